What follows belongs to an exercise in optimizing a design on an open flow for small area and a short achievable clock period; a production flow would make more cautious choices. RTL that was checked went through simulation tests only; none was proved equivalent to the original. Runs are listed by start time; runs that overlapped did not see each other's results, and the first one shown may already differ from the original design. Not every run is shown, and edits may drop behaviour that the tests do not exercise. No functional check of the RTL was part of runs 2 and 5.

==> flow/design.v <==
`timescale 1ns/1ps
package audioPkg;
  localparam int addrWidth = 8;
  localparam int memDepth = 256;
  localparam int dataWidth = 8;
  localparam int spiAddrBits = 16;    
  localparam int writeFlagBit = 15;
  localparam int dacMsb = 12;         
  localparam logic [addrWidth-1:0] sampleLoAddr = 8'd254;
  localparam logic [addrWidth-1:0] sampleHiAddr = 8'd255;
  localparam int fetchInterval = 256;
  typedef enum logic {
    opRead  = 1'b0,
    opWrite = 1'b1
  } memOp_t;
  typedef struct packed {
    memOp_t                 op;
    logic [addrWidth-1:0]   addr;
    logic [dataWidth-1:0]   wdata;
  } memReq_t;
  typedef logic [dacMsb:0] dacWord_t;
endpackage
`timescale 1ns/1ps
module spiMemBridge (
  input  logic              clk,
  input  logic              Reset,
  input  logic              sck,
  input  logic              mosi,
  input  logic              ssel,
  output logic              miso,
  output audioPkg::memReq_t request,
  output logic              req,
  input  logic              ack,
  input  logic [7:0]        rdata
);
  logic [2:0] sckSync;
  logic [1:0] sselSync;
  logic [1:0] mosiSync;
  logic sckRise;
  logic sckFall;
  logic sselActive;
  logic mosiBit;
  logic step;
  logic [4:0] count;
  logic [4:0] countNext;
  logic writeFlag;
  logic [audioPkg::spiAddrBits-1:0] addrShift;
  logic [audioPkg::spiAddrBits-1:0] addrNext;
  logic [audioPkg::spiAddrBits-1:0] addrIncr;
  logic [audioPkg::dataWidth-1:0] dataIn;
  logic [audioPkg::dataWidth-1:0] byteNext;
  logic [audioPkg::dataWidth-1:0] readData;
  logic [audioPkg::dataWidth-1:0] shiftOut;
  logic issueRead;
  logic issueWrite;
  always_ff @(posedge clk or posedge Reset) begin
    if (Reset) begin
      sckSync <= '0;
      sselSync <= '1;    
      mosiSync <= '0;
    end else begin
      sckSync <= {sckSync[1:0], sck};
      sselSync <= {sselSync[0], ssel};
      mosiSync <= {mosiSync[0], mosi};
    end
  end
  assign sckRise = (sckSync[2:1] == 2'b01);
  assign sckFall = (sckSync[2:1] == 2'b10);
  assign sselActive = ~sselSync[1];
  assign mosiBit = mosiSync[1];
  assign step = sselActive & sckRise;
  assign countNext = (count == 5'd23) ? 5'd16 : count + 5'd1;
  assign addrNext = {addrShift[audioPkg::spiAddrBits-2:0], mosiBit};
  assign addrIncr = addrShift + 16'd1;
  assign byteNext = {dataIn[audioPkg::dataWidth-2:0], mosiBit};
  assign issueRead = step & (((count == 5'd15) & ~addrNext[audioPkg::writeFlagBit]) |
                             ((count == 5'd23) & ~writeFlag));
  assign issueWrite = step & (count == 5'd23) & writeFlag;
  always_ff @(posedge clk or posedge Reset) begin
    if (Reset) begin
      count <= '0;
      writeFlag <= 1'b0;
      req <= 1'b0;
      shiftOut <= '0;
    end else begin
      if (issueRead | issueWrite) begin
        req <= 1'b1;
      end else if (ack) begin
        req <= 1'b0;
      end
      if (!sselActive) begin
        count <= '0;
        writeFlag <= 1'b0;
        shiftOut <= '0;
      end else begin
        if (sckRise) begin
          count <= countNext;
          if (count == 5'd15) writeFlag <= addrNext[audioPkg::writeFlagBit];
        end
        if (sckFall) begin
          shiftOut <= (count == 5'd16) ? readData : {shiftOut[audioPkg::dataWidth-2:0], 1'b0};
        end
      end
    end
  end
  always_ff @(posedge clk) begin
    if (step) begin
      if (!count[4]) begin
        addrShift <= addrNext;
      end else begin
        dataIn <= byteNext;
        if (count == 5'd23) addrShift <= addrIncr;
      end
    end
    if (issueRead | issueWrite) begin
      request.op <= issueWrite ? audioPkg::opWrite : audioPkg::opRead;
      if (count == 5'd15) begin
        request.addr <= addrNext[audioPkg::addrWidth-1:0];    
      end else if (issueWrite) begin
        request.addr <= addrShift[audioPkg::addrWidth-1:0];
      end else begin
        request.addr <= addrIncr[audioPkg::addrWidth-1:0];    
      end
      request.wdata <= byteNext;
    end
    if (ack && request.op == audioPkg::opRead) readData <= rdata;
  end
  assign miso = shiftOut[audioPkg::dataWidth-1];
endmodule
`timescale 1ns/1ps
module sharedMemory (
  input  logic              clk,
  input  logic              Reset,
  input  audioPkg::memReq_t hostRequest,
  input  logic              hostReq,
  output logic              hostAck,
  input  audioPkg::memReq_t fetchRequest,
  input  logic              fetchReq,
  output logic              fetchAck,
  output logic [7:0]        rdata
);
  typedef enum logic [1:0] {
    arbIdle,
    arbServe,
    arbRelease
  } arbState_t;
  arbState_t state;
  logic grantFetch;    
  logic lastFetch;     
  audioPkg::memReq_t active;
  logic activeReq;
  logic [audioPkg::memDepth-1:0][audioPkg::dataWidth-1:0] mem;
  assign active = grantFetch ? fetchRequest : hostRequest;
  assign activeReq = grantFetch ? fetchReq : hostReq;
  always_ff @(posedge clk or posedge Reset) begin
    if (Reset) begin
      state <= arbIdle;
      grantFetch <= 1'b0;
      lastFetch <= 1'b1;
      hostAck <= 1'b0;
      fetchAck <= 1'b0;
    end else begin
      case (state)
        arbIdle: begin
          if (hostReq | fetchReq) begin
            if (hostReq & fetchReq) begin
              grantFetch <= ~lastFetch;
              lastFetch <= ~lastFetch;
            end else begin
              grantFetch <= fetchReq;
              lastFetch <= fetchReq;
            end
            state <= arbServe;
          end
        end
        arbServe: begin
          hostAck <= ~grantFetch;
          fetchAck <= grantFetch;
          state <= arbRelease;
        end
        arbRelease: begin
          if (!activeReq) begin
            hostAck <= 1'b0;
            fetchAck <= 1'b0;
            state <= arbIdle;
          end
        end
        default: state <= arbIdle;
      endcase
    end
  end
  for (genvar i = 0; i < audioPkg::memDepth; i++) begin : gWord
    always_ff @(posedge clk) begin
      if (state == arbServe && active.op == audioPkg::opWrite &&
          active.addr == audioPkg::addrWidth'(i))
        mem[i] <= active.wdata;
    end
  end
  always_ff @(posedge clk) begin
    if (state == arbServe) rdata <= mem[active.addr];
  end
endmodule
`timescale 1ns/1ps
module sampleFetch (
  input  logic               clk,
  input  logic               Reset,
  output audioPkg::memReq_t  request,
  output logic               req,
  input  logic               ack,
  input  logic [7:0]         rdata,
  output audioPkg::dacWord_t sample
);
  typedef enum logic [1:0] {
    fetchWait,
    fetchLo,
    fetchHi
  } fetchState_t;
  fetchState_t state;
  logic [$clog2(audioPkg::fetchInterval)-1:0] intervalCount;
  logic [audioPkg::dataWidth-1:0] loByte;
  assign request.op = audioPkg::opRead;
  assign request.addr = (state == fetchHi) ? audioPkg::sampleHiAddr : audioPkg::sampleLoAddr;
  assign request.wdata = '0;
  always_ff @(posedge clk or posedge Reset) begin
    if (Reset) begin
      state <= fetchWait;
      intervalCount <= '0;
      req <= 1'b0;
      sample <= audioPkg::dacWord_t'(1 << audioPkg::dacMsb);    
    end else begin
      case (state)
        fetchWait: begin
          intervalCount <= intervalCount + 1'b1;
          if (intervalCount == ($clog2(audioPkg::fetchInterval))'(audioPkg::fetchInterval - 1)) begin
            req <= 1'b1;
            state <= fetchLo;
          end
        end
        fetchLo: begin
          if (req & ack) begin
            req <= 1'b0;
          end else if (!req & !ack) begin
            req <= 1'b1;    
            state <= fetchHi;
          end
        end
        fetchHi: begin
          if (req & ack) begin
            req <= 1'b0;
            sample <= {rdata[audioPkg::dacMsb-audioPkg::dataWidth:0], loByte};
            intervalCount <= '0;
            state <= fetchWait;
          end
        end
        default: state <= fetchWait;
      endcase
    end
  end
  always_ff @(posedge clk) begin
    if (state == fetchLo && req && ack) loByte <= rdata;
  end
endmodule
`timescale 1ns/1ps
module sigmaDeltaDac (
  input  logic               clk,
  input  logic               Reset,
  input  audioPkg::dacWord_t sample,
  output logic               audio
);
  logic [audioPkg::dacMsb+2:0] deltaB;
  logic [audioPkg::dacMsb+2:0] deltaAdder;
  logic [audioPkg::dacMsb+2:0] sigmaAdder;
  logic [audioPkg::dacMsb+2:0] sigmaLatch;
  assign deltaB = {sigmaLatch[audioPkg::dacMsb+2], sigmaLatch[audioPkg::dacMsb+2], {(audioPkg::dacMsb+1){1'b0}}};
  assign deltaAdder = {2'b00, sample} + deltaB;
  assign sigmaAdder = deltaAdder + sigmaLatch;
  always_ff @(posedge clk or posedge Reset) begin
    if (Reset) begin
      sigmaLatch <= {2'b01, {(audioPkg::dacMsb+1){1'b0}}};    
      audio <= 1'b0;
    end else begin
      sigmaLatch <= sigmaAdder;
      audio <= sigmaLatch[audioPkg::dacMsb+2];
    end
  end
endmodule
`timescale 1ns/1ps
module audioTop (
  input  logic clk,
  input  logic Reset,
  input  logic sck,
  input  logic mosi,
  input  logic ssel,
  output logic miso,
  output logic audio
);
  audioPkg::memReq_t hostRequest;
  audioPkg::memReq_t fetchRequest;
  logic hostReq;
  logic hostAck;
  logic fetchReq;
  logic fetchAck;
  logic [audioPkg::dataWidth-1:0] memRdata;    
  audioPkg::dacWord_t sample;
  spiMemBridge spiMemBridge_inst (
    .clk(clk), .Reset(Reset),
    .sck(sck), .mosi(mosi), .ssel(ssel), .miso(miso),
    .request(hostRequest), .req(hostReq), .ack(hostAck), .rdata(memRdata)
  );
  sampleFetch sampleFetch_inst (
    .clk(clk), .Reset(Reset),
    .request(fetchRequest), .req(fetchReq), .ack(fetchAck), .rdata(memRdata),
    .sample(sample)
  );
  sharedMemory sharedMemory_inst (
    .clk(clk), .Reset(Reset),
    .hostRequest(hostRequest), .hostReq(hostReq), .hostAck(hostAck),
    .fetchRequest(fetchRequest), .fetchReq(fetchReq), .fetchAck(fetchAck),
    .rdata(memRdata)
  );
  sigmaDeltaDac sigmaDeltaDac_inst (
    .clk(clk), .Reset(Reset), .sample(sample), .audio(audio)
  );
endmodule
==> flow/constraint.sdc <==
create_clock -name core_clock -period 10.0 [get_ports {clk}]
set_input_delay 2.0000 -clock core_clock [delete_from_list [all_inputs] [get_ports {clk}]]
set_output_delay 2.0000 -clock core_clock [all_outputs]
set_load 0.01 [all_outputs]
==> flow/config.mk <==
export PLATFORM = sky130hd
export DESIGN_NAME = audioTop
export DESIGN_NICKNAME = audioTop
export VERILOG_FILES = /design/flow/design.v
export SDC_FILE = /design/flow/constraint.sdc
export NUM_CORES = 4
export LEC_CHECK = 0
export CAP_MARGIN = 70
export CORE_MARGIN = 2
export CORE_UTILIZATION = 40
export SLEW_MARGIN = 40
==> flow/run.sh <==
#!/bin/bash
# synth_recipe.tcl (not shown) runs the flow's synth.tcl, then flattens the netlist and writes it again
# the make line also repeats each setting of config.mk as NAME=value (left out here)
make -C /OpenROAD-flow-scripts/flow DESIGN_CONFIG=/design/flow/config.mk WORK_HOME=/design/flow/orfs CLKGATE_MAP_FILE= SYNTH_SCRIPT=/design/flow/synth_recipe.tcl finish
==> summary.md, run 1 <==
| Metric | Value |
|---|---|
| R2R Path Start | `sharedMemory_inst.grantFetch` |
| Die area | `between 0.2 and 0.25 sq mm` |
| # clock sinks | `2179` |
| Net Count, Synth | `a little under 5k` |
| Remaining Overflow, GRT | `0` |
| Post-CTS sizing | `0` |
| Rel. slew slack | `around 46%` |
| Via-per-instance ratio | `6.18` |
| Reg2reg end | `sharedMemory_inst.rdata[4]` |
| Slowest cell delay on critical path | `~700 ps` |
| GPL Wtd Cong | `0.933` |
| Post-synth cell types | `85` |
| Setup Viol. Count Final | `0` |
| Layout area overhead | `18.4%` |
| Post-synth EDFFs | `2111` |
| Final Max Tran Viols | `0` |
| Hold_sp | `spiMemBridge_inst.mosiSync[0]` |
| Antenna violations before repair | `9` |
| Number of routed nets with antenna violations | `0` |
| CTS tree | `built` |
| Drt wl/cell | `between 30 and 40 microns` |
| Most used cell, CP | `buf_4` |
| Run status | `finished clean` |
| Clock Skew | `about 45 ps` |
| Ys async rst share | `approximately 3.1%` |
| Core Area | `roughly 0.20 sq mm` |
| CTS Hold Bufs | `0` |
| Synth top area share | `between 70% and 80%` |
| Via count | `slightly above 50k` |
| FF+latch count, synth | `about 2.2k` |
| Worst-Margin Slew | `around 810 ps` |
| CP Class | `flip-flop to flip-flop` |
| Fraction of layout cells with a size suffix above 1 | `~21%` |
| Reg2Reg Setup Slack | `~4500 ps` |
| Setup Buffers After CTS | `0` |
| Clock root buffer | `clkbuf_16` |
| Initial Utilization | `between 40% and 50%` |
| Worst-case clock buffer depth | `3` |
| Final Hold Viols | `0` |
| Largest net degree at the start of global routing | `193` |
| Data required, critical path | `around 11000 ps` |
| # nets final | `5485` |
| Main synth FF type | `edfxtp_1` |
| Crit-path slowest cell | `dfrtp_4` |
| Maxcap violations | `0` |
| Hold Path Depth | `0` |
| FF-to-FF path depth | `16` |
| Commonest cells after routing, fill and taps aside | `edfxtp_1, buf_4, nand2_1` |
| Port Buffers | `6` |
| Seq/Total Area, Yosys | `78.9%` |
| Post-route setup TNS | `0 ps` |
| Synth area leader | `edfxtp_1` |
| CTS H-tree lvls | `4` |
| Fmax | `between 150 and 200 MHz` |
| Total wire length | `between 200 and 300 mm` |
| Vias in the first global route | `~50k` |
| Unrepaired setup endpoints after global routing | `no` |
| CP Launch Type | `flip-flop` |
| CP Capture Type | `flip-flop` |
| GRT Util Overall | `a little under a quarter` |
| Worst path cell trace | `buf_4 -> buf_12 -> nand3b_1 -> nand2_4 -> buf_4 -> buf_16 -> buf_4 -> buf_12 -> a222oi_1 -> o221ai_1 -> a2111oi_1 -> buf_1 -> o22ai_1 -> clkdlybuf4s15_2 -> o221a_2 -> a31o_1` |
| DP HPWL | `160 mm` |
| Die X | `approximately 460 microns` |
| Final min period | `about 5500 ps` |
| Num CTS Buffers | `~220` |
| Clk latency of the worst-skew pair | `just under 900 ps` |
| Worst min-delay path class | `flip-flop to flip-flop` |
| Gate Count Post-Synth | `slightly below 5k` |
| Hold EP | `spiMemBridge_inst.mosiSync[1]` |
| Synthesized cell area | `about 0.083 sq mm` |
| CP Max Fanout | `32` |
| Die height | `~460 microns` |
| DRT Pass-1 Iters | `9` |
| Critical Path AT | `between 6000 and 7000 ps` |
| YS warnings | `4` |
| Most common cell after layout, fill and taps aside | `edfxtp_1` |
| # rows | `about 170` |
| Global-route wire length before repair | `between 300 and 400 mm` |
| DR iter-0 viols | `8944` |
| Final Util | `47.7%` |
| Clock slew at reported path FFs | `about 70 ps` |
| Synth area leaders | `edfxtp_1, a222oi_1, a22o_1` |
| Boundary pin count | `7` |
| FILL cells | `roughly 17k` |
| Syn avg cell area | `16.8 sq um` |
| DRC viols | `0` |
| Tcrit/Tclk final | `a little under three fifths` |
## layout make-up
class / count / area, sq um / share of cell area (%)
Clock inverter: 114 / 1070 / 1.10
Sequential cell: 2179 / 65100 / 66.6
Tap cell: 2688 / 3360 / 3.44
Multi-Input combinational cell: 2359 / 16500 / 16.9
Clock buffer: 278 / 5680 / 5.81
Antenna cell: 2 / 5.00 / 0.00512
Timing Repair Buffer: 690 / 5910 / 6.04
Inverter: 15 / 56.3 / 0.0576
## worst max-delay path by stage
stage / to / cells past startpoint / slack, ps / start
detailed placement: sharedMemory_inst.rdata[4] / 16 / 4690 / sharedMemory_inst.grantFetch
floorplan: sharedMemory_inst.mem[1001] / 7 / 880 / sharedMemory_inst.grantFetch
global placement: sharedMemory_inst.rdata[0] / 10 / 4400 / spiMemBridge_inst.request[8]
finish: sharedMemory_inst.rdata[4] / 16 / 4460 / sharedMemory_inst.grantFetch
CTS: sharedMemory_inst.rdata[4] / 16 / 4670 / sharedMemory_inst.grantFetch
global route: sharedMemory_inst.rdata[4] / 16 / 4340 / sharedMemory_inst.grantFetch
## sequential cells by signal, indices dropped and copies added (netlist names), 5 cells and up
| signal | cells |
|---|---|
| spiMemBridge_inst.count | 5 |
| sigmaDeltaDac_inst.sigmaLatch | 15 |
| spiMemBridge_inst.shiftOut | 8 |
| spiMemBridge_inst.request | 17 |
| spiMemBridge_inst.addrShift | 15 |
| sharedMemory_inst.mem | 2048 |
| sampleFetch_inst.sample | 13 |
| sharedMemory_inst.rdata | 8 |
| spiMemBridge_inst.dataIn | 7 |
| spiMemBridge_inst.readData | 8 |
| sampleFetch_inst.intervalCount | 8 |
| sampleFetch_inst.loByte | 8 |
## worst max-delay path, delay by kind of cell (launching register included)
kind,cells,cell delay (ps)
AND/OR/NAND/NOR,2,630
flip-flops,1,680
buffers and inverters,8,2150
AO/OA/AOI/OAI,6,1790
## synthesized netlist by cell type, types with 13 or more instances
cell type	instances
xnor2_1	14
nor4_1	23
nor3_1	31
o31ai_1	22
a21oi_1	223
mux2i_1	83
buf_1	71
nand4_1	19
nand2_1	262
nand3_1	24
buf_2	133
nor2b_1	20
a31oi_1	25
nor2_1	359
o211ai_1	15
o21ai_0	97
o22ai_1	139
mux2_2	47
clkbuf_1	134
a221oi_1	191
dfrtp_1	63
a221o_1	13
a22oi_1	151
ha_1	19
a211oi_1	19
a222oi_1	195
a22o_1	192
edfxtp_1	2111
## logic make-up (layout without fill, tap and decap cells)
group / after synthesis / in the layout / synth area share [%]
xor gates and xnor gates: 22 / 22 / 0.234
AOI/OAI and AO/OA: 1367 / 1367 / 12.6
and+or+nand+nor: 812 / 812 / 4.26
DFF: 2179 / 2179 / 78.9
buffers and inverters: 363 / 1097 / 1.90
other: 0 / 2 / 0
muxes: 138 / 138 / 1.85
adders and majority gates: 20 / 20 / 0.312
## metal layers
metal	GRT usage [%]	up-vias	wire [microns]
li1	-	21300	-
met1	32.1	26000	96300
met2	35.6	3471	113000
met3	6.23	624	30800
met4	10.2	6	12200
met5	0	-	42
## per-stage QoR
step	cell area (sq um)	instances	setup slack, ps	hold slack, ps
after floorplan	82500	4901	880	331
after global placement	85700	7367	4400	344
after detailed placement	90700	7905	4690	338
after CTS	97500	8297	4670	361
after global routing	97700	8323	4340	367
final	97700	8325	4460	356
Power of run 1 is not shown: the default activity estimate is doubtful for this run.
==> run 2, diff against run 1 <==
==> flow/design.v (replaced) <==
`timescale 1ns/1ps
package audioPkg;
  localparam int addrWidth = 8;
  localparam int memDepth = 256;
  localparam int dataWidth = 8;
  localparam int spiAddrBits = 16;    
  localparam int writeFlagBit = 15;
  localparam int dacMsb = 12;         
  localparam logic [addrWidth-1:0] sampleLoAddr = 8'd254;
  localparam logic [addrWidth-1:0] sampleHiAddr = 8'd255;
  localparam int fetchInterval = 256;
  typedef enum logic {
    opRead  = 1'b0,
    opWrite = 1'b1
  } memOp_t;
  typedef struct packed {
    memOp_t                 op;
    logic [addrWidth-1:0]   addr;
    logic [dataWidth-1:0]   wdata;
  } memReq_t;
  typedef logic [dacMsb:0] dacWord_t;
endpackage
`timescale 1ns/1ps
module spiMemBridge (
  input  logic       clk,
  input  logic       Reset,
  input  logic       sck,
  input  logic       mosi,
  input  logic       ssel,
  output logic       miso,
  output logic       reqOp,       
  output logic [7:0] reqAddr,
  output logic [7:0] reqWdata,
  output logic       req,
  input  logic       ack,
  input  logic [7:0] memQ         
);
  logic [2:0] sckSync;
  logic [1:0] sselSync;
  logic [1:0] mosiSync;
  logic sckRise;
  logic sckFall;
  logic sselActive;
  logic mosiBit;
  logic step;
  logic [4:0] count;
  logic [4:0] countNext;
  logic writeFlag;
  logic [7:0] addrShift;    
  logic [7:0] addrNext;
  logic [7:0] addrIncr;
  logic [7:0] dataIn;
  logic [7:0] byteNext;
  logic [7:0] readData;
  logic [7:0] shiftOut;
  logic issueRead;
  logic issueWrite;
  always_ff @(posedge clk or posedge Reset) begin
    if (Reset) begin
      sckSync <= '0;
      sselSync <= '1;
      mosiSync <= '0;
    end else begin
      sckSync <= {sckSync[1:0], sck};
      sselSync <= {sselSync[0], ssel};
      mosiSync <= {mosiSync[0], mosi};
    end
  end
  assign sckRise = (sckSync[2:1] == 2'b01);
  assign sckFall = (sckSync[2:1] == 2'b10);
  assign sselActive = ~sselSync[1];
  assign mosiBit = mosiSync[1];
  assign step = sselActive & sckRise;
  assign countNext = (count == 5'd23) ? 5'd16 : count + 5'd1;
  assign addrNext = {addrShift[6:0], mosiBit};
  assign addrIncr = addrShift + 8'd1;
  assign byteNext = {dataIn[6:0], mosiBit};
  assign issueRead = step & (((count == 5'd15) & ~writeFlag) |
                             ((count == 5'd23) & ~writeFlag));
  assign issueWrite = step & (count == 5'd23) & writeFlag;
  always_ff @(posedge clk or posedge Reset) begin
    if (Reset) begin
      count <= '0;
      writeFlag <= 1'b0;
      req <= 1'b0;
      shiftOut <= '0;
    end else begin
      if (issueRead | issueWrite) begin
        req <= 1'b1;
      end else if (ack) begin
        req <= 1'b0;
      end
      if (!sselActive) begin
        count <= '0;
        writeFlag <= 1'b0;
        shiftOut <= '0;
      end else begin
        if (sckRise) begin
          count <= countNext;
          if (count == 5'd0) writeFlag <= mosiBit;
        end
        if (sckFall) begin
          shiftOut <= (count == 5'd16) ? readData : {shiftOut[6:0], 1'b0};
        end
      end
    end
  end
  always_ff @(posedge clk) begin
    if (step) begin
      if (!count[4]) begin
        addrShift <= addrNext;
      end else begin
        dataIn <= byteNext;
        if (count == 5'd23) addrShift <= addrIncr;
      end
    end
    if (issueRead | issueWrite) begin
      reqOp <= issueWrite;
      if (count == 5'd15) begin
        reqAddr <= addrNext;
      end else if (issueWrite) begin
        reqAddr <= addrShift;
      end else begin
        reqAddr <= addrIncr;
      end
      reqWdata <= byteNext;
    end
    if (ack && !reqOp) readData <= memQ;
  end
  assign miso = shiftOut[7];
endmodule
`timescale 1ns/1ps
module sharedMemory (
  input  logic       clk,
  input  logic       Reset,
  input  logic       hostOp,
  input  logic [7:0] hostAddr,
  input  logic [7:0] hostWdata,
  input  logic       hostReq,
  output logic       hostAck,
  input  logic       fetchReq,
  output logic       fetchAck,
  output logic [7:0] hostQ,
  output logic [7:0] loQ,
  output logic [7:0] hiQ
);
  typedef enum logic [1:0] {
    arbIdle,
    arbServe,
    arbRelease
  } arbState_t;
  arbState_t state;
  logic grantFetch;
  logic lastFetch;
  logic activeReq;
  logic doWrite;
  logic [255:0][7:0] mem;
  assign activeReq = grantFetch ? fetchReq : hostReq;
  always_ff @(posedge clk or posedge Reset) begin
    if (Reset) begin
      state <= arbIdle;
      grantFetch <= 1'b0;
      lastFetch <= 1'b1;
      hostAck <= 1'b0;
      fetchAck <= 1'b0;
    end else begin
      case (state)
        arbIdle: begin
          if (hostReq | fetchReq) begin
            if (hostReq & fetchReq) begin
              grantFetch <= ~lastFetch;
              lastFetch <= ~lastFetch;
            end else begin
              grantFetch <= fetchReq;
              lastFetch <= fetchReq;
            end
            state <= arbServe;
          end
        end
        arbServe: begin
          hostAck <= ~grantFetch;
          fetchAck <= grantFetch;
          state <= arbRelease;
        end
        arbRelease: begin
          if (!activeReq) begin
            hostAck <= 1'b0;
            fetchAck <= 1'b0;
            state <= arbIdle;
          end
        end
        default: state <= arbIdle;
      endcase
    end
  end
  assign doWrite = (state == arbServe) & ~grantFetch & hostOp;
  for (genvar i = 0; i < 256; i++) begin : gWord
    always_ff @(posedge clk) begin
      if (doWrite && hostAddr == 8'(i)) mem[i] <= hostWdata;
    end
  end
  assign hostQ = mem[hostAddr];
  assign loQ = mem[254];
  assign hiQ = mem[255];
endmodule
`timescale 1ns/1ps
module sampleFetch (
  input  logic               clk,
  input  logic               Reset,
  output logic               fetchHi,    
  output logic               req,
  input  logic               ack,
  input  logic [7:0]         loQ,        
  input  logic [4:0]         hiQ,        
  output audioPkg::dacWord_t sample
);
  typedef enum logic [1:0] {
    fetchWait,
    fetchLo,
    fetchHiS
  } fetchState_t;
  fetchState_t state;
  logic [7:0] intervalCount;
  logic [7:0] loByte;
  assign fetchHi = (state == fetchHiS);
  always_ff @(posedge clk or posedge Reset) begin
    if (Reset) begin
      state <= fetchWait;
      intervalCount <= '0;
      req <= 1'b0;
      sample <= 13'h1000;    
    end else begin
      case (state)
        fetchWait: begin
          intervalCount <= intervalCount + 1'b1;
          if (intervalCount == 8'hff) begin
            req <= 1'b1;
            state <= fetchLo;
          end
        end
        fetchLo: begin
          if (req & ack) begin
            req <= 1'b0;
          end else if (!req & !ack) begin
            req <= 1'b1;
            state <= fetchHiS;
          end
        end
        fetchHiS: begin
          if (req & ack) begin
            req <= 1'b0;
            sample <= {hiQ, loByte};
            state <= fetchWait;
          end
        end
        default: state <= fetchWait;
      endcase
    end
  end
  always_ff @(posedge clk) begin
    if (state == fetchLo && req && ack) loByte <= loQ;
  end
endmodule
`timescale 1ns/1ps
module sigmaDeltaDac (
  input  logic               clk,
  input  logic               Reset,
  input  audioPkg::dacWord_t sample,
  output logic               audio
);
  logic [12:0] acc;
  logic        carry;
  always_ff @(posedge clk or posedge Reset) begin
    if (Reset) begin
      acc <= '0;
      carry <= 1'b0;
      audio <= 1'b0;
    end else begin
      {carry, acc} <= {1'b0, acc} + {1'b0, sample};
      audio <= carry;
    end
  end
endmodule
`timescale 1ns/1ps
module audioTop (
  input  logic clk,
  input  logic Reset,
  input  logic sck,
  input  logic mosi,
  input  logic ssel,
  output logic miso,
  output logic audio
);
  logic       hostOp;
  logic [7:0] hostAddr;
  logic [7:0] hostWdata;
  logic       hostReq;
  logic       hostAck;
  logic       fetchReq;
  logic       fetchAck;
  logic       fetchHi;
  logic [7:0] hostQ;
  logic [7:0] loQ;
  logic [7:0] hiQ;
  audioPkg::dacWord_t sample;
  spiMemBridge spiMemBridge_inst (
    .clk(clk), .Reset(Reset),
    .sck(sck), .mosi(mosi), .ssel(ssel), .miso(miso),
    .reqOp(hostOp), .reqAddr(hostAddr), .reqWdata(hostWdata),
    .req(hostReq), .ack(hostAck), .memQ(hostQ)
  );
  sampleFetch sampleFetch_inst (
    .clk(clk), .Reset(Reset),
    .fetchHi(fetchHi), .req(fetchReq), .ack(fetchAck),
    .loQ(loQ), .hiQ(hiQ[4:0]), .sample(sample)
  );
  sharedMemory sharedMemory_inst (
    .clk(clk), .Reset(Reset),
    .hostOp(hostOp), .hostAddr(hostAddr), .hostWdata(hostWdata),
    .hostReq(hostReq), .hostAck(hostAck),
    .fetchReq(fetchReq), .fetchAck(fetchAck),
    .hostQ(hostQ), .loQ(loQ), .hiQ(hiQ)
  );
  sigmaDeltaDac sigmaDeltaDac_inst (
    .clk(clk), .Reset(Reset), .sample(sample), .audio(audio)
  );
endmodule
==> run 2 against run 1 <==
Net effect: synthesized cell count fell by 21%; die area is 0.72% higher; still clean; worst setup slack better by 750 ps; synthesized area rose by 0.72%; critical path depth decreased by 4; critical path type unchanged; wire length is 19% lower; first-iteration DRC count fell by 45%; via count is 19% lower; global-route usage decreased by 4.3 points; fmax up 16%.
==> summary.md, run 2 <==
| Metric | Value |
|---|---|
| Final Util | `47.2% (was 47.7%)` |
| CP Class | `flip-flop to flip-flop (unchanged)` |
| Post-synth EDFFs | `2096 (was 2111)` |
| Synth top area share | `75.7% (was 76.8%)` |
| Setup Buffers After CTS | `0 (unchanged)` |
| Fmax | `208 MHz (was 180 MHz)` |
| DP HPWL | `133 mm (was 160 mm)` |
| DRT Pass-1 Iters | `6 (was 9)` |
| Placed Area | `0.0904 sq mm (was 0.0907 sq mm)` |
| Biggest register | `sharedMemory_inst.mem (unchanged)` |
| # nets final | `4504 (was 5485)` |
| Clk latency of the worst-skew pair | `860 ps (was 880 ps)` |
| Synth area leader | `edfxtp_1 (unchanged)` |
| Ys async rst share | `3.10% (was 3.12%)` |
| Fraction of layout cells with a size suffix above 1 | `31.7% (was 21.5%)` |
| Placed instance count | `6906 (was 7905)` |
| Largest register FFs | `2048 (unchanged)` |
| Largest net degree at the start of global routing | `161 (was 193)` |
| Clock Skew | `39.0 ps (was 45.3 ps)` |
| Design area | `0.0976 sq mm (was 0.0977 sq mm)` |
| CP Launch Type | `flip-flop (unchanged)` |
| Main synth FF type | `edfxtp_1 (unchanged)` |
| Die area | `0.211 sq mm (was 0.210 sq mm)` |
| DRC viols | `0 (unchanged)` |
| Biggest regs | `sharedMemory_inst.mem x2048, sampleFetch_inst.sample x13, sigmaDeltaDac_inst.acc x13 (was sharedMemory_inst.mem x2048, spiMemBridge_inst.request x17)` |
| Final min period | `4800 ps (was 5540 ps)` |
| Synth area leaders | `edfxtp_1, mux4_2, dfrtp_1 (was edfxtp_1, a222oi_1, a22o_1)` |
| CP Capture Type | `flip-flop (unchanged)` |
| Total wire length | `204 mm (was 252 mm)` |
| Unrepaired setup endpoints after global routing | `no (unchanged)` |
| Layout area overhead | `17.4% (was 18.4%)` |
| FF+latch count, synth | `2163 (was 2179)` |
| Vias in the first global route | `42.5k (was 49.9k)` |
| Tcrit/Tclk final | `48.0% (was 55.4%)` |
| Worst min-delay path class | `flip-flop to flip-flop (unchanged)` |
| Via-per-instance ratio | `5.69 (was 6.18)` |
| Max layer used | `met4 (was met5)` |
| Reg2Reg Setup Slack | `5200 ps (was 4460 ps)` |
| Syn avg cell area | `21.4 sq um (was 16.8 sq um)` |
| CP Max Fanout | `54 (was 32)` |
| WL met2 | `99.1 mm (was 113 mm)` |
| Area of the multi-input gates | `0.0175 sq mm (was 0.0165 sq mm)` |
| Data required, critical path | `10570 ps (was 10630 ps)` |
| Die X | `460 microns (was 458 microns)` |
| FILL cells | `16.9k (was 17.0k)` |
| Setup Viol. Count Final | `0 (unchanged)` |
| Wl on met1 | `84.9 mm (was 96.3 mm)` |
| Most common cell after layout, fill and taps aside | `edfxtp_1 (unchanged)` |
| Commonest cells after routing, fill and taps aside | `edfxtp_1, mux4_2, nor2_1 (was edfxtp_1, buf_4, nand2_1)` |
| Antenna violations before repair | `3 (was 9)` |
| CTS Hold Bufs | `0 (unchanged)` |
| Clock root buffer | `clkbuf_16 (unchanged)` |
| Boundary pin count | `7 (unchanged)` |
| CTS tree | `built (unchanged)` |
| Final Max Tran Viols | `0 (unchanged)` |
| Worst-Margin Slew | `874 ps (was 809 ps)` |
| # clock sinks | `2163 (was 2179)` |
| WL met3 | `14.5 mm (was 30.8 mm)` |
| Remaining Overflow, GRT | `0 (unchanged)` |
| Global-route wire length before repair | `298 mm (was 362 mm)` |
| Final non-filler cell total | `7363 (was 8325)` |
| Num CTS Buffers | `215 (unchanged)` |
| Core Area | `0.207 sq mm (was 0.205 sq mm)` |
| Most common library cells after synthesis | `edfxtp_1, mux4_2, nor2_1 (was edfxtp_1, nor2_1, nand2_1)` |
| Post-CTS sizing | `0 (unchanged)` |
| Most used standard cell by instance count after synthesis | `edfxtp_1 (unchanged)` |
| Initial Utilization | `40.2% (was 40.3%)` |
| Port Buffers | `6 (unchanged)` |
| GPL Wtd Cong | `0.797 (was 0.933)` |
| Number of routed nets with antenna violations | `0 (unchanged)` |
| Final Hold Viols | `0 (unchanged)` |
| Worst-case clock buffer depth | `3 (unchanged)` |
| Via count | `41.9k (was 51.5k)` |
| Run status | `finished clean (unchanged)` |
| Post-synth cell types | `46 (was 85)` |
| Critical Path AT | `5370 ps (was 6180 ps)` |
| Gate Count Post-Synth | `3877 (was 4901)` |
| CTS H-tree lvls | `4 (unchanged)` |
| YS warnings | `4 (unchanged)` |
| Reg area | `0.0646 sq mm (was 0.0651 sq mm)` |
| Net Count, Synth | `3901 (was 4926)` |
| Clock slew at reported path FFs | `60 ps (was 70 ps)` |
| DR iter-0 viols | `4898 (was 8944)` |
| GRT Util Overall | `19.2% (was 23.6%)` |
| Synthesized cell area | `0.0831 sq mm (was 0.0825 sq mm)` |
| # rows | `167 (was 166)` |
| Post-route setup TNS | `0 ps (unchanged)` |
| Drt wl/cell | `27.7 microns (was 30.3 microns)` |
| Seq/Total Area, Yosys | `77.7% (was 78.9%)` |
| Maxcap violations | `0 (unchanged)` |
| Rel. slew slack | `41.7% (was 46.1%)` |
| Die height | `460 microns (was 458 microns)` |
## run 2: area by class of cell
cell class	count	share of cell area, %
diodes	2	0.00513
clock buffers	268	5.82
clock inverters	126	1.18
inverters	14	0.0539
multi-input cells	1464	17.9
flip-flops and latches	2163	66.2
well taps	2704	3.47
repair buffers	622	5.29
## run 2: worst paths after layout
kind	startpoint	end	cells after the start
worst max-delay path	spiMemBridge_inst.reqAddr[0]	spiMemBridge_inst.readData[4]	12
worst min-delay path	sigmaDeltaDac_inst.carry	sigmaDeltaDac_inst.audio	0
worst max register to register	spiMemBridge_inst.reqAddr[0]	spiMemBridge_inst.readData[4]	12
worst min register to register	sigmaDeltaDac_inst.carry	sigmaDeltaDac_inst.audio	0
max in group asynchronous	Reset	sharedMemory_inst.lastFetch	4
min in group asynchronous	Reset	spiMemBridge_inst.mosiSync[0]	3
## run 2: per-layer routing
layer,GRT usage [%],up-vias
met4,5.43,0
met2,30.9,1594
met5,0,-
met3,3.28,308
li1,-,17500
met1,27.1,22500
## run 2: critical path: stages (launching register included)
cell and delay (ps):
edfxtp_1 410, buf_4 290, buf_12 240, buf_12 420
buf_16 370, buf_6 370, buf_16 270, mux4_2 520
a22o_1 250, a221oi_1 360, o22ai_1 210, o21ai_0 490
o211ai_1 160
## run 2: cells by family after synthesis
group	after synthesis	share of synthesized area, %
buffers and inverters	250	1.40
AOI/OAI and AO/OA	448	3.96
and+or+nand+nor	434	2.13
DFF	2163	77.7
adders and majority gates	19	0.295
xor gates and xnor gates	24	0.253
muxes	539	14.2
## run 2: metrics by stage
stage          hold slack [ps]  setup WS, ps
4_1_cts                    357          5160
6_report                   354          5200
2_1_floorplan              331          5950
5_1_grt                    359          4890
3_3_place_gp               343          4720
3_5_place_dp               338          5160
Power of run 2 is not shown: the default activity estimate is doubtful for this run.
==> run 3, diff against run 2 <==
--- a/flow/design.v
+++ b/flow/design.v
@@ -33,2 +33,6 @@
   output logic [7:0] reqWdata,
+  output logic       addrLoad,     
+  output logic [7:0] addrLoadVal,
+  output logic       partLoad,     
+  output logic [4:0] partHi,
   output logic       req,
@@ -118,9 +122,3 @@
       reqOp <= issueWrite;
-      if (count == 5'd15) begin
-        reqAddr <= addrNext;
-      end else if (issueWrite) begin
-        reqAddr <= addrShift;
-      end else begin
-        reqAddr <= addrIncr;
-      end
+      reqAddr <= addrLoadVal;
       reqWdata <= byteNext;
@@ -129,2 +127,6 @@
   end
+  assign addrLoad = issueRead | issueWrite;
+  assign addrLoadVal = (count == 5'd15) ? addrNext : (issueWrite ? addrShift : addrIncr);
+  assign partLoad = step & (count == 5'd12);
+  assign partHi = {addrShift[3:0], mosiBit};
   assign miso = shiftOut[7];
@@ -138,2 +140,6 @@
   input  logic [7:0] hostWdata,
+  input  logic       addrLoad,
+  input  logic [7:0] addrLoadVal,
+  input  logic       partLoad,
+  input  logic [4:0] partHi,
   input  logic       hostReq,
@@ -156,3 +162,16 @@
   logic doWrite;
-  logic [255:0][7:0] mem;
+  logic [4:0] phase;           
+  logic [4:0] phase1;          
+  logic [4:0] place;           
+  logic [2:0] lo;
+  logic       pending;         
+  logic       at7;
+  logic       at0;
+  logic [1:0] tapA;
+  logic [1:0] tapB;
+  logic       land;
+  logic [7:0][31:0][7:0] ring;
+  logic [7:0][7:0] hold;
+  logic [7:0] sample254;
+  logic [7:0] sample255;
   assign activeReq = grantFetch ? fetchReq : hostReq;
@@ -196,10 +215,44 @@
   assign doWrite = (state == arbServe) & ~grantFetch & hostOp;
-  for (genvar i = 0; i < 256; i++) begin : gWord
+  always_ff @(posedge clk) begin
+    phase <= phase + 5'd1;
+    phase1 <= phase1 + 5'd1;
+    if (addrLoad) begin
+      place <= addrLoadVal[7:3] + phase1;
+      lo <= addrLoadVal[2:0];
+    end else if (partLoad) begin
+      place <= partHi + phase1;
+      lo <= 3'd0;
+    end else begin
+      place <= place + 5'd1;
+    end
+  end
+  assign at7 = (place[2:0] == 3'd7);     
+  assign at0 = (place[2:0] == 3'd0);     
+  assign tapA = place[4:3];
+  assign tapB = place[4:3] + 2'd1;
+  assign land = (doWrite | pending) & at7;
+  always_ff @(posedge clk) begin
+    pending <= (doWrite | pending) & ~at7;
+  end
+  for (genvar j = 0; j < 8; j++) begin : gRing
+    logic lt;    
+    assign lt = (3'(j) < lo);
+    for (genvar k = 0; k < 4; k++) begin : gTap
+      always_ff @(posedge clk) begin
+        ring[j][8*k+7:8*k+1] <= ring[j][8*k+6:8*k];
+        ring[j][8*k] <= (land && hostAddr[2:0] == 3'(j) && tapB == 2'(k)) ?
+                        hostWdata : ring[j][(8*k+31)%32];
+      end
+    end
     always_ff @(posedge clk) begin
-      if (doWrite && hostAddr == 8'(i)) mem[i] <= hostWdata;
+      if (lt ? at7 : at0) hold[j] <= ring[j][{(lt ? tapB : tapA), 3'd0}];
     end
   end
-  assign hostQ = mem[hostAddr];
-  assign loQ = mem[254];
-  assign hiQ = mem[255];
+  always_ff @(posedge clk) begin
+    if (doWrite && hostAddr == 8'd254) sample254 <= hostWdata;
+    if (doWrite && hostAddr == 8'd255) sample255 <= hostWdata;
+  end
+  assign hostQ = hold[hostAddr[2:0]];
+  assign loQ = sample254;
+  assign hiQ = sample255;
 endmodule
@@ -295,2 +348,6 @@
   logic [7:0] hostAddr;
+  logic       addrLoad;
+  logic [7:0] addrLoadVal;
+  logic       partLoad;
+  logic [4:0] partHi;
   logic [7:0] hostWdata;
@@ -308,3 +365,5 @@
     .sck(sck), .mosi(mosi), .ssel(ssel), .miso(miso),
-    .reqOp(hostOp), .reqAddr(hostAddr), .reqWdata(hostWdata),
+    .reqOp(hostOp), .reqAddr(hostAddr),
+    .addrLoad(addrLoad), .addrLoadVal(addrLoadVal),
+    .partLoad(partLoad), .partHi(partHi), .reqWdata(hostWdata),
     .req(hostReq), .ack(hostAck), .memQ(hostQ)
@@ -319,2 +378,4 @@
     .hostOp(hostOp), .hostAddr(hostAddr), .hostWdata(hostWdata),
+    .addrLoad(addrLoad), .addrLoadVal(addrLoadVal),
+    .partLoad(partLoad), .partHi(partHi),
     .hostReq(hostReq), .hostAck(hostAck),
==> run 3 against run 2 <==
Net effect: synthesized cell count decreased by 20%; global-route usage down 6.6 points; register-to-register slack improved by 1600 ps; utilization is 0.38 points higher; non-clock buffer count is 526 lower; worst hold slack got worse by 44 ps; fmax grew 30%; final area shrank 34%; die area is 34% lower; critical endpoint is now miso.
==> summary.md, run 3 <==
| Metric | Value |
|---|---|
| Remaining Overflow, GRT | `0 (unchanged)` |
| Synthesized cell area | `0.0549 sq mm (was 0.0831 sq mm)` |
| Fraction of layout cells with a size suffix above 1 | `22.6% (was 31.7%)` |
| Gate Count Post-Synth | `3092 (was 3877)` |
| Rel. slew slack | `68.5% (was 41.7%)` |
| YS warnings | `4 (unchanged)` |
| Num CTS Buffers | `196 (was 215)` |
| Largest register FFs | `2048 (unchanged)` |
| Critical Path AT | `1680 ps (was 5370 ps)` |
| Slowest cell delay on critical path | `550 ps (was 520 ps)` |
| Area of the multi-input gates | `0.00782 sq mm (was 0.0175 sq mm)` |
| Post-synth cell types | `58 (was 46)` |
| Total wire length | `87.0 mm (was 204 mm)` |
| Clock root buffer | `clkbuf_16 (unchanged)` |
| Antenna violations before repair | `6 (was 3)` |
| Boundary pin count | `7 (unchanged)` |
| Main synth FF type | `dfxtp_1 (was edfxtp_1)` |
| Die height | `374 microns (was 460 microns)` |
| CP Capture Type | `output port (was flip-flop)` |
| Layout area overhead | `17.7% (was 17.4%)` |
| Vias in the first global route | `22.4k (was 42.5k)` |
| # rows | `135 (was 167)` |
| DR iter-0 viols | `1175 (was 4898)` |
| FILL cells | `11.4k (was 16.9k)` |
| Synth area leader | `dfxtp_1 (was edfxtp_1)` |
| Most used standard cell by instance count after synthesis | `dfxtp_1 (was edfxtp_1)` |
| Worst-Margin Slew | `473 ps (was 874 ps)` |
| CTS Hold Bufs | `0 (unchanged)` |
| # nets final | `3369 (was 4504)` |
| Synth top area share | `75.1% (was 75.7%)` |
| Run status | `finished clean (unchanged)` |
| Clock slew at reported path FFs | `70 ps (was 60 ps)` |
| Most common cell after layout, fill and taps aside | `dfxtp_1 (was edfxtp_1)` |
| Worst-case clock buffer depth | `3 (unchanged)` |
| Seq/Total Area, Yosys | `85.2% (was 77.7%)` |
| Worst path cell trace | `clkdlybuf4s50_1 (was buf_4 -> buf_12 -> buf_12 -> buf_16 -> buf_6 -> buf_16 -> mux4_2 -> a22o_1 -> a221oi_1 -> o22ai_1 -> o21ai_0 -> o211ai_1)` |
| Crit-path slowest cell | `clkdlybuf4s50_1 (was mux4_2)` |
| Core Area | `0.136 sq mm (was 0.207 sq mm)` |
| Most common library cells after synthesis | `dfxtp_1, mux2_2, edfxtp_1 (was edfxtp_1, mux4_2, nor2_1)` |
| DRT Pass-1 Iters | `5 (was 6)` |
| Tcrit/Tclk final | `36.8% (was 48.0%)` |
| Top Family by Delay on Critical Path | `buffers and inverters (unchanged)` |
| Maxcap violations | `0 (unchanged)` |
| Unrepaired setup endpoints after global routing | `no (unchanged)` |
| FF+latch count, synth | `2254 (was 2163)` |
| Die X | `374 microns (was 460 microns)` |
| Post-CTS sizing | `0 (unchanged)` |
| CP Launch Type | `flip-flop (unchanged)` |
| Hold Slack | `309 ps (was 354 ps)` |
| Commonest cells after routing, fill and taps aside | `dfxtp_1, mux2_2, clkbuf_16 (was edfxtp_1, mux4_2, nor2_1)` |
| Reg area | `0.0467 sq mm (was 0.0646 sq mm)` |
| Number of routed nets with antenna violations | `0 (unchanged)` |
| Via count | `22.4k (was 41.9k)` |
| DRC viols | `0 (unchanged)` |
| Final min period | `3680 ps (was 4800 ps)` |
| Die area | `0.140 sq mm (was 0.211 sq mm)` |
| Worst min-delay path class | `flip-flop to flip-flop (unchanged)` |
| GPL Wtd Cong | `0.794 (was 0.797)` |
| Drt wl/cell | `16.5 microns (was 27.7 microns)` |
| CP Class | `flip-flop to output port (was flip-flop to flip-flop)` |
| CTS tree | `built (unchanged)` |
| Post-synth EDFFs | `128 (was 2096)` |
| DP HPWL | `54.4 mm (was 133 mm)` |
| Fmax | `271 MHz (was 208 MHz)` |
| Design area | `0.0646 sq mm (was 0.0976 sq mm)` |
| Final Max Tran Viols | `0 (unchanged)` |
| CTS H-tree lvls | `4 (unchanged)` |
| Initial Utilization | `40.4% (was 40.2%)` |
| Clock Skew | `19.8 ps (was 39.0 ps)` |
| # clock sinks | `2254 (was 2163)` |
| Placed Area | `0.0577 sq mm (was 0.0904 sq mm)` |
| GRT Util Overall | `12.6% (was 19.2%)` |
| CP Max Fanout | `2 (was 54)` |
| Global-route wire length before repair | `134 mm (was 298 mm)` |
| Port Buffers | `6 (unchanged)` |
| Ys async rst share | `2.97% (was 3.10%)` |
| Setup Viol. Count Final | `0 (unchanged)` |
| Post-route setup TNS | `0 ps (unchanged)` |
| Net Count, Synth | `3135 (was 3901)` |
| Clk latency of the worst-skew pair | `790 ps (was 860 ps)` |
| Data required, critical path | `8000 ps (was 10570 ps)` |
| Biggest register | `sharedMemory_inst.ring (was sharedMemory_inst.mem)` |
| Synth area leaders | `dfxtp_1, edfxtp_1, mux2_2 (was edfxtp_1, mux4_2, dfrtp_1)` |
| Final Hold Viols | `0 (unchanged)` |
| Syn avg cell area | `17.7 sq um (was 21.4 sq um)` |
| Biggest regs | `sharedMemory_inst.ring x2048, sharedMemory_inst.hold x64 (was sharedMemory_inst.mem x2048, sampleFetch_inst.sample x13, sigmaDeltaDac_inst.acc x13)` |
| Via-per-instance ratio | `4.24 (was 5.69)` |
| Setup Buffers After CTS | `0 (unchanged)` |
| Largest net degree at the start of global routing | `41 (was 161)` |
| Buf/Inv on CP | `1 (was 6)` |
run 3: cell count changes in the layout (fill, tap and decap cells not counted), sizes merged, moves of 79 or more:
cell,delta
a22o,-81
a221oi,-79
buf,-487
a22oi,-104
edfxtp,-1968
nor2,-271
mux4,-432
dfxtp,+2059
mux2,+271
run 3: path summary, 6_finish.rpt:
check	depth (start not counted)	end	startpoint	slack (ps)
min in group asynchronous	3	spiMemBridge_inst.shiftOut[6]	Reset	1570
worst min-delay path	0	sharedMemory_inst.ring[625]	sharedMemory_inst.ring[617]	310
worst max-delay path	1	miso	spiMemBridge_inst.shiftOut[7]	6320
worst max register to register	13	sharedMemory_inst.place[4]	spiMemBridge_inst.count[0]	6800
max in group asynchronous	4	sampleFetch_inst.sample[12]	Reset	7870
worst min register to register	0	sharedMemory_inst.ring[625]	sharedMemory_inst.ring[617]	310
run 3: cells by family after synthesis:
logic type,synth area share [%]
adder cells (fa/ha/maj),0.908
AO/OA/AOI/OAI,1.05
flip-flops,85.2
buffers and inverters,0.664
XOR/XNOR,0.718
AND/OR/NAND/NOR,1.77
multiplexers,9.70
run 3: cell type report:
cell class	instances	area share, %
sequential	2254	72.4
multi-input combinational	748	12.1
clock buffer	280	8.93
tap	1781	3.45
clock inverter	85	1.72
timing repair buffer	96	1.21
inverter	30	0.174
antenna	3	0.0116
run 3: per-stage QoR:
stage	std cells	util, %	setup slack (ps)
2_1_floorplan	3092	-	6320
4_1_cts	5273	47.5	6220
3_5_place_dp	4908	42.5	6860
5_1_grt	5274	47.5	6220
6_report	5277	47.5	6320
3_3_place_gp	4841	42.0	6670
run 3: metal layers:
layer	global-route usage (%)	vias to the layer above	part of all wire, %
li1	-	10900	-
met1	18.3	10900	51
met2	18.0	410	42
met3	2.93	159	4.4
met4	5.14	0	2.8
met5	0	-	0
Power of run 3 is not shown: the default activity estimate is doubtful for this run.
==> run 4, diff against run 3 <==
==> flow/flow/run.sh (new file) <==
#!/bin/bash
set -euo pipefail
bash standard.sh "BUFFER_PORTS_ARGS=-buffer_cell sky130_fd_sc_hd__buf_4" \
  SETUP_SLACK_MARGIN=6.7 finish > make_finish.log 2>&1
==> flow/standard.sh (new file) <==
#!/bin/bash
# synth_recipe.tcl (not shown) runs the flow's synth.tcl, then flattens the netlist and writes it again
# the make line also repeats each setting of config.mk as NAME=value (left out here)
make -C /OpenROAD-flow-scripts/flow DESIGN_CONFIG=/design/flow/config.mk WORK_HOME=/design/flow/orfs CLKGATE_MAP_FILE= SYNTH_SCRIPT=/design/flow/synth_recipe.tcl "${@:-finish}"
--- a/flow/config.mk
+++ b/flow/config.mk
@@ -7,5 +7,7 @@
 export LEC_CHECK = 0
-export CAP_MARGIN = 70
+export CAP_MARGIN = 20
 export CORE_MARGIN = 2
 export CORE_UTILIZATION = 40
-export SLEW_MARGIN = 40
+export CTS_CLUSTER_DIAMETER = 100
+export CTS_CLUSTER_SIZE = 22
+export SLEW_MARGIN = 20
removed: flow/run.sh
==> run 4 against run 3 <==
Net effect: critical path type unchanged; utilization decreased by 3.1 points; final area decreased by 6.5%; register-to-register slack improved by 150 ps; critical endpoint unchanged; clock skew increased by 22 ps; still clean; cell count decreased by 4.7%; via count decreased by 4.3%; worst hold slack got worse by 11 ps; non-clock buffer count decreased by 56; fmax increased by 11%; die area unchanged; global-route usage decreased by 0.64 points; sequential cell count unchanged.
==> summary.md, run 4 <==
| Metric | Value |
|---|---|
| Via count | `21.4k (was 22.4k)` |
| Port Buffers | `6 (unchanged)` |
| # nets final | `3230 (was 3369)` |
| GRT Util Overall | `11.9% (was 12.6%)` |
| Buf/Inv on CP | `1 (unchanged)` |
| Clock slew at reported path FFs | `90 ps (was 70 ps)` |
| # clock sinks | `2254 (unchanged)` |
| Layout area overhead | `10.1% (was 17.7%)` |
| Adder-Cell Fraction of Synth Area | `0.908% (unchanged)` |
| Fraction of layout cells with a size suffix above 1 | `17.0% (was 22.6%)` |
| Clock root buffer | `clkbuf_16 (unchanged)` |
| FILL cells | `11.8k (was 11.4k)` |
| Largest family of logic cells by synthesized area | `multiplexers (unchanged)` |
| FF+latch count, synth | `2254 (unchanged)` |
| Clk latency of the worst-skew pair | `730 ps (was 790 ps)` |
| CTS Hold Bufs | `0 (unchanged)` |
| Unrepaired setup endpoints after global routing | `yes (was no)` |
| Biggest regs | `sharedMemory_inst.ring x2048, sharedMemory_inst.hold x64 (unchanged)` |
| Die area | `0.140 sq mm (unchanged)` |
| CP Max Fanout | `2 (unchanged)` |
| Seq/Total Area, Yosys | `85.2% (unchanged)` |
| Synth area leader | `dfxtp_1 (unchanged)` |
| R2R Path Start | `spiMemBridge_inst.count[0] (unchanged)` |
| Commonest cells after routing, fill and taps aside | `dfxtp_1, mux2_2, edfxtp_1 (was dfxtp_1, mux2_2, clkbuf_16)` |
| Reg2Reg Setup Slack | `6950 ps (was 6800 ps)` |
| Vias in the first global route | `21.2k (was 22.4k)` |
| Slowest cell delay on critical path | `450 ps (was 550 ps)` |
| Ys async rst share | `2.97% (unchanged)` |
| Final Hold Viols | `0 (unchanged)` |
| Via-per-instance ratio | `4.27 (was 4.24)` |
| Worst path cell trace | `buf_6 (was clkdlybuf4s50_1)` |
| Hold Slack | `298 ps (was 309 ps)` |
| Initial Utilization | `40.4% (unchanged)` |
| Final Max Tran Viols | `0 (unchanged)` |
| GPL Wtd Cong | `0.815 (was 0.794)` |
| Net Count, Synth | `3135 (unchanged)` |
| DRC viols | `0 (unchanged)` |
| Crit. path cell count | `1 (unchanged)` |
| Post-synthesis simple-gate area fraction | `1.77% (unchanged)` |
| Most common cell after layout, fill and taps aside | `dfxtp_1 (unchanged)` |
| CTS H-tree lvls | `3 (was 4)` |
| Post-route setup TNS | `0 ps (unchanged)` |
| Most used standard cell by instance count after synthesis | `dfxtp_1 (unchanged)` |
| Compound-gate portion of the synthesized area | `1.05% (unchanged)` |
| Setup crit start | `spiMemBridge_inst.shiftOut[7] (unchanged)` |
| DRT Pass-1 Iters | `5 (unchanged)` |
| CP endpoint | `miso (unchanged)` |
| Main synth FF type | `dfxtp_1 (unchanged)` |
| Critical Path AT | `1310 ps (was 1680 ps)` |
| Worst-case clock buffer depth | `3 (unchanged)` |
| DR iter-0 viols | `1314 (was 1175)` |
| Global-route wire length before repair | `128 mm (was 134 mm)` |
| Gate Count Post-Synth | `3092 (unchanged)` |
| # rows | `135 (unchanged)` |
| Num CTS Buffers | `113 (was 196)` |
| Boundary pin count | `7 (unchanged)` |
| CP Capture Type | `output port (unchanged)` |
| Tcrit/Tclk final | `33.1% (was 36.8%)` |
| Core Area | `0.136 sq mm (unchanged)` |
| Antenna violations before repair | `2 (was 6)` |
| Final min period | `3310 ps (was 3680 ps)` |
| Fmax | `302 MHz (was 271 MHz)` |
| CP Launch Type | `flip-flop (unchanged)` |
| Xor-xnor portion of the synthesized cell area | `0.718% (unchanged)` |
| Maxcap violations | `0 (unchanged)` |
| Post-synth cell types | `58 (unchanged)` |
| Synthesized cell area | `0.0549 sq mm (unchanged)` |
| DP HPWL | `50.5 mm (was 54.4 mm)` |
| Die height | `374 microns (unchanged)` |
| Synth top area share | `75.1% (unchanged)` |
| Worst-Margin Slew | `940 ps (was 473 ps)` |
| Clock Skew | `41.9 ps (was 19.8 ps)` |
| Crit-path slowest cell | `dfrtp_2 (was clkdlybuf4s50_1)` |
| Data required, critical path | `8000 ps (about the same)` |
| Biggest register | `sharedMemory_inst.ring (unchanged)` |
| Setup Viol. Count Final | `0 (unchanged)` |
| Rel. slew slack | `37.1% (was 68.5%)` |
| Reg2reg end | `sharedMemory_inst.place[4] (unchanged)` |
| Most common library cells after synthesis | `dfxtp_1, mux2_2, edfxtp_1 (unchanged)` |
| Drt wl/cell | `16.5 microns (about the same)` |
| Mux cell area share after synthesis | `9.70% (unchanged)` |
| Post-synth EDFFs | `128 (unchanged)` |
| Largest net degree at the start of global routing | `68 (was 41)` |
| Syn avg cell area | `17.7 sq um (unchanged)` |
| Top Family by Delay on Critical Path | `flip-flops (was buffers and inverters)` |
| Total wire length | `83.1 mm (was 87.0 mm)` |
| CP Class | `flip-flop to output port (unchanged)` |
| Worst min-delay path class | `flip-flop to flip-flop (unchanged)` |
| Run status | `finished clean (unchanged)` |
| Synth area leaders | `dfxtp_1, edfxtp_1, mux2_2 (unchanged)` |
| FF-to-FF path depth | `13 (unchanged)` |
| CTS tree | `built (unchanged)` |
| Die X | `374 microns (unchanged)` |
| YS warnings | `4 (unchanged)` |
| Number of routed nets with antenna violations | `0 (unchanged)` |
| Largest register FFs | `2048 (unchanged)` |
| Remaining Overflow, GRT | `0 (unchanged)` |
-- run 4: changes by cell type in the layout (fill, tap and decap cells not counted), sizes merged --
cell | before | now
clkinvlp | 9 | 3
inv | 40 | 33
diode | 3 | 1
buf | 87 | 40
clkinv | 46 | 5
bufinv | 20 | 0
clkdlybuf4s18 | 2 | 0
clkdlybuf4s50 | 6 | 0
clkbuf | 281 | 162
-- run 4: through the flow --
stage          util [%]  cells  cell area [sq um]  setup slack [ps]
2_1_floorplan         -   3092              54900              7180
3_3_place_gp       42.0   4845              57100              6780
3_5_place_dp       42.1   4845              57100              6830
4_1_cts            44.4   5019              60300              6610
5_1_grt            44.5   5026              60400              6640
6_report           44.5   5027              60400              6690
-- run 4: final cells by class --
cell class / count / area, sq um / share of cell area (%)
clock buffers: 162 / 3030 / 5.02
clock inverters: 11 / 161 / 0.267
inverters: 30 / 120 / 0.199
diodes: 1 / 2.50 / 0.00414
flip-flops and latches: 2254 / 46700 / 77.4
multi-input cells: 748 / 7790 / 12.9
repair buffers: 40 / 312 / 0.516
well taps: 1781 / 2230 / 3.69
-- run 4: worst min-delay path by stage --
stage	start	endpoint	slack [ps]	cells after the start
4_1_cts	sharedMemory_inst.ring[785]	sharedMemory_inst.ring[793]	290	0
3_3_place_gp	sharedMemory_inst.ring[78]	sharedMemory_inst.ring[86]	310	0
6_report	sharedMemory_inst.ring[849]	sharedMemory_inst.ring[857]	300	0
3_5_place_dp	sharedMemory_inst.ring[180]	sharedMemory_inst.ring[188]	310	0
2_1_floorplan	sharedMemory_inst.ring[992]	sharedMemory_inst.ring[1000]	310	0
5_1_grt	sharedMemory_inst.ring[1522]	sharedMemory_inst.ring[1530]	310	0
-- run 4: per-layer routing --
metal	share of wire (%)	up-vias	track usage (%)
met5	0	-	0
met4	2.6	0	4.06
met3	3.3	135	2.16
met2	42	235	17.4
met1	52	10600	17.8
li1	-	10500	-
-- run 4: cell families (layout without fill, tap and decap cells) --
| kind of cell | after synthesis | after routing |
|---|---|---|
| AO/OA/AOI/OAI | 100 | 100 |
| XOR/XNOR | 45 | 45 |
| adder cells (fa/ha/maj) | 38 | 38 |
| buffers and inverters | 90 | 243 |
| flip-flops | 2254 | 2254 |
| multiplexers | 387 | 387 |
| other | 0 | 1 |
| AND/OR/NAND/NOR | 178 | 178 |
-- run 4: what timing repair did --
| action | in CTS | in global routing |
|---|---|---|
| endpoints found under the setup margin | 1 | 20 |
| setup buffers | 1 | 6 |
| resized for setup | 1 | 5 |
Power of run 4 is not shown: the default activity estimate is doubtful for this run.
==> run 5, diff against run 4 <==
--- a/flow/design.v
+++ b/flow/design.v
@@ -218,6 +218,3 @@
     phase1 <= phase1 + 5'd1;
-    if (addrLoad) begin
-      place <= addrLoadVal[7:3] + phase1;
-      lo <= addrLoadVal[2:0];
-    end else if (partLoad) begin
+    if (partLoad) begin
       place <= partHi + phase1;
@@ -225,3 +222,4 @@
     end else begin
-      place <= place + 5'd1;
+      place <= place + ((addrLoad && lo == 3'd7) ? 5'd2 : 5'd1);
+      if (addrLoad) lo <= addrLoadVal[2:0];
     end
==> flow/flow/run.sh (replaced) <==
#!/bin/bash
set -euo pipefail
bash standard.sh "BUFFER_PORTS_ARGS=-buffer_cell sky130_fd_sc_hd__buf_4" \
  SETUP_SLACK_MARGIN=7.3 finish > make_finish.log 2>&1
==> run 5 against run 4 <==
Net effect: clock skew down 7.9 ps; clock-buffer cell count rose by 2; synthesized area shrank 0.28%; first-iteration DRC count down 0.99%; synthesized cell count is 0.23% lower; highest routed layer unchanged; sequential share of layout area shrank 0.12 points; non-clock buffer count is 14 higher; final area is essentially flat; worst setup slack gained 40 ps; register-to-register slack improved by 460 ps; worst hold slack gained 14 ps; fmax is 1.2% higher.
==> summary.md, run 5 <==
| Metric | Value |
|---|---|
| FF+latch count, synth | `2254 (unchanged)` |
| DRC viols | `0 (unchanged)` |
| Post-route setup TNS | `0 ps (unchanged)` |
| # nets final | `3229 (was 3230)` |
| Run status | `finished clean (unchanged)` |
| Slowest cell delay on critical path | `430 ps (was 450 ps)` |
| Worst path cell trace | `buf_6 (unchanged)` |
| Core Area | `0.136 sq mm (about the same)` |
| Number of routed nets with antenna violations | `0 (unchanged)` |
| Final Hold Viols | `0 (unchanged)` |
| Ys async rst share | `2.97% (unchanged)` |
| # rows | `135 (unchanged)` |
| Remaining Overflow, GRT | `0 (unchanged)` |
| Unrepaired setup endpoints after global routing | `yes (unchanged)` |
| Hold_sp | `sharedMemory_inst.ring[1677] (was sharedMemory_inst.ring[849])` |
| Die X | `374 microns (about the same)` |
| Total wire length | `83.8 mm (was 83.1 mm)` |
| Net Count, Synth | `3122 (was 3135)` |
| YS warnings | `4 (unchanged)` |
| Final Max Tran Viols | `0 (unchanged)` |
| CTS tree | `built (unchanged)` |
| Pre-CTS WS | `6710 ps (was 6830 ps)` |
| # diodes | `0 (was 1)` |
| Worst-Margin Slew | `1130 ps (was 940 ps)` |
| Port Buffers | `6 (unchanged)` |
| Clock Skew | `34.0 ps (was 41.9 ps)` |
| CP Capture Type | `output port (unchanged)` |
| Drt wl/cell | `16.7 microns (was 16.5 microns)` |
| Tcrit/Tclk final | `32.7% (was 33.1%)` |
| Buf/Inv on CP | `1 (unchanged)` |
| Gate Count Post-Synth | `3085 (was 3092)` |
| Hold Path Depth | `0 (unchanged)` |
| Data required, critical path | `8000 ps (about the same)` |
| FF-to-FF path depth | `5 (was 13)` |
| Setup WS post-layout | `6730 ps (was 6690 ps)` |
| Fraction of layout cells with a size suffix above 1 | `17.0% (about the same)` |
| Fmax | `306 MHz (was 302 MHz)` |
| Clock root buffer | `clkbuf_16 (unchanged)` |
| DR iter-0 viols | `1301 (was 1314)` |
| Post-synth EDFFs | `125 (was 128)` |
| Syn avg cell area | `17.7 sq um (about the same)` |
| # clock sinks | `2254 (unchanged)` |
| R2R Path Start | `sharedMemory_inst.place[4] (was spiMemBridge_inst.count[0])` |
| Largest net degree at the start of global routing | `59 (was 68)` |
| Largest register FFs | `2048 (unchanged)` |
| Seq/Total Area, Yosys | `85.4% (was 85.2%)` |
| Top Family by Delay on Critical Path | `flip-flops (unchanged)` |
| Synth area leader | `dfxtp_1 (unchanged)` |
| DP HPWL | `51.2 mm (was 50.5 mm)` |
| Setup Viol. Count Final | `0 (unchanged)` |
| CP Class | `flip-flop to output port (unchanged)` |
| Post-synth cell types | `58 (unchanged)` |
| Initial Utilization | `40.3% (was 40.4%)` |
| Synth top area share | `75.4% (was 75.1%)` |
| DRT Pass-1 Iters | `5 (unchanged)` |
| Synth area leaders | `dfxtp_1, edfxtp_1, mux2_2 (unchanged)` |
| CTS Hold Bufs | `0 (unchanged)` |
| Final non-filler cell total | `5029 (was 5027)` |
| CTS H-tree lvls | `3 (unchanged)` |
| Global-route wire length before repair | `127 mm (was 128 mm)` |
| CP Launch Type | `flip-flop (unchanged)` |
| Worst-case clock buffer depth | `3 (unchanged)` |
| Main synth FF type | `dfxtp_1 (unchanged)` |
| Reg2reg end | `sharedMemory_inst.ring[1286] (was sharedMemory_inst.place[4])` |
| Most common cell after layout, fill and taps aside | `dfxtp_1 (unchanged)` |
| Commonest cells after routing, fill and taps aside | `dfxtp_1, mux2_2, edfxtp_1 (unchanged)` |
| Via count | `21.4k (about the same)` |
| Antenna violations before repair | `6 (was 2)` |
| Via-per-instance ratio | `4.25 (was 4.27)` |
| Die area | `0.140 sq mm (about the same)` |
| Crit. path cell count | `1 (unchanged)` |
| Vias in the first global route | `21.0k (was 21.2k)` |
| CP Max Fanout | `2 (unchanged)` |
| Critical Path AT | `1270 ps (was 1310 ps)` |
| Clock slew at reported path FFs | `80 ps (was 90 ps)` |
| Layout area overhead | `10.5% (was 10.1%)` |
| Reg2Reg Setup Slack | `7410 ps (was 6950 ps)` |
| Clk latency of the worst-skew pair | `720 ps (was 730 ps)` |
| Boundary pin count | `7 (unchanged)` |
| Most common library cells after synthesis | `dfxtp_1, mux2_2, edfxtp_1 (unchanged)` |
| Placed instance count | `4841 (was 4845)` |
| Biggest regs | `sharedMemory_inst.ring x2048, sharedMemory_inst.hold x64 (unchanged)` |
| Maxcap violations | `0 (unchanged)` |
| GRT Util Overall | `12.0% (was 11.9%)` |
| Rel. slew slack | `24.9% (was 37.1%)` |
| GPL Wtd Cong | `0.779 (was 0.815)` |
| Biggest register | `sharedMemory_inst.ring (unchanged)` |
| Worst min-delay path class | `flip-flop to flip-flop (unchanged)` |
| Final min period | `3270 ps (was 3310 ps)` |
| FILL cells | `11.7k (was 11.8k)` |
| Die height | `374 microns (about the same)` |
| Num CTS Buffers | `112 (was 113)` |
| Most used standard cell by instance count after synthesis | `dfxtp_1 (unchanged)` |
| Hold EP | `sharedMemory_inst.ring[1685] (was sharedMemory_inst.ring[857])` |
| Synthesized cell area | `0.0547 sq mm (was 0.0549 sq mm)` |
| Crit-path slowest cell | `dfrtp_1 (was dfrtp_2)` |
-- run 5: cell types whose count changed in the layout (fill, tap and decap cells not counted), moves of 5 or more --
cell,change
nor2b_1,-6
mux2i_2,-5
a21oi_1,-17
xnor2_1,-5
ha_1,-9
mux4_1,+9
nand2_2,-5
buf_4,+11
nand2_1,+7
mux4_2,-9
mux2_2,-5
-- run 5: logic make-up (layout without fill, tap and decap cells) --
family | after synthesis | after routing | synth area share, %
AOI/OAI and AO/OA | 108 | 108 | 1.24
and+or+nand+nor | 181 | 181 | 1.67
DFF | 2254 | 2254 | 85.4
xor gates and xnor gates | 39 | 39 | 0.624
adders and majority gates | 32 | 32 | 0.773
muxes | 381 | 381 | 9.67
buffers and inverters | 90 | 253 | 0.652
-- run 5: cell type report --
class	count	area (sq um)	share of cell area, %
Clock buffer	164	3020	5.00
Clock inverter	6	97.6	0.161
Inverter	28	125	0.207
Multi-Input combinational cell	741	7820	12.9
Sequential cell	2254	46700	77.3
Tap cell	1781	2230	3.69
Timing Repair Buffer	54	429	0.710
Timing Repair inverter	1	6.26	0.0104
-- run 5: how the worst max path moves through the flow --
stage	startpoint	endpoint
final	spiMemBridge_inst.shiftOut[7]	miso
after floorplan	Reset	sampleFetch_inst.intervalCount[0]
after detailed placement	spiMemBridge_inst.count[4]	sharedMemory_inst.place[4]
after global placement	sharedMemory_inst.place[3]	sharedMemory_inst.hold[0]
after CTS	spiMemBridge_inst.shiftOut[7]	miso
after global routing	spiMemBridge_inst.shiftOut[7]	miso
-- run 5: repair_timing --
item | in CTS | in global routing
cloned | 1 | 0
endpoints found under the setup margin | 216 | 79
resized for setup | 24 | 14
setup buffers | 8 | 9
pin swaps | 2 | 5
-- run 5: metrics by stage --
stage	cell area [sq um]	hold WS (ps)	util (%)
after global placement	57000	309	42.0
after detailed placement	57000	312	42.0
after floorplan	54700	310	-
after CTS	60300	311	44.5
final	60400	312	44.6
after global routing	60400	325	44.6
-- run 5: metal layers --
| metal | vias to the layer above | global-route usage, % | routed length, microns |
|---|---|---|---|
| li1 | 10500 | - | - |
| met1 | 10500 | 17.9 | 43400 |
| met2 | 301 | 17.6 | 35300 |
| met3 | 112 | 2.07 | 3200 |
| met4 | 0 | 4.00 | 1940 |
| met5 | - | 0 | 0 |
Power of run 5 is not shown: the default activity estimate is doubtful for this run.
==> run 6, diff against run 5 <==
--- a/flow/design.v
+++ b/flow/design.v
@@ -31,6 +31,5 @@
   output logic       reqOp,       
-  output logic [7:0] reqAddr,
   output logic [7:0] reqWdata,
   output logic       addrLoad,     
-  output logic [7:0] addrLoadVal,
+  output logic [2:0] addrLoadLo,   
   output logic       partLoad,     
@@ -52,5 +51,5 @@
   logic writeFlag;
-  logic [7:0] addrShift;    
-  logic [7:0] addrNext;
-  logic [7:0] addrIncr;
+  logic [3:0] addrShift;    
+  logic [3:0] addrNext;
+  logic [2:0] addrIncr;
   logic [7:0] dataIn;
@@ -78,4 +77,4 @@
   assign countNext = (count == 5'd23) ? 5'd16 : count + 5'd1;
-  assign addrNext = {addrShift[6:0], mosiBit};
-  assign addrIncr = addrShift + 8'd1;
+  assign addrNext = {addrShift[2:0], mosiBit};
+  assign addrIncr = addrShift[2:0] + 3'd1;
   assign byteNext = {dataIn[6:0], mosiBit};
@@ -117,3 +116,3 @@
         dataIn <= byteNext;
-        if (count == 5'd23) addrShift <= addrIncr;
+        if (count == 5'd23) addrShift[2:0] <= addrIncr;
       end
@@ -122,3 +121,2 @@
       reqOp <= issueWrite;
-      reqAddr <= addrLoadVal;
       reqWdata <= byteNext;
@@ -128,3 +126,3 @@
   assign addrLoad = issueRead | issueWrite;
-  assign addrLoadVal = (count == 5'd15) ? addrNext : (issueWrite ? addrShift : addrIncr);
+  assign addrLoadLo = (count == 5'd15) ? addrNext[2:0] : (issueWrite ? addrShift[2:0] : addrIncr);
   assign partLoad = step & (count == 5'd12);
@@ -138,6 +136,5 @@
   input  logic       hostOp,
-  input  logic [7:0] hostAddr,
   input  logic [7:0] hostWdata,
   input  logic       addrLoad,
-  input  logic [7:0] addrLoadVal,
+  input  logic [2:0] addrLoadLo,
   input  logic       partLoad,
@@ -163,5 +160,5 @@
   logic [4:0] phase;           
-  logic [4:0] phase1;          
   logic [4:0] place;           
-  logic [2:0] lo;
+  logic [2:0] lo;              
+  logic       top;             
   logic       pending;         
@@ -217,5 +214,4 @@
     phase <= phase + 5'd1;
-    phase1 <= phase1 + 5'd1;
     if (partLoad) begin
-      place <= partHi + phase1;
+      place <= partHi + phase + 5'd1;
       lo <= 3'd0;
@@ -223,5 +219,6 @@
       place <= place + ((addrLoad && lo == 3'd7) ? 5'd2 : 5'd1);
-      if (addrLoad) lo <= addrLoadVal[2:0];
+      if (addrLoad) lo <= addrLoadLo;
     end
   end
+  assign top = (place + 5'd1 == phase);
   assign at7 = (place[2:0] == 3'd7);     
@@ -240,3 +237,3 @@
         ring[j][8*k+7:8*k+1] <= ring[j][8*k+6:8*k];
-        ring[j][8*k] <= (land && hostAddr[2:0] == 3'(j) && tapB == 2'(k)) ?
+        ring[j][8*k] <= (land && lo == 3'(j) && tapB == 2'(k)) ?
                         hostWdata : ring[j][(8*k+31)%32];
@@ -249,6 +246,6 @@
   always_ff @(posedge clk) begin
-    if (doWrite && hostAddr == 8'd254) sample254 <= hostWdata;
-    if (doWrite && hostAddr == 8'd255) sample255 <= hostWdata;
+    if (doWrite && top && lo == 3'd6) sample254 <= hostWdata;
+    if (doWrite && top && lo == 3'd7) sample255 <= hostWdata;
   end
-  assign hostQ = hold[hostAddr[2:0]];
+  assign hostQ = hold[lo];
   assign loQ = sample254;
@@ -345,5 +342,4 @@
   logic       hostOp;
-  logic [7:0] hostAddr;
   logic       addrLoad;
-  logic [7:0] addrLoadVal;
+  logic [2:0] addrLoadLo;
   logic       partLoad;
@@ -363,4 +359,4 @@
     .sck(sck), .mosi(mosi), .ssel(ssel), .miso(miso),
-    .reqOp(hostOp), .reqAddr(hostAddr),
-    .addrLoad(addrLoad), .addrLoadVal(addrLoadVal),
+    .reqOp(hostOp),
+    .addrLoad(addrLoad), .addrLoadLo(addrLoadLo),
     .partLoad(partLoad), .partHi(partHi), .reqWdata(hostWdata),
@@ -375,4 +371,4 @@
     .clk(clk), .Reset(Reset),
-    .hostOp(hostOp), .hostAddr(hostAddr), .hostWdata(hostWdata),
-    .addrLoad(addrLoad), .addrLoadVal(addrLoadVal),
+    .hostOp(hostOp), .hostWdata(hostWdata),
+    .addrLoad(addrLoad), .addrLoadLo(addrLoadLo),
     .partLoad(partLoad), .partHi(partHi),
==> run 6 against run 5 <==
Net effect: still clean; fmax down 2.3%; critical path depth unchanged; synthesized cell count up 0.26%; synthesized area down 0.49%; sequential cell count down 12; global-route usage up 0.11 points; first-iteration DRC count down 4.9%; wire length about the same; cell count down 0.34%; worst setup slack worse by 76 ps; die area down 0.48%; sequential share of layout area about the same.
==> summary.md, run 6 <==
| Metric | Value |
|---|---|
| # clock sinks | `2242 (was 2254)` |
| Clock Skew | `27.0 ps (was 34.0 ps)` |
| Biggest register | `sharedMemory_inst.ring (unchanged)` |
| Net Count, Synth | `3133 (was 3122)` |
| FF+latch count, synth | `2242 (was 2254)` |
| Clk latency of the worst-skew pair | `740 ps (was 720 ps)` |
| Final min period | `3340 ps (was 3270 ps)` |
| Global-route wire length before repair | `127 mm (about the same)` |
| DR iter-0 viols | `1237 (was 1301)` |
| # nets final | `3220 (was 3229)` |
| # diodes | `0 (unchanged)` |
| Die height | `373 microns (was 374 microns)` |
| Initial Utilization | `40.2% (was 40.3%)` |
| GPL Wtd Cong | `0.789 (was 0.779)` |
| Synthesized cell area | `0.0544 sq mm (was 0.0547 sq mm)` |
| Die X | `373 microns (was 374 microns)` |
| Fmax | `299 MHz (was 306 MHz)` |
| # rows | `135 (unchanged)` |
| Run status | `finished clean (unchanged)` |
| Maxcap violations | `0 (unchanged)` |
| Synth top area share | `75.8% (was 75.4%)` |
| Post-synth EDFFs | `113 (was 125)` |
| Drt wl/cell | `16.7 microns (about the same)` |
| Final Max Tran Viols | `0 (unchanged)` |
| Clock root buffer | `clkbuf_16 (unchanged)` |
| Unrepaired setup endpoints after global routing | `yes (unchanged)` |
| Remaining Overflow, GRT | `0 (unchanged)` |
| Vias in the first global route | `21.0k (about the same)` |
| Top Family by Delay on Critical Path | `flip-flops (unchanged)` |
| Ys async rst share | `2.99% (was 2.97%)` |
| Syn avg cell area | `17.6 sq um (was 17.7 sq um)` |
| Number of routed nets with antenna violations | `0 (unchanged)` |
| Layout area overhead | `10.2% (was 10.5%)` |
| CP Class | `flip-flop to output port (unchanged)` |
| YS warnings | `4 (unchanged)` |
| Gate Count Post-Synth | `3093 (was 3085)` |
| Via-per-instance ratio | `4.26 (was 4.25)` |
| Via count | `21.4k (about the same)` |
| DRC viols | `0 (unchanged)` |
| Boundary pin count | `7 (unchanged)` |
| Clock slew at reported path FFs | `100 ps (was 80 ps)` |
| CTS tree | `built (unchanged)` |
| Crit-path slowest cell | `dfrtp_2 (was dfrtp_1)` |
| CP Launch Type | `flip-flop (unchanged)` |
| Synth area leaders | `dfxtp_1, edfxtp_1, mux2_2 (unchanged)` |
| CTS H-tree lvls | `3 (unchanged)` |
| Worst-Margin Slew | `1120 ps (was 1130 ps)` |
| Commonest cells after routing, fill and taps aside | `dfxtp_1, mux2_2, clkbuf_16, edfxtp_1, dfrtp_1 (was dfxtp_1, mux2_2, edfxtp_1)` |
| CP Max Fanout | `2 (unchanged)` |
| Most used standard cell by instance count after synthesis | `dfxtp_1 (unchanged)` |
| CTS Hold Bufs | `0 (unchanged)` |
| Num CTS Buffers | `112 (unchanged)` |
| Synth area leader | `dfxtp_1 (unchanged)` |
| Critical Path AT | `1340 ps (was 1270 ps)` |
| Most common library cells after synthesis | `dfxtp_1, mux2_2, edfxtp_1 (unchanged)` |
| Most common cell after layout, fill and taps aside | `dfxtp_1 (unchanged)` |
| Die area | `0.139 sq mm (was 0.140 sq mm)` |
| CP Capture Type | `output port (unchanged)` |
| Seq/Total Area, Yosys | `85.1% (was 85.4%)` |
| Port Buffers | `6 (unchanged)` |
| Buf/Inv on CP | `1 (unchanged)` |
| Antenna violations before repair | `3 (was 6)` |
| GRT Util Overall | `12.1% (was 12.0%)` |
| Setup Viol. Count Final | `0 (unchanged)` |
| Post-synth cell types | `70 (was 58)` |
| Largest register FFs | `2048 (unchanged)` |
| Largest net degree at the start of global routing | `68 (was 59)` |
| Core Area | `0.135 sq mm (was 0.136 sq mm)` |
| Slowest cell delay on critical path | `470 ps (was 430 ps)` |
| Tcrit/Tclk final | `33.4% (was 32.7%)` |
| Fraction of layout cells with a size suffix above 1 | `17.3% (was 17.0%)` |
| Post-route setup TNS | `0 ps (unchanged)` |
| DP HPWL | `51.0 mm (was 51.2 mm)` |
| Reg area | `0.0464 sq mm (was 0.0467 sq mm)` |
| Worst path cell trace | `buf_6 (unchanged)` |
| Final Hold Viols | `0 (unchanged)` |
| DRT Pass-1 Iters | `5 (unchanged)` |
| Worst min-delay path class | `flip-flop to flip-flop (unchanged)` |
| Worst-case clock buffer depth | `3 (unchanged)` |
| FILL cells | `11.7k (about the same)` |
| Main synth FF type | `dfxtp_1 (unchanged)` |
| Rel. slew slack | `25.4% (was 24.9%)` |
| Data required, critical path | `8000 ps (about the same)` |
| Area of the multi-input gates | `0.00787 sq mm (was 0.00782 sq mm)` |
| Total wire length | `83.8 mm (about the same)` |
| Biggest regs | `sharedMemory_inst.ring x2048, sharedMemory_inst.hold x64 (unchanged)` |
[run 6: cell count changes in the layout (fill, tap and decap cells not counted), sizes merged, moves of 5 or more]
cell    change
nand2      -24
a221o       +5
mux2i      +15
o21ai       -6
clkbuf      -6
buf        -20
edfxtp     -12
a21oi       +8
nor2       +21
nand4       +5
mux4       -16
[run 6: through the flow]
stage,cells,util (%),cell area [sq um],hold slack [ps],setup WS [ps]
2_1_floorplan,3093,-,54500,310,7280
3_3_place_gp,4835,41.8,56600,310,6420
3_5_place_dp,4835,41.8,56600,312,6400
4_1_cts,5010,44.3,60000,306,6610
5_1_grt,5012,44.4,60000,313,6600
6_report,5012,44.4,60000,308,6660
[run 6: worst register-to-register path: cells and delay by family, from the launching register on]
kind	cells	cell delay [ps]
AOI/OAI and AO/OA	3	900
muxes	1	620
buffers and inverters	1	410
DFF	1	330
and+or+nand+nor	1	80
[run 6: logic make-up (layout without fill, tap and decap cells)]
| group | count (synthesis) | count (layout) | share of synthesized area [%] |
|---|---|---|---|
| buffers and inverters | 91 | 228 | 0.715 |
| AO/OA/AOI/OAI | 115 | 116 | 1.36 |
| AND/OR/NAND/NOR | 191 | 191 | 2.04 |
| flip-flops | 2242 | 2242 | 85.1 |
| multiplexers | 377 | 377 | 9.13 |
| adder cells (fa/ha/maj) | 35 | 35 | 0.846 |
| XOR/XNOR | 42 | 42 | 0.779 |
[run 6: timing repair]
| action | CTS | global route |
|---|---|---|
| gates resized for setup | 31 | 5 |
| cloned | 1 | 0 |
| pin swaps | 2 | 2 |
| setup endpoints to repair | 323 | 22 |
| setup buffers | 9 | 2 |
[run 6: path summary, 6_finish.rpt]
| check | from | end | slack [ps] | cells after the start |
|---|---|---|---|---|
| hold reg to reg | sharedMemory_inst.ring[1427] | sharedMemory_inst.ring[1435] | 310 | 0 |
| setup / recovery | spiMemBridge_inst.shiftOut[7] | miso | 6660 | 1 |
| min in group asynchronous | Reset | spiMemBridge_inst.mosiSync[0] | 1570 | 3 |
| max in group asynchronous | Reset | spiMemBridge_inst.shiftOut[7] | 7790 | 3 |
| setup reg to reg | sharedMemory_inst.lo[0] | spiMemBridge_inst.readData[5] | 7420 | 6 |
| hold / removal | sharedMemory_inst.ring[1427] | sharedMemory_inst.ring[1435] | 310 | 0 |
[run 6: per-layer routing]
layer  global-route usage, %  wire length [microns]
met1                    17.7                  42900
met2                    17.9                  36100
met4                    3.70                   1810
met3                    2.42                   3000
met5                       0                     11
[run 6: cell type report]
type / instances / share of cell area [%]
flip-flops and latches: 2242 / 77.3
multi-input cells: 761 / 13.1
clock buffers: 158 / 4.99
repair buffers: 34 / 0.523
clock inverters: 7 / 0.200
well taps: 1781 / 3.71
inverters: 29 / 0.192
Power of run 6 is not shown: the default activity estimate is doubtful for this run.
==> run 7, diff against run 6 <==
--- a/flow/config.mk
+++ b/flow/config.mk
@@ -9,3 +9,3 @@
 export CORE_MARGIN = 2
-export CORE_UTILIZATION = 40
+export CORE_UTILIZATION = 65
 export CTS_CLUSTER_DIAMETER = 100
==> run 7 against run 6 <==
Net effect: clock-buffer cell count is 6 higher; sequential cell count did not move; cell count decreased by 14%; utilization rose by 27 points; still clean on timing, DRC and antenna; final area down 1.5%; first-iteration DRC count down 0.32%; via count grew 1.0%; register-to-register slack lost 80 ps; synthesized cell count unchanged; sequential share of layout area is 1.1 points higher; global-route usage is 8.3 points higher.
==> summary.md, run 7 <==
| Metric | Value |
|---|---|
| Run status | `finished clean (unchanged)` |
| # nets final | `3219 (was 3220)` |
| Largest net degree at the start of global routing | `65 (was 68)` |
| DP HPWL | `51.6 mm (was 51.0 mm)` |
| Final Util | `71.0% (was 44.4%)` |
| Gate Count Post-Synth | `3093 (unchanged)` |
| CP Class | `flip-flop to output port (unchanged)` |
| Die area | `0.0861 sq mm (was 0.139 sq mm)` |
| Fmax | `303 MHz (was 299 MHz)` |
| DRC viols | `0 (unchanged)` |
| Final min period | `3300 ps (was 3340 ps)` |
| Maxcap violations | `0 (unchanged)` |
| Fraction of layout cells with a size suffix above 1 | `17.2% (was 17.3%)` |
| Main synth FF type | `dfxtp_1 (unchanged)` |
| Worst-case clock buffer depth | `3 (unchanged)` |
| Clock Skew | `25.8 ps (was 27.0 ps)` |
| Number of routed nets with antenna violations | `0 (unchanged)` |
| Synth top area share | `75.8% (unchanged)` |
| Synth area leader | `dfxtp_1 (unchanged)` |
| Syn avg cell area | `17.6 sq um (unchanged)` |
| Largest register FFs | `2048 (unchanged)` |
| Biggest regs | `sharedMemory_inst.ring x2048, sharedMemory_inst.hold x64 (unchanged)` |
| Worst path cell trace | `buf_6 (unchanged)` |
| # rows | `106 (was 135)` |
| Tcrit/Tclk final | `33.0% (was 33.4%)` |
| GRT Util Overall | `20.4% (was 12.1%)` |
| Remaining Overflow, GRT | `0 (unchanged)` |
| Worst-Margin Slew | `939 ps (was 1120 ps)` |
| Layout area overhead | `8.61% (was 10.2%)` |
| Via count | `21.6k (was 21.4k)` |
| Worst min-delay path class | `flip-flop to flip-flop (unchanged)` |
| Data required, critical path | `8000 ps (about the same)` |
| Critical Path AT | `1300 ps (was 1340 ps)` |
| Post-synth EDFFs | `113 (unchanged)` |
| Top Family by Delay on Critical Path | `flip-flops (unchanged)` |
| # diodes | `0 (unchanged)` |
| Die height | `293 microns (was 373 microns)` |
| Most common library cells after synthesis | `dfxtp_1, mux2_2, edfxtp_1 (unchanged)` |
| Total wire length | `86.3 mm (was 83.8 mm)` |
| DR iter-0 viols | `1233 (was 1237)` |
| Global-route wire length before repair | `133 mm (was 127 mm)` |
| FF+latch count, synth | `2242 (unchanged)` |
| Vias in the first global route | `22.2k (was 21.0k)` |
| Buf/Inv on CP | `1 (unchanged)` |
| Clock slew at reported path FFs | `90 ps (was 100 ps)` |
| Post-route setup TNS | `0 ps (unchanged)` |
| Antenna violations before repair | `3 (unchanged)` |
| Final Hold Viols | `0 (unchanged)` |
| CP Max Fanout | `2 (unchanged)` |
| Seq/Total Area, Yosys | `85.1% (unchanged)` |
| Clk latency of the worst-skew pair | `700 ps (was 740 ps)` |
| # clock sinks | `2242 (unchanged)` |
| Synth area leaders | `dfxtp_1, edfxtp_1, mux2_2 (unchanged)` |
| Boundary pin count | `7 (unchanged)` |
| Crit-path slowest cell | `dfrtp_2 (unchanged)` |
| Setup Viol. Count Final | `0 (unchanged)` |
| Ys async rst share | `2.99% (unchanged)` |
| Slowest cell delay on critical path | `460 ps (was 470 ps)` |
| YS warnings | `4 (unchanged)` |
| Port Buffers | `6 (unchanged)` |
| Commonest cells after routing, fill and taps aside | `dfxtp_1, mux2_2, edfxtp_1 (was dfxtp_1, mux2_2, clkbuf_16, edfxtp_1, dfrtp_1)` |
| Most used standard cell by instance count after synthesis | `dfxtp_1 (unchanged)` |
| Unrepaired setup endpoints after global routing | `yes (unchanged)` |
| GPL Wtd Cong | `0.787 (was 0.789)` |
| Most common cell after layout, fill and taps aside | `dfxtp_1 (unchanged)` |
| Core Area | `0.0833 sq mm (was 0.135 sq mm)` |
| CTS Hold Bufs | `0 (unchanged)` |
| Net Count, Synth | `3133 (unchanged)` |
| Via-per-instance ratio | `5.00 (was 4.26)` |
| Final Max Tran Viols | `0 (unchanged)` |
| CTS tree | `built (unchanged)` |
| Rel. slew slack | `37.4% (was 25.4%)` |
| Num CTS Buffers | `111 (was 112)` |
| Synthesized cell area | `0.0544 sq mm (unchanged)` |
| CTS H-tree lvls | `3 (unchanged)` |
| CP Launch Type | `flip-flop (unchanged)` |
| Reg2Reg Setup Slack | `7340 ps (was 7420 ps)` |
| Die X | `293 microns (was 373 microns)` |
| Drt wl/cell | `20.0 microns (was 16.7 microns)` |
| Clock root buffer | `clkbuf_16 (unchanged)` |
| Biggest register | `sharedMemory_inst.ring (unchanged)` |
| DRT Pass-1 Iters | `5 (unchanged)` |
| CP Capture Type | `output port (unchanged)` |
| Initial Utilization | `65.4% (was 40.2%)` |
| Post-synth cell types | `70 (unchanged)` |
==> run 7: metal layers <==
metal | track usage (%) | wire length (microns) | vias up
li1 | - | - | 10500
met1 | 30.3 | 42800 | 10800
met2 | 32.0 | 39200 | 258
met3 | 2.66 | 2490 | 112
met4 | 5.71 | 1710 | 0
met5 | 0 | 0 | -
==> run 7: worst paths after layout <==
path / from / to / depth (start not counted)
worst min-delay path: sharedMemory_inst.ring[1131] / sharedMemory_inst.ring[1139] / 0
min in group asynchronous: Reset / spiMemBridge_inst.mosiSync[1] / 2
worst min register to register: sharedMemory_inst.ring[1131] / sharedMemory_inst.ring[1139] / 0
worst max register to register: sharedMemory_inst.place[0] / sharedMemory_inst.ring[1413] / 6
worst max-delay path: spiMemBridge_inst.shiftOut[7] / miso / 1
max in group asynchronous: Reset / spiMemBridge_inst.shiftOut[7] / 3
==> run 7: cell type report <==
type	count	area (sq um)
Multi-Input combinational cell	761	7910
Clock buffer	164	2990
Inverter	29	115
Fill cell	5274	24200
Timing Repair Buffer	34	319
Tap cell	1080	1350
Clock inverter	5	91.3
Sequential cell	2242	46400
==> run 7: worst register-to-register path: stages (launching register included) <==
cell	delay, ps
dfxtp_1	450
ha_1	220
ha_2	360
o21a_4	360
and3b_1	360
nand3_2	370
mux2_2	420
==> run 7: kinds of logic (layout without fill, tap and decap cells) <==
group           after synthesis  after routing  synth area share, %
xor+xnor                     42             42                0.779
simple gates                191            191                 2.04
flops                      2242           2242                 85.1
mux                         377            377                 9.13
compound gates              115            116                 1.36
buf+inv                      91            232                0.715
fa+ha+maj                    35             35                0.846
==> run 7: what timing repair did <==
action / 4_1_cts / 5_1_grt
resized for setup: 36 / 8
endpoints found under the setup margin: 323 / 47
setup buffers: 6 / 3
cloned: 1 / 0
pin swaps: 4 / 2
==> run 7: through the flow <==
step,worst slack (ps),hold slack (ps),area [sq um],instances
6_report,6700,316,59100,4315
4_1_cts,6660,304,59000,4311
3_3_place_gp,6660,310,55700,4135
5_1_grt,6670,315,59100,4315
2_1_floorplan,7280,310,54500,3093
3_5_place_dp,6530,312,55700,4135
Power of run 7 is not shown: the default activity estimate is doubtful for this run.
==> run 8, diff against run 7 <==
--- a/flow/config.mk
+++ b/flow/config.mk
@@ -11,3 +11,3 @@
 export CTS_CLUSTER_DIAMETER = 100
-export CTS_CLUSTER_SIZE = 22
+export CTS_CLUSTER_SIZE = 26
 export SLEW_MARGIN = 20
==> run 8 against run 7 <==
Net effect: synthesized area unchanged; critical path depth is the same; sequential cell count stayed put; still clean on timing, DRC and antenna; clock skew increased by 2.4 ps; utilization decreased by 0.36 points; worst hold slack improved by 5.2 ps; non-clock buffer count up 3; synthesized cell count is the same; fmax barely moved.
==> summary.md, run 8 <==
| Metric | Value |
|---|---|
| GRT Util Overall | `20.3% (was 20.4%)` |
| Worst path cell trace | `buf_6 (unchanged)` |
| Critical Path AT | `1290 ps (was 1300 ps)` |
| Crit. path cell count | `1 (unchanged)` |
| Commonest cells after routing, fill and taps aside | `dfxtp_1, mux2_2, edfxtp_1 (unchanged)` |
| Final Hold Viols | `0 (unchanged)` |
| Initial Utilization | `65.4% (unchanged)` |
| Clk latency of the worst-skew pair | `700 ps (about the same)` |
| Port Buffers | `6 (unchanged)` |
| Maxcap violations | `0 (unchanged)` |
| CTS tree | `built (unchanged)` |
| Drt wl/cell | `19.9 microns (was 20.0 microns)` |
| Worst-case clock buffer depth | `3 (unchanged)` |
| CP Capture Type | `output port (unchanged)` |
| Largest register FFs | `2048 (unchanged)` |
| DRC viols | `0 (unchanged)` |
| Synth top area share | `75.8% (unchanged)` |
| Most used standard cell by instance count after synthesis | `dfxtp_1 (unchanged)` |
| Synth area leader | `dfxtp_1 (unchanged)` |
| Number of routed nets with antenna violations | `0 (unchanged)` |
| Final min period | `3290 ps (was 3300 ps)` |
| Gate Count Post-Synth | `3093 (unchanged)` |
| Most common cell after layout, fill and taps aside | `dfxtp_1 (unchanged)` |
| Biggest register | `sharedMemory_inst.ring (unchanged)` |
| Via-per-instance ratio | `5.02 (was 5.00)` |
| Largest net degree at the start of global routing | `65 (unchanged)` |
| Layout area overhead | `8.06% (was 8.61%)` |
| Data required, critical path | `8000 ps (about the same)` |
| FF-to-FF path depth | `6 (unchanged)` |
| Setup crit start | `spiMemBridge_inst.shiftOut[7] (unchanged)` |
| Fmax | `304 MHz (was 303 MHz)` |
| Total wire length | `85.7 mm (was 86.3 mm)` |
| Setup Viol. Count Final | `0 (unchanged)` |
| # clock sinks | `2242 (unchanged)` |
| Clock slew at reported path FFs | `110 ps (was 90 ps)` |
| Slowest cell delay on critical path | `470 ps (was 460 ps)` |
| Rel. slew slack | `37.1% (was 37.4%)` |
| Final Max Tran Viols | `0 (unchanged)` |
| Synth area leaders | `dfxtp_1, edfxtp_1, mux2_2 (unchanged)` |
| CP Max Fanout | `2 (unchanged)` |
| Buf/Inv on CP | `1 (unchanged)` |
| R2R Path Start | `sharedMemory_inst.place[0] (unchanged)` |
| Antenna violations before repair | `3 (unchanged)` |
| Clock root buffer | `clkbuf_16 (unchanged)` |
| Net Count, Synth | `3133 (unchanged)` |
| Post-synth EDFFs | `113 (unchanged)` |
| Run status | `finished clean (unchanged)` |
| DP HPWL | `51.6 mm (unchanged)` |
| CTS H-tree lvls | `3 (unchanged)` |
| Vias in the first global route | `22.0k (was 22.2k)` |
| DR iter-0 viols | `1236 (was 1233)` |
| Biggest regs | `sharedMemory_inst.ring x2048, sharedMemory_inst.hold x64 (unchanged)` |
| Die area | `0.0861 sq mm (unchanged)` |
| Fraction of layout cells with a size suffix above 1 | `16.9% (was 17.2%)` |
| Top Family by Delay on Critical Path | `flip-flops (unchanged)` |
| Design area | `0.0588 sq mm (was 0.0591 sq mm)` |
| YS warnings | `4 (unchanged)` |
| Unrepaired setup endpoints after global routing | `yes (unchanged)` |
| Boundary pin count | `7 (unchanged)` |
| Die X | `293 microns (unchanged)` |
| Post-synth cell types | `70 (unchanged)` |
| Core Area | `0.0833 sq mm (unchanged)` |
| CP Launch Type | `flip-flop (unchanged)` |
| # nets final | `3207 (was 3219)` |
| # diodes | `0 (unchanged)` |
| Final Util | `70.6% (was 71.0%)` |
| Worst min-delay path class | `flip-flop to flip-flop (unchanged)` |
| Seq/Total Area, Yosys | `85.1% (unchanged)` |
| Main synth FF type | `dfxtp_1 (unchanged)` |
| Global-route wire length before repair | `132 mm (was 133 mm)` |
| Crit-path slowest cell | `dfrtp_2 (unchanged)` |
| FF+latch count, synth | `2242 (unchanged)` |
| CTS Hold Bufs | `0 (unchanged)` |
| DRT Pass-1 Iters | `7 (was 5)` |
| Hold Path Depth | `0 (unchanged)` |
| Synthesized cell area | `0.0544 sq mm (unchanged)` |
| Die height | `293 microns (unchanged)` |
| FILL cells | `5320 (was 5274)` |
| CP Class | `flip-flop to output port (unchanged)` |
| Placed Area | `0.0557 sq mm (unchanged)` |
| Tcrit/Tclk final | `32.9% (was 33.0%)` |
| Ys async rst share | `2.99% (unchanged)` |
| Post-route setup TNS | `0 ps (unchanged)` |
| Via count | `21.6k (unchanged)` |
| Most common library cells after synthesis | `dfxtp_1, mux2_2, edfxtp_1 (unchanged)` |
| Num CTS Buffers | `96 (was 111)` |
| GPL Wtd Cong | `0.787 (unchanged)` |
| Hold_sp | `sharedMemory_inst.ring[1993] (was sharedMemory_inst.ring[1131])` |
| Clock Skew | `28.2 ps (was 25.8 ps)` |
| # rows | `106 (unchanged)` |
| Remaining Overflow, GRT | `0 (unchanged)` |
| Syn avg cell area | `17.6 sq um (unchanged)` |
| Worst-Margin Slew | `944 ps (was 939 ps)` |
## run 8: per-layer routing
layer,GRT usage (%),share of wire [%],vias up
met5,0,0,-
met4,5.46,2.5,0
met3,2.71,3.0,136
met2,31.5,45,294
met1,30.4,49,10700
li1,-,-,10400
## run 8: timing repair
action / in CTS / in global routing
endpoints found under the hold margin: 0 / 0
cloned: 1 / 0
setup buffers: 9 / 3
pin swaps: 5 / 5
resized for setup: 36 / 17
endpoints found under the setup margin: 323 / 104
## run 8: cell type report
class / count / area [sq um] / share of cell area, %
clock buffer: 143 / 2580 / 4.38
clock inverter: 6 / 105 / 0.179
inverter: 29 / 119 / 0.202
multi-input combinational: 761 / 7970 / 13.5
sequential: 2242 / 46400 / 78.8
tap: 1080 / 1350 / 2.30
timing repair buffer: 37 / 354 / 0.602
## run 8: per-stage QoR
stage | instances | hold WS [ps] | worst slack, ps
after floorplan | 3093 | 310 | 7280
after global placement | 4135 | 310 | 6660
after detailed placement | 4135 | 312 | 6530
after CTS | 4294 | 320 | 6680
after global routing | 4298 | 320 | 6670
final | 4298 | 321 | 6710
## run 8: worst paths after layout
path / slack, ps / to
worst max-delay path: 6710 / miso
worst min register to register: 320 / sharedMemory_inst.ring[2001]
worst max register to register: 7310 / sharedMemory_inst.ring[901]
worst min-delay path: 320 / sharedMemory_inst.ring[2001]
max in group asynchronous: 7690 / spiMemBridge_inst.shiftOut[7]
min in group asynchronous: 1190 / spiMemBridge_inst.mosiSync[0]
## run 8: cells by family after synthesis
logic type                 share of synthesized area [%]
buffers and inverters                              0.715
DFF                                                 85.1
AOI/OAI and AO/OA                                   1.36
and+or+nand+nor                                     2.04
adders and majority gates                          0.846
xor gates and xnor gates                           0.779
muxes                                               9.13
Power of run 8 is not shown: the default activity estimate is doubtful for this run.
==> run 9, diff against run 8 <==
==> flow/flow/run.sh (replaced) <==
#!/bin/bash
set -euo pipefail
bash standard.sh "BUFFER_PORTS_ARGS=-buffer_cell sky130_fd_sc_hd__buf_4" \
  SETUP_SLACK_MARGIN=7.6 finish > make_finish.log 2>&1
==> run 9 against run 8 <==
Net effect: clock skew increased by 3.3 ps; critical path type unchanged; worst setup slack improved by 52 ps; synthesized cell count unchanged; sequential share of layout area decreased by 0.65 points; non-clock buffer count increased by 23; die area unchanged; global-route usage decreased by 0.16 points; critical path depth unchanged; cell count increased by 0.49%; clock-buffer cell count decreased by 2; utilization increased by 0.59 points.
==> summary.md, run 9 <==
| Metric | Value |
|---|---|
| Final min period | `3240 ps (was 3290 ps)` |
| Data required, critical path | `8000 ps (about the same)` |
| Clk latency of the worst-skew pair | `680 ps (was 700 ps)` |
| Biggest regs | `sharedMemory_inst.ring x2048, sharedMemory_inst.hold x64 (unchanged)` |
| Synth area leaders | `dfxtp_1, edfxtp_1, mux2_2 (unchanged)` |
| GPL Wtd Cong | `0.777 (was 0.787)` |
| Vias in the first global route | `22.1k (was 22.0k)` |
| # diodes | `0 (unchanged)` |
| Most common cell after layout, fill and taps aside | `dfxtp_1 (unchanged)` |
| Largest family of logic cells by synthesized area | `multiplexers (unchanged)` |
| Die area | `0.0861 sq mm (unchanged)` |
| Core Area | `0.0833 sq mm (unchanged)` |
| Number of routed nets with antenna violations | `0 (unchanged)` |
| Net Count, Synth | `3133 (unchanged)` |
| FF-to-FF path depth | `7 (was 6)` |
| Most used standard cell by instance count after synthesis | `dfxtp_1 (unchanged)` |
| Fraction of layout cells with a size suffix above 1 | `18.0% (was 16.9%)` |
| Rel. slew slack | `25.3% (was 37.1%)` |
| CP Capture Type | `output port (unchanged)` |
| # nets final | `3230 (was 3207)` |
| FF+latch count, synth | `2242 (unchanged)` |
| Worst-case clock buffer depth | `3 (unchanged)` |
| Slowest cell delay on critical path | `430 ps (was 470 ps)` |
| Initial Utilization | `65.4% (unchanged)` |
| Commonest cells after routing, fill and taps aside | `dfxtp_1, mux2_2, edfxtp_1 (unchanged)` |
| DR iter-0 viols | `1160 (was 1236)` |
| Crit-path slowest cell | `dfrtp_1 (was dfrtp_2)` |
| Worst path cell trace | `buf_6 (unchanged)` |
| Fmax | `308 MHz (was 304 MHz)` |
| Total wire length | `85.6 mm (was 85.7 mm)` |
| Remaining Overflow, GRT | `0 (unchanged)` |
| R2R Path Start | `sharedMemory_inst.place[0] (unchanged)` |
| Post-synthesis simple-gate area fraction | `2.04% (unchanged)` |
| Hold EP | `sharedMemory_inst.ring[2026] (was sharedMemory_inst.ring[2001])` |
| Hold_sp | `sharedMemory_inst.ring[2018] (was sharedMemory_inst.ring[1993])` |
| Final Hold Viols | `0 (unchanged)` |
| Die height | `293 microns (unchanged)` |
| DRT Pass-1 Iters | `4 (was 7)` |
| Reg2Reg Setup Slack | `7610 ps (was 7310 ps)` |
| Via count | `21.7k (was 21.6k)` |
| Setup Viol. Count Final | `0 (unchanged)` |
| Drt wl/cell | `19.8 microns (was 19.9 microns)` |
| Adder-Cell Fraction of Synth Area | `0.846% (unchanged)` |
| Gate Count Post-Synth | `3093 (unchanged)` |
| DP HPWL | `50.9 mm (was 51.6 mm)` |
| Clock slew at reported path FFs | `110 ps (about the same)` |
| # rows | `106 (unchanged)` |
| Post-synth EDFFs | `113 (unchanged)` |
| Via-per-instance ratio | `5.02 (about the same)` |
| Die X | `293 microns (unchanged)` |
| Synth top area share | `75.8% (unchanged)` |
| Global-route wire length before repair | `131 mm (was 132 mm)` |
| Hold Slack | `311 ps (was 321 ps)` |
| Port Buffers | `6 (unchanged)` |
| Worst-Margin Slew | `1120 ps (was 944 ps)` |
| # clock sinks | `2242 (unchanged)` |
| Hold Path Depth | `0 (unchanged)` |
| Pre-CTS WS | `6420 ps (was 6530 ps)` |
| CP Class | `flip-flop to output port (unchanged)` |
| CTS H-tree lvls | `3 (unchanged)` |
| Post-synth cell types | `70 (unchanged)` |
| Maxcap violations | `0 (unchanged)` |
| Largest register FFs | `2048 (unchanged)` |
| Top Family by Delay on Critical Path | `flip-flops (unchanged)` |
| Seq/Total Area, Yosys | `85.1% (unchanged)` |
| Most common library cells after synthesis | `dfxtp_1, mux2_2, edfxtp_1 (unchanged)` |
| DRC viols | `0 (unchanged)` |
| Compound-gate portion of the synthesized area | `1.36% (unchanged)` |
| Critical Path AT | `1240 ps (was 1290 ps)` |
| Biggest register | `sharedMemory_inst.ring (unchanged)` |
| Num CTS Buffers | `96 (unchanged)` |
| Boundary pin count | `7 (unchanged)` |
| CP Launch Type | `flip-flop (unchanged)` |
| Xor-xnor portion of the synthesized cell area | `0.779% (unchanged)` |
| Synthesized cell area | `0.0544 sq mm (unchanged)` |
| Worst min-delay path class | `flip-flop to flip-flop (unchanged)` |
| Run status | `finished clean (unchanged)` |
| GRT Util Overall | `20.1% (was 20.3%)` |
| Setup WS post-layout | `6760 ps (was 6710 ps)` |
| Syn avg cell area | `17.6 sq um (unchanged)` |
| Reg2reg end | `sharedMemory_inst.ring[1028] (was sharedMemory_inst.ring[901])` |
| Largest net degree at the start of global routing | `43 (was 65)` |
| Ys async rst share | `2.99% (unchanged)` |
| Clock root buffer | `clkbuf_16 (unchanged)` |
| Tcrit/Tclk final | `32.4% (was 32.9%)` |
| Synth area leader | `dfxtp_1 (unchanged)` |
| Unrepaired setup endpoints after global routing | `yes (unchanged)` |
| Crit. path cell count | `1 (unchanged)` |
| Antenna violations before repair | `1 (was 3)` |
| CP Max Fanout | `2 (unchanged)` |
| Mux cell area share after synthesis | `9.13% (unchanged)` |
| Post-route setup TNS | `0 ps (unchanged)` |
| Layout area overhead | `8.96% (was 8.06%)` |
| Clock Skew | `31.5 ps (was 28.2 ps)` |
| YS warnings | `4 (unchanged)` |
| Final Max Tran Viols | `0 (unchanged)` |
| Buf/Inv on CP | `1 (unchanged)` |
| Main synth FF type | `dfxtp_1 (unchanged)` |
| CTS tree | `built (unchanged)` |
-- run 9: cell counts after synthesis --
No cell type changed its count.
-- run 9: how the worst max path moves through the flow --
stage,start,endpoint,slack [ps]
global placement,sharedMemory_inst.lo[0],sharedMemory_inst.hold[20],6520
finish,spiMemBridge_inst.shiftOut[7],miso,6760
detailed placement,sharedMemory_inst.lo[0],sharedMemory_inst.hold[18],6420
floorplan,Reset,sampleFetch_inst.intervalCount[0],7280
global route,spiMemBridge_inst.shiftOut[7],miso,6710
CTS,spiMemBridge_inst.shiftOut[7],miso,6720
-- run 9: final cells by class --
| class | instances | area (sq um) |
|---|---|---|
| clock buffers | 141 | 2570 |
| well taps | 1080 | 1350 |
| repair buffers | 60 | 656 |
| multi-input cells | 761 | 8150 |
| clock inverters | 6 | 115 |
| flip-flops and latches | 2242 | 46400 |
| inverters | 29 | 121 |
| fillers | 5338 | 24000 |
-- run 9: stage by stage --
stage          instances  instance area (sq um)  util, %
2_1_floorplan       3093                  54500        -
3_3_place_gp        4134                  55800     67.0
3_5_place_dp        4134                  55800     67.0
4_1_cts             4305                  59100     71.0
5_1_grt             4319                  59300     71.2
6_report            4319                  59300     71.2
-- run 9: repair_timing --
| item | in CTS | in global routing |
|---|---|---|
| setup buffers | 23 | 14 |
| gates cloned | 1 | 0 |
| pin swaps | 8 | 9 |
| resized for setup | 61 | 20 |
| endpoints found under the setup margin | 357 | 202 |
| hold buffers | 0 | 0 |
-- run 9: logic make-up (layout without fill, tap and decap cells) --
family          count (synthesis)  after routing
compound gates                115            116
xor+xnor                       42             42
fa+ha+maj                      35             35
buf+inv                        91            236
flops                        2242           2242
mux                           377            377
simple gates                  191            191
-- run 9: per-layer routing --
metal,global-route usage (%),vias to the layer above,wire [microns]
met2,31.6,275,38800
met1,29.6,10800,42100
met4,5.81,0,2100
met3,2.80,130,2570
met5,0,-,0
li1,-,10500,-
Power of run 9 is not shown: the default activity estimate is doubtful for this run.
==> run 10, diff against run 9 <==
==> flow/flow/run.sh (replaced) <==
#!/bin/bash
set -euo pipefail
ARGS=("BUFFER_PORTS_ARGS=-buffer_cell sky130_fd_sc_hd__buf_4" SETUP_SLACK_MARGIN=7.6)
bash standard.sh "${ARGS[@]}" place > make_place.log 2>&1
PLATFORM_DIR=$FLOW_HOME/platforms/sky130hd MV_DB=orfs/results/sky130hd/audioTop/base/3_place.odb \
  openroad -no_init -exit flow/move_out_ffs.tcl > move_out_ffs.log 2>&1
bash standard.sh "${ARGS[@]}" finish > make_finish.log 2>&1
==> flow/flow/move_out_ffs.tcl (new file) <==
# Move each flip-flop that drives an output-port buffer next to that buffer,
# then legalize. Reads and writes the placed database given in MV_DB.
read_lef $::env(PLATFORM_DIR)/lef/sky130_fd_sc_hd.tlef
read_lef $::env(PLATFORM_DIR)/lef/sky130_fd_sc_hd_merged.lef
read_db $::env(MV_DB)
set block [ord::get_db_block]
foreach bt [$block getBTerms] {
  if {[$bt getIoType] ne "OUTPUT"} { continue }
  set net [$bt getNet]
  set buf ""
  foreach it [$net getITerms] { if {[$it isOutputSignal]} { set buf [$it getInst] } }
  if {$buf eq ""} { continue }
  set ff ""
  foreach it [$buf getITerms] {
    if {![$it isInputSignal]} { continue }
    set n [$it getNet]
    if {$n eq "NULL"} { continue }
    foreach it2 [$n getITerms] {
      if {[$it2 isOutputSignal] && [string match "*df*" [[$it2 getInst] getMaster] ] } {}
      if {[$it2 isOutputSignal]} { set ff [$it2 getInst] }
    }
  }
  if {$ff eq ""} { continue }
  set m [[$ff getMaster] getName]
  if {![string match "*__df*" $m]} { puts "MV skip [$bt getName]: driver $m"; continue }
  set loc [$buf getLocation]
  set bx [lindex $loc 0]; set by [lindex $loc 1]
  set old [$ff getLocation]
  $ff setLocation $bx $by
  $ff setPlacementStatus PLACED
  puts "MV [$bt getName]: moved [$ff getName] ($m) from $old to near [$buf getName] at $loc"
}
detailed_placement
check_placement
write_db $::env(MV_DB)
==> run 10 against run 9 <==
Net effect: wire length decreased by 0.21%; register-to-register slack got worse by 20 ps; synthesized cell count unchanged; utilization about the same; synthesized area unchanged; first-iteration DRC count decreased by 10%; sequential cell count unchanged; worst setup slack improved by 53 ps; final area about the same; critical path type unchanged.
==> summary.md, run 10 <==
| Metric | Value |
|---|---|
| Run status | `finished clean (unchanged)` |
| Reg area | `0.0464 sq mm (unchanged)` |
| Unrepaired setup endpoints after global routing | `yes (unchanged)` |
| Slowest cell delay on critical path | `410 ps (was 430 ps)` |
| Initial Utilization | `65.4% (unchanged)` |
| Antenna violations before repair | `0 (was 1)` |
| Rel. slew slack | `25.7% (was 25.3%)` |
| Clock Skew | `26.5 ps (was 31.5 ps)` |
| Worst-case clock buffer depth | `3 (unchanged)` |
| Die height | `293 microns (unchanged)` |
| # rows | `106 (unchanged)` |
| Die X | `293 microns (unchanged)` |
| Clk latency of the worst-skew pair | `670 ps (was 680 ps)` |
| Syn avg cell area | `17.6 sq um (unchanged)` |
| Die area | `0.0861 sq mm (unchanged)` |
| Synth top area share | `75.8% (unchanged)` |
| CTS Hold Bufs | `0 (unchanged)` |
| FILL cells | `5341 (was 5338)` |
| Final min period | `3190 ps (was 3240 ps)` |
| Hold_sp | `sharedMemory_inst.ring[1355] (was sharedMemory_inst.ring[2018])` |
| CP Capture Type | `output port (unchanged)` |
| DRT Pass-1 Iters | `7 (was 4)` |
| YS warnings | `4 (unchanged)` |
| Largest net degree at the start of global routing | `43 (unchanged)` |
| Synth area leaders | `dfxtp_1, edfxtp_1, mux2_2 (unchanged)` |
| Core Area | `0.0833 sq mm (unchanged)` |
| Setup Viol. Count Final | `0 (unchanged)` |
| Via count | `21.7k (about the same)` |
| Top Family by Delay on Critical Path | `flip-flops (unchanged)` |
| Total wire length | `85.4 mm (was 85.6 mm)` |
| Fmax | `314 MHz (was 308 MHz)` |
| R2R Path Start | `spiMemBridge_inst.count[0] (was sharedMemory_inst.place[0])` |
| Worst min-delay path class | `flip-flop to flip-flop (unchanged)` |
| CP Launch Type | `flip-flop (unchanged)` |
| Final Hold Viols | `0 (unchanged)` |
| Biggest regs | `sharedMemory_inst.ring x2048, sharedMemory_inst.hold x64 (unchanged)` |
| Seq/Total Area, Yosys | `85.1% (unchanged)` |
| Post-synth cell types | `70 (unchanged)` |
| Gate Count Post-Synth | `3093 (unchanged)` |
| GRT Util Overall | `20.0% (was 20.1%)` |
| Worst-Margin Slew | `1110 ps (was 1120 ps)` |
| Via-per-instance ratio | `5.03 (was 5.02)` |
| Setup crit start | `spiMemBridge_inst.shiftOut[7] (unchanged)` |
| Final Max Tran Viols | `0 (unchanged)` |
| Worst path cell trace | `buf_6 (unchanged)` |
| GPL Wtd Cong | `0.777 (unchanged)` |
| Design area | `0.0593 sq mm (about the same)` |
| Most used standard cell by instance count after synthesis | `dfxtp_1 (unchanged)` |
| DRC viols | `0 (unchanged)` |
| CP Class | `flip-flop to output port (unchanged)` |
| Drt wl/cell | `19.8 microns (about the same)` |
| Vias in the first global route | `22.0k (was 22.1k)` |
| Port Buffers | `6 (unchanged)` |
| Area of the multi-input gates | `0.00814 sq mm (was 0.00815 sq mm)` |
| Most common library cells after synthesis | `dfxtp_1, mux2_2, edfxtp_1 (unchanged)` |
| Synthesized cell area | `0.0544 sq mm (unchanged)` |
| Boundary pin count | `7 (unchanged)` |
| Net Count, Synth | `3133 (unchanged)` |
| Crit-path slowest cell | `dfrtp_1 (unchanged)` |
| CTS H-tree lvls | `3 (unchanged)` |
| Setup WS post-layout | `6810 ps (was 6760 ps)` |
| Critical Path AT | `1190 ps (was 1240 ps)` |
| Number of routed nets with antenna violations | `0 (unchanged)` |
| Data required, critical path | `8000 ps (about the same)` |
| Placed Area | `0.0558 sq mm (unchanged)` |
| Buf/Inv on CP | `1 (unchanged)` |
| Largest register FFs | `2048 (unchanged)` |
| Tcrit/Tclk final | `31.9% (was 32.4%)` |
| # nets final | `3229 (was 3230)` |
| Layout area overhead | `8.91% (was 8.96%)` |
| DR iter-0 viols | `1039 (was 1160)` |
| Post-synth EDFFs | `113 (unchanged)` |
| Main synth FF type | `dfxtp_1 (unchanged)` |
| Clock slew at reported path FFs | `100 ps (was 110 ps)` |
| CP Max Fanout | `2 (unchanged)` |
| Remaining Overflow, GRT | `0 (unchanged)` |
| DP HPWL | `50.9 mm (unchanged)` |
| Clock root buffer | `clkbuf_16 (unchanged)` |
| Pre-CTS WS | `6420 ps (unchanged)` |
| Post-route setup TNS | `0 ps (unchanged)` |
| Ys async rst share | `2.99% (unchanged)` |
| Synth area leader | `dfxtp_1 (unchanged)` |
| # clock sinks | `2242 (unchanged)` |
| Commonest cells after routing, fill and taps aside | `dfxtp_1, mux2_2, edfxtp_1 (unchanged)` |
| CTS tree | `built (unchanged)` |
| FF+latch count, synth | `2242 (unchanged)` |
| Global-route wire length before repair | `130 mm (was 131 mm)` |
| Most common cell after layout, fill and taps aside | `dfxtp_1 (unchanged)` |
| Num CTS Buffers | `96 (unchanged)` |
| Maxcap violations | `0 (unchanged)` |
| Fraction of layout cells with a size suffix above 1 | `18.1% (was 18.0%)` |
| Biggest register | `sharedMemory_inst.ring (unchanged)` |
[run 10: layout make-up]
cell class | instances | area share [%]
sequential | 2242 | 78.2
multi-input combinational | 761 | 13.7
clock buffer | 143 | 4.38
tap | 1080 | 2.28
timing repair buffer | 59 | 1.05
inverter | 29 | 0.205
clock inverter | 6 | 0.169
antenna | 1 | 0.00422
[run 10: final timing paths]
| kind | to | slack, ps | cells past startpoint |
|---|---|---|---|
| min | sharedMemory_inst.ring[1363] | 310 | 0 |
| max in group asynchronous | sampleFetch_inst.sample[12] | 7790 | 3 |
| min reg2reg | sharedMemory_inst.ring[1363] | 310 | 0 |
| max | miso | 6810 | 1 |
| max reg2reg | sharedMemory_inst.place[4] | 7590 | 13 |
| min in group asynchronous | spiMemBridge_inst.req | 1400 | 2 |
[run 10: cells by family after synthesis]
family	synth area share (%)
and+or+nand+nor	2.04
buffers and inverters	0.715
DFF	85.1
adders and majority gates	0.846
muxes	9.13
xor gates and xnor gates	0.779
AOI/OAI and AO/OA	1.36
[run 10: metal layers]
layer  vias to the layer above  part of all wire (%)  track usage, %
met5                         -                     0               0
met4                         0                   2.6            5.82
met3                       134                   3.1            2.91
met2                       290                    46            31.7
met1                     10800                    49            29.2
li1                      10500                     -               -
[run 10: what timing repair did]
action,CTS,global route
setup buffers,24,12
setup endpoints to repair,357,188
resized for setup,61,17
pin swaps,7,8
cloned,1,0
[run 10: metrics by stage]
step           utilization [%]  instances  hold slack (ps)
2_1_floorplan                -       3093              310
3_3_place_gp              67.0       4134              310
3_5_place_dp              67.0       4134              312
4_1_cts                   71.0       4308              308
5_1_grt                   71.2       4320              327
6_report                  71.2       4321              314
Power of run 10 is not shown: the default activity estimate is doubtful for this run.
==> run 11, diff against run 10 <==
--- a/flow/flow/run.sh
+++ b/flow/flow/run.sh
@@ -2,3 +2,3 @@
 set -euo pipefail
-ARGS=("BUFFER_PORTS_ARGS=-buffer_cell sky130_fd_sc_hd__buf_4" SETUP_SLACK_MARGIN=7.6)
+ARGS=("BUFFER_PORTS_ARGS=-buffer_cell sky130_fd_sc_hd__buf_4" SETUP_SLACK_MARGIN=7.0)
 bash standard.sh "${ARGS[@]}" place > make_place.log 2>&1
==> run 11 against run 10 <==
Net effect: via count shrank 0.77%; fmax shrank 1.1%; critical path depth is the same; cell count shrank 0.53%; utilization shrank 0.80 points; register-to-register slack lost 520 ps; critical path type unchanged; critical endpoint unchanged; highest routed layer unchanged.
==> summary.md, run 11 <==
| Metric | Value |
|---|---|
| Drt wl/cell | `19.7 microns (was 19.8 microns)` |
| # clock sinks | `2242 (unchanged)` |
| Rel. slew slack | `33.4% (was 25.7%)` |
| Compound-gate portion of the synthesized area | `1.36% (unchanged)` |
| Critical Path AT | `1230 ps (was 1190 ps)` |
| DRC viols | `0 (unchanged)` |
| Synth top area share | `75.8% (unchanged)` |
| Biggest regs | `sharedMemory_inst.ring x2048, sharedMemory_inst.hold x64 (unchanged)` |
| Busiest grt layer | `met2 (unchanged)` |
| Synth area leader | `dfxtp_1 (unchanged)` |
| Top Family by Delay on Critical Path | `flip-flops (unchanged)` |
| Boundary pin count | `7 (unchanged)` |
| GRT met1 Usage | `29.5% (was 29.2%)` |
| Worst min-delay path class | `flip-flop to flip-flop (unchanged)` |
| Syn avg cell area | `17.6 sq um (unchanged)` |
| Largest register FFs | `2048 (unchanged)` |
| CP Max Fanout | `2 (unchanged)` |
| Num CTS Buffers | `96 (unchanged)` |
| Die X | `293 microns (unchanged)` |
| Gate Count Post-Synth | `3093 (unchanged)` |
| CP Launch Type | `flip-flop (unchanged)` |
| Run status | `finished clean (unchanged)` |
| Unrepaired setup endpoints after global routing | `yes (unchanged)` |
| DR iter-0 viols | `1090 (was 1039)` |
| Antenna violations before repair | `1 (was 0)` |
| Slowest cell delay on critical path | `410 ps (about the same)` |
| Post-synthesis simple-gate area fraction | `2.04% (unchanged)` |
| Port Buffers | `6 (unchanged)` |
| Synthesized cell area | `0.0544 sq mm (unchanged)` |
| CP Capture Type | `output port (unchanged)` |
| Clock Skew | `22.4 ps (was 26.5 ps)` |
| Xor-xnor portion of the synthesized cell area | `0.779% (unchanged)` |
| Final Max Tran Viols | `0 (unchanged)` |
| Vias in the first global route | `21.9k (was 22.0k)` |
| Layout area overhead | `7.69% (was 8.91%)` |
| Number of routed nets with antenna violations | `0 (unchanged)` |
| Adder-Cell Fraction of Synth Area | `0.846% (unchanged)` |
| Most used standard cell by instance count after synthesis | `dfxtp_1 (unchanged)` |
| Ys async rst share | `2.99% (unchanged)` |
| Fraction of layout cells with a size suffix above 1 | `16.5% (was 18.1%)` |
| Reg area | `0.0464 sq mm (about the same)` |
| Global-route wire length before repair | `130 mm (about the same)` |
| Buf/Inv on CP | `1 (unchanged)` |
| Final min period | `3230 ps (was 3190 ps)` |
| DP HPWL | `51.1 mm (was 50.9 mm)` |
| Placed Area | `0.0557 sq mm (was 0.0558 sq mm)` |
| GRT Util Overall | `20.0% (about the same)` |
| CP Class | `flip-flop to output port (unchanged)` |
| Post-route setup TNS | `0 ps (unchanged)` |
| Main synth FF type | `dfxtp_1 (unchanged)` |
| Net Count, Synth | `3133 (unchanged)` |
| Post-synth cell types | `70 (unchanged)` |
| Met2 GRT Util | `31.7% (about the same)` |
| Seq/Total Area, Yosys | `85.1% (unchanged)` |
| DRT Pass-1 Iters | `5 (was 7)` |
| YS warnings | `4 (unchanged)` |
| Biggest register | `sharedMemory_inst.ring (unchanged)` |
| Post-synth EDFFs | `113 (unchanged)` |
| Maxcap violations | `0 (unchanged)` |
| Die area | `0.0861 sq mm (unchanged)` |
| Remaining Overflow, GRT | `0 (unchanged)` |
| CTS H-tree lvls | `3 (unchanged)` |
| # rows | `106 (unchanged)` |
| GPL Wtd Cong | `0.803 (was 0.777)` |
| Worst path cell trace | `buf_6 (unchanged)` |
| Via-per-instance ratio | `5.01 (was 5.03)` |
| Mux cell area share after synthesis | `9.13% (unchanged)` |
| Most common cell after layout, fill and taps aside | `dfxtp_1 (unchanged)` |
| Synth area leaders | `dfxtp_1, edfxtp_1, mux2_2 (unchanged)` |
| Initial Utilization | `65.4% (unchanged)` |
| # nets final | `3201 (was 3229)` |
| Total wire length | `84.6 mm (was 85.4 mm)` |
| Worst-case clock buffer depth | `3 (unchanged)` |
| Commonest cells after routing, fill and taps aside | `dfxtp_1, mux2_2, edfxtp_1 (unchanged)` |
| Met3 Use GR | `2.79% (was 2.91%)` |
| Data required, critical path | `8000 ps (about the same)` |
| Setup Viol. Count Final | `0 (unchanged)` |
| Final Hold Viols | `0 (unchanged)` |
| Core Area | `0.0833 sq mm (unchanged)` |
| Die height | `293 microns (unchanged)` |
| Crit-path slowest cell | `dfrtp_1 (unchanged)` |
| Clk latency of the worst-skew pair | `680 ps (was 670 ps)` |
| Clock slew at reported path FFs | `100 ps (about the same)` |
| Area of the multi-input gates | `0.00784 sq mm (was 0.00814 sq mm)` |
| Design area | `0.0586 sq mm (was 0.0593 sq mm)` |
| Most common library cells after synthesis | `dfxtp_1, mux2_2, edfxtp_1 (unchanged)` |
| Fmax | `310 MHz (was 314 MHz)` |
| Clock root buffer | `clkbuf_16 (unchanged)` |
| Tcrit/Tclk final | `32.3% (was 31.9%)` |
| Largest net degree at the start of global routing | `68 (was 43)` |
| Largest family of logic cells by synthesized area | `multiplexers (unchanged)` |
| CTS tree | `built (unchanged)` |
| FF+latch count, synth | `2242 (unchanged)` |
| FILL cells | `5385 (was 5341)` |
| Via count | `21.5k (was 21.7k)` |
| Worst-Margin Slew | `999 ps (was 1110 ps)` |
==> run 11: cell counts after synthesis <==
No cell type changed its count.
==> run 11: path summary, 6_finish.rpt <==
path / slack [ps] / depth (start not counted) / startpoint / endpoint
setup / recovery: 6770 / 1 / spiMemBridge_inst.shiftOut[7] / miso
hold / removal: 310 / 0 / sharedMemory_inst.ring[550] / sharedMemory_inst.ring[558]
setup reg to reg: 7070 / 4 / sharedMemory_inst.place[3] / sharedMemory_inst.ring[711]
hold reg to reg: 310 / 0 / sharedMemory_inst.ring[550] / sharedMemory_inst.ring[558]
max in group asynchronous: 7780 / 3 / Reset / spiMemBridge_inst.sckSync[0]
min in group asynchronous: 1600 / 3 / Reset / spiMemBridge_inst.mosiSync[0]
==> run 11: routing by layer <==
metal  vias to the layer above  share of wire [%]
met2                       287                 46
met1                     10700                 49
li1                      10400                  -
met5                         -                  0
met4                         0                2.2
met3                       132                3.1
==> run 11: stage by stage <==
step                      util, %  cells  hold WS [ps]  setup WS [ps]
after floorplan                 -   3093           310           7140
after global placement       66.9   4133           310           6410
after detailed placement     66.9   4134           312           6400
after CTS                    70.3   4290           319           6720
after global routing         70.4   4296           324           6700
final                        70.4   4298           314           6770
==> run 11: worst register-to-register path, cell delays in order (launching register included) <==
cell and delay, ps:
dfxtp_4 530, inv_1 290, ha_1 870, nand3_1 660
mux2_2 470
==> run 11: logic make-up (layout without fill, tap and decap cells) <==
group / count (synthesis) / count (layout)
buf+inv: 91 / 213
mux: 377 / 377
xor+xnor: 42 / 42
other cells: 0 / 2
simple gates: 191 / 191
flops: 2242 / 2242
fa+ha+maj: 35 / 35
compound gates: 115 / 116
==> run 11: what timing repair did <==
action,in CTS,in global routing
hold buffers,0,0
gates resized for setup,19,10
setup buffers,2,5
pin swaps,1,1
gates cloned,1,0
endpoints found under the setup margin,215,54
==> run 11: layout make-up <==
class,count,share of cell area [%]
sequential,2242,79.1
clock buffer,147,4.42
clock inverter,6,0.190
timing repair buffer,31,0.435
multi-input combinational,761,13.4
tap,1080,2.30
inverter,29,0.201
antenna,2,0.00854
Power of run 11 is not shown: the default activity estimate is doubtful for this run.
==> run 12, diff against run 11 <==
==> flow/flow/move_out_ffs.tcl (replaced) <==
# Move each flip-flop that drives an output-port buffer onto that buffer's
# place, hold it there while the rest is legalized and improved as in the
# standard detailed placement, then release it. Reads and writes MV_DB.
read_lef $::env(PLATFORM_DIR)/lef/sky130_fd_sc_hd.tlef
read_lef $::env(PLATFORM_DIR)/lef/sky130_fd_sc_hd_merged.lef
read_db $::env(MV_DB)
set block [ord::get_db_block]
set fixed {}
foreach i [$block getInsts] {
  if {[$i getPlacementStatus] eq "FIRM" || [$i getPlacementStatus] eq "LOCKED" || [$i getPlacementStatus] eq "FIXED"} {
    lappend fixed [[$i getBBox] xMin] [[$i getBBox] yMin] [[$i getBBox] xMax]
  }
}
# is the span x .. x+w of the row at y taken by a fixed cell?
proc blocked {x y w} {
  foreach {x0 y0 x1} $::fixed {
    if {$y0 == $y && $x0 < $x + $w && $x < $x1} { return 1 }
  }
  return 0
}
set moved {}
foreach bt [$block getBTerms] {
  if {[$bt getIoType] ne "OUTPUT"} { continue }
  set buf ""
  foreach it [[$bt getNet] getITerms] { if {[$it isOutputSignal]} { set buf [$it getInst] } }
  if {$buf eq ""} { continue }
  set ff ""
  foreach it [$buf getITerms] {
    if {![$it isInputSignal]} { continue }
    set n [$it getNet]
    if {$n eq "NULL"} { continue }
    foreach it2 [$n getITerms] { if {[$it2 isOutputSignal]} { set ff [$it2 getInst] } }
  }
  if {$ff eq ""} { continue }
  set m [[$ff getMaster] getName]
  if {![string match "*__df*" $m]} { puts "MV skip [$bt getName]: driver $m"; continue }
  set loc [$buf getLocation]
  puts "MV [$bt getName]: [$ff getName] ($m) from [$ff getLocation] to beside [$buf getName] at $loc [$buf getPlacementStatus]"
  # beside the buffer in its row, on the side with room
  set bx [lindex $loc 0]; set by [lindex $loc 1]
  set bw [[$buf getMaster] getWidth]; set fw [[$ff getMaster] getWidth]
  set core [$block getCoreArea]
  set site [[lindex [$block getRows] 0] getSite]
  set sw [$site getWidth]
  set x ""
  foreach k {0 1 2 3 4 5 6 7 8 9 10 11 12 13 14 15 16 17 18 19 20} {
    foreach cx [list [expr {$bx + $bw + $k * $sw}] [expr {$bx - $fw - $k * $sw}]] {
      if {$cx < [$core xMin] || $cx + $fw > [$core xMax]} { continue }
      if {![blocked $cx $by $fw]} { set x $cx; break }
    }
    if {$x ne ""} { break }
  }
  if {$x eq ""} { puts "MV no room beside [$buf getName]"; continue }
  $ff setOrient [$buf getOrient]
  $ff setLocation $x $by
  $ff setPlacementStatus FIRM
  lappend moved $ff
}
detailed_placement
improve_placement
optimize_mirroring
foreach ff $moved {
  $ff setPlacementStatus PLACED
  puts "MV kept [$ff getName] at [$ff getLocation]"
}
check_placement
write_db $::env(MV_DB)
==> run 12 against run 11 <==
Net effect: the layout now fails its checks (antenna violations); clock skew is 18 ps higher; cell count hardly changed; via count is 2.5% lower; clock-buffer cell count is 3 lower; die area stayed put; critical path depth stayed put; utilization hardly changed; worst setup slack worse by 30 ps; wire length is 5.4% lower; first-iteration DRC count is 6.3% higher; fmax is 0.94% lower; sequential cell count stayed put; critical path type unchanged; highest routed layer unchanged.
==> summary.md, run 12 <==
| Metric | Value |
|---|---|
| Run status | `failed layout checks (was finished clean)` |
| Layout check failures | `antenna violations` |
| Worst path cell trace | `buf_6 (unchanged)` |
| Clock slew at reported path FFs | `100 ps (about the same)` |
| Drt wl/cell | `18.6 microns (was 19.7 microns)` |
| Post-synth cell types | `70 (unchanged)` |
| Placed Area | `0.0557 sq mm (unchanged)` |
| Remaining Overflow, GRT | `0 (unchanged)` |
| CP Capture Type | `output port (unchanged)` |
| Fraction of layout cells with a size suffix above 1 | `16.4% (was 16.5%)` |
| Critical Path AT | `1260 ps (was 1230 ps)` |
| Fmax | `307 MHz (was 310 MHz)` |
| Crit-path slowest cell | `dfrtp_1 (unchanged)` |
| DP HPWL | `51.1 mm (unchanged)` |
| R2R Path Start | `sharedMemory_inst.place[3] (unchanged)` |
| Hold_sp | `sharedMemory_inst.ring[1244] (was sharedMemory_inst.ring[550])` |
| Synth area leaders | `dfxtp_1, edfxtp_1, mux2_2 (unchanged)` |
| Top Family by Delay on Critical Path | `flip-flops (unchanged)` |
| Port Buffers | `6 (unchanged)` |
| Most common cell after layout, fill and taps aside | `dfxtp_1 (unchanged)` |
| Largest register FFs | `2048 (unchanged)` |
| Boundary pin count | `7 (unchanged)` |
| Worst-case clock buffer depth | `3 (unchanged)` |
| Commonest cells after routing, fill and taps aside | `dfxtp_1, mux2_2, edfxtp_1 (unchanged)` |
| Setup Viol. Count Final | `0 (unchanged)` |
| WL met2 | `33.5 mm (was 38.6 mm)` |
| YS warnings | `4 (unchanged)` |
| CTS H-tree lvls | `3 (unchanged)` |
| Global-route wire length before repair | `123 mm (was 130 mm)` |
| Post-synth EDFFs | `113 (unchanged)` |
| Wl on met1 | `42.3 mm (was 41.5 mm)` |
| WL met3 | `2.53 mm (was 2.67 mm)` |
| Design area | `0.0586 sq mm (about the same)` |
| Maxcap violations | `0 (unchanged)` |
| Synth area leader | `dfxtp_1 (unchanged)` |
| Total wire length | `80.0 mm (was 84.6 mm)` |
| GPL Wtd Cong | `0.803 (unchanged)` |
| Antenna violations before repair | `3 (was 1)` |
| Synthesized cell area | `0.0544 sq mm (unchanged)` |
| Setup WS post-layout | `6740 ps (was 6770 ps)` |
| Biggest register | `sharedMemory_inst.ring (unchanged)` |
| Final Hold Viols | `0 (unchanged)` |
| FF+latch count, synth | `2242 (unchanged)` |
| Seq/Total Area, Yosys | `85.1% (unchanged)` |
| Net Count, Synth | `3133 (unchanged)` |
| Largest net degree at the start of global routing | `68 (unchanged)` |
| Biggest regs | `sharedMemory_inst.ring x2048, sharedMemory_inst.hold x64 (unchanged)` |
| Clock Skew | `40.3 ps (was 22.4 ps)` |
| Die X | `293 microns (unchanged)` |
| Synth top area share | `75.8% (unchanged)` |
| GRT Util Overall | `18.9% (was 20.0%)` |
| Data required, critical path | `8000 ps (about the same)` |
| Syn avg cell area | `17.6 sq um (unchanged)` |
| Placed instance count | `4134 (unchanged)` |
| Pre-CTS WS | `6400 ps (unchanged)` |
| DR iter-0 viols | `1159 (was 1090)` |
| CTS tree | `built (unchanged)` |
| CP Class | `flip-flop to output port (unchanged)` |
| Via-per-instance ratio | `4.89 (was 5.01)` |
| Unrepaired setup endpoints after global routing | `yes (unchanged)` |
| DRC viols | `0 (unchanged)` |
| Main synth FF type | `dfxtp_1 (unchanged)` |
| Gate Count Post-Synth | `3093 (unchanged)` |
| Most common library cells after synthesis | `dfxtp_1, mux2_2, edfxtp_1 (unchanged)` |
| Final min period | `3260 ps (was 3230 ps)` |
| # clock sinks | `2242 (unchanged)` |
| Final non-filler cell total | `4297 (was 4298)` |
| CP Max Fanout | `2 (unchanged)` |
| Via count | `21.0k (was 21.5k)` |
| Layout area overhead | `7.66% (was 7.69%)` |
| # nets final | `3196 (was 3201)` |
| Slowest cell delay on critical path | `430 ps (was 410 ps)` |
| Vias in the first global route | `20.2k (was 21.9k)` |
| Worst-Margin Slew | `940 ps (was 999 ps)` |
| # rows | `106 (unchanged)` |
| Core Area | `0.0833 sq mm (unchanged)` |
| Most used standard cell by instance count after synthesis | `dfxtp_1 (unchanged)` |
| Tcrit/Tclk final | `32.6% (was 32.3%)` |
| Die area | `0.0861 sq mm (unchanged)` |
| CP Launch Type | `flip-flop (unchanged)` |
| Setup crit start | `spiMemBridge_inst.shiftOut[7] (unchanged)` |
| FILL cells | `5331 (was 5385)` |
| Num CTS Buffers | `96 (unchanged)` |
| Rel. slew slack | `37.0% (was 33.4%)` |
| Max layer used | `met4 (unchanged)` |
| Final Max Tran Viols | `0 (unchanged)` |
| Number of routed nets with antenna violations | `1 (was 0)` |
| Clk latency of the worst-skew pair | `680 ps (about the same)` |
| CTS Hold Bufs | `0 (unchanged)` |
| DRT Pass-1 Iters | `5 (unchanged)` |
| Initial Utilization | `65.4% (unchanged)` |
| Ys async rst share | `2.99% (unchanged)` |
| Buf/Inv on CP | `1 (unchanged)` |
| Worst min-delay path class | `flip-flop to flip-flop (unchanged)` |
| Die height | `293 microns (unchanged)` |
| Clock root buffer | `clkbuf_16 (unchanged)` |
| Post-route setup TNS | `0 ps (unchanged)` |
-- run 12: cell count changes in the layout (fill, tap and decap cells not counted), moves of 2 or more --
cell	previous run	this run
clkbuf_1	51	48
inv_6	1	3
buf_4	26	22
diode_2	2	7
inv_16	2	4
clkinv_8	2	0
-- run 12: logic make-up after synthesis --
family	Yosys count	synth area share [%]
flops	2242	85.1
buf+inv	91	0.715
fa+ha+maj	35	0.846
mux	377	9.13
xor+xnor	42	0.779
simple gates	191	2.04
compound gates	115	1.36
-- run 12: final timing paths --
kind / end / slack, ps / cells after the start
max: miso / 6740 / 1
min: sharedMemory_inst.ring[1252] / 300 / 0
max reg2reg: sharedMemory_inst.ring[134] / 7090 / 3
min reg2reg: sharedMemory_inst.ring[1252] / 300 / 0
max in group asynchronous: spiMemBridge_inst.shiftOut[3] / 7780 / 3
min in group asynchronous: spiMemBridge_inst.mosiSync[1] / 1590 / 3
-- run 12: timing repair --
item	in CTS	in global routing
cloned	0	0
resized for setup	22	4
pin swaps	1	1
setup buffers	2	1
setup endpoints to repair	272	19
-- run 12: stage by stage --
stage                     hold WS (ps)  utilization (%)
after detailed placement           312             66.9
after floorplan                    310                -
after CTS                          292             70.3
after global routing               306             70.4
after global placement             310             66.9
final                              303             70.4
-- run 12: cell type report --
class                   instances  area [sq um]  share of cell area, %
inverters                      29           115                  0.196
clock buffers                 144          2580                   4.41
multi-input cells             760          7830                   13.4
well taps                    1080          1350                   2.31
diodes                          7          17.5                 0.0299
flip-flops and latches       2242         46400                   79.1
repair buffers                 27           225                  0.384
clock inverters                 8           136                  0.233
-- run 12: per-layer routing --
metal | up-vias | GRT usage [%]
met1 | 10200 | 30.1
li1 | 10400 | -
met3 | 124 | 2.39
met2 | 298 | 27.5
met5 | - | 0
met4 | 0 | 5.15
Power of run 12 is not shown: the default activity estimate is doubtful for this run.
==> run 13, diff against run 12 <==
--- a/flow/design.v
+++ b/flow/design.v
@@ -31,7 +31,4 @@
   output logic       reqOp,       
+  output logic [7:0] reqAddr,
   output logic [7:0] reqWdata,
-  output logic       addrLoad,     
-  output logic [2:0] addrLoadLo,   
-  output logic       partLoad,     
-  output logic [4:0] partHi,
   output logic       req,
@@ -51,5 +48,5 @@
   logic writeFlag;
-  logic [3:0] addrShift;    
-  logic [3:0] addrNext;
-  logic [2:0] addrIncr;
+  logic [7:0] addrShift;    
+  logic [7:0] addrNext;
+  logic [7:0] addrIncr;
   logic [7:0] dataIn;
@@ -77,4 +74,4 @@
   assign countNext = (count == 5'd23) ? 5'd16 : count + 5'd1;
-  assign addrNext = {addrShift[2:0], mosiBit};
-  assign addrIncr = addrShift[2:0] + 3'd1;
+  assign addrNext = {addrShift[6:0], mosiBit};
+  assign addrIncr = addrShift + 8'd1;
   assign byteNext = {dataIn[6:0], mosiBit};
@@ -116,3 +113,3 @@
         dataIn <= byteNext;
-        if (count == 5'd23) addrShift[2:0] <= addrIncr;
+        if (count == 5'd23) addrShift <= addrIncr;
       end
@@ -121,2 +118,9 @@
       reqOp <= issueWrite;
+      if (count == 5'd15) begin
+        reqAddr <= addrNext;
+      end else if (issueWrite) begin
+        reqAddr <= addrShift;
+      end else begin
+        reqAddr <= addrIncr;
+      end
       reqWdata <= byteNext;
@@ -125,6 +129,2 @@
   end
-  assign addrLoad = issueRead | issueWrite;
-  assign addrLoadLo = (count == 5'd15) ? addrNext[2:0] : (issueWrite ? addrShift[2:0] : addrIncr);
-  assign partLoad = step & (count == 5'd12);
-  assign partHi = {addrShift[3:0], mosiBit};
   assign miso = shiftOut[7];
@@ -136,7 +136,4 @@
   input  logic       hostOp,
+  input  logic [7:0] hostAddr,
   input  logic [7:0] hostWdata,
-  input  logic       addrLoad,
-  input  logic [2:0] addrLoadLo,
-  input  logic       partLoad,
-  input  logic [4:0] partHi,
   input  logic       hostReq,
@@ -159,16 +156,4 @@
   logic doWrite;
-  logic [4:0] phase;           
-  logic [4:0] place;           
-  logic [2:0] lo;              
-  logic       top;             
-  logic       pending;         
-  logic       at7;
-  logic       at0;
-  logic [1:0] tapA;
-  logic [1:0] tapB;
-  logic       land;
-  logic [7:0][31:0][7:0] ring;
-  logic [7:0][7:0] hold;
-  logic [7:0] sample254;
-  logic [7:0] sample255;
+  logic [255:0][7:0] mem;
+  logic [3:0][7:0] part;
   assign activeReq = grantFetch ? fetchReq : hostReq;
@@ -212,33 +197,5 @@
   assign doWrite = (state == arbServe) & ~grantFetch & hostOp;
-  always_ff @(posedge clk) begin
-    phase <= phase + 5'd1;
-    if (partLoad) begin
-      place <= partHi + phase + 5'd1;
-      lo <= 3'd0;
-    end else begin
-      place <= place + ((addrLoad && lo == 3'd7) ? 5'd2 : 5'd1);
-      if (addrLoad) lo <= addrLoadLo;
-    end
-  end
-  assign top = (place + 5'd1 == phase);
-  assign at7 = (place[2:0] == 3'd7);     
-  assign at0 = (place[2:0] == 3'd0);     
-  assign tapA = place[4:3];
-  assign tapB = place[4:3] + 2'd1;
-  assign land = (doWrite | pending) & at7;
-  always_ff @(posedge clk) begin
-    pending <= (doWrite | pending) & ~at7;
-  end
-  for (genvar j = 0; j < 8; j++) begin : gRing
-    logic lt;    
-    assign lt = (3'(j) < lo);
-    for (genvar k = 0; k < 4; k++) begin : gTap
-      always_ff @(posedge clk) begin
-        ring[j][8*k+7:8*k+1] <= ring[j][8*k+6:8*k];
-        ring[j][8*k] <= (land && lo == 3'(j) && tapB == 2'(k)) ?
-                        hostWdata : ring[j][(8*k+31)%32];
-      end
-    end
+  for (genvar i = 0; i < 256; i++) begin : gWord
     always_ff @(posedge clk) begin
-      if (lt ? at7 : at0) hold[j] <= ring[j][{(lt ? tapB : tapA), 3'd0}];
+      if (doWrite && hostAddr == 8'(i)) mem[i] <= hostWdata;
     end
@@ -246,8 +203,7 @@
   always_ff @(posedge clk) begin
-    if (doWrite && top && lo == 3'd6) sample254 <= hostWdata;
-    if (doWrite && top && lo == 3'd7) sample255 <= hostWdata;
+    for (int g = 0; g < 4; g++) part[g] <= mem[{2'(g), hostAddr[5:0]}];
   end
-  assign hostQ = hold[lo];
-  assign loQ = sample254;
-  assign hiQ = sample255;
+  assign hostQ = part[hostAddr[7:6]];
+  assign loQ = mem[254];
+  assign hiQ = mem[255];
 endmodule
@@ -342,6 +298,3 @@
   logic       hostOp;
-  logic       addrLoad;
-  logic [2:0] addrLoadLo;
-  logic       partLoad;
-  logic [4:0] partHi;
+  logic [7:0] hostAddr;
   logic [7:0] hostWdata;
@@ -359,5 +312,3 @@
     .sck(sck), .mosi(mosi), .ssel(ssel), .miso(miso),
-    .reqOp(hostOp),
-    .addrLoad(addrLoad), .addrLoadLo(addrLoadLo),
-    .partLoad(partLoad), .partHi(partHi), .reqWdata(hostWdata),
+    .reqOp(hostOp), .reqAddr(hostAddr), .reqWdata(hostWdata),
     .req(hostReq), .ack(hostAck), .memQ(hostQ)
@@ -371,5 +322,3 @@
     .clk(clk), .Reset(Reset),
-    .hostOp(hostOp), .hostWdata(hostWdata),
-    .addrLoad(addrLoad), .addrLoadLo(addrLoadLo),
-    .partLoad(partLoad), .partHi(partHi),
+    .hostOp(hostOp), .hostAddr(hostAddr), .hostWdata(hostWdata),
     .hostReq(hostReq), .hostAck(hostAck),
--- a/flow/flow/run.sh
+++ b/flow/flow/run.sh
@@ -2,3 +2,3 @@
 set -euo pipefail
-ARGS=("BUFFER_PORTS_ARGS=-buffer_cell sky130_fd_sc_hd__buf_4" SETUP_SLACK_MARGIN=7.0)
+ARGS=("BUFFER_PORTS_ARGS=-buffer_cell sky130_fd_sc_hd__buf_4" SETUP_SLACK_MARGIN=7.6)
 bash standard.sh "${ARGS[@]}" place > make_place.log 2>&1
==> flow/flow/move_out_ffs.tcl (replaced) <==
# Move each flip-flop that drives an output-port buffer next to that buffer,
# then legalize. Reads and writes the placed database given in MV_DB.
read_lef $::env(PLATFORM_DIR)/lef/sky130_fd_sc_hd.tlef
read_lef $::env(PLATFORM_DIR)/lef/sky130_fd_sc_hd_merged.lef
read_db $::env(MV_DB)
set block [ord::get_db_block]
foreach bt [$block getBTerms] {
  if {[$bt getIoType] ne "OUTPUT"} { continue }
  set net [$bt getNet]
  set buf ""
  foreach it [$net getITerms] { if {[$it isOutputSignal]} { set buf [$it getInst] } }
  if {$buf eq ""} { continue }
  set ff ""
  foreach it [$buf getITerms] {
    if {![$it isInputSignal]} { continue }
    set n [$it getNet]
    if {$n eq "NULL"} { continue }
    foreach it2 [$n getITerms] {
      if {[$it2 isOutputSignal] && [string match "*df*" [[$it2 getInst] getMaster] ] } {}
      if {[$it2 isOutputSignal]} { set ff [$it2 getInst] }
    }
  }
  if {$ff eq ""} { continue }
  set m [[$ff getMaster] getName]
  if {![string match "*__df*" $m]} { puts "MV skip [$bt getName]: driver $m"; continue }
  set loc [$buf getLocation]
  set bx [lindex $loc 0]; set by [lindex $loc 1]
  set old [$ff getLocation]
  $ff setLocation $bx $by
  $ff setPlacementStatus PLACED
  puts "MV [$bt getName]: moved [$ff getName] ($m) from $old to near [$buf getName] at $loc"
}
detailed_placement
check_placement
write_db $::env(MV_DB)
--- a/flow/config.mk
+++ b/flow/config.mk
@@ -9,5 +9,5 @@
 export CORE_MARGIN = 2
-export CORE_UTILIZATION = 65
+export CORE_UTILIZATION = 40
 export CTS_CLUSTER_DIAMETER = 100
-export CTS_CLUSTER_SIZE = 26
+export CTS_CLUSTER_SIZE = 24
 export SLEW_MARGIN = 20
==> run 13 against run 12 <==
Net effect: the run now finishes clean; critical path depth is the same; final area up 72%; cell count is 67% higher; largest cell class unchanged; sequential share of layout area decreased by 14 points; wire length increased to 2.9 times the previous value; clock-buffer cell count rose by 32; fmax decreased by 2.2%.
==> summary.md, run 13 <==
| Metric | Value |
|---|---|
| Run status | `finished clean (was failed layout checks)` |
| Final Max Tran Viols | `0 (unchanged)` |
| Fraction of layout cells with a size suffix above 1 | `37.5% (was 16.4%)` |
| CP Class | `flip-flop to output port (unchanged)` |
| # nets final | `4301 (was 3196)` |
| CP Launch Type | `flip-flop (unchanged)` |
| Global-route wire length before repair | `316 mm (was 123 mm)` |
| Remaining Overflow, GRT | `0 (unchanged)` |
| GPL Wtd Cong | `0.766 (was 0.803)` |
| Initial Utilization | `40.1% (was 65.4%)` |
| Largest net degree at the start of global routing | `209 (was 68)` |
| Number of routed nets with antenna violations | `0 (was 1)` |
| Antenna violations before repair | `6 (was 3)` |
| Final Hold Viols | `0 (unchanged)` |
| Top Family by Delay on Critical Path | `flip-flops (unchanged)` |
| Clock root buffer | `clkbuf_16 (unchanged)` |
| Most common cell after layout, fill and taps aside | `edfxtp_1 (was dfxtp_1)` |
| Worst-Margin Slew | `1250 ps (was 940 ps)` |
| Data required, critical path | `8000 ps (about the same)` |
| Net Count, Synth | `3945 (was 3133)` |
| DRT Pass-1 Iters | `5 (unchanged)` |
| Final min period | `3330 ps (was 3260 ps)` |
| Fmax | `300 MHz (was 307 MHz)` |
| Crit-path slowest cell | `dfrtp_1 (unchanged)` |
| FF+latch count, synth | `2195 (was 2242)` |
| Drt wl/cell | `32.0 microns (was 18.6 microns)` |
| Post-synth cell types | `58 (was 70)` |
| GRT met1 Usage | `30.3% (was 30.1%)` |
| Synth area leaders | `edfxtp_1, mux4_2, dfrtp_1 (was dfxtp_1, edfxtp_1, mux2_2)` |
| Worst-case clock buffer depth | `3 (unchanged)` |
| Mux cell area share after synthesis | `14.3% (was 9.13%)` |
| Setup WS post-layout | `6670 ps (was 6740 ps)` |
| GRT Util Overall | `20.7% (was 18.9%)` |
| Post-synth EDFFs | `2096 (was 113)` |
| Biggest register | `sharedMemory_inst.mem (was sharedMemory_inst.ring)` |
| Pre-CTS WS | `5270 ps (was 6400 ps)` |
| # clock sinks | `2195 (was 2242)` |
| CTS tree | `built (unchanged)` |
| Largest family of logic cells by synthesized area | `multiplexers (unchanged)` |
| Adder-Cell Fraction of Synth Area | `0.292% (was 0.846%)` |
| Ys async rst share | `3.05% (was 2.99%)` |
| Post-route setup TNS | `0 ps (unchanged)` |
| Xor-xnor portion of the synthesized cell area | `0.198% (was 0.779%)` |
| Vias in the first global route | `41.4k (was 20.2k)` |
| Seq/Total Area, Yosys | `77.8% (was 85.1%)` |
| FILL cells | `16.6k (was 5331)` |
| Total wire length | `229 mm (was 80.0 mm)` |
| Maxcap violations | `0 (unchanged)` |
| Main synth FF type | `edfxtp_1 (was dfxtp_1)` |
| Rel. slew slack | `16.9% (was 37.0%)` |
| Gate Count Post-Synth | `3921 (was 3093)` |
| Synthesized cell area | `0.0838 sq mm (was 0.0544 sq mm)` |
| Compound-gate portion of the synthesized area | `3.82% (was 1.36%)` |
| Met3 Use GR | `2.92% (was 2.39%)` |
| Syn avg cell area | `21.4 sq um (was 17.6 sq um)` |
| CP Capture Type | `output port (unchanged)` |
| Largest register FFs | `2048 (unchanged)` |
| Die height | `462 microns (was 293 microns)` |
| Clk latency of the worst-skew pair | `770 ps (was 680 ps)` |
| Die area | `0.213 sq mm (was 0.0861 sq mm)` |
| Unrepaired setup endpoints after global routing | `yes (unchanged)` |
| DP HPWL | `111 mm (was 51.1 mm)` |
| CP Max Fanout | `2 (unchanged)` |
| Busiest grt layer | `met2 (was met1)` |
| Critical Path AT | `1330 ps (was 1260 ps)` |
| Port Buffers | `6 (unchanged)` |
| Clock slew at reported path FFs | `100 ps (about the same)` |
| Via count | `42.7k (was 21.0k)` |
| CTS H-tree lvls | `3 (unchanged)` |
| Tcrit/Tclk final | `33.3% (was 32.6%)` |
| # rows | `168 (was 106)` |
| Slowest cell delay on critical path | `410 ps (was 430 ps)` |
| Most common library cells after synthesis | `edfxtp_1, mux4_2, nor2_1 (was dfxtp_1, mux2_2, edfxtp_1)` |
| Worst path cell trace | `buf_6 (unchanged)` |
| Layout area overhead | `20.0% (was 7.66%)` |
| Biggest regs | `sharedMemory_inst.mem x2048, sharedMemory_inst.part x32 (was sharedMemory_inst.ring x2048, sharedMemory_inst.hold x64)` |
| Worst min-delay path class | `flip-flop to flip-flop (unchanged)` |
| Synth top area share | `75.1% (was 75.8%)` |
| Met2 GRT Util | `32.9% (was 27.5%)` |
| Buf/Inv on CP | `1 (unchanged)` |
| DR iter-0 viols | `5809 (was 1159)` |
| Via-per-instance ratio | `5.97 (was 4.89)` |
| Synth area leader | `edfxtp_1 (was dfxtp_1)` |
| Most used standard cell by instance count after synthesis | `edfxtp_1 (was dfxtp_1)` |
| Num CTS Buffers | `102 (was 96)` |
| # diodes | `0 (was 7)` |
| Core Area | `0.209 sq mm (was 0.0833 sq mm)` |
| YS warnings | `4 (unchanged)` |
| Die X | `462 microns (was 293 microns)` |
| Clock Skew | `41.4 ps (was 40.3 ps)` |
| Setup Viol. Count Final | `0 (unchanged)` |
| DRC viols | `0 (unchanged)` |
| Boundary pin count | `7 (unchanged)` |
| Commonest cells after routing, fill and taps aside | `edfxtp_1, mux4_2, nor2_4 (was dfxtp_1, mux2_2, edfxtp_1)` |
| Post-synthesis simple-gate area fraction | `2.22% (was 2.04%)` |
-- run 13: cell types whose count changed after synthesis, moves of 38 or more --
| cell | previous run | this run |
|---|---|---|
| clkbuf_1 | 39 | 151 |
| mux4_2 | 51 | 520 |
| nor2_1 | 53 | 312 |
| a221oi_1 | 3 | 64 |
| mux2_2 | 274 | 15 |
| a22o_1 | 3 | 64 |
| buf_2 | 11 | 49 |
| a22oi_1 | 1 | 128 |
| a21oi_1 | 35 | 97 |
| dfxtp_1 | 2062 | 32 |
| edfxtp_1 | 113 | 2096 |
-- run 13: repair_timing --
item                       4_1_cts  5_1_grt
hold buffers                     0        0
gates cloned                    55       21
setup endpoints to repair     2493     2085
pin swaps                      157      133
setup buffers                  194      144
resized for setup              758      249
-- run 13: final timing paths --
kind	depth (start not counted)	from	endpoint	slack (ps)
setup reg to reg	12	spiMemBridge_inst.reqAddr[0]	sharedMemory_inst.part[13]	7270
hold / removal	0	spiMemBridge_inst.sckSync[0]	spiMemBridge_inst.sckSync[1]	360
setup / recovery	1	spiMemBridge_inst.shiftOut[7]	miso	6670
max in group asynchronous	3	Reset	sharedMemory_inst.grantFetch	7820
min in group asynchronous	3	Reset	sampleFetch_inst.intervalCount[6]	1530
hold reg to reg	0	spiMemBridge_inst.sckSync[0]	spiMemBridge_inst.sckSync[1]	360
-- run 13: metrics by stage --
| step | instance area, sq um | cells | hold slack [ps] | utilization, % |
|---|---|---|---|---|
| 3_3_place_gp | 87200 | 6562 | 336 | 41.7 |
| 4_1_cts | 97300 | 6995 | 360 | 46.6 |
| 2_1_floorplan | 83900 | 3921 | 331 | - |
| 3_5_place_dp | 87200 | 6563 | 338 | 41.7 |
| 5_1_grt | 101000 | 7161 | 365 | 48.1 |
| 6_report | 101000 | 7161 | 355 | 48.1 |
-- run 13: area by class of cell --
class                           count  area, sq um  area share (%)
Tap cell                         2805         3510            3.49
Timing Repair Buffer              489         7770            7.73
Multi-Input combinational cell   1475        21000            20.9
Clock buffer                      176         2890            2.88
Inverter                           14         56.3          0.0560
Sequential cell                  2195        65300            64.9
Clock inverter                      7         88.8          0.0883
-- run 13: cells by family (layout without fill, tap and decap cells) --
| group | Yosys count | in the layout |
|---|---|---|
| compound gates | 436 | 436 |
| xor+xnor | 19 | 19 |
| fa+ha+maj | 19 | 19 |
| buf+inv | 252 | 686 |
| flops | 2195 | 2195 |
| mux | 549 | 549 |
| simple gates | 451 | 452 |
-- run 13: layer usage --
metal  wire [microns]  share of wire (%)  vias up
met1            94500                 41    23200
li1                 -                  -    17100
met4             6190                2.7        4
met2           109000                 48     2039
met3            19000                8.3      292
met5               18             0.0079        -
Power of run 13 is not shown: the default activity estimate is doubtful for this run.

## what the ideal ports hide
In the flow no input, the clock included, has a driving cell. The finished layouts below were timed again as built, in two steps. Step 1: set_driving_cell puts a clkbuf_16 on clk and a buf_2 on each other input, an assumption about the parent block. Step 2, shift: input delay + t, output delay - t, t = (earliest + latest rising clock arrival at the registers) / 2. This alone moves slack from input paths to output paths. a / b / c = no drivers / after step 1 / after step 2; a / b = the first two.
run | t (ns) | slack for setup (ns) | worst setup path at the end | clock arrival spread, ns | slew at the worst register clock pin (ns)
run 1 | 0.943 | 4.455 / 4.455 / 4.455 | register to register | 0.052 / 0.052 | 0.07 / 0.07
run 2 | 0.926 | 5.202 / 5.202 / 5.202 | register to register | 0.041 / 0.040 | 0.06 / 0.06
run 3 | 0.853 | 6.317 / 6.245 / 6.799 | register to register | 0.023 / 0.022 | 0.07 / 0.07
run 4 | 0.776 | 6.693 / 6.626 / 6.954 | register to register | 0.053 / 0.053 | 0.09 / 0.09
run 5 | 0.768 | 6.733 / 6.666 / 7.059 | input, reset recovery | 0.042 / 0.041 | 0.09 / 0.09
run 6 | 0.792 | 6.657 / 6.587 / 7.042 | input, reset recovery | 0.035 / 0.035 | 0.10 / 0.10
run 7 | 0.752 | 6.703 / 6.634 / 7.017 | input, reset recovery | 0.029 / 0.029 | 0.09 / 0.09
run 8 | 0.748 | 6.706 / 6.641 / 6.981 | input, reset recovery | 0.029 / 0.029 | 0.11 / 0.11
run 9 | 0.734 | 6.758 / 6.691 / 7.104 | input, reset recovery | 0.037 / 0.037 | 0.11 / 0.11
run 10 | 0.729 | 6.811 / 6.743 / 7.109 | input, reset recovery | 0.030 / 0.030 | 0.10 / 0.10
run 11 | 0.734 | 6.775 / 6.708 / 7.074 | register to register | 0.027 / 0.028 | 0.11 / 0.11
run 12 | 0.728 | 6.744 / 6.677 / 7.088 | register to register | 0.046 / 0.045 | 0.10 / 0.10
run 13 | 0.823 | 6.670 / 6.594 / 7.053 | input, reset recovery | 0.046 / 0.046 | 0.10 / 0.10
Setup slack includes reset recovery checks.
